Source: an optimization exercise on an open RTL-to-GDS flow (aim: small area, a short achievable clock period and few clock cycles). Production flows keep margins and buffers that such runs may drop.
At most, simulation tests tie the RTL to the original design; equivalence was not proved.
The runs stand in the order in which they began. Some may have run side by side, so a run need not build on the results above it, and the first need not be the original design.
Not every run is shown, and edits may drop behaviour that the tests do not exercise.
No functional check of the RTL was part of runs 3 to 5.
Power figures rest on the tool's default switching activity, not on a simulated workload.

### flow/design.v
package drb_pkg;
  localparam int MAX_COLS   = 64;
  localparam int MAX_ROWS   = 64;
  localparam int MAX_RADIUS = 15;
  localparam int ROW_AW = (MAX_ROWS > 1) ? $clog2(MAX_ROWS) : 1;
  localparam int COL_CW = 9;
  localparam int WORLD_W  = 24;
  localparam int DIV_W    = 25;
  localparam int DEN_W    = 16;
  localparam int CTR_W    = 18;
  localparam int POS_W    = 19;
  localparam int CENTER_LIMIT = 65536;
  localparam int DIV_CNT_W = $clog2(DIV_W);
  localparam int CFG_IDX_W  = 3;
  localparam int CFG_DATA_W = 24;
  typedef enum logic [1:0] {
    CMD_DISC = 2'd0,
    CMD_CELL = 2'd1,
    CMD_READ = 2'd2,
    CMD_NONE = 2'd3
  } cmd_t;
  localparam logic [CFG_IDX_W-1:0] REG_GRID_COLS = 3'd0;
  localparam logic [CFG_IDX_W-1:0] REG_GRID_ROWS = 3'd1;
  localparam logic [CFG_IDX_W-1:0] REG_ORIGIN_X  = 3'd2;
  localparam logic [CFG_IDX_W-1:0] REG_ORIGIN_Y  = 3'd3;
  localparam logic [CFG_IDX_W-1:0] REG_CELL_SIZE = 3'd4;
  localparam logic [6:0]       RST_GRID_COLS = 7'd64;
  localparam logic [6:0]       RST_GRID_ROWS = 7'd64;
  localparam logic [DEN_W-1:0] RST_CELL_SIZE = 16'd8192;
  function automatic logic [3:0] half_width(input logic [3:0] r, input logic [3:0] a);
    logic [8:0] rr;
    logic [8:0] aa;
    logic [3:0] w;
    rr = 9'(r) * 9'(r);
    aa = 9'(a) * 9'(a);
    w  = '0;
    for (int k = 0; k <= MAX_RADIUS; k++) begin
      if (9'(k * k) + aa <= rr) w = 4'(k);
    end
    half_width = w;
  endfunction
endpackage
module drb_div (
  input  logic                                clk,
  input  logic                                rst_n,
  input  logic                                start,
  input  logic signed [drb_pkg::DIV_W-1:0]    num,
  input  logic        [drb_pkg::DEN_W-1:0]    den,
  output logic                                done,
  output logic signed [drb_pkg::CTR_W-1:0]    quo
);
  logic                                run_r;
  logic                                fin_r;
  logic                                done_r;
  logic [drb_pkg::DIV_CNT_W-1:0]       cnt_r;
  logic                                neg_r;
  logic [drb_pkg::DIV_W-1:0]           dvd_r;
  logic [drb_pkg::DEN_W-1:0]           rem_r;
  logic [drb_pkg::DIV_W-1:0]           q_r;
  logic [drb_pkg::DEN_W-1:0]           den_r;
  logic signed [drb_pkg::CTR_W-1:0]    quo_r;
  logic [drb_pkg::DEN_W:0]             part;
  logic [drb_pkg::DEN_W+1:0]           diff;
  logic                                ge;
  logic [drb_pkg::DIV_W:0]             mag;
  logic [drb_pkg::CTR_W-2:0]           mag_sat;
  logic signed [drb_pkg::CTR_W-1:0]    quo_nxt;
  always_comb begin
    part = {rem_r, dvd_r[drb_pkg::DIV_W-1]};
    diff = {1'b0, part} - {2'b00, den_r};
    ge   = !diff[drb_pkg::DEN_W+1];
    mag  = {1'b0, q_r} + (drb_pkg::DIV_W+1)'(neg_r && (rem_r != '0));
    if (mag > (drb_pkg::DIV_W+1)'(drb_pkg::CENTER_LIMIT)) begin
      mag_sat = (drb_pkg::CTR_W-1)'(drb_pkg::CENTER_LIMIT);
    end else begin
      mag_sat = mag[drb_pkg::CTR_W-2:0];
    end
    quo_nxt = neg_r ? -$signed({1'b0, mag_sat}) : $signed({1'b0, mag_sat});
  end
  always_ff @(posedge clk) begin
    if (!rst_n) begin
      run_r  <= 1'b0;
      fin_r  <= 1'b0;
      done_r <= 1'b0;
    end else begin
      done_r <= 1'b0;
      if (start) begin
        run_r <= 1'b1;
        fin_r <= 1'b0;
      end else if (run_r) begin
        if (cnt_r == '0) begin
          run_r <= 1'b0;
          fin_r <= 1'b1;
        end
      end else if (fin_r) begin
        fin_r  <= 1'b0;
        done_r <= 1'b1;
      end
    end
  end
  always_ff @(posedge clk) begin
    if (start) begin
      neg_r <= num[drb_pkg::DIV_W-1];
      dvd_r <= num[drb_pkg::DIV_W-1] ? drb_pkg::DIV_W'(-num) : drb_pkg::DIV_W'(num);
      rem_r <= '0;
      q_r   <= '0;
      den_r <= (den == '0) ? drb_pkg::DEN_W'(1) : den;
      cnt_r <= drb_pkg::DIV_CNT_W'(drb_pkg::DIV_W - 1);
    end else if (run_r) begin
      rem_r <= ge ? diff[drb_pkg::DEN_W-1:0] : part[drb_pkg::DEN_W-1:0];
      q_r   <= {q_r[drb_pkg::DIV_W-2:0], ge};
      dvd_r <= {dvd_r[drb_pkg::DIV_W-2:0], 1'b0};
      cnt_r <= cnt_r - 1'b1;
    end else if (fin_r) begin
      quo_r <= quo_nxt;
    end
  end
  assign done = done_r;
  assign quo  = quo_r;
endmodule
module disc_reveal_bitmap (
  input  logic                                clk,
  input  logic                                rst_n,
  input  logic                                in_valid,
  output logic                                in_ready,
  input  logic [1:0]                          in_cmd,
  input  logic signed [23:0]                  in_world_x,
  input  logic signed [23:0]                  in_world_y,
  input  logic [3:0]                          in_radius,
  input  logic signed [7:0]                   in_cell_x,
  input  logic signed [7:0]                   in_cell_y,
  output logic                                out_valid,
  input  logic                                out_ready,
  output logic                                out_revealed_bit,
  output logic                                out_in_bounds,
  output logic signed [17:0]                  out_center_x,
  output logic signed [17:0]                  out_center_y,
  input  logic                                cfg_we,
  input  logic [drb_pkg::CFG_IDX_W-1:0]       cfg_idx,
  input  logic [drb_pkg::CFG_DATA_W-1:0]      cfg_wdata
);
  typedef enum logic [2:0] {
    S_IDLE,
    S_DIV,
    S_ROWS,
    S_DRAIN,
    S_LOAD
  } state_t;
  state_t state_r, state_nxt;
  logic [6:0]                        grid_cols_r;
  logic [6:0]                        grid_rows_r;
  logic signed [drb_pkg::WORLD_W-1:0] origin_x_r;
  logic signed [drb_pkg::WORLD_W-1:0] origin_y_r;
  logic [drb_pkg::DEN_W-1:0]         cell_size_r;
  logic [drb_pkg::COL_CW-1:0]        cols_eff;
  logic [6:0]                        rows_eff;
  drb_pkg::cmd_t                     cmd_r;
  logic [3:0]                        rad_r;
  logic [4:0]                        cnt_r;
  logic signed [drb_pkg::CTR_W-1:0]  ctr_x_r;
  logic signed [drb_pkg::CTR_W-1:0]  ctr_y_r;
  logic                              bit_r;
  logic                              out_vld_r;
  logic                              out_bit_r;
  logic                              out_inb_r;
  logic signed [drb_pkg::CTR_W-1:0]  out_cx_r;
  logic signed [drb_pkg::CTR_W-1:0]  out_cy_r;
  logic                              in_xfer;
  logic                              out_xfer;
  logic                              load_go;
  logic                              div_start;
  logic signed [drb_pkg::DIV_W-1:0]  num_x;
  logic signed [drb_pkg::DIV_W-1:0]  num_y;
  logic                              div_done_x;
  logic                              div_done_y;
  logic signed [drb_pkg::CTR_W-1:0]  quo_x;
  logic signed [drb_pkg::CTR_W-1:0]  quo_y;
  logic [3:0]                        rad_sat;
  logic signed [5:0]                 s0_dy;
  logic [3:0]                        s0_abs;
  logic [3:0]                        s0_w;
  logic signed [drb_pkg::POS_W-1:0]  s0_row;
  logic                              s0_row_ok;
  logic [drb_pkg::ROW_AW-1:0]        s0_idx;
  logic                              s1_vld_r;
  logic                              s1_wr_r;
  logic [drb_pkg::ROW_AW-1:0]        s1_row_r;
  logic signed [drb_pkg::POS_W-1:0]  s1_lo_r;
  logic signed [drb_pkg::POS_W-1:0]  s1_hi_r;
  logic                              rd_vld_r;
  logic [drb_pkg::MAX_COLS-1:0]      rd_data_r;
  logic [drb_pkg::MAX_COLS-1:0]      s1_old;
  logic [drb_pkg::MAX_COLS-1:0]      s1_mask;
  logic [drb_pkg::MAX_COLS-1:0]      map_mem [drb_pkg::MAX_ROWS];
  logic [drb_pkg::MAX_ROWS-1:0]      row_vld_r;
  logic                              inb;
  assign in_xfer   = in_valid && in_ready;
  assign out_xfer  = out_vld_r && out_ready;
  assign in_ready = (state_r == S_IDLE);
  assign load_go   = (state_r == S_LOAD) && (!out_vld_r || out_ready);
  assign div_start = in_xfer && (in_cmd == drb_pkg::CMD_DISC);
  assign rad_sat   = (in_radius > 4'(drb_pkg::MAX_RADIUS)) ?
                     4'(drb_pkg::MAX_RADIUS) : in_radius;
  assign num_x = drb_pkg::DIV_W'(in_world_x) - drb_pkg::DIV_W'(origin_x_r);
  assign num_y = drb_pkg::DIV_W'(in_world_y) - drb_pkg::DIV_W'(origin_y_r);
  assign cols_eff = (grid_cols_r > 7'(drb_pkg::MAX_COLS)) ?
                    drb_pkg::COL_CW'(drb_pkg::MAX_COLS) : drb_pkg::COL_CW'(grid_cols_r);
  assign rows_eff = (grid_rows_r > 7'(drb_pkg::MAX_ROWS)) ?
                    7'(drb_pkg::MAX_ROWS) : grid_rows_r;
  drb_div u_div_x (
    .clk   (clk),
    .rst_n (rst_n),
    .start (div_start),
    .num   (num_x),
    .den   (cell_size_r),
    .done  (div_done_x),
    .quo   (quo_x)
  );
  drb_div u_div_y (
    .clk   (clk),
    .rst_n (rst_n),
    .start (div_start),
    .num   (num_y),
    .den   (cell_size_r),
    .done  (div_done_y),
    .quo   (quo_y)
  );
  always_comb begin
    s0_dy     = $signed({1'b0, cnt_r}) - $signed({2'b00, rad_r});
    s0_abs    = s0_dy[5] ? 4'(-s0_dy) : 4'(s0_dy);
    s0_w      = drb_pkg::half_width(rad_r, s0_abs);
    s0_row    = drb_pkg::POS_W'(ctr_y_r) + drb_pkg::POS_W'(s0_dy);
    s0_row_ok = (s0_row >= 0) && (s0_row < $signed(drb_pkg::POS_W'(rows_eff)));
    s0_idx    = s0_row[drb_pkg::ROW_AW-1:0];
  end
  always_comb begin
    s1_old = rd_vld_r ? rd_data_r : '0;
    for (int i = 0; i < drb_pkg::MAX_COLS; i++) begin
      s1_mask[i] = ($signed(drb_pkg::POS_W'(i)) >= s1_lo_r) &&
                   ($signed(drb_pkg::POS_W'(i)) <= s1_hi_r) &&
                   (drb_pkg::COL_CW'(i) < cols_eff);
    end
  end
  always_comb begin
    inb = (cmd_r != drb_pkg::CMD_NONE) && (ctr_x_r >= 0) && (ctr_y_r >= 0) &&
          (ctr_x_r < $signed(drb_pkg::CTR_W'(cols_eff))) &&
          (ctr_y_r < $signed(drb_pkg::CTR_W'(rows_eff)));
  end
  always_comb begin
    state_nxt = state_r;
    case (state_r)
      S_IDLE: begin
        if (in_xfer) begin
          case (in_cmd)
            drb_pkg::CMD_DISC: state_nxt = S_DIV;
            drb_pkg::CMD_NONE: state_nxt = S_LOAD;
            default:           state_nxt = S_ROWS;
          endcase
        end
      end
      S_DIV:   if (div_done_x && div_done_y) state_nxt = S_ROWS;
      S_ROWS:  if (cnt_r == {rad_r, 1'b0}) state_nxt = S_DRAIN;
      S_DRAIN: state_nxt = S_LOAD;
      S_LOAD:  if (load_go) state_nxt = S_IDLE;
      default: state_nxt = S_IDLE;
    endcase
  end
  always_ff @(posedge clk) begin
    if (!rst_n) begin
      state_r   <= S_IDLE;
      out_vld_r <= 1'b0;
      s1_vld_r  <= 1'b0;
    end else begin
      state_r  <= state_nxt;
      s1_vld_r <= (state_r == S_ROWS) && s0_row_ok;
      if (load_go) begin
        out_vld_r <= 1'b1;
        out_bit_r <= bit_r;
        out_inb_r <= inb;
        out_cx_r  <= (cmd_r == drb_pkg::CMD_DISC) ? ctr_x_r : '0;
        out_cy_r  <= (cmd_r == drb_pkg::CMD_DISC) ? ctr_y_r : '0;
      end else if (out_xfer) begin
        out_vld_r <= 1'b0;
      end
    end
  end
  always_ff @(posedge clk) begin
    if (in_xfer) begin
      cmd_r   <= drb_pkg::cmd_t'(in_cmd);
      rad_r   <= (in_cmd == drb_pkg::CMD_DISC) ? rad_sat : 4'd0;
      cnt_r   <= '0;
      bit_r   <= 1'b0;
      ctr_x_r <= drb_pkg::CTR_W'(in_cell_x);
      ctr_y_r <= drb_pkg::CTR_W'(in_cell_y);
    end else begin
      if ((state_r == S_DIV) && div_done_x && div_done_y) begin
        ctr_x_r <= quo_x;
        ctr_y_r <= quo_y;
      end
      if (state_r == S_ROWS) cnt_r <= cnt_r + 1'b1;
      if (s1_vld_r && !s1_wr_r) bit_r <= |(s1_old & s1_mask);
    end
    s1_wr_r  <= (cmd_r != drb_pkg::CMD_READ);
    s1_row_r <= s0_idx;
    s1_lo_r  <= drb_pkg::POS_W'(ctr_x_r) - drb_pkg::POS_W'(s0_w);
    s1_hi_r  <= drb_pkg::POS_W'(ctr_x_r) + drb_pkg::POS_W'(s0_w);
  end
  always_ff @(posedge clk) begin
    rd_data_r <= map_mem[s0_idx];
    if (s1_vld_r && s1_wr_r) map_mem[s1_row_r] <= s1_old | s1_mask;
  end
  always_ff @(posedge clk) begin
    if (!rst_n) begin
      row_vld_r <= '0;
      rd_vld_r  <= 1'b0;
    end else begin
      rd_vld_r <= row_vld_r[s0_idx];
      if (s1_vld_r && s1_wr_r) row_vld_r[s1_row_r] <= 1'b1;
    end
  end
  always_ff @(posedge clk) begin
    if (!rst_n) begin
      grid_cols_r <= drb_pkg::RST_GRID_COLS;
      grid_rows_r <= drb_pkg::RST_GRID_ROWS;
      origin_x_r  <= '0;
      origin_y_r  <= '0;
      cell_size_r <= drb_pkg::RST_CELL_SIZE;
    end else if (cfg_we) begin
      case (cfg_idx)
        drb_pkg::REG_GRID_COLS: grid_cols_r <= cfg_wdata[6:0];
        drb_pkg::REG_GRID_ROWS: grid_rows_r <= cfg_wdata[6:0];
        drb_pkg::REG_ORIGIN_X:  origin_x_r  <= cfg_wdata[drb_pkg::WORLD_W-1:0];
        drb_pkg::REG_ORIGIN_Y:  origin_y_r  <= cfg_wdata[drb_pkg::WORLD_W-1:0];
        drb_pkg::REG_CELL_SIZE: cell_size_r <= cfg_wdata[drb_pkg::DEN_W-1:0];
        default: ;
      endcase
    end
  end
  assign out_valid        = out_vld_r;
  assign out_revealed_bit = out_bit_r;
  assign out_in_bounds    = out_inb_r;
  assign out_center_x     = out_cx_r;
  assign out_center_y     = out_cy_r;
endmodule
### flow/run.sh
#!/bin/bash
# synth_recipe.tcl (not shown) runs the flow's synth.tcl, then flattens the netlist and writes it again
# the make line also repeats each setting of config.mk as NAME=value (left out here)
make -C /OpenROAD-flow-scripts/flow DESIGN_CONFIG=/design/flow/config.mk WORK_HOME=/design/flow/orfs CLKGATE_MAP_FILE= SYNTH_SCRIPT=/design/flow/synth_recipe.tcl finish
### flow/config.mk
export PLATFORM = sky130hd
export DESIGN_NAME = disc_reveal_bitmap
export DESIGN_NICKNAME = disc_reveal_bitmap
export VERILOG_FILES = /design/flow/design.v
export SDC_FILE = /design/flow/constraint.sdc
export NUM_CORES = 8
export LEC_CHECK = 0
export CAP_MARGIN = 20
export CORE_MARGIN = 2
export CORE_UTILIZATION = 45
export PLACE_DENSITY = 0.6
export SLEW_MARGIN = 20
export SYNTH_MEMORY_MAX_BITS = 8192
### flow/constraint.sdc
create_clock -name core_clock -period 10.0 [get_ports {clk}]
set_input_delay 2.0000 -clock core_clock [delete_from_list [all_inputs] [get_ports {clk}]]
set_output_delay 2.0000 -clock core_clock [all_outputs]
set_load 0.01 [all_outputs]
==> results of run 1 <==
[cell families (layout without fill, tap and decap cells)]
logic type,Yosys count,count (layout)
AO/OA/AOI/OAI,1144,1144
XOR/XNOR,253,253
adder cells (fa/ha/maj),225,225
buffers and inverters,739,1527
flip-flops,4640,4640
multiplexers,1376,1376
other,0,8
AND/OR/NAND/NOR,1791,1791
[power by group]
part / leakage (nW) / switching, mW / internal (mW)
sequential: 42.1 / 0.735 / 23.5
combinational: 20.1 / 24.3 / 19.3
clock: 7.59 / 7.51 / 10.2
total: 69.7 / 32.5 / 52.9
[registers in the layout, indices dropped and copies added (netlist names), 19 cells and up]
register       count
map_mem         4096
rd_data_r         64
row_vld_r         64
u_div_x.dvd_r     25
u_div_x.q_r       25
u_div_y.dvd_r     25
u_div_y.q_r       25
origin_x_r        24
origin_y_r        24
s1_hi_r           19
[Yosys cell counts, drive strengths merged, types with 9 or more instances]
master	number	area, µm²
nor2	421	1595
inv	186	698.2
o21a	87	653.1
nor4b	10	100.1
and4	9	78.83
o211ai	22	170.2
and2	125	782.0
or3	24	160.2
or4	9	67.56
nand3b	11	82.58
a2111oi	15	151.4
nor2b	60	375.4
o31ai	24	203.9
a211oi	91	700.7
nor4	51	359.1
a21boi	80	604.3
a21oi	241	1214
nand4	45	281.5
o21bai	12	90.09
edfxtp	4280	128500
xnor2	148	1319
dfxtp	360	7207
ha	215	2690
a221oi	12	105.1
xor2	105	919.6
clkbuf	430	1614
fa	10	200.2
or2	22	140.1
o22ai	14	87.58
and3	44	275.3
a22o	15	131.4
a211o	13	113.9
a31oi	102	638.1
buf	120	471.7
mux2i	72	720.7
a21o	92	690.7
nand3	108	540.5
o2111ai	9	78.83
a22oi	12	90.09
nand2b	46	287.8
nor3	106	555.5
nand2	678	2545
o21ai	222	1115
a31o	12	105.1
mux4	1301	29300
[metrics by stage]
stage          setup WS [ps]  hold slack (ps)
6_report                1016            462.1
5_1_grt                215.1            476.3
4_1_cts                947.1            465.9
3_5_place_dp           968.4            451.8
3_3_place_gp            1061            440.3
2_1_floorplan           2644            407.6
[worst max path at each step]
stage | startpoint | end
3_5_place_dp | rad_r[0] | s1_lo_r[14]
5_1_grt | rad_r[0] | s1_lo_r[14]
6_report | rad_r[0] | s1_hi_r[17]
3_3_place_gp | rad_r[0] | s1_hi_r[15]
2_1_floorplan | cnt_r[0] | s1_hi_r[15]
4_1_cts | rad_r[0] | s1_lo_r[16]
[layer usage]
| layer | track usage | share of wire | up-vias |
|---|---|---|---|
| met5 | 0 | 0.00014 | - |
| met4 | 0.07519 | 0.032 | 10 |
| met3 | 0.04467 | 0.091 | 927 |
| met2 | 0.4157 | 0.48 | 5066 |
| met1 | 0.3592 | 0.40 | 55720 |
| li1 | - | - | 41960 |
[layout make-up]
class                   count  share of cell area
inverters                 189            0.003326
clock inverters           282             0.01426
well taps                5640             0.03274
repair buffers            468             0.02082
clock buffers             588             0.05776
diodes                      8          0.00009288
flip-flops and latches   4640              0.6298
multi-input cells        4789              0.2412
[placed cells by master, fill, tap and decap left out, types with 91 or more instances in the layout]
| cell | instances |
|---|---|
| xnor2_1 | 143 |
| and2_1 | 124 |
| nand2_1 | 673 |
| clkbuf_16 | 468 |
| a31oi_1 | 102 |
| edfxtp_1 | 4280 |
| clkinv_1 | 95 |
| clkdlybuf4s50_1 | 140 |
| ha_1 | 214 |
| nor2_1 | 350 |
| xor2_1 | 103 |
| nor3_1 | 95 |
| o21ai_0 | 201 |
| inv_1 | 180 |
| dfxtp_1 | 356 |
| buf_4 | 280 |
| a21oi_1 | 239 |
| a21o_1 | 91 |
| mux4_2 | 1301 |
| nand3_1 | 108 |
==> results.yml, run 1 <==
logic_synthesis:
  yosysWarnings: 2
  yosys.area_share.simple: 0.04445
  synth_compound_area_frac: 0.04011
  syn_inst: 10170
  postSynthAreaPerCell_um2: 18.66
  synth_edf_count: 4280
  synth.area.mux_share: 0.1584
  synth_seq_cells: 4640
  ys.flop_type: "edfxtp_1"
  synth_comb_area_leader: "multiplexers"
  synth_xor_area_frac: 0.01180
  async_flop_share: 0
  synth_area_um2: 189800
  synth_cell_types: 112
  yosysSeqAreaShare: 0.7153
  synthAdderAreaFrac: 0.01523
timing:
  rsz0062_at_grt: "no"
  max_freq_ghz: 0.1113
  slew_violations: 0
  worstMarginPinSlew_ps: 1263
  fin_crit_ps: 8984
  fin_skew_ps: 100.2
  layout_worst_path_cycle_share: 0.8984
  finalSetupViolations: 0
  finalSetupTns_ps: 0
  maxSlewHeadroom: 0.1577
  hold_violations: 0
floorplanning:
  start_util: 0.4516
  io_pins: 142
  core_um2: 420200
  die-area_um2: 426900
  die_h_um: 653.4
  die_w_um: 653.4
  fp-row-count: 238
routing:
  vias: 103700
  wl_per_cell_um: 33.36
  ant_nets: 0
  dr.pass1.iters: 6
  vias_per_cell: 6.245
  drc: 0
  wirelength_um: 553900
  drt_iter0_markers: 13510
clocking:
  path_clk_slew_ps: 60
  htreeDepth: 5
  ctsHoldBuffers: 0
  cts-resized-gates: 0
  cts_root_buffer: "clkbuf_16"
  cts_sinks: 4640
  clk_path_buf_depth: 4
  clk_latency_ps: 1050
  cts_setup_buffers: 0
  cts_tree: "built"
  cts_buffers: 462
layout:
  fillers: 33260
  post-route-cell-area_um2: 215500
  fin_nets: 10880
  instances_no_fill: 16600
  drive_gt1_frac: 0.2290
  multi_input_area_um2: 51990
  seqCellArea_um2: 135700
  area.growth.synth_to_final_pct: 13.58
  fin_util: 0.5130
worst_setup_path:
  reg2reg_from: "rad_r[0]"
  reg2reg_depth: 37
  cp-end-kind: "flop"
  cp.buffers_inverters: 5
  worst_path_most_repeated_cell: "ha_1"
  critPathRequiredTime_ps: 10900
  worstPathArrival_ps: 9890
  crit_fanout: 13
  cp_num_cells: 37
  path_class: "reg -> reg"
  worstSetupStartpointType: "flop"
  path_delay_family: "adder cells"
  worst_path_largest_cell_delay_ps: 630
  critPathSlowestCell: "fa_1"
  r2r_setup_slack_ps: 1020
  rr_endpoint: "s1_hi_r[17]"
outcome:
  status: "finished clean"
pwr:
  power.leakage_nw: 69.74
  irDropWorstVdd_mv: 0.8837
  power_mw: 85.45
  power_density_nw_per_um2: 396.5
global_routing:
  grt-ovfl-total: 0
  antenna_found_initial: 17
  grt.total_usage: 0.2568
  grt_pass1_wl_um: 780100
  grt_pass1_vias: 102800
  grt_max_degree: 114
worst_hold_path:
  hold_depth: 1
  holdCritPathClass: "reg -> reg"
  min-delay-start: "row_vld_r[2]"
  holdPathEnd: "row_vld_r[2]"
placed_design:
  io_buffers: 141
  post_dp_cell_area_um2: 199900
  hpwl_um: 308900
  gp_congestion: 0.9380
  dp.cells: 15720
flow_run:
  drv_cap: 0
Testbench counts, summed over its fixed seeds: cycles 80,305.
==> inputs of run 2 (changes only) <==
==> flow/design.v (replaced) <==
package drb_pkg;
  function automatic logic [3:0] rect_count(input logic [3:0] r);
    case (r)
      4'd0: rect_count = 4'd1;
      4'd1: rect_count = 4'd2;
      4'd2: rect_count = 4'd3;
      4'd3: rect_count = 4'd3;
      4'd4: rect_count = 4'd4;
      4'd5: rect_count = 4'd4;
      4'd6: rect_count = 4'd5;
      4'd7: rect_count = 4'd6;
      4'd8: rect_count = 4'd6;
      4'd9: rect_count = 4'd7;
      4'd10: rect_count = 4'd7;
      4'd11: rect_count = 4'd8;
      4'd12: rect_count = 4'd9;
      4'd13: rect_count = 4'd9;
      4'd14: rect_count = 4'd10;
      4'd15: rect_count = 4'd10;
      default: rect_count = 4'd0;
    endcase
  endfunction
  function automatic logic [7:0] rect_wa(input logic [3:0] r, input logic [3:0] idx);
    case ({r, idx})
      8'h00: rect_wa = {4'd0, 4'd0};
      8'h10: rect_wa = {4'd1, 4'd0};
      8'h11: rect_wa = {4'd0, 4'd1};
      8'h20: rect_wa = {4'd2, 4'd0};
      8'h21: rect_wa = {4'd1, 4'd1};
      8'h22: rect_wa = {4'd0, 4'd2};
      8'h30: rect_wa = {4'd3, 4'd0};
      8'h31: rect_wa = {4'd2, 4'd2};
      8'h32: rect_wa = {4'd0, 4'd3};
      8'h40: rect_wa = {4'd4, 4'd0};
      8'h41: rect_wa = {4'd3, 4'd2};
      8'h42: rect_wa = {4'd2, 4'd3};
      8'h43: rect_wa = {4'd0, 4'd4};
      8'h50: rect_wa = {4'd5, 4'd0};
      8'h51: rect_wa = {4'd4, 4'd3};
      8'h52: rect_wa = {4'd3, 4'd4};
      8'h53: rect_wa = {4'd0, 4'd5};
      8'h60: rect_wa = {4'd6, 4'd0};
      8'h61: rect_wa = {4'd5, 4'd3};
      8'h62: rect_wa = {4'd4, 4'd4};
      8'h63: rect_wa = {4'd3, 4'd5};
      8'h64: rect_wa = {4'd0, 4'd6};
      8'h70: rect_wa = {4'd7, 4'd0};
      8'h71: rect_wa = {4'd6, 4'd3};
      8'h72: rect_wa = {4'd5, 4'd4};
      8'h73: rect_wa = {4'd4, 4'd5};
      8'h74: rect_wa = {4'd3, 4'd6};
      8'h75: rect_wa = {4'd0, 4'd7};
      8'h80: rect_wa = {4'd8, 4'd0};
      8'h81: rect_wa = {4'd7, 4'd3};
      8'h82: rect_wa = {4'd6, 4'd5};
      8'h83: rect_wa = {4'd5, 4'd6};
      8'h84: rect_wa = {4'd3, 4'd7};
      8'h85: rect_wa = {4'd0, 4'd8};
      8'h90: rect_wa = {4'd9, 4'd0};
      8'h91: rect_wa = {4'd8, 4'd4};
      8'h92: rect_wa = {4'd7, 4'd5};
      8'h93: rect_wa = {4'd6, 4'd6};
      8'h94: rect_wa = {4'd5, 4'd7};
      8'h95: rect_wa = {4'd4, 4'd8};
      8'h96: rect_wa = {4'd0, 4'd9};
      8'ha0: rect_wa = {4'd10, 4'd0};
      8'ha1: rect_wa = {4'd9, 4'd4};
      8'ha2: rect_wa = {4'd8, 4'd6};
      8'ha3: rect_wa = {4'd7, 4'd7};
      8'ha4: rect_wa = {4'd6, 4'd8};
      8'ha5: rect_wa = {4'd4, 4'd9};
      8'ha6: rect_wa = {4'd0, 4'd10};
      8'hb0: rect_wa = {4'd11, 4'd0};
      8'hb1: rect_wa = {4'd10, 4'd4};
      8'hb2: rect_wa = {4'd9, 4'd6};
      8'hb3: rect_wa = {4'd8, 4'd7};
      8'hb4: rect_wa = {4'd7, 4'd8};
      8'hb5: rect_wa = {4'd6, 4'd9};
      8'hb6: rect_wa = {4'd4, 4'd10};
      8'hb7: rect_wa = {4'd0, 4'd11};
      8'hc0: rect_wa = {4'd12, 4'd0};
      8'hc1: rect_wa = {4'd11, 4'd4};
      8'hc2: rect_wa = {4'd10, 4'd6};
      8'hc3: rect_wa = {4'd9, 4'd7};
      8'hc4: rect_wa = {4'd8, 4'd8};
      8'hc5: rect_wa = {4'd7, 4'd9};
      8'hc6: rect_wa = {4'd6, 4'd10};
      8'hc7: rect_wa = {4'd4, 4'd11};
      8'hc8: rect_wa = {4'd0, 4'd12};
      8'hd0: rect_wa = {4'd13, 4'd0};
      8'hd1: rect_wa = {4'd12, 4'd5};
      8'hd2: rect_wa = {4'd11, 4'd6};
      8'hd3: rect_wa = {4'd10, 4'd8};
      8'hd4: rect_wa = {4'd9, 4'd9};
      8'hd5: rect_wa = {4'd8, 4'd10};
      8'hd6: rect_wa = {4'd6, 4'd11};
      8'hd7: rect_wa = {4'd5, 4'd12};
      8'hd8: rect_wa = {4'd0, 4'd13};
      8'he0: rect_wa = {4'd14, 4'd0};
      8'he1: rect_wa = {4'd13, 4'd5};
      8'he2: rect_wa = {4'd12, 4'd7};
      8'he3: rect_wa = {4'd11, 4'd8};
      8'he4: rect_wa = {4'd10, 4'd9};
      8'he5: rect_wa = {4'd9, 4'd10};
      8'he6: rect_wa = {4'd8, 4'd11};
      8'he7: rect_wa = {4'd7, 4'd12};
      8'he8: rect_wa = {4'd5, 4'd13};
      8'he9: rect_wa = {4'd0, 4'd14};
      8'hf0: rect_wa = {4'd15, 4'd0};
      8'hf1: rect_wa = {4'd14, 4'd5};
      8'hf2: rect_wa = {4'd13, 4'd7};
      8'hf3: rect_wa = {4'd12, 4'd9};
      8'hf4: rect_wa = {4'd11, 4'd10};
      8'hf5: rect_wa = {4'd10, 4'd11};
      8'hf6: rect_wa = {4'd9, 4'd12};
      8'hf7: rect_wa = {4'd7, 4'd13};
      8'hf8: rect_wa = {4'd5, 4'd14};
      8'hf9: rect_wa = {4'd0, 4'd15};
      default: rect_wa = 8'h00;
    endcase
  endfunction
endpackage
module disc_reveal_bitmap (
  input  logic                                clk,
  input  logic                                rst_n,
  input  logic                                in_valid,
  output logic                                in_ready,
  input  logic [1:0]                          in_cmd,
  input  logic signed [23:0]                  in_world_x,
  input  logic signed [23:0]                  in_world_y,
  input  logic [3:0]                          in_radius,
  input  logic signed [7:0]                   in_cell_x,
  input  logic signed [7:0]                   in_cell_y,
  output logic                                out_valid,
  input  logic                                out_ready,
  output logic                                out_revealed_bit,
  output logic                                out_in_bounds,
  output logic signed [17:0]                  out_center_x,
  output logic signed [17:0]                  out_center_y,
  input  logic                                cfg_we,
  input  logic [2:0]                          cfg_idx,
  input  logic [23:0]                         cfg_wdata
);
  localparam int NP = 3;    
  localparam logic [1:0] CMD_DISC = 2'd0;
  localparam logic [1:0] CMD_CELL = 2'd1;
  localparam logic [1:0] CMD_READ = 2'd2;
  logic [6:0]         grid_cols_r;
  logic [6:0]         grid_rows_r;
  logic signed [23:0] origin_x_r;
  logic signed [23:0] origin_y_r;
  logic [15:0]        cell_size_r;
  always_ff @(posedge clk) begin
    if (!rst_n) begin
      grid_cols_r <= 7'd64;
      grid_rows_r <= 7'd64;
      origin_x_r  <= '0;
      origin_y_r  <= '0;
      cell_size_r <= 16'd8192;
    end else if (cfg_we) begin
      case (cfg_idx)
        3'd0: grid_cols_r <= cfg_wdata[6:0];
        3'd1: grid_rows_r <= cfg_wdata[6:0];
        3'd2: origin_x_r  <= cfg_wdata;
        3'd3: origin_y_r  <= cfg_wdata;
        3'd4: cell_size_r <= cfg_wdata[15:0];
        default: ;
      endcase
    end
  end
  function automatic logic [4:0] bit_len16(input logic [15:0] v);
    logic [4:0] n;
    n = '0;
    for (int i = 0; i < 16; i++) begin
      if (v[i]) n = 5'(i + 1);
    end
    bit_len16 = n;
  endfunction
  logic [6:0]  cols_eff;
  logic [6:0]  rows_eff;
  logic [15:0] den;
  logic [4:0]  den_len;
  always_ff @(posedge clk) begin
    cols_eff <= (grid_cols_r > 7'd64) ? 7'd64 : grid_cols_r;
    rows_eff <= (grid_rows_r > 7'd64) ? 7'd64 : grid_rows_r;
    den      <= (cell_size_r == '0) ? 16'd1 : cell_size_r;
    den_len  <= (cell_size_r == '0) ? 5'd1 : bit_len16(cell_size_r);
  end
  typedef struct packed {
    logic [1:0]  cmd;
    logic [3:0]  rad;
    logic        negx;
    logic [23:0] ax;
    logic        negy;
    logic [23:0] ay;
  } if_t;
  if_t        if0;
  if_t        if1;
  logic [1:0] if_cnt;
  logic       in_ready_r;
  if_t        if_new;
  logic       if_acc;
  logic       if_pop;
  logic signed [24:0] off_x;
  logic signed [24:0] off_y;
  assign off_x = 25'(in_world_x) - 25'(origin_x_r);
  assign off_y = 25'(in_world_y) - 25'(origin_y_r);
  always_comb begin
    if_new.cmd = in_cmd;
    if_new.rad = in_radius;
    if (in_cmd == CMD_DISC) begin
      if_new.negx = off_x[24];
      if_new.ax   = off_x[23:0] ^ {24{off_x[24]}};
      if_new.negy = off_y[24];
      if_new.ay   = off_y[23:0] ^ {24{off_y[24]}};
    end else begin
      if_new.negx = 1'b0;
      if_new.ax   = 24'(in_cell_x);
      if_new.negy = 1'b0;
      if_new.ay   = 24'(in_cell_y);
    end
  end
  assign in_ready = in_ready_r;
  assign if_acc   = in_valid && in_ready_r;
  always_ff @(posedge clk) begin
    logic [1:0] nxt_cnt;
    if (!rst_n) begin
      if_cnt     <= '0;
      in_ready_r <= 1'b1;
    end else begin
      nxt_cnt    = if_cnt + 2'(if_acc) - 2'(if_pop);
      if_cnt     <= nxt_cnt;
      in_ready_r <= (nxt_cnt < 2'd2);
    end
  end
  always_ff @(posedge clk) begin
    if (if_pop) begin
      if0 <= (if_cnt == 2'd2) ? if1 : if_new;
      if (if_acc && if_cnt == 2'd2) if1 <= if_new;
    end else if (if_acc) begin
      if (if_cnt == 2'd0) if0 <= if_new;
      else                if1 <= if_new;
    end
  end
  typedef struct packed {
    logic        neg;
    logic        ovf;
    logic [15:0] rem;
    logic [19:0] sq;
  } ax_t;
  typedef struct packed {
    logic [1:0] cmd;
    logic [3:0] rad;
    logic [2:0] chunks;
    ax_t        x;
    ax_t        y;
  } dv_t;
  function automatic logic [4:0] bit_len(input logic [23:0] v);
    logic [4:0] n;
    n = '0;
    for (int i = 0; i < 24; i++) begin
      if (v[i]) n = 5'(i + 1);
    end
    bit_len = n;
  endfunction
  function automatic logic [2:0] chunks_for(input logic [23:0] a, input logic [4:0] dl);
    logic signed [6:0] s;
    s = $signed({2'b00, bit_len(a)}) - $signed({2'b00, dl}) + 7'sd1;
    if (s <= 0)       chunks_for = 3'd0;
    else if (s <= 4)  chunks_for = 3'd1;
    else if (s <= 8)  chunks_for = 3'd2;
    else if (s <= 12) chunks_for = 3'd3;
    else if (s <= 16) chunks_for = 3'd4;
    else              chunks_for = 3'd5;
  endfunction
  function automatic ax_t align(input logic neg, input logic [23:0] a, input logic [2:0] c,
                                input logic [15:0] d);
    ax_t o;
    o.neg = neg;
    o.ovf = (d[15:4] == '0) && (a[23:20] >= d[3:0]);
    case (c)
      3'd0:    begin o.rem = a[15:0];          o.sq = '0;                end
      3'd1:    begin o.rem = 16'(a[23:4]);     o.sq = {a[3:0], 16'd0};   end
      3'd2:    begin o.rem = 16'(a[23:8]);     o.sq = {a[7:0], 12'd0};   end
      3'd3:    begin o.rem = 16'(a[23:12]);    o.sq = {a[11:0], 8'd0};   end
      3'd4:    begin o.rem = 16'(a[23:16]);    o.sq = {a[15:0], 4'd0};   end
      default: begin o.rem = 16'(a[23:20]);    o.sq = a[19:0];           end
    endcase
    align = o;
  endfunction
  dv_t  n_q;
  logic n_v;
  dv_t  n_new;
  always_comb begin
    logic [2:0] cx;
    logic [2:0] cy;
    logic [2:0] c;
    cx = chunks_for(if0.ax, den_len);
    cy = chunks_for(if0.ay, den_len);
    c  = (cx > cy) ? cx : cy;
    n_new.cmd = if0.cmd;
    n_new.rad = if0.rad;
    if (if0.cmd == CMD_DISC) begin
      n_new.chunks = c;
      n_new.x      = align(if0.negx, if0.ax, c, den);
      n_new.y      = align(if0.negy, if0.ay, c, den);
    end else begin
      n_new.chunks = 3'd0;
      n_new.x      = {1'b0, 1'b0, 16'd0, 12'd0, if0.ax[7:0]};
      n_new.y      = {1'b0, 1'b0, 16'd0, 12'd0, if0.ay[7:0]};
    end
  end
  function automatic ax_t chunk(input ax_t i, input logic [15:0] d);
    ax_t         o;
    logic [16:0] p;
    logic [17:0] t;
    o = i;
    for (int k = 0; k < 4; k++) begin
      p = {o.rem, o.sq[19]};
      t = {1'b0, p} - {2'b00, d};
      if (!t[17]) o.rem = t[15:0];
      else        o.rem = p[15:0];
      o.sq = {o.sq[18:0], !t[17]};
    end
    chunk = o;
  endfunction
  dv_t  c1_q;
  logic c1_v;
  dv_t  c2_q;
  logic c2_v;
  logic c1_iter;
  logic c1_leave;
  logic c2_leave;
  logic n_leave;
  logic bq_room;
  dv_t  u1_in;
  dv_t  u1_out;
  dv_t  u2_out;
  assign c2_leave = c2_v && bq_room;
  assign c1_iter  = c1_v && (c1_q.chunks >= 3'd2);
  assign c1_leave = c1_v && !c1_iter && (!c2_v || c2_leave);
  assign n_leave  = n_v && (!c1_v || c1_leave);
  assign if_pop   = (if_cnt != 2'd0) && (!n_v || n_leave);
  always_comb begin
    u1_in    = c1_iter ? c1_q : n_q;
    u1_out   = u1_in;
    u1_out.x = chunk(u1_in.x, den);
    u1_out.y = chunk(u1_in.y, den);
    u1_out.chunks = u1_in.chunks - 3'd1;
    u2_out   = c1_q;
    if (c1_q.chunks == 3'd1) begin
      u2_out.x = chunk(c1_q.x, den);
      u2_out.y = chunk(c1_q.y, den);
    end
  end
  always_ff @(posedge clk) begin
    if (!rst_n) begin
      n_v  <= 1'b0;
      c1_v <= 1'b0;
      c2_v <= 1'b0;
    end else begin
      if (if_pop)                n_v <= 1'b1;
      else if (n_leave)          n_v <= 1'b0;
      if (n_leave)               c1_v <= 1'b1;
      else if (c1_leave)         c1_v <= 1'b0;
      if (c1_leave)              c2_v <= 1'b1;
      else if (c2_leave)         c2_v <= 1'b0;
    end
  end
  always_ff @(posedge clk) begin
    if (if_pop) n_q <= n_new;
    if (c1_iter) begin
      c1_q <= u1_out;
    end else if (n_leave) begin
      c1_q <= (n_q.chunks >= 3'd2) ? u1_out : n_q;
    end
    if (c1_leave) c2_q <= u2_out;
  end
  typedef struct packed {
    logic              rd;
    logic [3:0]        rad;
    logic [3:0]        nrect;
    logic signed [7:0] xc;
    logic signed [7:0] yc;
    logic              inb;
    logic [17:0]       ocx;
    logic [17:0]       ocy;
  } bq_t;
  function automatic logic signed [17:0] centre(input ax_t a);
    logic [19:0] q;
    q = a.sq;
    if (!a.neg) begin
      if (a.ovf || q > 20'd65536) centre = 18'sd65536;
      else                        centre = {1'b0, q[16:0]};
    end else begin
      if (a.ovf || q[19:16] != '0) centre = -18'sd65536;
      else                          centre = ~{2'b00, q[15:0]};
    end
  endfunction
  function automatic logic signed [7:0] clampc(input logic signed [17:0] v);
    if (v < -18'sd16)     clampc = -8'sd16;
    else if (v > 18'sd79) clampc = 8'sd79;
    else                  clampc = v[7:0];
  endfunction
  function automatic logic on_axis(input logic signed [17:0] v, input logic [6:0] lim);
    on_axis = (v[17:6] == '0) && ({1'b0, v[5:0]} < lim);
  endfunction
  bq_t post_new;
  always_comb begin
    logic signed [17:0] vx;
    logic signed [17:0] vy;
    logic               disc;
    disc = (c2_q.cmd == CMD_DISC);
    vx = disc ? centre(c2_q.x) : {{10{c2_q.x.sq[7]}}, c2_q.x.sq[7:0]};
    vy = disc ? centre(c2_q.y) : {{10{c2_q.y.sq[7]}}, c2_q.y.sq[7:0]};
    post_new.rd    = (c2_q.cmd == CMD_READ);
    post_new.rad   = disc ? c2_q.rad : 4'd0;
    post_new.nrect = disc ? drb_pkg::rect_count(c2_q.rad) :
                     (c2_q.cmd == CMD_CELL) ? 4'd1 : 4'd0;
    post_new.xc    = clampc(vx);
    post_new.yc    = clampc(vy);
    post_new.inb   = (c2_q.cmd != 2'd3) && on_axis(vx, cols_eff) && on_axis(vy, rows_eff);
    post_new.ocx   = disc ? vx : '0;
    post_new.ocy   = disc ? vy : '0;
  end
  bq_t        bq0;
  bq_t        bq1;
  bq_t        bq2;
  logic [1:0] bq_cnt;
  logic       retire;
  assign bq_room = (bq_cnt != 2'd3);
  always_ff @(posedge clk) begin
    if (!rst_n) begin
      bq_cnt <= '0;
    end else begin
      bq_cnt <= bq_cnt + 2'(c2_leave) - 2'(retire);
    end
  end
  always_ff @(posedge clk) begin
    if (retire) begin
      bq0 <= (bq_cnt == 2'd1) ? post_new : bq1;
      bq1 <= (bq_cnt == 2'd2) ? post_new : bq2;
      if (bq_cnt == 2'd3) bq2 <= post_new;
    end else if (c2_leave) begin
      case (bq_cnt)
        2'd0:    bq0 <= post_new;
        2'd1:    bq1 <= post_new;
        default: bq2 <= post_new;
      endcase
    end
  end
  typedef struct packed {
    logic       v;
    logic [5:0] rlo;
    logic [5:0] rhi;
    logic [5:0] clo;
    logic [5:0] chi;
  } rect_t;
  logic [3:0] prog_r;         
  logic [1:0] out_cnt;
  logic       b1_res_v;
  logic [NP-1:0]   b0_v;
  logic [NP*6-1:0] b0_rlo;
  logic [NP*6-1:0] b0_rhi;
  logic [NP*6-1:0] b0_clo;
  logic [NP*6-1:0] b0_chi;
  logic       credit;
  logic [3:0] m0;
  logic [3:0] prog_nxt;
  function automatic rect_t make_rect(input logic signed [7:0] xc, input logic signed [7:0] yc,
                                      input logic [7:0] wa, input logic [6:0] cols,
                                      input logic [6:0] rows);
    rect_t             o;
    logic signed [8:0] rlo;
    logic signed [8:0] rhi;
    logic signed [8:0] clo;
    logic signed [8:0] chi;
    rlo = 9'(yc) - $signed({5'd0, wa[3:0]});
    rhi = 9'(yc) + $signed({5'd0, wa[3:0]});
    clo = 9'(xc) - $signed({5'd0, wa[7:4]});
    chi = 9'(xc) + $signed({5'd0, wa[7:4]});
    if (rlo < 0) rlo = '0;
    if (clo < 0) clo = '0;
    if (rhi >= $signed({2'b00, rows})) rhi = $signed({2'b00, rows}) - 9'sd1;
    if (chi >= $signed({2'b00, cols})) chi = $signed({2'b00, cols}) - 9'sd1;
    o.v   = (rlo <= rhi) && (clo <= chi);
    o.rlo = rlo[5:0];
    o.rhi = rhi[5:0];
    o.clo = clo[5:0];
    o.chi = chi[5:0];
    make_rect = o;
  endfunction
  always_comb begin
    logic [24:0] rc;
    logic [3:0]  used0;
    logic [3:0] room;
    logic [3:0] n1;
    credit = ({1'b0, out_cnt} + 3'(b1_res_v)) <= 3'd2;
    m0     = bq0.nrect - prog_r;
    used0  = (bq_cnt == 2'd0) ? 4'd0 : (m0 > 4'(NP)) ? 4'(NP) : m0;
    retire = (bq_cnt != 2'd0) && credit && (m0 <= 4'(NP));
    room   = 4'(NP) - used0;
    n1     = (bq_cnt >= 2'd2) ? bq1.nrect : 4'd0;
    if (retire) prog_nxt = (n1 < room) ? n1 : room;
    else        prog_nxt = prog_r + used0;
    for (int p = 0; p < NP; p++) begin
      if (bq_cnt != 2'd0 && 4'(p) < used0) begin
        rc = make_rect(bq0.xc, bq0.yc, drb_pkg::rect_wa(bq0.rad, prog_r + 4'(p)),
                               cols_eff, rows_eff);
      end else if (retire && 4'(p) - used0 < n1) begin
        rc = make_rect(bq1.xc, bq1.yc, drb_pkg::rect_wa(bq1.rad, 4'(p) - used0),
                               cols_eff, rows_eff);
      end else begin
        rc = '0;
      end
      b0_v[p]          = rc[24];
      b0_rlo[p*6 +: 6] = rc[23:18];
      b0_rhi[p*6 +: 6] = rc[17:12];
      b0_clo[p*6 +: 6] = rc[11:6];
      b0_chi[p*6 +: 6] = rc[5:0];
    end
  end
  always_ff @(posedge clk) begin
    if (!rst_n) prog_r <= '0;
    else        prog_r <= prog_nxt;
  end
  logic [NP-1:0]   b1_v;
  logic [NP*6-1:0] b1_rlo;
  logic [NP*6-1:0] b1_rhi;
  logic [NP*6-1:0] b1_clo;
  logic [NP*6-1:0] b1_chi;
  logic        b1_rd_v;
  logic [5:0]  b1_rd_x;
  logic [5:0]  b1_rd_y;
  logic        b1_inb;
  logic [17:0] b1_ocx;
  logic [17:0] b1_ocy;
  logic        keep_r;
  always_ff @(posedge clk) begin
    keep_r <= rst_n;
    if (!rst_n) begin
      for (int p = 0; p < NP; p++) b1_v[p] <= 1'b0;
      b1_res_v <= 1'b0;
      b1_rd_v  <= 1'b0;
    end else begin
      for (int p = 0; p < NP; p++) b1_v[p] <= b0_v[p];
      b1_res_v <= retire;
      b1_rd_v  <= retire && bq0.rd && bq0.inb;
    end
    for (int p = 0; p < NP; p++) begin
      b1_rlo[p*6 +: 6] <= b0_rlo[p*6 +: 6];
      b1_rhi[p*6 +: 6] <= b0_rhi[p*6 +: 6];
      b1_clo[p*6 +: 6] <= b0_clo[p*6 +: 6];
      b1_chi[p*6 +: 6] <= b0_chi[p*6 +: 6];
    end
    b1_rd_x <= bq0.xc[5:0];
    b1_rd_y <= bq0.yc[5:0];
    b1_inb  <= bq0.inb;
    b1_ocx  <= bq0.ocx;
    b1_ocy  <= bq0.ocy;
  end
  logic [4095:0]    map_q;
  logic [4095:0]    map_d;
  logic [NP*64-1:0] rmask;    
  logic [NP*64-1:0] cmask;    
  always_comb begin
    for (int p = 0; p < NP; p++) begin
      for (int i = 0; i < 64; i++) begin
        rmask[i*NP+p] = b1_v[p] && (6'(i) >= b1_rlo[p*6 +: 6]) && (6'(i) <= b1_rhi[p*6 +: 6]);
        cmask[i*NP+p] = (6'(i) >= b1_clo[p*6 +: 6]) && (6'(i) <= b1_chi[p*6 +: 6]);
      end
    end
  end
  for (genvar y = 0; y < 64; y++) begin : g_row
    for (genvar x = 0; x < 64; x++) begin : g_col
      assign map_d[y*64+x] = (map_q[y*64+x] && keep_r) ||
                             (|(rmask[y*NP +: NP] & cmask[x*NP +: NP]));
    end
  end
  always_ff @(posedge clk) begin
    map_q <= map_d;
  end
  logic        rd_bit;
  logic [63:0] rd_row;
  always_comb begin
    logic [63:0] csel;
    logic [63:0] rsel;
    for (int i = 0; i < 64; i++) begin
      csel[i] = (b1_rd_x == 6'(i));
      rsel[i] = (b1_rd_y == 6'(i));
    end
    for (int y = 0; y < 64; y++) begin
      rd_row[y] = |(map_q[y*64 +: 64] & csel);
    end
    rd_bit = b1_rd_v && |(rd_row & rsel);
  end
  typedef struct packed {
    logic        bit_;
    logic        inb;
    logic [17:0] cx;
    logic [17:0] cy;
  } res_t;
  res_t oq0;
  res_t oq1;
  res_t oq2;
  logic out_vld_r;
  res_t res_new;
  logic out_pop;
  assign res_new = {rd_bit, b1_inb, b1_ocx, b1_ocy};
  assign out_pop = (out_cnt != 2'd0) && out_ready;
  always_ff @(posedge clk) begin
    logic [1:0] nxt_cnt;
    if (!rst_n) begin
      out_cnt   <= '0;
      out_vld_r <= 1'b0;
    end else begin
      nxt_cnt   = out_cnt + 2'(b1_res_v) - 2'(out_pop);
      out_cnt   <= nxt_cnt;
      out_vld_r <= (nxt_cnt != 2'd0);
    end
  end
  always_ff @(posedge clk) begin
    if (out_pop) begin
      oq0 <= (out_cnt == 2'd1) ? res_new : oq1;
      oq1 <= (out_cnt == 2'd2) ? res_new : oq2;
      if (out_cnt == 2'd3) oq2 <= res_new;
    end else if (b1_res_v) begin
      case (out_cnt)
        2'd0:    oq0 <= res_new;
        2'd1:    oq1 <= res_new;
        default: oq2 <= res_new;
      endcase
    end
  end
  assign out_valid        = out_vld_r;
  assign out_revealed_bit = oq0.bit_;
  assign out_in_bounds    = oq0.inb;
  assign out_center_x     = oq0.cx;
  assign out_center_y     = oq0.cy;
endmodule
==> results.yml, run 2 <==
global_routing:
  grt_pass1_vias: 333700
  grt.total_usage: 0.8497
  grt_max_degree: 231
  grt-ovfl-total: 1597
  grt_pass1_wl_um: 3508000
logic_synthesis:
  synth_seq_cells: 4986
  synth_edf_count: 632
  postSynthAreaPerCell_um2: 8.791
  yosysSeqAreaShare: 0.3935
  yosysWarnings: 1
  syn_inst: 30680
  yosysMostFrequentCell: "dfxtp_1"
  ys.flop_type: "dfxtp_1"
  synth_cell_types: 113
  synth_area_um2: 269700
  synth_common_cells: "4354 x dfxtp_1, 4086 x a22oi_1, 3595 x clkbuf_1"
  yosys-top-cells-area: "dfxtp_1 32%, a22oi_1 11%, edfxtp_1 7.0%"
  synth_top_cell_area_share: 0.3232
  synth_top_area_cell: "dfxtp_1"
  async_flop_share: 0
floorplanning:
  die_h_um: 778.2
  die_w_um: 778.2
  fp-row-count: 284
  io_pins: 142
  start_util: 0.4513
outcome:
  status: "aborted with a tool error"
  stop_error: "[ERROR GRT-0116] Global routing finished with congestion. Check the congestion regions in the DRC Viewer."
  lastStage: "global routing (5_1_grt)"
placed_design:
  hpwl_um: 1543000
  io_buffers: 141
  post_dp_cell_area_um2: 286200
  gp_congestion: 1.308
  pre_cts_ws_ps: -634.6
clocking:
  clk_path_buf_depth: 4
  cts_root_buffer: "clkbuf_16"
  cts_buffers: 576
  cts_sinks: 4986
  ctsHoldBuffers: 0
  htreeDepth: 6
[run 2: cell count changes after synthesis, sizes merged, moves of 533 or more]
cell and change:
edfxtp -3648, a21oi +652, nor2 +720, a22oi +4075, o221ai +726, clkbuf +3167, mux4 -1295, dfxtp +3994
a222oi +773, nand2 +1946, a221o +1467, nand3 +533, o21ai +1274, o22ai +1742
[run 2: timing repair]
item	in CTS
setup endpoints to repair	36
pin swaps	11
resized for setup	44
setup buffers	13
gates cloned	1
[run 2: worst max path at each step]
stage,cells after the start,slack [ps],endpoint,startpoint
after floorplan,50,-120,c1_q[0],c1_v
after global placement,46,-750,c1_q[25],c1_q[77]
after detailed placement,46,-630,c1_q[25],c1_q[77]
after CTS,48,-230,c1_q[28],c1_q[78]
[run 2: cell families after synthesis]
family	synth area share
and+or+nand+nor	0.1098
adders and majority gates	0.03597
xor gates and xnor gates	0.01211
other	0.00002784
muxes	0.01751
AOI/OAI and AO/OA	0.3669
buffers and inverters	0.06413
DFF	0.3935
[run 2: per-stage QoR]
stage	std cells	total power, mW	hold slack (ps)
after floorplan	30700	64.91	323.3
after global placement	36610	97.23	326.7
after detailed placement	36630	97.55	326.9
after CTS	37670	122.0	332.6
[run 2: power groups by stage]
stage | clock network, mW | registers [mW] | logic (mW)
CTS | 22.2 | 23.3 | 76.6
detailed placement | 0 | 23.7 | 73.9
global placement | 0 | 23.7 | 73.6
floorplan | 0 | 23.0 | 41.9
[run 2: metal layers]
metal	GRT usage	overflow
met1	0.8489	195
met2	0.9393	686
met3	0.7654	213
met4	0.8384	482
met5	0.6631	21
Testbench counts for the RTL of run 2, summed over its fixed seeds: cycles 3,947.
==> inputs of run 3 (changes only) <==
==> flow/design.v (replaced) <==
package drb_pkg;
  function automatic logic [3:0] rect_count(input logic [3:0] r);
    case (r)
      4'd0: rect_count = 4'd1;
      4'd1: rect_count = 4'd2;
      4'd2: rect_count = 4'd3;
      4'd3: rect_count = 4'd3;
      4'd4: rect_count = 4'd4;
      4'd5: rect_count = 4'd4;
      4'd6: rect_count = 4'd5;
      4'd7: rect_count = 4'd6;
      4'd8: rect_count = 4'd6;
      4'd9: rect_count = 4'd7;
      4'd10: rect_count = 4'd7;
      4'd11: rect_count = 4'd8;
      4'd12: rect_count = 4'd9;
      4'd13: rect_count = 4'd9;
      4'd14: rect_count = 4'd10;
      4'd15: rect_count = 4'd10;
      default: rect_count = 4'd0;
    endcase
  endfunction
  function automatic logic [7:0] rect_wa(input logic [3:0] r, input logic [3:0] idx);
    case ({r, idx})
      8'h00: rect_wa = {4'd0, 4'd0};
      8'h10: rect_wa = {4'd1, 4'd0};
      8'h11: rect_wa = {4'd0, 4'd1};
      8'h20: rect_wa = {4'd2, 4'd0};
      8'h21: rect_wa = {4'd1, 4'd1};
      8'h22: rect_wa = {4'd0, 4'd2};
      8'h30: rect_wa = {4'd3, 4'd0};
      8'h31: rect_wa = {4'd2, 4'd2};
      8'h32: rect_wa = {4'd0, 4'd3};
      8'h40: rect_wa = {4'd4, 4'd0};
      8'h41: rect_wa = {4'd3, 4'd2};
      8'h42: rect_wa = {4'd2, 4'd3};
      8'h43: rect_wa = {4'd0, 4'd4};
      8'h50: rect_wa = {4'd5, 4'd0};
      8'h51: rect_wa = {4'd4, 4'd3};
      8'h52: rect_wa = {4'd3, 4'd4};
      8'h53: rect_wa = {4'd0, 4'd5};
      8'h60: rect_wa = {4'd6, 4'd0};
      8'h61: rect_wa = {4'd5, 4'd3};
      8'h62: rect_wa = {4'd4, 4'd4};
      8'h63: rect_wa = {4'd3, 4'd5};
      8'h64: rect_wa = {4'd0, 4'd6};
      8'h70: rect_wa = {4'd7, 4'd0};
      8'h71: rect_wa = {4'd6, 4'd3};
      8'h72: rect_wa = {4'd5, 4'd4};
      8'h73: rect_wa = {4'd4, 4'd5};
      8'h74: rect_wa = {4'd3, 4'd6};
      8'h75: rect_wa = {4'd0, 4'd7};
      8'h80: rect_wa = {4'd8, 4'd0};
      8'h81: rect_wa = {4'd7, 4'd3};
      8'h82: rect_wa = {4'd6, 4'd5};
      8'h83: rect_wa = {4'd5, 4'd6};
      8'h84: rect_wa = {4'd3, 4'd7};
      8'h85: rect_wa = {4'd0, 4'd8};
      8'h90: rect_wa = {4'd9, 4'd0};
      8'h91: rect_wa = {4'd8, 4'd4};
      8'h92: rect_wa = {4'd7, 4'd5};
      8'h93: rect_wa = {4'd6, 4'd6};
      8'h94: rect_wa = {4'd5, 4'd7};
      8'h95: rect_wa = {4'd4, 4'd8};
      8'h96: rect_wa = {4'd0, 4'd9};
      8'ha0: rect_wa = {4'd10, 4'd0};
      8'ha1: rect_wa = {4'd9, 4'd4};
      8'ha2: rect_wa = {4'd8, 4'd6};
      8'ha3: rect_wa = {4'd7, 4'd7};
      8'ha4: rect_wa = {4'd6, 4'd8};
      8'ha5: rect_wa = {4'd4, 4'd9};
      8'ha6: rect_wa = {4'd0, 4'd10};
      8'hb0: rect_wa = {4'd11, 4'd0};
      8'hb1: rect_wa = {4'd10, 4'd4};
      8'hb2: rect_wa = {4'd9, 4'd6};
      8'hb3: rect_wa = {4'd8, 4'd7};
      8'hb4: rect_wa = {4'd7, 4'd8};
      8'hb5: rect_wa = {4'd6, 4'd9};
      8'hb6: rect_wa = {4'd4, 4'd10};
      8'hb7: rect_wa = {4'd0, 4'd11};
      8'hc0: rect_wa = {4'd12, 4'd0};
      8'hc1: rect_wa = {4'd11, 4'd4};
      8'hc2: rect_wa = {4'd10, 4'd6};
      8'hc3: rect_wa = {4'd9, 4'd7};
      8'hc4: rect_wa = {4'd8, 4'd8};
      8'hc5: rect_wa = {4'd7, 4'd9};
      8'hc6: rect_wa = {4'd6, 4'd10};
      8'hc7: rect_wa = {4'd4, 4'd11};
      8'hc8: rect_wa = {4'd0, 4'd12};
      8'hd0: rect_wa = {4'd13, 4'd0};
      8'hd1: rect_wa = {4'd12, 4'd5};
      8'hd2: rect_wa = {4'd11, 4'd6};
      8'hd3: rect_wa = {4'd10, 4'd8};
      8'hd4: rect_wa = {4'd9, 4'd9};
      8'hd5: rect_wa = {4'd8, 4'd10};
      8'hd6: rect_wa = {4'd6, 4'd11};
      8'hd7: rect_wa = {4'd5, 4'd12};
      8'hd8: rect_wa = {4'd0, 4'd13};
      8'he0: rect_wa = {4'd14, 4'd0};
      8'he1: rect_wa = {4'd13, 4'd5};
      8'he2: rect_wa = {4'd12, 4'd7};
      8'he3: rect_wa = {4'd11, 4'd8};
      8'he4: rect_wa = {4'd10, 4'd9};
      8'he5: rect_wa = {4'd9, 4'd10};
      8'he6: rect_wa = {4'd8, 4'd11};
      8'he7: rect_wa = {4'd7, 4'd12};
      8'he8: rect_wa = {4'd5, 4'd13};
      8'he9: rect_wa = {4'd0, 4'd14};
      8'hf0: rect_wa = {4'd15, 4'd0};
      8'hf1: rect_wa = {4'd14, 4'd5};
      8'hf2: rect_wa = {4'd13, 4'd7};
      8'hf3: rect_wa = {4'd12, 4'd9};
      8'hf4: rect_wa = {4'd11, 4'd10};
      8'hf5: rect_wa = {4'd10, 4'd11};
      8'hf6: rect_wa = {4'd9, 4'd12};
      8'hf7: rect_wa = {4'd7, 4'd13};
      8'hf8: rect_wa = {4'd5, 4'd14};
      8'hf9: rect_wa = {4'd0, 4'd15};
      default: rect_wa = 8'h00;
    endcase
  endfunction
endpackage
module drb_cell #(
  parameter int NP = 4
) (
  input  logic          clk,
  input  logic          keep,
  input  logic [NP-1:0] r,
  input  logic [NP-1:0] c,
  output logic          q
);
  always_ff @(posedge clk) begin
    q <= (q && keep) || (|(r & c));
  end
endmodule
module drb_rdcol (
  input  logic [4095:0] map,
  input  logic [5:0]    x,
  output logic [63:0]   rows
);
  logic [63:0] csel;
  always_comb begin
    for (int i = 0; i < 64; i++) csel[i] = (x == 6'(i));
  end
  for (genvar r = 0; r < 64; r++) begin : g_row
    drb_sel64 u_row (.d(map[r*64 +: 64]), .s(csel), .o(rows[r]));
  end
endmodule
module drb_rdrow (
  input  logic [63:0] rows,
  input  logic        hit,
  input  logic        en,
  input  logic [5:0]  y,
  output logic        bit_
);
  logic [63:0] rsel;
  logic        any;
  always_comb begin
    for (int i = 0; i < 64; i++) rsel[i] = (y == 6'(i));
  end
  drb_sel64 u_sel (.d(rows), .s(rsel), .o(any));
  assign bit_ = en && (any || hit);
endmodule
module drb_sel64 (
  input  logic [63:0] d,
  input  logic [63:0] s,
  output logic        o
);
  assign o = |(d & s);
endmodule
module drb_mask (
  input  logic        en,
  input  logic [5:0]  lo,
  input  logic [5:0]  hi,
  output logic [63:0] m
);
  logic [63:0] ge;
  logic [63:0] le;
  drb_therm #(.LE(0)) u_ge (.v(lo), .t(ge));
  drb_therm #(.LE(1)) u_le (.v(hi), .t(le));
  assign m = ge & le & {64{en}};
endmodule
module drb_therm #(
  parameter bit LE = 0
) (
  input  logic [5:0]  v,
  output logic [63:0] t
);
  always_comb begin
    t = '0;
    t[0] = LE ? 1'b1 : !v[0];
    t[1] = LE ? v[0] : 1'b1;
    for (int k = 1; k < 6; k++) begin
      for (int i = 0; i < (1 << k); i++) begin
        if (LE) begin
          t[(1 << k) + i] = v[k] && t[i];
          t[i]            = v[k] || t[i];
        end else begin
          t[(1 << k) + i] = !v[k] || t[i];
          t[i]            = !v[k] && t[i];
        end
      end
    end
  end
endmodule
module drb_dstep (
  input  logic [85:0] s,
  input  logic [15:0] d,
  input  logic [17:0] d3,
  output logic [85:0] o
);
  function automatic logic [16:0] sub18(input logic [17:0] a, input logic [17:0] b);
    logic [17:0] g;
    logic [17:0] p;
    logic [17:0] pp;
    logic [17:0] sm;
    logic [17:0] nb;
    nb = ~b;
    g = a & nb;
    p = a ^ nb;
    g[0] = g[0] | p[0];
    pp = p;
    for (int lv = 0; lv < 5; lv++) begin
      for (int i = 17; i >= (1 << lv); i--) begin
        g[i]  = g[i] | (pp[i] & g[i - (1 << lv)]);
        pp[i] = pp[i] & pp[i - (1 << lv)];
      end
    end
    sm = p ^ {g[16:0], 1'b1};
    sub18 = {g[17], sm[15:0]};
  endfunction
  function automatic logic [37:0] step4(input logic [37:0] a, input logic [15:0] dd,
                                        input logic [17:0] dd3);
    logic [17:0] p;
    logic [16:0] t1;
    logic [16:0] t2;
    logic [16:0] t3;
    logic [15:0] rem;
    p  = {a[35:20], a[19:18]};
    t1 = sub18(p, {2'b00, dd});
    t2 = sub18(p, {1'b0, dd, 1'b0});
    t3 = sub18(p, dd3);
    if (t3[16])      rem = t3[15:0];
    else if (t2[16]) rem = t2[15:0];
    else if (t1[16]) rem = t1[15:0];
    else             rem = p[15:0];
    step4 = {a[37:36], rem, a[17:0], t2[16], t3[16] || (t1[16] && !t2[16])};
  endfunction
  always_comb begin
    if (s[85:84] == 2'd0) o = {s[85:80], s[79:76] - 4'd1, step4(s[75:38], d, d3),
                               step4(s[37:0], d, d3)};
    else                  o = s;
  end
endmodule
module drb_rect_rom (
  input  logic [3:0] r,
  input  logic [3:0] idx,
  output logic [7:0] wa
);
  assign wa = drb_pkg::rect_wa(r, idx);
endmodule
module drb_rect_cnt (
  input  logic [3:0] r,
  output logic [3:0] n
);
  assign n = drb_pkg::rect_count(r);
endmodule
module disc_reveal_bitmap (
  input  logic                                clk,
  input  logic                                rst_n,
  input  logic                                in_valid,
  output logic                                in_ready,
  input  logic [1:0]                          in_cmd,
  input  logic signed [23:0]                  in_world_x,
  input  logic signed [23:0]                  in_world_y,
  input  logic [3:0]                          in_radius,
  input  logic signed [7:0]                   in_cell_x,
  input  logic signed [7:0]                   in_cell_y,
  output logic                                out_valid,
  input  logic                                out_ready,
  output logic                                out_revealed_bit,
  output logic                                out_in_bounds,
  output logic signed [17:0]                  out_center_x,
  output logic signed [17:0]                  out_center_y,
  input  logic                                cfg_we,
  input  logic [2:0]                          cfg_idx,
  input  logic [23:0]                         cfg_wdata
);
  localparam int NP = 4;    
  localparam int NQ = 4;    
  localparam logic [1:0] CMD_DISC = 2'd0;
  localparam logic [1:0] CMD_CELL = 2'd1;
  localparam logic [1:0] CMD_READ = 2'd2;
  localparam logic [1:0] CMD_NONE = 2'd3;
  function automatic logic [25:0] add25(input logic [24:0] a, input logic [24:0] b,
                                        input logic ci);
    logic [24:0] g;
    logic [24:0] p;
    logic [24:0] pp;
    logic [24:0] s;
    g = a & b;
    p = a ^ b;
    g[0] = g[0] | (p[0] & ci);
    pp = p;
    for (int lv = 0; lv < 5; lv++) begin
      for (int i = 24; i >= (1 << lv); i--) begin
        g[i]  = g[i] | (pp[i] & g[i - (1 << lv)]);
        pp[i] = pp[i] & pp[i - (1 << lv)];
      end
    end
    s = p ^ {g[23:0], ci};
    add25 = {g[24], s};
  endfunction
  function automatic logic [17:0] sub17(input logic [16:0] a, input logic [16:0] b);
    logic [16:0] g;
    logic [16:0] p;
    logic [16:0] pp;
    logic [16:0] s;
    logic [16:0] nb;
    nb = ~b;
    g = a & nb;
    p = a ^ nb;
    g[0] = g[0] | p[0];
    pp = p;
    for (int lv = 0; lv < 5; lv++) begin
      for (int i = 16; i >= (1 << lv); i--) begin
        g[i]  = g[i] | (pp[i] & g[i - (1 << lv)]);
        pp[i] = pp[i] & pp[i - (1 << lv)];
      end
    end
    s = p ^ {g[15:0], 1'b1};
    sub17 = {g[16], s};
  endfunction
  function automatic logic [63:0] therm_ge(input logic [5:0] v);
    logic [63:0] t;
    t = '0;
    t[1] = 1'b1;
    t[0] = !v[0];
    for (int k = 1; k < 6; k++) begin
      for (int i = 0; i < (1 << k); i++) begin
        t[(1 << k) + i] = !v[k] || t[i];
        t[i]            = !v[k] && t[i];
      end
    end
    therm_ge = t;
  endfunction
  function automatic logic [63:0] therm_le(input logic [5:0] v);
    logic [63:0] t;
    t = '0;
    t[0] = 1'b1;
    t[1] = v[0];
    for (int k = 1; k < 6; k++) begin
      for (int i = 0; i < (1 << k); i++) begin
        t[(1 << k) + i] = v[k] && t[i];
        t[i]            = v[k] || t[i];
      end
    end
    therm_le = t;
  endfunction
  function automatic logic [63:0] mask_ge(input logic [7:0] v);
    if (v[7])      mask_ge = '1;
    else if (v[6]) mask_ge = '0;
    else           mask_ge = therm_ge(v[5:0]);
  endfunction
  function automatic logic [63:0] mask_le(input logic [7:0] v);
    if (v[7])      mask_le = '0;
    else if (v[6]) mask_le = '1;
    else           mask_le = therm_le(v[5:0]);
  endfunction
  function automatic logic [63:0] mask_lt(input logic [6:0] n);
    if (n[6]) mask_lt = '1;
    else      mask_lt = ~therm_ge(n[5:0]);
  endfunction
  function automatic logic [23:0] mask24_ge(input logic [4:0] n);
    logic [23:0] m;
    for (int i = 0; i < 24; i++) m[i] = (5'(i) >= n);
    mask24_ge = m;
  endfunction
  logic [6:0]         grid_cols_r;
  logic [6:0]         grid_rows_r;
  logic signed [23:0] origin_x_r;
  logic signed [23:0] origin_y_r;
  logic [15:0]        cell_size_r;
  always_ff @(posedge clk) begin
    if (!rst_n) begin
      grid_cols_r <= 7'd64;
      grid_rows_r <= 7'd64;
      origin_x_r  <= '0;
      origin_y_r  <= '0;
      cell_size_r <= 16'd8192;
    end else if (cfg_we) begin
      case (cfg_idx)
        3'd0: grid_cols_r <= cfg_wdata[6:0];
        3'd1: grid_rows_r <= cfg_wdata[6:0];
        3'd2: origin_x_r  <= cfg_wdata;
        3'd3: origin_y_r  <= cfg_wdata;
        3'd4: cell_size_r <= cfg_wdata[15:0];
        default: ;
      endcase
    end
  end
  logic [6:0]  cols_eff;
  logic [6:0]  rows_eff;
  logic [15:0] den;
  logic [17:0] den3;       
  logic [23:0] big3;       
  logic [23:0] big4;       
  always_ff @(posedge clk) begin
    logic [4:0] dl;
    dl = 5'd1;
    for (int i = 0; i < 16; i++) begin
      if (cell_size_r[i]) dl = 5'(i + 1);
    end
    cols_eff <= (grid_cols_r > 7'd64) ? 7'd64 : grid_cols_r;
    rows_eff <= (grid_rows_r > 7'd64) ? 7'd64 : grid_rows_r;
    den      <= (cell_size_r == '0) ? 16'd1 : cell_size_r;
    big3     <= mask24_ge(dl + 5'd5);
    big4     <= mask24_ge(dl + 5'd7);
    den3     <= {2'b00, den} + {1'b0, den, 1'b0};
  end
  localparam int IFW = 56;
  logic [IFW-1:0] if0;
  logic [IFW-1:0] if1;
  logic [1:0]     if_cnt;
  logic           in_ready_r;
  logic [IFW-1:0] if_new;
  logic           if_acc;
  logic           if_pop;
  always_comb begin
    logic [25:0] sx;
    logic [25:0] sy;
    sx = add25({in_world_x[23], in_world_x}, ~{origin_x_r[23], origin_x_r}, 1'b1);
    sy = add25({in_world_y[23], in_world_y}, ~{origin_y_r[23], origin_y_r}, 1'b1);
    if (in_cmd == CMD_DISC) begin
      if_new = {in_cmd, in_radius, sx[24], sx[23:0] ^ {24{sx[24]}},
                sy[24], sy[23:0] ^ {24{sy[24]}}};
    end else begin
      if_new = {in_cmd, in_radius, 1'b0, 16'd0, in_cell_x, 1'b0, 16'd0, in_cell_y};
    end
  end
  assign in_ready = in_ready_r;
  assign if_acc   = in_valid && in_ready_r;
  always_ff @(posedge clk) begin
    logic [1:0] nxt_cnt;
    if (!rst_n) begin
      if_cnt     <= '0;
      in_ready_r <= 1'b1;
    end else begin
      nxt_cnt    = if_cnt + 2'(if_acc) - 2'(if_pop);
      if_cnt     <= nxt_cnt;
      in_ready_r <= (nxt_cnt < 2'd2);
    end
  end
  always_ff @(posedge clk) begin
    if (if_pop) begin
      if0 <= (if_cnt == 2'd2) ? if1 : if_new;
    end else if (if_acc && if_cnt == 2'd0) begin
      if0 <= if_new;
    end
    if (if_acc && (if_cnt == 2'd1) != if_pop) begin
      if1 <= if_new;
    end
  end
  localparam int AXW = 38;
  localparam int DVW = 10 + 2 * AXW;
  function automatic logic [AXW-1:0] align(input logic neg, input logic [23:0] a,
                                           input logic [1:0] sel, input logic [15:0] d);
    logic ovf;
    ovf = (d[15:4] == '0) && (a[23:20] >= d[3:0]);
    case (sel)
      2'd0:    align = {neg, 1'b0, a[21:6], a[5:0], 14'd0};    
      2'd1:    align = {neg, 1'b0, a[23:8], a[7:0], 12'd0};    
      default: align = {neg, ovf, 12'd0, a[23:20], a[19:0]};   
    endcase
  endfunction
  logic [DVW-1:0] a_q;
  logic           a_v;
  logic [DVW-1:0] d1_q;
  logic           d1_v;
  logic [DVW-1:0] d2_q;
  logic           d2_v;
  logic [DVW-1:0] d3_q;
  logic           d3_v;
  logic [DVW-1:0] a_new;
  logic [DVW-1:0] a_step;
  logic [DVW-1:0] d1_step;
  logic [DVW-1:0] d2_step;
  logic a_loop;
  logic a_leave;
  logic d1_leave;
  logic d2_leave;
  logic d3_leave;
  logic bq_room;
  always_comb begin
    logic [1:0]  cmd;
    logic [23:0] ax;
    logic [23:0] ay;
    logic [1:0]  sel;
    cmd = if0[55:54];
    ax  = if0[48:25];
    ay  = if0[23:0];
    if (!(|(ax & big3)) && !(|(ay & big3)))      sel = 2'd0;
    else if (!(|(ax & big4)) && !(|(ay & big4))) sel = 2'd1;
    else                                          sel = 2'd2;
    if (cmd == CMD_DISC) begin
      a_new = {cmd, if0[53:50], (sel == 2'd0) ? 4'd3 : (sel == 2'd1) ? 4'd4 : 4'd10,
               align(if0[49], ax, sel, den), align(if0[24], ay, sel, den)};
    end else begin
      a_new = {cmd, if0[53:50], 4'd0, 30'd0, ax[7:0], 30'd0, ay[7:0]};
    end
  end
  drb_dstep u_step_a  (.s(a_q),  .d(den), .d3(den3), .o(a_step));
  drb_dstep u_step_d1 (.s(d1_q), .d(den), .d3(den3), .o(d1_step));
  drb_dstep u_step_d2 (.s(d2_q), .d(den), .d3(den3), .o(d2_step));
  assign d3_leave = d3_v && bq_room;
  assign d2_leave = d2_v && (!d3_v || d3_leave);
  assign d1_leave = d1_v && (!d2_v || d2_leave);
  assign a_loop   = a_v && (a_q[2*AXW+3 -: 4] > 4'd3);
  assign a_leave  = a_v && !a_loop && (!d1_v || d1_leave);
  assign if_pop   = (if_cnt != 2'd0) && (!a_v || a_leave);
  always_ff @(posedge clk) begin
    if (!rst_n) begin
      a_v  <= 1'b0;
      d1_v <= 1'b0;
      d2_v <= 1'b0;
      d3_v <= 1'b0;
    end else begin
      if (if_pop)        a_v  <= 1'b1;
      else if (a_leave)  a_v  <= 1'b0;
      if (a_leave)       d1_v <= 1'b1;
      else if (d1_leave) d1_v <= 1'b0;
      if (d1_leave)      d2_v <= 1'b1;
      else if (d2_leave) d2_v <= 1'b0;
      if (d2_leave)      d3_v <= 1'b1;
      else if (d3_leave) d3_v <= 1'b0;
    end
  end
  always_ff @(posedge clk) begin
    if (if_pop)        a_q  <= a_new;
    else if (a_loop)   a_q  <= a_step;
    if (a_leave)       d1_q <= a_step;
    if (d1_leave)      d2_q <= d1_step;
    if (d2_leave)      d3_q <= d2_step;
  end
  localparam int BQW = 62;
  function automatic logic [17:0] centre(input logic [AXW-1:0] s);
    logic [19:0] q;
    q = s[19:0];
    if (!s[37]) begin
      if (s[36] || (q[19:17] != '0) || (q[16] && q[15:0] != '0)) centre = 18'd65536;
      else                                                         centre = {1'b0, q[16:0]};
    end else begin
      if (s[36] || q[19:16] != '0) centre = 18'h30000;
      else                         centre = ~{2'b00, q[15:0]};
    end
  endfunction
  function automatic logic [7:0] clampc(input logic [17:0] v);
    if (v[17] && (v[16:4] != 13'h1fff))       clampc = 8'hf0;     
    else if (!v[17] && (v[16:7] != '0 || v[6:0] > 7'd79)) clampc = 8'd79;
    else                                      clampc = v[7:0];
  endfunction
  function automatic logic on_axis(input logic [17:0] v, input logic [6:0] lim);
    on_axis = (v[17:6] == '0) && ({1'b0, v[5:0]} < lim);
  endfunction
  logic [BQW-1:0] post_new;
  logic [3:0]     post_n;
  drb_rect_cnt u_cnt (.r(d3_q[DVW-3 -: 4]), .n(post_n));
  always_comb begin
    logic [17:0] vx;
    logic [17:0] vy;
    logic [1:0]  cmd;
    logic        disc;
    cmd  = d3_q[DVW-1 -: 2];
    disc = (cmd == CMD_DISC);
    vx   = disc ? centre(d3_q[2*AXW-1 -: AXW]) : {{10{d3_q[AXW+7]}}, d3_q[AXW+7 -: 8]};
    vy   = disc ? centre(d3_q[AXW-1:0])       : {{10{d3_q[7]}}, d3_q[7:0]};
    post_new = {cmd == CMD_READ,
                disc ? d3_q[DVW-3 -: 4] : 4'd0,
                disc ? post_n : (cmd == CMD_CELL) ? 4'd1 : 4'd0,
                clampc(vx), clampc(vy),
                (cmd != CMD_NONE) && on_axis(vx, cols_eff) && on_axis(vy, rows_eff),
                disc ? vx : 18'd0, disc ? vy : 18'd0};
  end
  logic [BQW-1:0] bq0;
  logic [BQW-1:0] bq1;
  logic [BQW-1:0] bq2;
  logic [1:0]     bq_cnt;
  logic           retire;
  assign bq_room = (bq_cnt != 2'd3);
  always_ff @(posedge clk) begin
    if (!rst_n) bq_cnt <= '0;
    else        bq_cnt <= bq_cnt + 2'(d3_leave) - 2'(retire);
  end
  always_ff @(posedge clk) begin
    if (retire) begin
      bq0 <= (bq_cnt == 2'd1) ? post_new : bq1;
      bq1 <= (bq_cnt == 2'd2) ? post_new : bq2;
      if (bq_cnt == 2'd3) bq2 <= post_new;
    end else if (d3_leave) begin
      case (bq_cnt)
        2'd0:    bq0 <= post_new;
        2'd1:    bq1 <= post_new;
        default: bq2 <= post_new;
      endcase
    end
  end
  logic [3:0] m0_r;           
  logic       credit_r;       
  logic [2:0] out_cnt;
  logic       b0b_res_v;
  logic       b1_res_v;
  logic       out_pop;
  logic [NP*25-1:0] b0_iss;
  logic [3:0]       m0_nxt;
  always_comb begin
    logic [3:0] used0;
    logic [3:0] room;
    logic [3:0] n1;
    logic [3:0] nx;
    logic       v0;
    logic       v1;
    v0     = (bq_cnt != 2'd0);
    v1     = (bq_cnt >= 2'd2);
    used0  = !v0 ? 4'd0 : (m0_r > 4'(NP)) ? 4'(NP) : m0_r;
    retire = v0 && credit_r && (m0_r <= 4'(NP));
    room   = 4'(NP) - used0;
    n1     = v1 ? bq1[56:53] : 4'd0;
    nx     = (n1 < room) ? n1 : room;
    if (retire)   m0_nxt = v1 ? n1 - nx : post_new[56:53];
    else if (!v0) m0_nxt = post_new[56:53];
    else          m0_nxt = m0_r - used0;
    for (int p = 0; p < NP; p++) begin
      if (4'(p) < used0) begin
        b0_iss[p*25 +: 25] = {1'b1, bq0[60:57], m0_r - 4'd1 - 4'(p), bq0[52:37]};
      end else if (retire && (4'(p) - used0) < n1) begin
        b0_iss[p*25 +: 25] = {1'b1, bq1[60:57], n1 - 4'd1 - (4'(p) - used0), bq1[52:37]};
      end else begin
        b0_iss[p*25 +: 25] = '0;
      end
    end
  end
  always_ff @(posedge clk) begin
    logic [2:0] oc;
    oc = out_cnt + 3'(b1_res_v) - 3'(out_pop);
    if (!rst_n) begin
      m0_r     <= '0;
      credit_r <= 1'b1;
    end else begin
      m0_r     <= m0_nxt;
      credit_r <= ({1'b0, oc} + 4'(retire) + 4'(b0b_res_v)) <= 4'(NQ - 1);
    end
  end
  logic [NP*25-1:0] b0b_iss;
  logic             b0b_rd_v;
  logic [5:0]       b0b_rd_x;
  logic [5:0]       b0b_rd_y;
  logic [36:0]      b0b_res;       
  always_ff @(posedge clk) begin
    if (!rst_n) begin
      b0b_iss   <= '0;
      b0b_res_v <= 1'b0;
      b0b_rd_v  <= 1'b0;
    end else begin
      b0b_iss   <= b0_iss;
      b0b_res_v <= retire;
      b0b_rd_v  <= retire && bq0[61] && bq0[36];
    end
    b0b_rd_x <= bq0[50:45];
    b0b_rd_y <= bq0[42:37];
    b0b_res  <= bq0[36:0];
  end
  logic [NP*25-1:0] b0b_rect;
  logic [NP*8-1:0] b0b_wa;
  for (genvar p = 0; p < NP; p++) begin : g_rom
    drb_rect_rom u_rom (.r(b0b_iss[p*25+23 -: 4]), .idx(b0b_iss[p*25+19 -: 4]),
                        .wa(b0b_wa[p*8 +: 8]));
  end
  function automatic logic [12:0] clip(input logic [7:0] c, input logic [3:0] w,
                                       input logic [6:0] lim);
    logic [7:0] lo;
    logic [7:0] hi;
    lo = c - {4'd0, w};
    hi = c + {4'd0, w};
    if ($signed(hi) >= $signed({1'b0, lim})) hi = {1'b0, lim} - 8'd1;
    clip = {!(!lo[7] && lo[6]) && !hi[7], lo[7] ? 6'd0 : lo[5:0], hi[5:0]};
  endfunction
  always_comb begin
    logic [24:0] is;
    logic [7:0]  wa;
    logic [12:0] rb;
    logic [12:0] cb;
    for (int p = 0; p < NP; p++) begin
      is = b0b_iss[p*25 +: 25];
      wa = b0b_wa[p*8 +: 8];
      rb = clip(is[7:0], wa[3:0], rows_eff);
      cb = clip(is[15:8], wa[7:4], cols_eff);
      b0b_rect[p*25 +: 25] = {is[24] && rb[12] && cb[12], rb[11:0], cb[11:0]};
    end
  end
  logic [NP*25-1:0] b1_rect;
  logic             b1_rd_v;
  logic [5:0]       b1_rd_y;
  logic [36:0]      b1_res;
  logic             keep_r;
  always_ff @(posedge clk) begin
    keep_r <= rst_n;
    if (!rst_n) begin
      b1_rect  <= '0;
      b1_res_v <= 1'b0;
      b1_rd_v  <= 1'b0;
    end else begin
      b1_rect  <= b0b_rect;
      b1_res_v <= b0b_res_v;
      b1_rd_v  <= b0b_rd_v;
    end
    b1_rd_y <= b0b_rd_y;
    b1_res  <= b0b_res;
  end
  logic [4095:0]    map_q;
  logic [NP*64-1:0] rmask;    
  logic [NP*64-1:0] cmask;    
  for (genvar p = 0; p < NP; p++) begin : g_port
    logic [63:0] rm;
    logic [63:0] cm;
    drb_mask u_rmask (
      .en  (b1_rect[p*25+24]),
      .lo  (b1_rect[p*25+23 -: 6]),
      .hi  (b1_rect[p*25+17 -: 6]),
      .m   (rm)
    );
    drb_mask u_cmask (
      .en  (1'b1),
      .lo  (b1_rect[p*25+11 -: 6]),
      .hi  (b1_rect[p*25+5 -: 6]),
      .m   (cm)
    );
    for (genvar i = 0; i < 64; i++) begin : g_bit
      assign rmask[i*NP+p] = rm[i];
      assign cmask[i*NP+p] = cm[i];
    end
  end
  for (genvar y = 0; y < 64; y++) begin : g_row
    for (genvar x = 0; x < 64; x++) begin : g_col
      drb_cell #(.NP(NP)) u_cell (
        .clk  (clk),
        .keep (keep_r),
        .r    (rmask[y*NP +: NP]),
        .c    (cmask[x*NP +: NP]),
        .q    (map_q[y*64+x])
      );
    end
  end
  logic [63:0] rd_rows;
  logic        rd_hit;
  logic [63:0] b1_rows;
  logic        b1_hit;
  logic        rd_bit;
  drb_rdcol u_rdcol (.map(map_q), .x(b0b_rd_x), .rows(rd_rows));
  always_comb begin
    logic [24:0] rc;
    rd_hit = 1'b0;
    for (int p = 0; p < NP; p++) begin
      rc = b1_rect[p*25 +: 25];
      if (rc[24] && b0b_rd_y >= rc[23:18] && b0b_rd_y <= rc[17:12] &&
          b0b_rd_x >= rc[11:6] && b0b_rd_x <= rc[5:0]) begin
        rd_hit = 1'b1;
      end
    end
  end
  always_ff @(posedge clk) begin
    b1_rows <= rd_rows;
    b1_hit  <= rd_hit;
  end
  drb_rdrow u_rdrow (.rows(b1_rows), .hit(b1_hit), .en(b1_rd_v), .y(b1_rd_y), .bit_(rd_bit));
  logic [37:0] oq [NQ];
  logic [37:0] res_new;
  logic        out_vld_r;
  assign res_new = {rd_bit, b1_res};
  assign out_pop = out_vld_r && out_ready;
  always_ff @(posedge clk) begin
    logic [2:0] nxt_cnt;
    if (!rst_n) begin
      out_cnt   <= '0;
      out_vld_r <= 1'b0;
    end else begin
      nxt_cnt   = out_cnt + 3'(b1_res_v) - 3'(out_pop);
      out_cnt   <= nxt_cnt;
      out_vld_r <= (nxt_cnt != 3'd0);
    end
  end
  always_ff @(posedge clk) begin
    for (int i = 0; i < NQ; i++) begin
      if (out_pop) begin
        if (b1_res_v && out_cnt == 3'(i + 1)) oq[i] <= res_new;
        else if (i < NQ - 1)                   oq[i] <= oq[i + 1];
      end else if (b1_res_v && out_cnt == 3'(i)) begin
        oq[i] <= res_new;
      end
    end
  end
  assign out_valid        = out_vld_r;
  assign out_revealed_bit = oq[0][37];
  assign out_in_bounds    = oq[0][36];
  assign out_center_x     = oq[0][35:18];
  assign out_center_y     = oq[0][17:0];
endmodule
--- a/flow/config.mk
+++ b/flow/config.mk
@@ -8,6 +8,9 @@
 export CAP_MARGIN = 20
 export CORE_MARGIN = 2
-export CORE_UTILIZATION = 45
-export PLACE_DENSITY = 0.6
+export CORE_UTILIZATION = 30
+export MIN_ROUTING_LAYER = met2
+export PLACE_DENSITY = 0.4
+export SETUP_SLACK_MARGIN = 5
 export SLEW_MARGIN = 20
+export SYNTH_HIERARCHICAL = 1
 export SYNTH_MEMORY_MAX_BITS = 8192
==> results.yml, run 3 <==
outcome:
  status: "aborted with a tool error"
  lastStage: "global routing (5_1_grt)"
  stop_error: "[ERROR GRT-0116] Global routing finished with congestion. Check the congestion regions in the DRC Viewer."
floorplanning:
  fp-row-count: 360
  die_h_um: 985.5
  io_pins: 142
  die_w_um: 985.5
  start_util: 0.3008
placed_design:
  dp.cells: 43460
  gp_congestion: 1.155
  io_buffers: 141
  hpwl_um: 1468000
  post_dp_cell_area_um2: 313900
logic_synthesis:
  synth_area_um2: 289000
  syn_inst: 30220
  postSynthAreaPerCell_um2: 9.565
  yosysWarnings: 16
clocking:
  ctsHoldBuffers: 0
  cts_root_buffer: "clkbuf_16"
  htreeDepth: 6
  cts_buffers: 691
  clk_path_buf_depth: 5
global_routing:
  grt_max_degree: 215
  grt.total_usage: 0.7426
  grt_pass1_vias: 489400
  grt-ovfl-total: 1533
  grt_pass1_wl_um: 3356000
run 3: what timing repair did:
item / in CTS
gates cloned: 2
endpoints found under the hold margin: 0
setup buffers: 12
pin swaps: 4
endpoints found under the setup margin: 71
gates resized for setup: 47
run 3: per-layer routing:
| metal | GRT overflow | track usage |
|---|---|---|
| met1 | - | - |
| met2 | 38 | 0.7874 |
| met3 | 1232 | 0.8301 |
| met4 | 52 | 0.5330 |
| met5 | 211 | 0.6140 |
run 3: worst max path at each step:
stage | start | endpoint | slack [ps] | cells past startpoint
floorplan | keep_r | g_row[0].g_col[0].u_cell.q | -10670 | 2
global placement | in_world_y[0] | if0[5] | 3580 | 14
CTS | b0b_iss[41] | b1_rect[26] | 4980 | 22
detailed placement | in_world_y[0] | if0[13] | 3650 | 14
run 3: through the flow:
stage	setup WS (ps)	hold slack (ps)	power (mW)
after floorplan	-10670	309.6	39.77
after global placement	3576	313.0	54.45
after CTS	4983	314.4	80.20
after detailed placement	3647	312.1	54.32
run 3: power by group through the flow:
stage               registers (mW)  logic, mW  clock network [mW]
detailed placement            26.9       27.4                   0
global placement              26.9       27.6                   0
floorplan                     25.7       14.1                   0
CTS                           26.4       27.6                26.2
==> inputs of run 4 (changes only) <==
--- a/flow/config.mk
+++ b/flow/config.mk
@@ -7,8 +7,9 @@
 export LEC_CHECK = 0
 export CAP_MARGIN = 20
+export CELL_PAD_IN_SITES_DETAIL_PLACEMENT = 1
+export CELL_PAD_IN_SITES_GLOBAL_PLACEMENT = 1
 export CORE_MARGIN = 2
-export CORE_UTILIZATION = 30
-export MIN_ROUTING_LAYER = met2
-export PLACE_DENSITY = 0.4
+export CORE_UTILIZATION = 25
+export PLACE_DENSITY = 0.35
 export SETUP_SLACK_MARGIN = 5
 export SLEW_MARGIN = 20
==> results.yml, run 4 <==
clocking:
  clk_latency_ps: 1270
  ctsHoldBuffers: 0
  path_clk_slew_ps: 60
  clk_path_buf_depth: 5
  cts_root_buffer: "clkbuf_16"
  htreeDepth: 6
  cts_sinks: 5392
  cts_tree: "built"
  cts_buffers: 733
routing:
  wirelength_um: 2523000
  wl_per_cell_um: 51.86
  drt_iter0_markers: 70430
  drc: 0
  ant_nets: 0
  vias: 342800
  dr.pass1.iters: 13
  vias_per_cell: 7.047
timing:
  max_freq_ghz: 0.1843
  hold_violations: 0
  finalSetupTns_ps: 0
  fin_crit_ps: 5425
  slew_violations: 0
  worstMarginPinSlew_ps: 1405
  maxSlewHeadroom: 0.06333
  finalSetupViolations: 0
  layout_worst_path_cycle_share: 0.5425
  fin_skew_ps: 113.5
  rsz0062_at_grt: "yes"
pwr:
  power_density_nw_per_um2: 240.9
  power.leakage_nw: 131.8
  irDropWorstVdd_mv: 0.4303
  power_mw: 83.53
logic_synthesis:
  yosysWarnings: 16
  syn_inst: 30220
  synth_area_um2: 289000
  postSynthAreaPerCell_um2: 9.565
global_routing:
  grt-ovfl-total: 0
  antenna_found_initial: 446
  grt_pass1_vias: 331600
  grt.total_usage: 0.4097
  grt_pass1_wl_um: 3278000
  grt_max_degree: 190
layout:
  multi_input_area_um2: 171000
  drive_gt1_frac: 0.1221
  fillers: 130600
  mostFrequentLayoutCell: "nand2_1"
  seqCellArea_um2: 114700
  post-route-cell-area_um2: 346700
  largest_registers: "g_row.g_col.u_cell.q: 4096 flops, oq: 152 flops"
  area.growth.synth_to_final_pct: 19.95
  largest-register: "g_row.g_col.u_cell.q"
  largest_register_ffs: 4096
  fin_nets: 32380
  layout_common_cells: "5537 x nand2_1, 4695 x dfxtp_1, 4157 x a22oi_1"
worst_setup_path:
  cp-end-kind: "flop"
  worstSetupStartpointType: "flop"
  worstPathArrival_ps: 6510
  crit_fanout: 31
  critPathRequiredTime_ps: 11080
  path_class: "reg -> reg"
placed_design:
  gp_congestion: 0.9740
  io_buffers: 141
  post_dp_cell_area_um2: 318800
  hpwl_um: 1567000
floorplanning:
  die_w_um: 1079
  core_um2: 1155000
  io_pins: 142
  fp-row-count: 395
  die-area_um2: 1165000
  die_h_um: 1079
  start_util: 0.2503
outcome:
  status: "finished clean"
flow_run:
  drv_cap: 0
worst_hold_path:
  holdCritPathClass: "reg -> reg"
==> run 4: layer usage <==
metal | share of wire | wire [µm] | track usage
met1 | 0.39 | 991200 | 0.5108
met2 | 0.42 | 1065000 | 0.6087
met3 | 0.11 | 267100 | 0.1161
met4 | 0.078 | 197500 | 0.2865
met5 | 0.00065 | 1636 | 0.001704
==> run 4: area by class of cell <==
type | count | area share
tap | 15280 | 0.05516
clock inverter | 159 | 0.004992
inverter | 621 | 0.006796
timing repair buffer | 1371 | 0.03589
multi-input combinational | 23400 | 0.4932
antenna | 1271 | 0.009175
clock buffer | 1150 | 0.06393
sequential | 5392 | 0.3309
==> run 4: where the power goes <==
part	switching (mW)	total (mW)	internal, mW
logic	22.9	29.6	6.73
registers	2.26	26.4	24.1
clock network	11.9	27.5	15.6
==> run 4: metrics by stage <==
| step | setup WS, ps | util | std cells | hold WS (ps) |
|---|---|---|---|---|
| 2_1_floorplan | -10670 | - | 30260 | 309.6 |
| 3_3_place_gp | 3746 | 0.2746 | 45980 | 312.0 |
| 3_5_place_dp | 3863 | 0.2761 | 46040 | 313.5 |
| 4_1_cts | 4985 | 0.2969 | 47350 | 297.7 |
| 5_1_grt | 4809 | 0.2998 | 48440 | 301.1 |
| 6_report | 4575 | 0.3003 | 48650 | 300.0 |
==> run 4: final timing paths <==
path | cells after the start | to | from | slack [ps]
worst min-delay path | 0 | b1_res[21] | b0b_res[21] | 300
worst min register to register | 0 | b1_res[21] | b0b_res[21] | 300
worst max register to register | 8 | b1_rows[4] | b0b_rd_x[4] | 4580
worst max-delay path | 8 | b1_rows[4] | b0b_rd_x[4] | 4580
==> run 4: critical path, cell delays in order (launching register included) <==
cell	delay (ps)
dfxtp_1	310
buf_4	410
or4b_1	770
nor2_4	70
buf_4	320
buf_4	430
a221oi_1	770
nand4_1	1160
or4_1	870
==> run 4: what timing repair did <==
item	CTS	global route
pin swaps	5	11
setup buffers	1	24
setup endpoints to repair	108	61
gates resized for setup	36	79
cloned	0	0
==> inputs of run 5 (changes only) <==
--- a/flow/design.v
+++ b/flow/design.v
@@ -167,5 +167,36 @@
   output logic        o
 );
-  assign o = |(d & s);
+  logic [23:0] y;    
+  logic [5:0]  z;    
+  for (genvar i = 0; i < 22; i++) begin : g_a
+    if (3 * i + 2 < 64) begin : g_3
+      drb_aoi222 u_aoi (.a0(d[3*i]), .b0(s[3*i]), .a1(d[3*i+1]), .b1(s[3*i+1]),
+                        .a2(d[3*i+2]), .b2(s[3*i+2]), .y(y[i]));
+    end else begin : g_1
+      assign y[i] = !(d[3*i] && s[3*i]);
+    end
+  end
+  assign y[23:22] = 2'b11;
+  for (genvar i = 0; i < 6; i++) begin : g_n
+    drb_nand4 u_nand (.a(y[4*i +: 4]), .y(z[i]));
+  end
+  assign o = |z;
+endmodule
+module drb_aoi222 (
+  input  logic a0,
+  input  logic b0,
+  input  logic a1,
+  input  logic b1,
+  input  logic a2,
+  input  logic b2,
+  output logic y
+);
+  assign y = !((a0 && b0) || (a1 && b1) || (a2 && b2));
+endmodule
+module drb_nand4 (
+  input  logic [3:0] a,
+  output logic       y
+);
+  assign y = !(&a);
 endmodule
 module drb_mask (
@@ -374,5 +405,5 @@
   function automatic logic [23:0] mask24_ge(input logic [4:0] n);
     logic [23:0] m;
-    for (int i = 0; i < 24; i++) m[i] = (5'(i) >= n);
+    for (int i = 0; i < 24; i++) m[i] = (n <= 5'(i));
     mask24_ge = m;
   endfunction
@@ -404,4 +435,5 @@
   logic [15:0] den;
   logic [17:0] den3;       
+  logic [4:0]  dlen;       
   logic [23:0] big3;       
   logic [23:0] big4;       
@@ -415,8 +447,9 @@
     rows_eff <= (grid_rows_r > 7'd64) ? 7'd64 : grid_rows_r;
     den      <= (cell_size_r == '0) ? 16'd1 : cell_size_r;
-    big3     <= mask24_ge(dl + 5'd5);
-    big4     <= mask24_ge(dl + 5'd7);
+    dlen     <= dl;
     den3     <= {2'b00, den} + {1'b0, den, 1'b0};
   end
+  assign big3 = mask24_ge(dlen + 5'd5);
+  assign big4 = mask24_ge(dlen + 5'd7);
   localparam int IFW = 56;
   logic [IFW-1:0] if0;
@@ -543,5 +576,5 @@
     if (d2_leave)      d3_q <= d2_step;
   end
-  localparam int BQW = 62;
+  localparam int BQW = 47;
   function automatic logic [17:0] centre(input logic [AXW-1:0] s);
     logic [19:0] q;
@@ -575,10 +608,9 @@
     vx   = disc ? centre(d3_q[2*AXW-1 -: AXW]) : {{10{d3_q[AXW+7]}}, d3_q[AXW+7 -: 8]};
     vy   = disc ? centre(d3_q[AXW-1:0])       : {{10{d3_q[7]}}, d3_q[7:0]};
-    post_new = {cmd == CMD_READ,
+    post_new = {cmd == CMD_READ, disc,
                 disc ? d3_q[DVW-3 -: 4] : 4'd0,
                 disc ? post_n : (cmd == CMD_CELL) ? 4'd1 : 4'd0,
-                clampc(vx), clampc(vy),
                 (cmd != CMD_NONE) && on_axis(vx, cols_eff) && on_axis(vy, rows_eff),
-                disc ? vx : 18'd0, disc ? vy : 18'd0};
+                vx, vy};
   end
   logic [BQW-1:0] bq0;
@@ -620,4 +652,12 @@
     logic       v0;
     logic       v1;
+    logic [7:0] xc0;
+    logic [7:0] yc0;
+    logic [7:0] xc1;
+    logic [7:0] yc1;
+    xc0    = clampc(bq0[35:18]);
+    yc0    = clampc(bq0[17:0]);
+    xc1    = clampc(bq1[35:18]);
+    yc1    = clampc(bq1[17:0]);
     v0     = (bq_cnt != 2'd0);
     v1     = (bq_cnt >= 2'd2);
@@ -625,14 +665,14 @@
     retire = v0 && credit_r && (m0_r <= 4'(NP));
     room   = 4'(NP) - used0;
-    n1     = v1 ? bq1[56:53] : 4'd0;
+    n1     = v1 ? bq1[40:37] : 4'd0;
     nx     = (n1 < room) ? n1 : room;
-    if (retire)   m0_nxt = v1 ? n1 - nx : post_new[56:53];
-    else if (!v0) m0_nxt = post_new[56:53];
+    if (retire)   m0_nxt = v1 ? n1 - nx : post_new[40:37];
+    else if (!v0) m0_nxt = post_new[40:37];
     else          m0_nxt = m0_r - used0;
     for (int p = 0; p < NP; p++) begin
       if (4'(p) < used0) begin
-        b0_iss[p*25 +: 25] = {1'b1, bq0[60:57], m0_r - 4'd1 - 4'(p), bq0[52:37]};
+        b0_iss[p*25 +: 25] = {1'b1, bq0[44:41], m0_r - 4'd1 - 4'(p), xc0, yc0};
       end else if (retire && (4'(p) - used0) < n1) begin
-        b0_iss[p*25 +: 25] = {1'b1, bq1[60:57], n1 - 4'd1 - (4'(p) - used0), bq1[52:37]};
+        b0_iss[p*25 +: 25] = {1'b1, bq1[44:41], n1 - 4'd1 - (4'(p) - used0), xc1, yc1};
       end else begin
         b0_iss[p*25 +: 25] = '0;
@@ -664,9 +704,9 @@
       b0b_iss   <= b0_iss;
       b0b_res_v <= retire;
-      b0b_rd_v  <= retire && bq0[61] && bq0[36];
+      b0b_rd_v  <= retire && bq0[46] && bq0[36];
     end
-    b0b_rd_x <= bq0[50:45];
-    b0b_rd_y <= bq0[42:37];
-    b0b_res  <= bq0[36:0];
+    b0b_rd_x <= bq0[23:18];
+    b0b_rd_y <= bq0[5:0];
+    b0b_res  <= {bq0[36], bq0[45] ? bq0[35:0] : 36'd0};
   end
   logic [NP*25-1:0] b0b_rect;
==> flow/flow/run.sh (new file) <==
#!/bin/bash
# Own layout flow: the standard flow (standard.sh), with one extra step between floorplan
# and global placement that places the bit-map cells as a regular array (flow/place_map.py).
# Each step's full output goes to a log file of its own in the work folder.
set -euo pipefail
RES=orfs/results/${FLOW_PLATFORM}/disc_reveal_bitmap/base
bash standard.sh synth floorplan > std_synth_floorplan.log 2>&1
openroad -python -no_init -exit flow/place_map.py "$RES/2_floorplan.odb" > place_map.log 2>&1
bash standard.sh > std_place_to_finish.log 2>&1
==> flow/flow/place_map.py (new file) <==
# Places the bit-map cells (instances g_row[y].g_col[x].u_cell.*) in a regular 64 x 64 array
# before global placement, and marks them FIRM so that the placer arranges the rest around it.
# Bit (x, y): its flip-flop in row R0 + 3y, its gates in the row above; the third row of each
# bit row is left to the placer (read-mux cells, buffers).
import odb
import re
import sys

path = sys.argv[1]
px = int(sys.argv[2]) if len(sys.argv) > 2 else 20     # bit pitch in sites
r0 = int(sys.argv[3]) if len(sys.argv) > 3 else 2      # first row
s0 = int(sys.argv[4]) if len(sys.argv) > 4 else 2      # first site

db = odb.dbDatabase.create()
odb.read_db(db, path)
blk = db.getChip().getBlock()
rows = sorted(blk.getRows(), key=lambda r: r.getOrigin()[1])
site_w = rows[0].getSite().getWidth()

# occupied sites per row (tap cells and anything already placed)
occ = [set() for _ in rows]
row_of_y = {r.getOrigin()[1]: i for i, r in enumerate(rows)}
for inst in blk.getInsts():
    if inst.getPlacementStatus() in ("FIXED", "FIRM", "LOCKED", "PLACED") and \
            inst.getMaster().getName().startswith("sky130_fd_sc_hd__tap"):
        x, y = inst.getLocation()
        ri = row_of_y.get(y)
        if ri is None:
            continue
        s = (x - rows[ri].getOrigin()[0]) // site_w
        for k in range(inst.getMaster().getWidth() // site_w):
            occ[ri].add(s + k)

pat = re.compile(r'g_row\\?\[(\d+)\\?\]\.g_col\\?\[(\d+)\\?\]\.u_cell\.')


def driver(net):
    for it in net.getITerms():
        if it.isOutputSignal():
            return it.getInst()
    return None


def cone(flop):
    # the flip-flop and the gates that feed only its D input
    out = [flop]
    todo = [it.getNet() for it in flop.getITerms() if it.getMTerm().getName() == "D"]
    while todo:
        net = todo.pop()
        if net is None or len(net.getITerms()) != 2 or net.getBTerms():
            continue
        drv = driver(net)
        if drv is None or drv.getMaster().isSequential() or drv in out:
            continue
        out.append(drv)
        for it in drv.getITerms():
            if it.isInputSignal():
                todo.append(it.getNet())
    return out


cells = {}
for inst in blk.getInsts():
    m = pat.match(inst.getName())
    if m and inst.getMaster().isSequential():
        cells[(int(m.group(1)), int(m.group(2)))] = cone(inst)

want = {}   # row index -> list of (desired site, width, inst)
for (y, x), insts in cells.items():
    flops = [i for i in insts if i.getMaster().isSequential()]
    gates = sorted([i for i in insts if not i.getMaster().isSequential()],
                   key=lambda i: -i.getMaster().getWidth())
    ra = r0 + 3 * y
    base = s0 + px * x
    for i in flops:
        want.setdefault(ra, []).append((base, i.getMaster().getWidth() // site_w, i))
    s = base
    for i in gates:
        w = i.getMaster().getWidth() // site_w
        want.setdefault(ra + 1, []).append((s, w, i))
        s += w

placed = 0
maxdrift = 0
for ri, lst in want.items():
    row = rows[ri]
    ox, oy = row.getOrigin()
    cur = 0
    for d, w, inst in sorted(lst, key=lambda t: t[0]):
        s = max(d, cur)
        while any((s + k) in occ[ri] for k in range(w)):
            s += 1
        if s + w > row.getSiteCount():
            raise SystemExit("array does not fit in row %d" % ri)
        for k in range(w):
            occ[ri].add(s + k)
        cur = s + w
        maxdrift = max(maxdrift, s - d)
        inst.setOrient(row.getOrient())
        inst.setLocation(ox + s * site_w, oy)
        inst.setPlacementStatus("FIRM")
        placed += 1

print("placed %d map cells, %d bits, largest shift %d sites" % (placed, len(cells), maxdrift))
odb.write_db(db, path)
==> flow/standard.sh (new file) <==
#!/bin/bash
# synth_recipe.tcl (not shown) runs the flow's synth.tcl, then flattens the netlist and writes it again
# the make line also repeats each setting of config.mk as NAME=value (left out here)
make -C /OpenROAD-flow-scripts/flow DESIGN_CONFIG=/design/flow/config.mk WORK_HOME=/design/flow/orfs CLKGATE_MAP_FILE= SYNTH_SCRIPT=/design/flow/synth_recipe.tcl "${@:-finish}"
--- a/flow/config.mk
+++ b/flow/config.mk
@@ -7,9 +7,8 @@
 export LEC_CHECK = 0
 export CAP_MARGIN = 20
-export CELL_PAD_IN_SITES_DETAIL_PLACEMENT = 1
-export CELL_PAD_IN_SITES_GLOBAL_PLACEMENT = 1
 export CORE_MARGIN = 2
-export CORE_UTILIZATION = 25
-export PLACE_DENSITY = 0.35
+export CORE_UTILIZATION = 40
+export MIN_ROUTING_LAYER = met2
+export PLACE_DENSITY = 0.6
 export SETUP_SLACK_MARGIN = 5
 export SLEW_MARGIN = 20
removed: flow/run.sh
==> results.yml, run 5 <==
logic_synthesis:
  synth_area_um2: 281400
  yosysWarnings: 16
  postSynthAreaPerCell_um2: 9.421
  syn_inst: 29870
outcome:
  status: "aborted with a tool error"
  lastStage: "global routing (5_1_grt)"
  stop_error: "[ERROR GRT-0116] Global routing finished with congestion. Check the congestion regions in the DRC Viewer."
global_routing:
  grt_pass1_wl_um: 2522000
  grt.total_usage: 0.6832
  grt-ovfl-total: 3673
  grt_max_degree: 258
  grt_pass1_vias: 495300
placed_design:
  hpwl_um: 1011000
  dp.cells: 39430
  gp_congestion: 1.276
  io_buffers: 141
floorplanning:
  start_util: 0.4008
  die_w_um: 842.8
  die_h_um: 842.8
  io_pins: 142
  fp-row-count: 308
clocking:
  cts_root_buffer: "clkbuf_16"
  htreeDepth: 6
  clk_path_buf_depth: 4
  cts_buffers: 586
## run 5: worst max-delay path by stage
stage	cells past startpoint	to	slack (ps)
after floorplan	2	g_row[0].g_col[0].u_cell.q	-10670
after global placement	19	b1_rect[49]	3320
after detailed placement	19	b1_rect[49]	3300
after CTS	20	b1_rect[77]	4860
## run 5: through the flow
step	power (mW)	worst slack, ps	cell area, µm²
after detailed placement	49.11	3298	297800
after CTS	71.13	4860	317700
after global placement	49.14	3321	297800
after floorplan	39.92	-10670	281800
## run 5: timing repair
item                       in CTS
hold buffers                    0
setup endpoints to repair     140
setup buffers                  11
pin swaps                      12
resized for setup             128
## run 5: metal layers
metal,track usage,overflow
met1,-,-
met2,0.7187,115
met3,0.7943,2893
met4,0.4478,104
met5,0.5859,561
## run 5: power groups by stage
| stage | clock network [mW] | logic, mW | registers (mW) |
|---|---|---|---|
| 3_3_place_gp | 0 | 22.8 | 26.3 |
| 3_5_place_dp | 0 | 22.8 | 26.3 |
| 2_1_floorplan | 0 | 14.6 | 25.3 |
| 4_1_cts | 22.2 | 23.1 | 25.9 |
==> inputs of run 6 (changes only) <==
--- a/flow/design.v
+++ b/flow/design.v
@@ -204,4 +204,5 @@
   input  logic [5:0]  lo,
   input  logic [5:0]  hi,
+  input  logic [63:0] lim,
   output logic [63:0] m
 );
@@ -210,5 +211,5 @@
   drb_therm #(.LE(0)) u_ge (.v(lo), .t(ge));
   drb_therm #(.LE(1)) u_le (.v(hi), .t(le));
-  assign m = ge & le & {64{en}};
+  assign m = ge & le & lim & {64{en}};
 endmodule
 module drb_therm #(
@@ -297,4 +298,171 @@
   assign n = drb_pkg::rect_count(r);
 endmodule
+module drb_insub (
+  input  logic [23:0] w,
+  input  logic [23:0] o,
+  output logic [24:0] f
+);
+  logic [24:0] n;
+  assign n = {w[23], w} - {o[23], o};
+  assign f = {n[24], n[23:0] ^ {24{n[24]}}};
+endmodule
+module drb_align (
+  input  logic [55:0] i,
+  input  logic [15:0] d,
+  input  logic [4:0]  big3_at,
+  input  logic [4:0]  big4_at,
+  output logic [85:0] o
+);
+  function automatic logic [37:0] align(input logic neg, input logic [23:0] a,
+                                        input logic [1:0] sel, input logic [15:0] dd);
+    logic ovf;
+    ovf = (dd[15:4] == '0) && (a[23:20] >= dd[3:0]);
+    case (sel)
+      2'd0:    align = {neg, 1'b0, a[21:6], a[5:0], 14'd0};    
+      2'd1:    align = {neg, 1'b0, a[23:8], a[7:0], 12'd0};    
+      default: align = {neg, ovf, 12'd0, a[23:20], a[19:0]};   
+    endcase
+  endfunction
+  logic [23:0] m3;
+  logic [23:0] m4;
+  logic [1:0]  sel;
+  always_comb begin
+    for (int k = 0; k < 24; k++) begin
+      m3[k] = (big3_at <= 5'(k));
+      m4[k] = (big4_at <= 5'(k));
+    end
+    if (!(|(i[48:25] & m3)) && !(|(i[23:0] & m3)))      sel = 2'd0;
+    else if (!(|(i[48:25] & m4)) && !(|(i[23:0] & m4))) sel = 2'd1;
+    else                                                  sel = 2'd2;
+    if (i[55:54] == 2'd0) begin
+      o = {i[55:50], (sel == 2'd0) ? 4'd3 : (sel == 2'd1) ? 4'd4 : 4'd10,
+           align(i[49], i[48:25], sel, d), align(i[24], i[23:0], sel, d)};
+    end else begin
+      o = {i[55:50], 4'd0, 30'd0, i[32:25], 30'd0, i[7:0]};
+    end
+  end
+endmodule
+module drb_post (
+  input  logic [1:0]  cmd,
+  input  logic [3:0]  rad,
+  input  logic [21:0] x,       
+  input  logic [21:0] y,
+  input  logic [6:0]  cols,
+  input  logic [6:0]  rows,
+  output logic [46:0] e
+);
+  function automatic logic [17:0] centre(input logic [21:0] a);
+    logic [19:0] q;
+    q = a[19:0];
+    if (!a[21]) begin
+      if (a[20] || (q[19:17] != '0) || (q[16] && q[15:0] != '0)) centre = 18'd65536;
+      else                                                         centre = {1'b0, q[16:0]};
+    end else begin
+      if (a[20] || q[19:16] != '0) centre = 18'h30000;
+      else                         centre = ~{2'b00, q[15:0]};
+    end
+  endfunction
+  function automatic logic on_axis(input logic [17:0] v, input logic [6:0] lim);
+    on_axis = (v[17:6] == '0) && ({1'b0, v[5:0]} < lim);
+  endfunction
+  logic [3:0]  n;
+  logic [17:0] vx;
+  logic [17:0] vy;
+  logic        disc;
+  drb_rect_cnt u_cnt (.r(rad), .n(n));
+  always_comb begin
+    disc = (cmd == 2'd0);
+    vx   = disc ? centre(x) : {{10{x[7]}}, x[7:0]};
+    vy   = disc ? centre(y) : {{10{y[7]}}, y[7:0]};
+    e    = {cmd == 2'd2, disc, disc ? rad : 4'd0,
+            disc ? n : (cmd == 2'd1) ? 4'd1 : 4'd0,
+            (cmd != 2'd3) && on_axis(vx, cols) && on_axis(vy, rows), vx, vy};
+  end
+endmodule
+module drb_issue (
+  input  logic [46:0]  bq0,
+  input  logic [46:0]  bq1,
+  input  logic [1:0]   cnt,
+  input  logic [3:0]   j,
+  input  logic [3:0]   m0,
+  input  logic         credit,
+  input  logic [3:0]   new_n,
+  output logic         retire,
+  output logic [3:0]   j_nxt,
+  output logic [3:0]   m0_nxt,
+  output logic [99:0]  iss
+);
+  function automatic logic [7:0] clampc(input logic [17:0] v);
+    if (v[17] && (v[16:4] != 13'h1fff))                    clampc = 8'hf0;    
+    else if (!v[17] && (v[16:7] != '0 || v[6:0] > 7'd79)) clampc = 8'd79;
+    else                                                   clampc = v[7:0];
+  endfunction
+  logic       v0;
+  logic       v1;
+  logic       go;
+  logic       fin;
+  logic [3:0] n1;
+  logic [3:0] nx;
+  logic [7:0] xc0;
+  logic [7:0] yc0;
+  logic [7:0] xc1;
+  logic [7:0] yc1;
+  always_comb begin
+    v0     = (cnt != 2'd0);
+    v1     = cnt[1];
+    go     = v0 && credit;
+    fin    = (m0 <= 4'd4);
+    retire = go && fin;
+    n1     = bq1[40:37];
+    nx     = (n1 < 4'd4 - m0) ? n1 : 4'd4 - m0;
+    xc0    = clampc(bq0[35:18]);
+    yc0    = clampc(bq0[17:0]);
+    xc1    = clampc(bq1[35:18]);
+    yc1    = clampc(bq1[17:0]);
+    if (retire) begin
+      j_nxt  = v1 ? nx : 4'd0;
+      m0_nxt = v1 ? n1 - nx : new_n;
+    end else if (go) begin
+      j_nxt  = j + 4'd4;
+      m0_nxt = m0 - 4'd4;
+    end else if (v0) begin
+      j_nxt  = j;
+      m0_nxt = m0;
+    end else begin
+      j_nxt  = 4'd0;
+      m0_nxt = new_n;
+    end
+    for (int p = 0; p < 4; p++) begin
+      if (go && m0 > 4'(p)) begin
+        iss[p*25 +: 25] = {1'b1, bq0[44:41], j + 4'(p), xc0, yc0};
+      end else if (retire && v1 && 4'(p) >= m0 && 4'(p) - m0 < n1) begin
+        iss[p*25 +: 25] = {1'b1, bq1[44:41], 4'(p) - m0, xc1, yc1};
+      end else begin
+        iss[p*25 +: 25] = '0;
+      end
+    end
+  end
+endmodule
+module drb_bounds (
+  input  logic [24:0] iss,
+  output logic [24:0] rect
+);
+  function automatic logic [12:0] clip(input logic [7:0] c, input logic [3:0] w);
+    logic [7:0] lo;
+    logic [7:0] hi;
+    lo = c - {4'd0, w};
+    hi = c + {4'd0, w};
+    clip = {!(!lo[7] && lo[6]) && !hi[7], lo[7] ? 6'd0 : lo[5:0], hi[6] ? 6'd63 : hi[5:0]};
+  endfunction
+  logic [7:0]  wa;
+  logic [12:0] rb;
+  logic [12:0] cb;
+  drb_rect_rom u_rom (.r(iss[23:20]), .idx(iss[19:16]), .wa(wa));
+  always_comb begin
+    rb   = clip(iss[7:0], wa[3:0]);
+    cb   = clip(iss[15:8], wa[7:4]);
+    rect = {iss[24] && rb[12] && cb[12], rb[11:0], cb[11:0]};
+  end
+endmodule
 module disc_reveal_bitmap (
   input  logic                                clk,
@@ -321,91 +489,4 @@
   localparam int NQ = 4;    
   localparam logic [1:0] CMD_DISC = 2'd0;
-  localparam logic [1:0] CMD_CELL = 2'd1;
-  localparam logic [1:0] CMD_READ = 2'd2;
-  localparam logic [1:0] CMD_NONE = 2'd3;
-  function automatic logic [25:0] add25(input logic [24:0] a, input logic [24:0] b,
-                                        input logic ci);
-    logic [24:0] g;
-    logic [24:0] p;
-    logic [24:0] pp;
-    logic [24:0] s;
-    g = a & b;
-    p = a ^ b;
-    g[0] = g[0] | (p[0] & ci);
-    pp = p;
-    for (int lv = 0; lv < 5; lv++) begin
-      for (int i = 24; i >= (1 << lv); i--) begin
-        g[i]  = g[i] | (pp[i] & g[i - (1 << lv)]);
-        pp[i] = pp[i] & pp[i - (1 << lv)];
-      end
-    end
-    s = p ^ {g[23:0], ci};
-    add25 = {g[24], s};
-  endfunction
-  function automatic logic [17:0] sub17(input logic [16:0] a, input logic [16:0] b);
-    logic [16:0] g;
-    logic [16:0] p;
-    logic [16:0] pp;
-    logic [16:0] s;
-    logic [16:0] nb;
-    nb = ~b;
-    g = a & nb;
-    p = a ^ nb;
-    g[0] = g[0] | p[0];
-    pp = p;
-    for (int lv = 0; lv < 5; lv++) begin
-      for (int i = 16; i >= (1 << lv); i--) begin
-        g[i]  = g[i] | (pp[i] & g[i - (1 << lv)]);
-        pp[i] = pp[i] & pp[i - (1 << lv)];
-      end
-    end
-    s = p ^ {g[15:0], 1'b1};
-    sub17 = {g[16], s};
-  endfunction
-  function automatic logic [63:0] therm_ge(input logic [5:0] v);
-    logic [63:0] t;
-    t = '0;
-    t[1] = 1'b1;
-    t[0] = !v[0];
-    for (int k = 1; k < 6; k++) begin
-      for (int i = 0; i < (1 << k); i++) begin
-        t[(1 << k) + i] = !v[k] || t[i];
-        t[i]            = !v[k] && t[i];
-      end
-    end
-    therm_ge = t;
-  endfunction
-  function automatic logic [63:0] therm_le(input logic [5:0] v);
-    logic [63:0] t;
-    t = '0;
-    t[0] = 1'b1;
-    t[1] = v[0];
-    for (int k = 1; k < 6; k++) begin
-      for (int i = 0; i < (1 << k); i++) begin
-        t[(1 << k) + i] = v[k] && t[i];
-        t[i]            = v[k] || t[i];
-      end
-    end
-    therm_le = t;
-  endfunction
-  function automatic logic [63:0] mask_ge(input logic [7:0] v);
-    if (v[7])      mask_ge = '1;
-    else if (v[6]) mask_ge = '0;
-    else           mask_ge = therm_ge(v[5:0]);
-  endfunction
-  function automatic logic [63:0] mask_le(input logic [7:0] v);
-    if (v[7])      mask_le = '0;
-    else if (v[6]) mask_le = '1;
-    else           mask_le = therm_le(v[5:0]);
-  endfunction
-  function automatic logic [63:0] mask_lt(input logic [6:0] n);
-    if (n[6]) mask_lt = '1;
-    else      mask_lt = ~therm_ge(n[5:0]);
-  endfunction
-  function automatic logic [23:0] mask24_ge(input logic [4:0] n);
-    logic [23:0] m;
-    for (int i = 0; i < 24; i++) m[i] = (n <= 5'(i));
-    mask24_ge = m;
-  endfunction
   logic [6:0]         grid_cols_r;
   logic [6:0]         grid_rows_r;
@@ -435,7 +516,6 @@
   logic [15:0] den;
   logic [17:0] den3;       
-  logic [4:0]  dlen;       
-  logic [23:0] big3;       
-  logic [23:0] big4;       
+  logic [4:0]  big3_at;    
+  logic [4:0]  big4_at;    
   always_ff @(posedge clk) begin
     logic [4:0] dl;
@@ -447,9 +527,8 @@
     rows_eff <= (grid_rows_r > 7'd64) ? 7'd64 : grid_rows_r;
     den      <= (cell_size_r == '0) ? 16'd1 : cell_size_r;
-    dlen     <= dl;
     den3     <= {2'b00, den} + {1'b0, den, 1'b0};
+    big3_at  <= dl + 5'd5;
+    big4_at  <= dl + 5'd7;
   end
-  assign big3 = mask24_ge(dlen + 5'd5);
-  assign big4 = mask24_ge(dlen + 5'd7);
   localparam int IFW = 56;
   logic [IFW-1:0] if0;
@@ -460,15 +539,11 @@
   logic           if_acc;
   logic           if_pop;
+  logic [24:0]    fx;
+  logic [24:0]    fy;
+  drb_insub u_subx (.w(in_world_x), .o(origin_x_r), .f(fx));
+  drb_insub u_suby (.w(in_world_y), .o(origin_y_r), .f(fy));
   always_comb begin
-    logic [25:0] sx;
-    logic [25:0] sy;
-    sx = add25({in_world_x[23], in_world_x}, ~{origin_x_r[23], origin_x_r}, 1'b1);
-    sy = add25({in_world_y[23], in_world_y}, ~{origin_y_r[23], origin_y_r}, 1'b1);
-    if (in_cmd == CMD_DISC) begin
-      if_new = {in_cmd, in_radius, sx[24], sx[23:0] ^ {24{sx[24]}},
-                sy[24], sy[23:0] ^ {24{sy[24]}}};
-    end else begin
-      if_new = {in_cmd, in_radius, 1'b0, 16'd0, in_cell_x, 1'b0, 16'd0, in_cell_y};
-    end
+    if (in_cmd == CMD_DISC) if_new = {in_cmd, in_radius, fx, fy};
+    else if_new = {in_cmd, in_radius, 1'b0, 16'd0, in_cell_x, 1'b0, 16'd0, in_cell_y};
   end
   assign in_ready = in_ready_r;
@@ -495,16 +570,5 @@
     end
   end
-  localparam int AXW = 38;
-  localparam int DVW = 10 + 2 * AXW;
-  function automatic logic [AXW-1:0] align(input logic neg, input logic [23:0] a,
-                                           input logic [1:0] sel, input logic [15:0] d);
-    logic ovf;
-    ovf = (d[15:4] == '0) && (a[23:20] >= d[3:0]);
-    case (sel)
-      2'd0:    align = {neg, 1'b0, a[21:6], a[5:0], 14'd0};    
-      2'd1:    align = {neg, 1'b0, a[23:8], a[7:0], 12'd0};    
-      default: align = {neg, ovf, 12'd0, a[23:20], a[19:0]};   
-    endcase
-  endfunction
+  localparam int DVW = 86;
   logic [DVW-1:0] a_q;
   logic           a_v;
@@ -525,22 +589,5 @@
   logic d3_leave;
   logic bq_room;
-  always_comb begin
-    logic [1:0]  cmd;
-    logic [23:0] ax;
-    logic [23:0] ay;
-    logic [1:0]  sel;
-    cmd = if0[55:54];
-    ax  = if0[48:25];
-    ay  = if0[23:0];
-    if (!(|(ax & big3)) && !(|(ay & big3)))      sel = 2'd0;
-    else if (!(|(ax & big4)) && !(|(ay & big4))) sel = 2'd1;
-    else                                          sel = 2'd2;
-    if (cmd == CMD_DISC) begin
-      a_new = {cmd, if0[53:50], (sel == 2'd0) ? 4'd3 : (sel == 2'd1) ? 4'd4 : 4'd10,
-               align(if0[49], ax, sel, den), align(if0[24], ay, sel, den)};
-    end else begin
-      a_new = {cmd, if0[53:50], 4'd0, 30'd0, ax[7:0], 30'd0, ay[7:0]};
-    end
-  end
+  drb_align u_align (.i(if0), .d(den), .big3_at(big3_at), .big4_at(big4_at), .o(a_new));
   drb_dstep u_step_a  (.s(a_q),  .d(den), .d3(den3), .o(a_step));
   drb_dstep u_step_d1 (.s(d1_q), .d(den), .d3(den3), .o(d1_step));
@@ -549,5 +596,5 @@
   assign d2_leave = d2_v && (!d3_v || d3_leave);
   assign d1_leave = d1_v && (!d2_v || d2_leave);
-  assign a_loop   = a_v && (a_q[2*AXW+3 -: 4] > 4'd3);
+  assign a_loop   = a_v && (a_q[79:76] > 4'd3);
   assign a_leave  = a_v && !a_loop && (!d1_v || d1_leave);
   assign if_pop   = (if_cnt != 2'd0) && (!a_v || a_leave);
@@ -577,41 +624,5 @@
   end
   localparam int BQW = 47;
-  function automatic logic [17:0] centre(input logic [AXW-1:0] s);
-    logic [19:0] q;
-    q = s[19:0];
-    if (!s[37]) begin
-      if (s[36] || (q[19:17] != '0) || (q[16] && q[15:0] != '0)) centre = 18'd65536;
-      else                                                         centre = {1'b0, q[16:0]};
-    end else begin
-      if (s[36] || q[19:16] != '0) centre = 18'h30000;
-      else                         centre = ~{2'b00, q[15:0]};
-    end
-  endfunction
-  function automatic logic [7:0] clampc(input logic [17:0] v);
-    if (v[17] && (v[16:4] != 13'h1fff))       clampc = 8'hf0;     
-    else if (!v[17] && (v[16:7] != '0 || v[6:0] > 7'd79)) clampc = 8'd79;
-    else                                      clampc = v[7:0];
-  endfunction
-  function automatic logic on_axis(input logic [17:0] v, input logic [6:0] lim);
-    on_axis = (v[17:6] == '0) && ({1'b0, v[5:0]} < lim);
-  endfunction
   logic [BQW-1:0] post_new;
-  logic [3:0]     post_n;
-  drb_rect_cnt u_cnt (.r(d3_q[DVW-3 -: 4]), .n(post_n));
-  always_comb begin
-    logic [17:0] vx;
-    logic [17:0] vy;
-    logic [1:0]  cmd;
-    logic        disc;
-    cmd  = d3_q[DVW-1 -: 2];
-    disc = (cmd == CMD_DISC);
-    vx   = disc ? centre(d3_q[2*AXW-1 -: AXW]) : {{10{d3_q[AXW+7]}}, d3_q[AXW+7 -: 8]};
-    vy   = disc ? centre(d3_q[AXW-1:0])       : {{10{d3_q[7]}}, d3_q[7:0]};
-    post_new = {cmd == CMD_READ, disc,
-                disc ? d3_q[DVW-3 -: 4] : 4'd0,
-                disc ? post_n : (cmd == CMD_CELL) ? 4'd1 : 4'd0,
-                (cmd != CMD_NONE) && on_axis(vx, cols_eff) && on_axis(vy, rows_eff),
-                vx, vy};
-  end
   logic [BQW-1:0] bq0;
   logic [BQW-1:0] bq1;
@@ -619,4 +630,7 @@
   logic [1:0]     bq_cnt;
   logic           retire;
+  drb_post u_post (.cmd(d3_q[85:84]), .rad(d3_q[83:80]), .x({d3_q[75:74], d3_q[57:38]}),
+                   .y({d3_q[37:36], d3_q[19:0]}), .cols(cols_eff), .rows(rows_eff),
+                   .e(post_new));
   assign bq_room = (bq_cnt != 2'd3);
   always_ff @(posedge clk) begin
@@ -637,4 +651,5 @@
     end
   end
+  logic [3:0] j_r;            
   logic [3:0] m0_r;           
   logic       credit_r;       
@@ -644,47 +659,28 @@
   logic       out_pop;
   logic [NP*25-1:0] b0_iss;
+  logic [3:0]       j_nxt;
   logic [3:0]       m0_nxt;
-  always_comb begin
-    logic [3:0] used0;
-    logic [3:0] room;
-    logic [3:0] n1;
-    logic [3:0] nx;
-    logic       v0;
-    logic       v1;
-    logic [7:0] xc0;
-    logic [7:0] yc0;
-    logic [7:0] xc1;
-    logic [7:0] yc1;
-    xc0    = clampc(bq0[35:18]);
-    yc0    = clampc(bq0[17:0]);
-    xc1    = clampc(bq1[35:18]);
-    yc1    = clampc(bq1[17:0]);
-    v0     = (bq_cnt != 2'd0);
-    v1     = (bq_cnt >= 2'd2);
-    used0  = !v0 ? 4'd0 : (m0_r > 4'(NP)) ? 4'(NP) : m0_r;
-    retire = v0 && credit_r && (m0_r <= 4'(NP));
-    room   = 4'(NP) - used0;
-    n1     = v1 ? bq1[40:37] : 4'd0;
-    nx     = (n1 < room) ? n1 : room;
-    if (retire)   m0_nxt = v1 ? n1 - nx : post_new[40:37];
-    else if (!v0) m0_nxt = post_new[40:37];
-    else          m0_nxt = m0_r - used0;
-    for (int p = 0; p < NP; p++) begin
-      if (4'(p) < used0) begin
-        b0_iss[p*25 +: 25] = {1'b1, bq0[44:41], m0_r - 4'd1 - 4'(p), xc0, yc0};
-      end else if (retire && (4'(p) - used0) < n1) begin
-        b0_iss[p*25 +: 25] = {1'b1, bq1[44:41], n1 - 4'd1 - (4'(p) - used0), xc1, yc1};
-      end else begin
-        b0_iss[p*25 +: 25] = '0;
-      end
-    end
-  end
+  drb_issue u_issue (
+    .bq0     (bq0),
+    .bq1     (bq1),
+    .cnt     (bq_cnt),
+    .j       (j_r),
+    .m0      (m0_r),
+    .credit  (credit_r),
+    .new_n   (post_new[40:37]),
+    .retire  (retire),
+    .j_nxt   (j_nxt),
+    .m0_nxt  (m0_nxt),
+    .iss     (b0_iss)
+  );
   always_ff @(posedge clk) begin
     logic [2:0] oc;
     oc = out_cnt + 3'(b1_res_v) - 3'(out_pop);
     if (!rst_n) begin
+      j_r      <= '0;
       m0_r     <= '0;
       credit_r <= 1'b1;
     end else begin
+      j_r      <= j_nxt;
       m0_r     <= m0_nxt;
       credit_r <= ({1'b0, oc} + 4'(retire) + 4'(b0b_res_v)) <= 4'(NQ - 1);
@@ -711,30 +707,6 @@
   end
   logic [NP*25-1:0] b0b_rect;
-  logic [NP*8-1:0] b0b_wa;
-  for (genvar p = 0; p < NP; p++) begin : g_rom
-    drb_rect_rom u_rom (.r(b0b_iss[p*25+23 -: 4]), .idx(b0b_iss[p*25+19 -: 4]),
-                        .wa(b0b_wa[p*8 +: 8]));
-  end
-  function automatic logic [12:0] clip(input logic [7:0] c, input logic [3:0] w,
-                                       input logic [6:0] lim);
-    logic [7:0] lo;
-    logic [7:0] hi;
-    lo = c - {4'd0, w};
-    hi = c + {4'd0, w};
-    if ($signed(hi) >= $signed({1'b0, lim})) hi = {1'b0, lim} - 8'd1;
-    clip = {!(!lo[7] && lo[6]) && !hi[7], lo[7] ? 6'd0 : lo[5:0], hi[5:0]};
-  endfunction
-  always_comb begin
-    logic [24:0] is;
-    logic [7:0]  wa;
-    logic [12:0] rb;
-    logic [12:0] cb;
-    for (int p = 0; p < NP; p++) begin
-      is = b0b_iss[p*25 +: 25];
-      wa = b0b_wa[p*8 +: 8];
-      rb = clip(is[7:0], wa[3:0], rows_eff);
-      cb = clip(is[15:8], wa[7:4], cols_eff);
-      b0b_rect[p*25 +: 25] = {is[24] && rb[12] && cb[12], rb[11:0], cb[11:0]};
-    end
+  for (genvar p = 0; p < NP; p++) begin : g_bnd
+    drb_bounds u_bnd (.iss(b0b_iss[p*25 +: 25]), .rect(b0b_rect[p*25 +: 25]));
   end
   logic [NP*25-1:0] b1_rect;
@@ -760,4 +732,12 @@
   logic [NP*64-1:0] rmask;    
   logic [NP*64-1:0] cmask;    
+  logic [63:0] rlim;
+  logic [63:0] clim;
+  logic [63:0] rlim_ge;
+  logic [63:0] clim_ge;
+  drb_therm #(.LE(0)) u_rlim (.v(rows_eff[5:0]), .t(rlim_ge));
+  drb_therm #(.LE(0)) u_clim (.v(cols_eff[5:0]), .t(clim_ge));
+  assign rlim = rows_eff[6] ? '1 : ~rlim_ge;
+  assign clim = cols_eff[6] ? '1 : ~clim_ge;
   for (genvar p = 0; p < NP; p++) begin : g_port
     logic [63:0] rm;
@@ -767,4 +747,5 @@
       .lo  (b1_rect[p*25+23 -: 6]),
       .hi  (b1_rect[p*25+17 -: 6]),
+      .lim (rlim),
       .m   (rm)
     );
@@ -773,4 +754,5 @@
       .lo  (b1_rect[p*25+11 -: 6]),
       .hi  (b1_rect[p*25+5 -: 6]),
+      .lim (clim),
       .m   (cm)
     );
==> flow/flow/run.sh (replaced) <==
#!/bin/bash
set -euo pipefail
bash standard.sh SETUP_SLACK_MARGIN=6.2 finish > std_flow.log 2>&1
==> flow/config.mk (replaced) <==
export PLATFORM = sky130hd
export DESIGN_NAME = disc_reveal_bitmap
export DESIGN_NICKNAME = disc_reveal_bitmap
export VERILOG_FILES = /design/flow/design.v
export SDC_FILE = /design/flow/constraint.sdc
export NUM_CORES = 8
export LEC_CHECK = 0
export CAP_MARGIN = 30
export CELL_PAD_IN_SITES_DETAIL_PLACEMENT = 1
export CELL_PAD_IN_SITES_GLOBAL_PLACEMENT = 1
export CORE_MARGIN = 2
export CORE_UTILIZATION = 25
export PLACE_DENSITY = 0.35
export SLEW_MARGIN = 40
export SYNTH_HIERARCHICAL = 1
export SYNTH_MEMORY_MAX_BITS = 8192
removed: flow/flow/place_map.py
==> results.yml, run 6 <==
worst_setup_path:
  critPathSlowestCell: "nor2_2"
  reg2reg_depth: 11
  crit_fanout: 30
  worstSetupStartpointType: "flop"
  startpoint: "b0b_rd_x[0]"
  cp_num_cells: 11
  worstPathArrival_ps: 5310
  cp-end-kind: "flop"
  worst_path_largest_cell_delay_ps: 870
  path_class: "reg -> reg"
  worstSetupEndpoint: "b1_rows[58]"
  r2r_setup_slack_ps: 5810
  cp.buffers_inverters: 5
  worstPathCellList: "nand2b_2 -> buf_12 -> buf_4 -> nor2_4 -> buf_6 -> buf_16 -> buf_4 -> a222oi_1 -> nand4_1 -> nor2_2 -> nand2_1"
  worst_path_most_repeated_cell: "buf_4"
  critPathRequiredTime_ps: 11120
  rr_endpoint: "b1_rows[58]"
  path_delay_family: "simple AND/OR/NAND/NOR gates"
  reg2reg_from: "b0b_rd_x[0]"
global_routing:
  grt-ovfl-total: 0
  grt_pass1_vias: 336400
  grt_pass1_wl_um: 3283000
  grt.total_usage: 0.4144
  antenna_found_initial: 382
  grt_max_degree: 192
routing:
  wl_met3_um: 310700
  drt_iter0_markers: 80280
  routed.top_layer: "met5"
  route.met2.wl_um: 1057000
  dr.pass1.iters: 14
  ant_nets: 0
  vias: 352500
  drc: 0
  vias_per_cell: 7.336
  wirelength_um: 2572000
  met1_length_um: 991300
  wl_per_cell_um: 53.53
floorplanning:
  die_h_um: 1071
  fp-row-count: 391
  start_util: 0.2510
  core_um2: 1134000
  die_w_um: 1071
  io_pins: 142
  die-area_um2: 1147000
clocking:
  cts_sinks: 5316
  cts_tree: "built"
  path_clk_slew_ps: 60
  cts_root_buffer: "clkbuf_16"
  cts_buffers: 721
  clk_latency_ps: 1310
  htreeDepth: 6
  ctsHoldBuffers: 0
  clk_path_buf_depth: 5
timing:
  finalSetupViolations: 0
  worstMarginPinSlew_ps: 1395
  fin_crit_ps: 4188
  layout_worst_path_cycle_share: 0.4188
  setup_ws_ps: 5812
  hold_violations: 0
  max_freq_ghz: 0.2388
  finalSetupTns_ps: 0
  slew_violations: 0
  maxSlewHeadroom: 0.07031
  rsz0062_at_grt: "yes"
  fin_skew_ps: 168.8
layout:
  layout_common_cells: "5462 x a222oi_1, 5425 x nand2_1, 4602 x dfxtp_1"
  drive_gt1_frac: 0.1505
  largest_register_ffs: 4096
  largest-register: "g_row.g_col.u_cell.q"
  mostFrequentLayoutCell: "a222oi_1"
  largest_registers: "g_row.g_col.u_cell.q: 4096 flops, oq: 152 flops"
  area.growth.synth_to_final_pct: 23.60
  post-route-cell-area_um2: 351800
  fin_nets: 32710
placed_design:
  post_dp_cell_area_um2: 316600
  io_buffers: 141
  hpwl_um: 1560000
  pre_cts_ws_ps: 4325
  gp_congestion: 0.9730
pwr:
  power_mw: 76.26
  irDropWorstVdd_mv: 0.2435
  power.leakage_nw: 132.0
  power_density_nw_per_um2: 216.8
logic_synthesis:
  syn_inst: 29990
  yosysWarnings: 20
  postSynthAreaPerCell_um2: 9.490
  synth_area_um2: 284600
outcome:
  status: "finished clean"
flow_run:
  drv_cap: 0
worst_hold_path:
  holdCritPathClass: "reg -> reg"
[run 6: worst min path at each step]
stage                            from    endpoint  slack, ps  depth (start not counted)
after detailed placement  b0b_res[36]  b1_res[36]        310                          0
final                     b0b_res[11]  b1_res[11]        330                          0
after global routing      b0b_res[15]  b1_res[15]        330                          0
after floorplan            b0b_res[0]   b1_res[0]        310                          0
after CTS                 b0b_res[15]  b1_res[15]        320                          0
after global placement     b0b_res[1]   b1_res[1]        320                          0
[run 6: final cells by class]
cell class	count	area, µm²
clock inverters	157	1703
well taps	15130	18930
repair inverters	1	8.758
repair buffers	2064	22810
multi-input cells	23250	170500
diodes	420	1051
clock buffers	1129	21600
inverters	586	2326
fillers	127500	782200
flip-flops and latches	5316	112900
[run 6: worst reg2reg max path, stage by stage (launching register included)]
cell	delay, ps
dfxtp_1	430
nand2b_2	190
buf_12	220
buf_4	200
nor2_4	40
buf_6	240
buf_16	470
buf_4	270
a222oi_1	390
nand4_1	600
nor2_2	880
nand2_1	120
[run 6: where the power goes]
| group | switching (mW) | total, mW | leakage, nW | internal [mW] |
|---|---|---|---|---|
| Clock | 11.7 | 26.9 | 11.4 | 15.2 |
| Combinational | 17.2 | 24.2 | 76.7 | 6.94 |
| Sequential | 1.74 | 25.2 | 43.8 | 23.5 |
[run 6: timing repair]
| action | 4_1_cts | 5_1_grt |
|---|---|---|
| pin swaps | 183 | 258 |
| cloned | 28 | 49 |
| resized for setup | 833 | 555 |
| endpoints found under the setup margin | 1282 | 1143 |
| endpoints found under the hold margin | 0 | 0 |
| setup buffers | 207 | 242 |
[run 6: metal layers]
| layer | global-route usage | vias up |
|---|---|---|
| met4 | 0.2917 | 126 |
| met2 | 0.6007 | 27750 |
| met5 | 0.003082 | - |
| met3 | 0.1374 | 6779 |
| met1 | 0.5153 | 184400 |
| li1 | - | 133500 |
[run 6: per-stage QoR]
step,instances,hold WS [ps],utilization
after floorplan,30060,309.6,-
after global placement,45540,316.1,0.2746
after detailed placement,45780,313.5,0.2792
after CTS,47300,322.7,0.3040
after global routing,47850,333.8,0.3098
final,48050,328.2,0.3102
Testbench counts for the RTL of run 6, summed over its fixed seeds: cycles 3,621.
==> inputs of run 7 (changes only) <==
--- a/flow/design.v
+++ b/flow/design.v
@@ -136,11 +136,7 @@
 module drb_rdcol (
   input  logic [4095:0] map,
-  input  logic [5:0]    x,
+  input  logic [63:0]   csel,
   output logic [63:0]   rows
 );
-  logic [63:0] csel;
-  always_comb begin
-    for (int i = 0; i < 64; i++) csel[i] = (x == 6'(i));
-  end
   for (genvar r = 0; r < 64; r++) begin : g_row
     drb_sel64 u_row (.d(map[r*64 +: 64]), .s(csel), .o(rows[r]));
@@ -204,5 +200,4 @@
   input  logic [5:0]  lo,
   input  logic [5:0]  hi,
-  input  logic [63:0] lim,
   output logic [63:0] m
 );
@@ -211,5 +206,5 @@
   drb_therm #(.LE(0)) u_ge (.v(lo), .t(ge));
   drb_therm #(.LE(1)) u_le (.v(hi), .t(le));
-  assign m = ge & le & lim & {64{en}};
+  assign m = ge & le & {64{en}};
 endmodule
 module drb_therm #(
@@ -292,4 +287,12 @@
   assign wa = drb_pkg::rect_wa(r, idx);
 endmodule
+module drb_rect_rom_k #(
+  parameter int K = 0
+) (
+  input  logic [3:0] r,
+  output logic [7:0] wa
+);
+  assign wa = drb_pkg::rect_wa(r, 4'(K));
+endmodule
 module drb_rect_cnt (
   input  logic [3:0] r,
@@ -408,4 +411,10 @@
   logic [7:0] xc1;
   logic [7:0] yc1;
+  logic [31:0] wa0;      
+  logic [31:0] wa1;      
+  for (genvar p = 0; p < 4; p++) begin : g_rom
+    drb_rect_rom u_rom0 (.r(bq0[44:41]), .idx(j + 4'(p)), .wa(wa0[p*8 +: 8]));
+    drb_rect_rom_k #(.K(p)) u_rom1 (.r(bq1[44:41]), .wa(wa1[p*8 +: 8]));
+  end
   always_comb begin
     v0     = (cnt != 2'd0);
@@ -435,7 +444,7 @@
     for (int p = 0; p < 4; p++) begin
       if (go && m0 > 4'(p)) begin
-        iss[p*25 +: 25] = {1'b1, bq0[44:41], j + 4'(p), xc0, yc0};
+        iss[p*25 +: 25] = {1'b1, wa0[p*8 +: 8], xc0, yc0};
       end else if (retire && v1 && 4'(p) >= m0 && 4'(p) - m0 < n1) begin
-        iss[p*25 +: 25] = {1'b1, bq1[44:41], 4'(p) - m0, xc1, yc1};
+        iss[p*25 +: 25] = {1'b1, wa1[(p - int'(m0)) * 8 +: 8], xc1, yc1};
       end else begin
         iss[p*25 +: 25] = '0;
@@ -446,20 +455,22 @@
 module drb_bounds (
   input  logic [24:0] iss,
+  input  logic [6:0]  rows,
+  input  logic [6:0]  cols,
   output logic [24:0] rect
 );
-  function automatic logic [12:0] clip(input logic [7:0] c, input logic [3:0] w);
+  function automatic logic [12:0] clip(input logic [7:0] c, input logic [3:0] w,
+                                       input logic [6:0] lim);
     logic [7:0] lo;
     logic [7:0] hi;
     lo = c - {4'd0, w};
     hi = c + {4'd0, w};
-    clip = {!(!lo[7] && lo[6]) && !hi[7], lo[7] ? 6'd0 : lo[5:0], hi[6] ? 6'd63 : hi[5:0]};
+    if (!hi[7] && hi[6:0] >= lim) hi = {1'b0, lim} - 8'd1;
+    clip = {!(!lo[7] && lo[6]) && !hi[7], lo[7] ? 6'd0 : lo[5:0], hi[5:0]};
   endfunction
-  logic [7:0]  wa;
   logic [12:0] rb;
   logic [12:0] cb;
-  drb_rect_rom u_rom (.r(iss[23:20]), .idx(iss[19:16]), .wa(wa));
   always_comb begin
-    rb   = clip(iss[7:0], wa[3:0]);
-    cb   = clip(iss[15:8], wa[7:4]);
+    rb   = clip(iss[7:0], iss[19:16], rows);
+    cb   = clip(iss[15:8], iss[23:20], cols);
     rect = {iss[24] && rb[12] && cb[12], rb[11:0], cb[11:0]};
   end
@@ -690,4 +701,5 @@
   logic             b0b_rd_v;
   logic [5:0]       b0b_rd_x;
+  logic [63:0]      b0b_rd_csel;   
   logic [5:0]       b0b_rd_y;
   logic [36:0]      b0b_res;       
@@ -703,4 +715,5 @@
     end
     b0b_rd_x <= bq0[23:18];
+    for (int i = 0; i < 64; i++) b0b_rd_csel[i] <= (bq0[23:18] == 6'(i));
     b0b_rd_y <= bq0[5:0];
     b0b_res  <= {bq0[36], bq0[45] ? bq0[35:0] : 36'd0};
@@ -708,5 +721,6 @@
   logic [NP*25-1:0] b0b_rect;
   for (genvar p = 0; p < NP; p++) begin : g_bnd
-    drb_bounds u_bnd (.iss(b0b_iss[p*25 +: 25]), .rect(b0b_rect[p*25 +: 25]));
+    drb_bounds u_bnd (.iss(b0b_iss[p*25 +: 25]), .rows(rows_eff), .cols(cols_eff),
+                      .rect(b0b_rect[p*25 +: 25]));
   end
   logic [NP*25-1:0] b1_rect;
@@ -732,12 +746,4 @@
   logic [NP*64-1:0] rmask;    
   logic [NP*64-1:0] cmask;    
-  logic [63:0] rlim;
-  logic [63:0] clim;
-  logic [63:0] rlim_ge;
-  logic [63:0] clim_ge;
-  drb_therm #(.LE(0)) u_rlim (.v(rows_eff[5:0]), .t(rlim_ge));
-  drb_therm #(.LE(0)) u_clim (.v(cols_eff[5:0]), .t(clim_ge));
-  assign rlim = rows_eff[6] ? '1 : ~rlim_ge;
-  assign clim = cols_eff[6] ? '1 : ~clim_ge;
   for (genvar p = 0; p < NP; p++) begin : g_port
     logic [63:0] rm;
@@ -747,5 +753,4 @@
       .lo  (b1_rect[p*25+23 -: 6]),
       .hi  (b1_rect[p*25+17 -: 6]),
-      .lim (rlim),
       .m   (rm)
     );
@@ -754,5 +759,4 @@
       .lo  (b1_rect[p*25+11 -: 6]),
       .hi  (b1_rect[p*25+5 -: 6]),
-      .lim (clim),
       .m   (cm)
     );
@@ -778,5 +782,5 @@
   logic        b1_hit;
   logic        rd_bit;
-  drb_rdcol u_rdcol (.map(map_q), .x(b0b_rd_x), .rows(rd_rows));
+  drb_rdcol u_rdcol (.map(map_q), .csel(b0b_rd_csel), .rows(rd_rows));
   always_comb begin
     logic [24:0] rc;
==> flow/flow/run.sh (replaced) <==
#!/bin/bash
set -euo pipefail
bash standard.sh SETUP_SLACK_MARGIN=6.6 finish > std_flow.log 2>&1
==> results.yml, run 7 <==
outcome:
  status: "finished clean"
routing:
  vias: 341900
  drt_iter0_markers: 76920
  wl_per_cell_um: 51.12
  wirelength_um: 2455000
  vias_per_cell: 7.119
  dr.pass1.iters: 14
  ant_nets: 0
  drc: 0
pwr:
  power_mw: 81.29
  power_density_nw_per_um2: 229.5
  power.leakage_nw: 133.8
  irDropWorstVdd_mv: 0.1930
layout:
  drive_gt1_frac: 0.1521
  largest-register: "g_row.g_col.u_cell.q"
  layout_common_cells: "5462 x a222oi_1, 5340 x nand2_1, 4591 x dfxtp_1"
  instances_no_fill: 48020
  area.growth.synth_to_final_pct: 23.27
  mostFrequentLayoutCell: "a222oi_1"
  largest_registers: "g_row.g_col.u_cell.q: 4096 flops, oq: 152 flops"
  fin_nets: 32810
  largest_register_ffs: 4096
floorplanning:
  start_util: 0.2509
  fp-row-count: 393
  io_pins: 142
  die_w_um: 1076
  die-area_um2: 1158000
  die_h_um: 1076
  core_um2: 1145000
worst_setup_path:
  critPathRequiredTime_ps: 8000
  worst_path_largest_cell_delay_ps: 490
  startpoint: "oq[0][13]"
  worstPathArrival_ps: 1850
  r2r_setup_slack_ps: 6230
  worstSetupEndpoint: "out_center_y[13]"
  cp.buffers_inverters: 1
  cp-end-kind: "output port"
  crit_fanout: 1
  worstPathCellList: "buf_6"
  reg2reg_depth: 13
  rr_endpoint: "bq1[36]"
  worstSetupStartpointType: "flop"
  path_delay_family: "flip-flops"
  cp_num_cells: 1
  path_class: "reg -> out"
  critPathSlowestCell: "edfxtp_1"
  reg2reg_from: "d3_q[51]"
global_routing:
  grt_max_degree: 222
  grt_util_met2: 0.5787
  grt_pass1_vias: 331200
  grt.total_usage: 0.3978
  use_met1: 0.5095
  antenna_found_initial: 349
  met3_usage: 0.1247
  grt-busiest-layer: "met2"
  grt_pass1_wl_um: 3184000
  grt-ovfl-total: 0
timing:
  fin_crit_ps: 3853
  maxSlewHeadroom: 0.1830
  fin_skew_ps: 86.34
  finalSetupViolations: 0
  max_freq_ghz: 0.2595
  worstMarginPinSlew_ps: 1225
  slew_violations: 0
  rsz0062_at_grt: "yes"
  hold_violations: 0
  finalSetupTns_ps: 0
  layout_worst_path_cycle_share: 0.3853
clocking:
  cts_buffers: 728
  clk_latency_ps: 1230
  ctsHoldBuffers: 0
  cts_tree: "built"
  clk_path_buf_depth: 5
  path_clk_slew_ps: 60
  htreeDepth: 6
  cts_sinks: 5380
  cts_root_buffer: "clkbuf_16"
flow_run:
  drv_cap: 0
logic_synthesis:
  syn_inst: 30100
  postSynthAreaPerCell_um2: 9.547
  synth_area_um2: 287300
  yosysWarnings: 23
placed_design:
  dp.cells: 45940
  hpwl_um: 1523000
  gp_congestion: 0.9703
  io_buffers: 141
worst_hold_path:
  holdCritPathClass: "reg -> reg"
[run 7: through the flow]
step / cell area [µm²] / util / setup slack [ps] / hold slack, ps
detailed placement: 319200 / 0.2787 / 4402 / 313.6
floorplan: 287700 / - / -10670 / 309.6
finish: 354200 / 0.3093 / 6147 / 301.9
CTS: 348500 / 0.3043 / 6053 / 311.9
global placement: 314600 / 0.2747 / 4341 / 312.2
global route: 353900 / 0.3090 / 6084 / 325.0
[run 7: metal layers]
metal	vias to the layer above	share of wire
met3	4664	0.11
met1	180700	0.40
met2	23440	0.41
met4	64	0.074
li1	133000	-
met5	-	0.00024
[run 7: layout make-up]
cell class / instances / area, µm²
antenna: 272 / 680.7
clock buffer: 1134 / 21550
clock inverter: 163 / 2018
fill: 128400 / 791000
inverter: 648 / 2524
multi-input combinational: 23300 / 173400
sequential: 5380 / 114400
tap: 15210 / 19030
timing repair buffer: 1918 / 20580
[run 7: power breakdown]
group | internal, mW | switching, mW | leakage, nW | total [mW]
Sequential | 23.7 | 1.97 | 44.4 | 25.7
Clock | 15.4 | 11.8 | 11.5 | 27.2
Combinational | 8.67 | 19.7 | 77.9 | 28.4
Total | 47.8 | 33.5 | 134 | 81.3
[run 7: how the worst min path moves through the flow]
stage,start,end,depth (start not counted)
floorplan,b0b_res[0],b1_res[0],0
global placement,b0b_res[36],b1_res[36],0
detailed placement,b0b_res[25],b1_res[25],0
CTS,b0b_res[5],b1_res[5],0
global route,b0b_res[29],b1_res[29],0
finish,b0b_res[5],b1_res[5],0
[run 7: timing repair]
item / CTS / global route
setup buffers: 241 / 186
cloned: 24 / 15
pin swaps: 209 / 295
gates resized for setup: 1061 / 605
setup endpoints to repair: 1936 / 1593
Testbench counts for the RTL of run 7, summed over its fixed seeds: cycles 3,621.
==> inputs of run 8 (changes only) <==
==> flow/flow/run.sh (replaced) <==
#!/bin/bash
set -euo pipefail
RES=orfs/results/${FLOW_PLATFORM}/disc_reveal_bitmap/base
bash standard.sh SETUP_SLACK_MARGIN=6.6 synth floorplan > std_synth_floorplan.log 2>&1
openroad -python -no_init -exit flow/place_map.py "$RES/2_floorplan.odb" 22 4 2 1 9 > place_map.log 2>&1
bash standard.sh SETUP_SLACK_MARGIN=6.6 finish > std_place_to_finish.log 2>&1
==> flow/flow/place_map.py (new file) <==
# Places the bit-map cells (instances g_row[y].g_col[x].u_cell.*) in a regular 64 x 64 array
# before global placement, and marks them FIRM so that the placer arranges the rest around it.
# Bit (x, y): its flip-flop in row r0 + rb*y, its gates go rows above it, spaced gg sites
# apart; the other rows of each bit row are left to the placer (read-mux cells, buffers)
# and to the router.
import odb
import re
import sys

path = sys.argv[1]
px = int(sys.argv[2]) if len(sys.argv) > 2 else 22     # bit pitch in sites
rb = int(sys.argv[3]) if len(sys.argv) > 3 else 4      # rows per bit row
go = int(sys.argv[4]) if len(sys.argv) > 4 else 2      # row of the gates above the flip-flop
gg = int(sys.argv[5]) if len(sys.argv) > 5 else 1      # sites left between gates
jit = int(sys.argv[6]) if len(sys.argv) > 6 else 9     # row-to-row offset spread, sites
r0 = 2                                                  # first row
s0 = 2                                                  # first site

db = odb.dbDatabase.create()
odb.read_db(db, path)
blk = db.getChip().getBlock()
rows = sorted(blk.getRows(), key=lambda r: r.getOrigin()[1])
site_w = rows[0].getSite().getWidth()

# occupied sites per row (tap cells and anything already placed)
occ = [set() for _ in rows]
row_of_y = {r.getOrigin()[1]: i for i, r in enumerate(rows)}
for inst in blk.getInsts():
    if inst.getPlacementStatus() in ("FIXED", "FIRM", "LOCKED", "PLACED") and \
            inst.getMaster().getName().startswith("sky130_fd_sc_hd__tap"):
        x, y = inst.getLocation()
        ri = row_of_y.get(y)
        if ri is None:
            continue
        s = (x - rows[ri].getOrigin()[0]) // site_w
        for k in range(inst.getMaster().getWidth() // site_w):
            occ[ri].add(s + k)

pat = re.compile(r'g_row\\?\[(\d+)\\?\]\.g_col\\?\[(\d+)\\?\]\.u_cell\.')


def driver(net):
    for it in net.getITerms():
        if it.isOutputSignal():
            return it.getInst()
    return None


def cone(flop):
    # the flip-flop and the gates that feed only its D input
    out = [flop]
    todo = [it.getNet() for it in flop.getITerms() if it.getMTerm().getName() == "D"]
    while todo:
        net = todo.pop()
        if net is None or len(net.getITerms()) != 2 or net.getBTerms():
            continue
        drv = driver(net)
        if drv is None or drv.getMaster().isSequential() or drv in out:
            continue
        out.append(drv)
        for it in drv.getITerms():
            if it.isInputSignal():
                todo.append(it.getNet())
    return out


cells = {}
for inst in blk.getInsts():
    m = pat.match(inst.getName())
    if m and inst.getMaster().isSequential():
        cells[(int(m.group(1)), int(m.group(2)))] = cone(inst)

want = {}   # row index -> list of (desired site, width, inst)
flip = {}   # gates mirrored left-right: every other bit
for (y, x), insts in cells.items():
    flops = [i for i in insts if i.getMaster().isSequential()]
    gates = sorted([i for i in insts if not i.getMaster().isSequential()],
                   key=lambda i: -i.getMaster().getWidth())
    ra = r0 + rb * y
    # rows are offset from each other so that a column's cells do not stack exactly
    base = s0 + px * x + ((y * 5) % jit if jit else 0)
    for i in flops:
        want.setdefault(ra, []).append((base, i.getMaster().getWidth() // site_w, i))
    s = base
    for i in gates:
        w = i.getMaster().getWidth() // site_w
        want.setdefault(ra + go, []).append((s, w, i))
        flip[i.getName()] = (x + y) & 1
        s += w + gg

placed = 0
maxdrift = 0
for ri, lst in want.items():
    row = rows[ri]
    ox, oy = row.getOrigin()
    cur = 0
    for d, w, inst in sorted(lst, key=lambda t: t[0]):
        s = max(d, cur)
        while any((s + k) in occ[ri] for k in range(w)):
            s += 1
        if s + w > row.getSiteCount():
            raise SystemExit("array does not fit in row %d" % ri)
        for k in range(w):
            occ[ri].add(s + k)
        cur = s + w
        maxdrift = max(maxdrift, s - d)
        o = row.getOrient()
        if flip.get(inst.getName()):
            o = "MY" if o == "R0" else "R180"
        inst.setOrient(o)
        inst.setLocation(ox + s * site_w, oy)
        inst.setPlacementStatus("FIRM")
        placed += 1

print("placed %d map cells, %d bits, largest shift %d sites" % (placed, len(cells), maxdrift))
odb.write_db(db, path)
==> results.yml, run 8 <==
logic_synthesis:
  synth_area_um2: 287300
  postSynthAreaPerCell_um2: 9.547
  yosysWarnings: 23
  syn_inst: 30100
placed_design:
  hpwl_um: 1123000
  gp_congestion: 0.9551
  io_buffers: 141
floorplanning:
  die_h_um: 1076
  io_pins: 142
  fp-row-count: 393
  start_util: 0.2509
  die_w_um: 1076
outcome:
  lastStage: "detailed placement (3_5_place_dp)"
  status: "aborted with a tool error"
  stop_error: "[ERROR DPL-0033] detailed placement checks failed during check placement."
## run 8: worst max-delay path by stage
stage                                           to  slack, ps  cells past startpoint
after floorplan         g_row[0].g_col[0].u_cell.q     -10670                      2
after global placement                     if0[21]       4280                     13
## run 8: per-stage QoR
step / instance area, µm² / hold slack (ps) / std cells / power [mW] / worst slack, ps
2_1_floorplan: 287700 / 309.6 / 30200 / 38.75 / -10670
3_3_place_gp: 310500 / 310.8 / 45490 / 47.19 / 4283
## run 8: power groups by stage
stage	clock (mW)	combinational, mW	sequential [mW]
floorplan	0	13.4	25.4
global placement	0	20.9	26.3
==> inputs of run 9 (changes only) <==
==> flow/flow/run.sh (replaced) <==
#!/bin/bash
set -euo pipefail
RES=orfs/results/${FLOW_PLATFORM}/disc_reveal_bitmap/base
bash standard.sh SETUP_SLACK_MARGIN=6.6 synth floorplan > std_synth_floorplan.log 2>&1
openroad -python -no_init -exit flow/place_map.py "$RES/2_floorplan.odb" 26 4 2 2 9 1 > place_map.log 2>&1
bash standard.sh SETUP_SLACK_MARGIN=6.6 finish > std_place_to_finish.log 2>&1
--- a/flow/flow/place_map.py
+++ b/flow/flow/place_map.py
@@ -14,4 +14,5 @@
 gg = int(sys.argv[5]) if len(sys.argv) > 5 else 1      # sites left between gates
 jit = int(sys.argv[6]) if len(sys.argv) > 6 else 9     # row-to-row offset spread, sites
+pad = int(sys.argv[7]) if len(sys.argv) > 7 else 1     # free sites kept on each side of a cell
 r0 = 2                                                  # first row
 s0 = 2                                                  # first site
@@ -97,12 +98,13 @@
     for d, w, inst in sorted(lst, key=lambda t: t[0]):
         s = max(d, cur)
-        while any((s + k) in occ[ri] for k in range(w)):
+        while any((s + k) in occ[ri] for k in range(-2 * pad, w + 2 * pad)):
             s += 1
-        if s + w > row.getSiteCount():
+        if s + w + pad > row.getSiteCount():
             raise SystemExit("array does not fit in row %d" % ri)
         for k in range(w):
             occ[ri].add(s + k)
-        cur = s + w
+        cur = s + w + 2 * pad
         maxdrift = max(maxdrift, s - d)
+        inst.setPlacementStatus("PLACED")
         o = row.getOrient()
         if flip.get(inst.getName()):
==> results.yml, run 9 <==
outcome:
  status: "finished clean"
timing:
  max_freq_ghz: 0.2515
  setup_ws_ps: 6024
  fin_skew_ps: 157.3
  hold_violations: 0
  layout_worst_path_cycle_share: 0.3976
  finalSetupTns_ps: 0
  finalSetupViolations: 0
  rsz0062_at_grt: "yes"
  maxSlewHeadroom: 0.2745
  slew_violations: 0
  fin_crit_ps: 3976
  worstMarginPinSlew_ps: 1082
floorplanning:
  core_um2: 1145000
  die-area_um2: 1158000
  fp-row-count: 393
  die_h_um: 1076
  die_w_um: 1076
  io_pins: 142
  start_util: 0.2509
flow_run:
  drv_cap: 0
layout:
  largest_register_ffs: 4096
  fin_nets: 32450
  largest-register: "g_row.g_col.u_cell.q"
  largest_registers: "g_row.g_col.u_cell.q: 4096 flops, oq: 152 flops"
  drive_gt1_frac: 0.1439
  post-route-cell-area_um2: 348100
  fillers: 127600
  layout_common_cells: "5462 x a222oi_1, 5337 x nand2_1, 4588 x dfxtp_1"
  area.growth.synth_to_final_pct: 21.16
  mostFrequentLayoutCell: "a222oi_1"
worst_setup_path:
  path_class: "reg -> reg"
  r2r_setup_slack_ps: 6020
  worstSetupStartpointType: "flop"
  crit_fanout: 7
  reg2reg_depth: 13
  cp-end-kind: "flop"
  worstPathArrival_ps: 4950
  critPathRequiredTime_ps: 10970
routing:
  route.met2.wl_um: 616700
  wl_per_cell_um: 32.82
  dr.pass1.iters: 14
  met1_length_um: 685400
  vias_per_cell: 6.487
  routed.top_layer: "met5"
  drc: 0
  wirelength_um: 1556000
  drt_iter0_markers: 64620
  ant_nets: 0
  vias: 307500
  wl_met3_um: 212300
logic_synthesis:
  syn_inst: 30100
  yosysWarnings: 23
  synth_area_um2: 287300
  postSynthAreaPerCell_um2: 9.547
global_routing:
  antenna_found_initial: 128
  grt-ovfl-total: 0
  grt_pass1_wl_um: 2224000
  grt_pass1_vias: 296000
  grt.total_usage: 0.2484
  grt_max_degree: 183
worst_hold_path:
  hold_depth: 0
  holdCritPathClass: "reg -> reg"
clocking:
  cts_tree: "built"
  ctsHoldBuffers: 0
  htreeDepth: 6
  clk_latency_ps: 1230
  path_clk_slew_ps: 60
  cts_root_buffer: "clkbuf_16"
  cts_buffers: 673
  cts_sinks: 5380
  clk_path_buf_depth: 5
placed_design:
  hpwl_um: 1195000
  post_dp_cell_area_um2: 313100
  io_buffers: 141
  gp_congestion: 0.9542
  pre_cts_ws_ps: 4033
pwr:
  power.leakage_nw: 131.7
  power_density_nw_per_um2: 217.8
  irDropWorstVdd_mv: 0.1519
-- run 9: power by group --
| group | leakage (nW) | internal [mW] | total, mW | switching [mW] |
|---|---|---|---|---|
| Sequential | 44.3 | 23.7 | 25.7 | 1.99 |
| Clock | 10.9 | 14.4 | 25.2 | 10.8 |
| Combinational | 76.5 | 8.64 | 24.9 | 16.2 |
| Total | 132 | 46.8 | 75.8 | 29.0 |
-- run 9: final cells by class --
type	instances	area (µm²)	area share
Tap cell	15210	19030	0.05465
Clock buffer	1010	19830	0.05696
Clock inverter	199	2351	0.006753
Multi-Input combinational cell	23280	172400	0.4951
Sequential cell	5380	114300	0.3283
Inverter	648	2551	0.007328
Antenna cell	49	122.6	0.0003522
Timing Repair Buffer	1632	17570	0.05048
-- run 9: timing repair --
item | 4_1_cts | 5_1_grt
pin swaps | 247 | 279
setup buffers | 316 | 206
resized for setup | 1068 | 506
endpoints found under the setup margin | 849 | 812
gates cloned | 21 | 13
-- run 9: final timing paths --
path,endpoint,from
setup / recovery,bq1[36],d3_q[43]
hold / removal,b1_res[10],b0b_res[10]
setup reg to reg,bq1[36],d3_q[43]
hold reg to reg,b1_res[10],b0b_res[10]
-- run 9: critical path: stages (launching register included) --
cell and delay [ps]:
edfxtp_1 390, or4_4 560, o41ai_4 460, a21oi_4 170, mux2i_2 220, ha_1 290, a211oi_2 190, nor3_1 70
or4_4 450, nor4b_4 300, and3_4 270, o22ai_2 60, a221o_1 300, a21oi_1 110
-- run 9: per-stage QoR --
step | utilization | cells | power, mW | hold slack (ps)
after floorplan | - | 30200 | 38.75 | 309.6
after global placement | 0.2706 | 45320 | 47.22 | 315.1
after detailed placement | 0.2734 | 45470 | 47.61 | 313.5
after CTS | 0.2983 | 47020 | 74.51 | 308.6
after global routing | 0.3039 | 47370 | 78.48 | 328.5
final | 0.3040 | 47400 | 75.82 | 312.0
-- run 9: per-layer routing --
layer  up-vias  global-route usage
met5         -            0.004028
met4        58             0.05961
met3      1804             0.07807
met2     22090              0.3391
met1    152000              0.3720
li1     131600                   -
==> inputs of run 10 (changes only) <==
--- a/flow/design.v
+++ b/flow/design.v
@@ -366,6 +366,6 @@
     end
   endfunction
-  function automatic logic on_axis(input logic [17:0] v, input logic [6:0] lim);
-    on_axis = (v[17:6] == '0) && ({1'b0, v[5:0]} < lim);
+  function automatic logic on_axis(input logic [21:0] a, input logic [6:0] lim);
+    on_axis = (a[21:6] == '0) && ({1'b0, a[5:0]} < lim);
   endfunction
   logic [3:0]  n;
@@ -380,5 +380,5 @@
     e    = {cmd == 2'd2, disc, disc ? rad : 4'd0,
             disc ? n : (cmd == 2'd1) ? 4'd1 : 4'd0,
-            (cmd != 2'd3) && on_axis(vx, cols) && on_axis(vy, rows), vx, vy};
+            (cmd != 2'd3) && on_axis(x, cols) && on_axis(y, rows), vx, vy};
   end
 endmodule
==> results.yml, run 10 <==
timing:
  rsz0062_at_grt: "yes"
  max_freq_ghz: 0.2726
  maxSlewHeadroom: 0.2184
  finalSetupViolations: 0
  slew_violations: 0
  hold_ws_ps: 314.1
  fin_skew_ps: 180.5
  layout_worst_path_cycle_share: 0.3669
  hold_violations: 0
  worstMarginPinSlew_ps: 1169
  fin_crit_ps: 3669
  finalSetupTns_ps: 0
clocking:
  cts_root_buffer: "clkbuf_16"
  clk_latency_ps: 1250
  path_clk_slew_ps: 60
  cts_buffers: 669
  ctsHoldBuffers: 0
  cts_sinks: 5380
  cts_tree: "built"
  htreeDepth: 6
  clk_path_buf_depth: 5
floorplanning:
  core_um2: 1145000
  die-area_um2: 1157000
  die_w_um: 1076
  start_util: 0.2508
  die_h_um: 1076
  fp-row-count: 393
  io_pins: 142
flow_run:
  drv_cap: 0
outcome:
  status: "finished clean"
pwr:
  power_density_nw_per_um2: 218.5
  power.leakage_nw: 131.0
  irDropWorstVdd_mv: 0.1372
  power_mw: 75.78
global_routing:
  grt_max_degree: 190
  grt-ovfl-total: 0
  grt_pass1_wl_um: 2220000
  grt_pass1_vias: 295400
  grt.total_usage: 0.2479
  met3_usage: 0.07526
  grt_util_met2: 0.3404
  grt-busiest-layer: "met1"
  antenna_found_initial: 114
  use_met1: 0.3730
placed_design:
  hpwl_um: 1193000
  gp_congestion: 0.9592
  post_dp_cell_area_um2: 313100
  io_buffers: 141
worst_setup_path:
  cp-end-kind: "flop"
  path_class: "in -> reg"
  worstSetupStartpointType: "input pin"
  critPathRequiredTime_ps: 10830
  crit_fanout: 6
  critPathSlowestCell: "fa_2"
  worstPathCellList: "buf_8 -> inv_4 -> ha_4 -> fa_2 -> nand2b_4 -> a21oi_4 -> o31a_1 -> o21ai_4 -> o31ai_4 -> buf_12 -> buf_12 -> xnor2_2 -> mux2_4 -> mux2_4"
  worst_path_largest_cell_delay_ps: 340
  worstPathArrival_ps: 4500
routing:
  drc: 0
  drt_iter0_markers: 63380
  vias: 306600
  wl_per_cell_um: 32.75
  dr.pass1.iters: 15
  vias_per_cell: 6.484
  ant_nets: 0
  wirelength_um: 1548000
logic_synthesis:
  synth_area_um2: 287100
  syn_inst: 30060
  yosysWarnings: 23
  postSynthAreaPerCell_um2: 9.550
layout:
  post-route-cell-area_um2: 346800
  area.growth.synth_to_final_pct: 20.82
  layout_common_cells: "5462 x a222oi_1, 5346 x nand2_1, 4582 x dfxtp_1"
  fin_util: 0.3030
  mostFrequentLayoutCell: "a222oi_1"
  fin_nets: 32370
  largest_register_ffs: 4096
  drive_gt1_frac: 0.1415
  largest-register: "g_row.g_col.u_cell.q"
  largest_registers: "g_row.g_col.u_cell.q: 4096 flops, oq: 152 flops"
worst_hold_path:
  holdCritPathClass: "reg -> reg"
==> run 10: per-layer routing <==
layer | part of all wire | vias up | routed length (µm)
li1 | - | 131400 | -
met1 | 0.44 | 151600 | 683500
met2 | 0.40 | 21870 | 616800
met3 | 0.14 | 1764 | 210700
met4 | 0.024 | 32 | 36990
met5 | 0.00030 | - | 468
==> run 10: repair_timing <==
action / CTS / global route
endpoints found under the hold margin: 0 / 0
setup endpoints to repair: 768 / 561
pin swaps: 224 / 269
setup buffers: 306 / 166
gates cloned: 20 / 7
gates resized for setup: 995 / 446
==> run 10: final timing paths <==
check / start / endpoint / slack (ps) / cells after the start
worst max-delay path: in_world_y[0] / if0[5] / 6330 / 14
worst min register to register: b0b_res[14] / b1_res[14] / 310 / 0
worst min-delay path: b0b_res[14] / b1_res[14] / 310 / 0
worst max register to register: b1_rect[75] / g_row[5].g_col[47].u_cell.q / 6450 / 6
==> run 10: cell type report <==
type	instances	area (µm²)
multi-input cells	23250	172000
well taps	15210	19030
fillers	128200	797900
flip-flops and latches	5380	114300
inverters	647	2531
clock inverters	209	2599
repair buffers	1585	16770
clock buffers	993	19520
diodes	19	47.55
==> run 10: metrics by stage <==
stage,worst slack [ps],instances
after floorplan,-10670,30170
after global placement,4305,45300
after detailed placement,4351,45450
after CTS,6255,46980
after global routing,6266,47270
final,6331,47290
==> run 10: critical path, delay by kind of cell <==
kind / cells / cell delay, ps
AO/OA/AOI/OAI: 4 / 790
multiplexers: 2 / 530
adder cells (fa/ha/maj): 2 / 490
buffers and inverters: 4 / 440
AND/OR/NAND/NOR: 1 / 170
XOR/XNOR: 1 / 70
==> run 10: power by group <==
group          internal, mW  leakage, nW  switching (mW)
Combinational          8.58         75.7            16.2
Sequential             23.7         44.3            1.95
Clock                  14.5         10.9            10.8
Total                  46.8          131            29.0
Testbench counts for the RTL of run 10, summed over its fixed seeds: cycles 3,621.
==> inputs of run 11 (changes only) <==
--- a/flow/config.mk
+++ b/flow/config.mk
@@ -11,4 +11,6 @@
 export CORE_MARGIN = 2
 export CORE_UTILIZATION = 25
+export CTS_CLUSTER_DIAMETER = 60
+export CTS_CLUSTER_SIZE = 20
 export PLACE_DENSITY = 0.35
 export SLEW_MARGIN = 40
==> results.yml, run 11 <==
floorplanning:
  die_w_um: 1076
  io_pins: 142
  die_h_um: 1076
  core_um2: 1145000
  die-area_um2: 1157000
  fp-row-count: 393
  start_util: 0.2508
worst_setup_path:
  worstSetupStartpointType: "input pin"
  reg2reg_from: "b1_rect[84]"
  reg2reg_depth: 9
  path_class: "in -> reg"
  critPathRequiredTime_ps: 10820
  crit_fanout: 6
  r2r_setup_slack_ps: 6400
  worstPathArrival_ps: 4510
  rr_endpoint: "b1_hit"
  cp-end-kind: "flop"
timing:
  hold_violations: 0
  rsz0062_at_grt: "yes"
  slew_violations: 0
  finalSetupViolations: 0
  fin_skew_ps: 172.9
  layout_worst_path_cycle_share: 0.3690
  setup_ws_ps: 6310
  worstMarginPinSlew_ps: 1155
  maxSlewHeadroom: 0.2277
  fin_crit_ps: 3690
  max_freq_ghz: 0.2710
  finalSetupTns_ps: 0
global_routing:
  grt_max_degree: 190
  grt_pass1_wl_um: 2217000
  antenna_found_initial: 135
  grt-ovfl-total: 0
  grt.total_usage: 0.2475
  grt_pass1_vias: 294800
routing:
  vias: 306200
  drt_iter0_markers: 63800
  ant_nets: 0
  wl_per_cell_um: 32.75
  dr.pass1.iters: 15
  wirelength_um: 1547000
  vias_per_cell: 6.482
  drc: 0
clocking:
  clk_path_buf_depth: 5
  cts_buffers: 628
  cts_root_buffer: "clkbuf_16"
  path_clk_slew_ps: 50
  cts_tree: "built"
  htreeDepth: 6
  ctsHoldBuffers: 0
  clk_latency_ps: 1230
  cts_sinks: 5380
layout:
  area.growth.synth_to_final_pct: 20.78
  largest-register: "g_row.g_col.u_cell.q"
  largest_register_ffs: 4096
  drive_gt1_frac: 0.1441
  layout_common_cells: "5462 x a222oi_1, 5349 x nand2_1, 4586 x dfxtp_1"
  largest_registers: "g_row.g_col.u_cell.q: 4096 flops, oq: 152 flops"
  post-route-cell-area_um2: 346700
  mostFrequentLayoutCell: "a222oi_1"
  fin_nets: 32300
flow_run:
  drv_cap: 0
worst_hold_path:
  holdPathEnd: "b1_res[1]"
  hold_depth: 0
  holdCritPathClass: "reg -> reg"
  min-delay-start: "b0b_res[1]"
pwr:
  power_mw: 75.67
  irDropWorstVdd_mv: 0.1787
  power.leakage_nw: 130.7
  power_density_nw_per_um2: 218.2
placed_design:
  post_dp_cell_area_um2: 313100
  io_buffers: 141
  hpwl_um: 1193000
  pre_cts_ws_ps: 4351
  gp_congestion: 0.9592
outcome:
  status: "finished clean"
logic_synthesis:
  yosysWarnings: 23
  synth_area_um2: 287100
  postSynthAreaPerCell_um2: 9.550
  syn_inst: 30060
-- run 11: layer usage --
layer | wire, µm | global-route usage | vias to the layer above
li1 | - | - | 131400
met1 | 681700 | 0.3717 | 151200
met2 | 615600 | 0.3386 | 21830
met3 | 211200 | 0.07661 | 1747
met4 | 37580 | 0.05759 | 58
met5 | 920 | 0.003411 | -
-- run 11: what timing repair did --
action / 4_1_cts / 5_1_grt
endpoints found under the setup margin: 770 / 679
cloned: 19 / 9
pin swaps: 221 / 228
setup buffers: 306 / 135
gates resized for setup: 1024 / 436
-- run 11: where the power goes --
group | internal (mW) | switching (mW)
clock | 13.9 | 11.4
sequential | 23.7 | 1.99
combinational | 8.52 | 16.2
total | 46.2 | 29.5
-- run 11: cell type report --
| type | instances | area [µm²] |
|---|---|---|
| inverters | 647 | 2520 |
| fillers | 128100 | 798000 |
| well taps | 15210 | 19030 |
| flip-flops and latches | 5380 | 114300 |
| clock inverters | 424 | 5087 |
| multi-input cells | 23250 | 172000 |
| clock buffers | 733 | 16910 |
| diodes | 44 | 110.1 |
| repair buffers | 1560 | 16730 |
-- run 11: critical path, stage by stage --
cell	delay, ps
buf_8	80
inv_4	30
ha_4	150
fa_2	340
nand2b_4	170
a21oi_4	170
o31a_1	300
o21ai_4	110
o31ai_4	210
buf_12	170
buf_12	160
xor2_1	80
mux2_4	270
mux2_4	260
-- run 11: through the flow --
step                  util  hold slack (ps)  std cells
detailed placement  0.2735            313.5      45450
global route        0.3028            331.1      47200
global placement    0.2706            313.9      45300
finish              0.3029            325.5      47240
floorplan                -            309.6      30170
CTS                 0.2981            325.7      46940
-- run 11: worst max path at each step --
stage | to | from | depth (start not counted)
finish | if0[0] | in_world_y[0] | 14
global route | if0[0] | in_world_y[0] | 14
CTS | out_center_y[17] | oq[0][17] | 1
detailed placement | if0[34] | in_world_x[0] | 14
global placement | if0[34] | in_world_x[0] | 14
floorplan | g_row[0].g_col[0].u_cell.q | keep_r | 2
==> inputs of run 12 (changes only) <==
--- a/flow/design.v
+++ b/flow/design.v
@@ -121,17 +121,27 @@
   endfunction
 endpackage
-module drb_cell #(
-  parameter int NP = 4
-) (
-  input  logic          clk,
-  input  logic          keep,
-  input  logic [NP-1:0] r,
-  input  logic [NP-1:0] c,
-  output logic          q
+module drb_cell (
+  input  logic       clk,
+  input  logic       keep,
+  input  logic [3:0] r,
+  input  logic [3:0] c,
+  output logic       q
 );
+  logic y;
+  drb_aoi222 u_aoi (.a0(q), .b0(keep), .a1(r[0]), .b1(c[0]), .a2(r[1]), .b2(c[1]), .y(y));
   always_ff @(posedge clk) begin
-    q <= (q && keep) || (|(r & c));
+    q <= !((r[2] || c[2]) && (r[3] || c[3]) && y);
   end
 endmodule
+module drb_oai221 (
+  input  logic a1,
+  input  logic a2,
+  input  logic b1,
+  input  logic b2,
+  input  logic c,
+  output logic y
+);
+  assign y = !((a1 || a2) && (b1 || b2) && c);
+endmodule
 module drb_rdcol (
   input  logic [4095:0] map,
@@ -196,5 +206,7 @@
   assign y = !(&a);
 endmodule
-module drb_mask (
+module drb_mask #(
+  parameter bit INV = 0
+) (
   input  logic        en,
   input  logic [5:0]  lo,
@@ -206,5 +218,5 @@
   drb_therm #(.LE(0)) u_ge (.v(lo), .t(ge));
   drb_therm #(.LE(1)) u_le (.v(hi), .t(le));
-  assign m = ge & le & {64{en}};
+  assign m = INV ? ~(ge & le & {64{en}}) : (ge & le & {64{en}});
 endmodule
 module drb_therm #(
@@ -304,9 +316,7 @@
   input  logic [23:0] w,
   input  logic [23:0] o,
-  output logic [24:0] f
+  output logic [24:0] n
 );
-  logic [24:0] n;
   assign n = {w[23], w} - {o[23], o};
-  assign f = {n[24], n[23:0] ^ {24{n[24]}}};
 endmodule
 module drb_align (
@@ -329,4 +339,6 @@
   logic [23:0] m3;
   logic [23:0] m4;
+  logic [23:0] ax;
+  logic [23:0] ay;
   logic [1:0]  sel;
   always_comb begin
@@ -335,10 +347,12 @@
       m4[k] = (big4_at <= 5'(k));
     end
-    if (!(|(i[48:25] & m3)) && !(|(i[23:0] & m3)))      sel = 2'd0;
-    else if (!(|(i[48:25] & m4)) && !(|(i[23:0] & m4))) sel = 2'd1;
-    else                                                  sel = 2'd2;
+    ax = i[48:25] ^ {24{i[49]}};
+    ay = i[23:0] ^ {24{i[24]}};
+    if (!(|(ax & m3)) && !(|(ay & m3)))      sel = 2'd0;
+    else if (!(|(ax & m4)) && !(|(ay & m4))) sel = 2'd1;
+    else                                      sel = 2'd2;
     if (i[55:54] == 2'd0) begin
       o = {i[55:50], (sel == 2'd0) ? 4'd3 : (sel == 2'd1) ? 4'd4 : 4'd10,
-           align(i[49], i[48:25], sel, d), align(i[24], i[23:0], sel, d)};
+           align(i[49], ax, sel, d), align(i[24], ay, sel, d)};
     end else begin
       o = {i[55:50], 4'd0, 30'd0, i[32:25], 30'd0, i[7:0]};
@@ -498,4 +512,5 @@
 );
   localparam int NP = 4;    
+  localparam int NH = 2;    
   localparam int NQ = 4;    
   localparam logic [1:0] CMD_DISC = 2'd0;
@@ -552,6 +567,6 @@
   logic [24:0]    fx;
   logic [24:0]    fy;
-  drb_insub u_subx (.w(in_world_x), .o(origin_x_r), .f(fx));
-  drb_insub u_suby (.w(in_world_y), .o(origin_y_r), .f(fy));
+  drb_insub u_subx (.w(in_world_x), .o(origin_x_r), .n(fx));
+  drb_insub u_suby (.w(in_world_y), .o(origin_y_r), .n(fy));
   always_comb begin
     if (in_cmd == CMD_DISC) if_new = {in_cmd, in_radius, fx, fy};
@@ -749,5 +764,5 @@
     logic [63:0] rm;
     logic [63:0] cm;
-    drb_mask u_rmask (
+    drb_mask #(.INV(p >= NH)) u_rmask (
       .en  (b1_rect[p*25+24]),
       .lo  (b1_rect[p*25+23 -: 6]),
@@ -755,5 +770,5 @@
       .m   (rm)
     );
-    drb_mask u_cmask (
+    drb_mask #(.INV(p >= NH)) u_cmask (
       .en  (1'b1),
       .lo  (b1_rect[p*25+11 -: 6]),
@@ -768,5 +783,5 @@
   for (genvar y = 0; y < 64; y++) begin : g_row
     for (genvar x = 0; x < 64; x++) begin : g_col
-      drb_cell #(.NP(NP)) u_cell (
+      drb_cell u_cell (
         .clk  (clk),
         .keep (keep_r),
--- a/flow/flow/place_map.py
+++ b/flow/flow/place_map.py
@@ -72,4 +72,16 @@
         cells[(int(m.group(1)), int(m.group(2)))] = cone(inst)
 
+# The gates of a cell drive one pin each, next to them: use their smallest drive strength.
+swapped = 0
+for insts in cells.values():
+    for i in insts:
+        name = i.getMaster().getName()
+        base = re.sub(r'_\d+$', '', name)
+        small = db.findMaster(base + "_1")
+        if not i.getMaster().isSequential() and small is not None and name != base + "_1":
+            i.swapMaster(small)
+            swapped += 1
+print("map-cell gates set to drive strength 1: %d" % swapped)
+
 want = {}   # row index -> list of (desired site, width, inst)
 flip = {}   # gates mirrored left-right: every other bit
--- a/flow/config.mk
+++ b/flow/config.mk
@@ -11,6 +11,4 @@
 export CORE_MARGIN = 2
 export CORE_UTILIZATION = 25
-export CTS_CLUSTER_DIAMETER = 60
-export CTS_CLUSTER_SIZE = 20
 export PLACE_DENSITY = 0.35
 export SLEW_MARGIN = 40
==> results.yml, run 12 <==
clocking:
  cts_tree: "built"
  cts_buffers: 668
  path_clk_slew_ps: 60
  cts_sinks: 5380
  clk_latency_ps: 1240
  clk_path_buf_depth: 5
  htreeDepth: 6
  ctsHoldBuffers: 0
  cts_root_buffer: "clkbuf_16"
worst_setup_path:
  critPathRequiredTime_ps: 10920
  worstPathArrival_ps: 4680
  reg2reg_depth: 14
  reg2reg_from: "if0[24]"
  path_class: "reg -> reg"
  crit_fanout: 8
  worstSetupStartpointType: "flop"
  startpoint: "if0[24]"
  cp-end-kind: "flop"
timing:
  finalSetupTns_ps: 0
  hold_violations: 0
  slew_violations: 0
  rsz0062_at_grt: "yes"
  max_freq_ghz: 0.2660
  layout_worst_path_cycle_share: 0.3759
  finalSetupViolations: 0
  fin_skew_ps: 170.0
  setup_ws_ps: 6241
  worstMarginPinSlew_ps: 1056
  fin_crit_ps: 3759
  maxSlewHeadroom: 0.2936
global_routing:
  grt-busiest-layer: "met1"
  grt_util_met2: 0.3229
  use_met1: 0.3458
  grt-ovfl-total: 0
  grt.total_usage: 0.2292
  grt_pass1_vias: 286600
  antenna_found_initial: 106
  met3_usage: 0.05750
  grt_max_degree: 192
  grt_pass1_wl_um: 2164000
floorplanning:
  fp-row-count: 404
  die_h_um: 1105
  core_um2: 1209000
  die-area_um2: 1220000
  start_util: 0.2505
  io_pins: 142
  die_w_um: 1105
placed_design:
  post_dp_cell_area_um2: 308300
  gp_congestion: 0.9387
  pre_cts_ws_ps: 4811
  dp.cells: 42280
  io_buffers: 141
  hpwl_um: 1156000
layout:
  seqCellArea_um2: 114300
  largest-register: "g_row.g_col.u_cell.q"
  multi_input_area_um2: 163900
  fin_nets: 28170
  fin_util: 0.2809
  instances_no_fill: 43930
  largest_register_ffs: 4096
  mostFrequentLayoutCell: "a222oi_1"
  post-route-cell-area_um2: 339700
  fillers: 133800
  drive_gt1_frac: 0.1531
  largest_registers: "g_row.g_col.u_cell.q: 4096 flops, oq: 152 flops"
  layout_common_cells: "5461 x a222oi_1, 4591 x dfxtp_1, 4138 x o221ai_1"
  area.growth.synth_to_final_pct: 12.14
logic_synthesis:
  postSynthAreaPerCell_um2: 11.63
  yosysWarnings: 23
  synth_area_um2: 302900
  syn_inst: 26040
pwr:
  power_density_nw_per_um2: 224.4
  irDropWorstVdd_mv: 0.1602
  power.leakage_nw: 105.8
routing:
  vias: 293700
  drc: 0
  ant_nets: 0
  wl_per_cell_um: 34.41
  drt_iter0_markers: 70050
  wirelength_um: 1512000
  vias_per_cell: 6.686
  dr.pass1.iters: 22
flow_run:
  drv_cap: 0
outcome:
  status: "finished clean"
worst_hold_path:
  hold_depth: 0
  min-delay-start: "b0b_res[12]"
  holdCritPathClass: "reg -> reg"
## run 12: final cells by class
class                   count  area share
multi-input cells       19230      0.4825
flip-flops and latches   5380      0.3365
well taps               16040     0.05908
clock buffers             993     0.05682
repair buffers           1421     0.04970
clock inverters           206    0.007861
inverters                 641    0.007356
diodes                     21   0.0001547
## run 12: per-stage QoR
step,hold slack (ps),power [mW]
3_5_place_dp,313.5,48.69
5_1_grt,331.1,79.12
4_1_cts,325.6,75.46
6_report,324.0,76.22
3_3_place_gp,310.8,48.13
2_1_floorplan,309.6,40.01
## run 12: critical path, cell delays in order (launching register included)
cell and delay (ps):
edfxtp_1 450, buf_6 180, buf_16 150, or3_4 390
a22oi_2 310, o2111ai_2 190, o311ai_4 330, buf_6 160
nand4_4 150, buf_6 190, buf_12 120, mux2_2 290
a221oi_2 250, a21oi_2 70, mux2_2 260
## run 12: power by group
group / total [mW] / internal, mW / switching [mW]
sequential: 25.8 / 23.7 / 2.04
combinational: 25.3 / 8.51 / 16.8
clock: 25.1 / 14.3 / 10.8
## run 12: final timing paths
kind,to,slack [ps]
worst max-delay path,a_q[20],6240
worst min-delay path,b1_res[12],320
worst max register to register,a_q[20],6240
worst min register to register,b1_res[12],320
## run 12: what timing repair did
item / in CTS / in global routing
gates resized for setup: 815 / 394
setup buffers: 197 / 111
pin swaps: 160 / 184
gates cloned: 22 / 9
endpoints found under the setup margin: 1046 / 538
## run 12: per-layer routing
metal  part of all wire  vias up  wire [µm]
met5            0.00018        -        278
met4              0.024       44      36270
met3               0.12     1678     184700
met2               0.40    20100     611800
met1               0.45   148400     678700
li1                   -   123400          -
Testbench counts for the RTL of run 12, summed over its fixed seeds: cycles 3,621.
==> inputs of run 13 (changes only) <==
--- a/flow/design.v
+++ b/flow/design.v
@@ -341,4 +341,8 @@
   logic [23:0] ax;
   logic [23:0] ay;
+  logic        bx3;
+  logic        by3;
+  logic        bx4;
+  logic        by4;
   logic [1:0]  sel;
   always_comb begin
@@ -349,7 +353,11 @@
     ax = i[48:25] ^ {24{i[49]}};
     ay = i[23:0] ^ {24{i[24]}};
-    if (!(|(ax & m3)) && !(|(ay & m3)))      sel = 2'd0;
-    else if (!(|(ax & m4)) && !(|(ay & m4))) sel = 2'd1;
-    else                                      sel = 2'd2;
+    bx3 = i[49] ? |(~i[48:25] & m3) : |(i[48:25] & m3);
+    by3 = i[24] ? |(~i[23:0] & m3)  : |(i[23:0] & m3);
+    bx4 = i[49] ? |(~i[48:25] & m4) : |(i[48:25] & m4);
+    by4 = i[24] ? |(~i[23:0] & m4)  : |(i[23:0] & m4);
+    if (!bx3 && !by3)      sel = 2'd0;
+    else if (!bx4 && !by4) sel = 2'd1;
+    else                   sel = 2'd2;
     if (i[55:54] == 2'd0) begin
       o = {i[55:50], (sel == 2'd0) ? 4'd3 : (sel == 2'd1) ? 4'd4 : 4'd10,
==> results.yml, run 13 <==
outcome:
  status: "finished clean"
placed_design:
  pre_cts_ws_ps: 4635
  dp.cells: 42480
  gp_congestion: 0.9445
  io_buffers: 141
  post_dp_cell_area_um2: 309200
  hpwl_um: 1156000
global_routing:
  grt_max_degree: 195
  met3_usage: 0.05381
  grt_util_met2: 0.3255
  grt-busiest-layer: "met1"
  use_met1: 0.3457
  grt_pass1_vias: 289800
  grt.total_usage: 0.2292
  antenna_found_initial: 80
  grt-ovfl-total: 0
  grt_pass1_wl_um: 2171000
clocking:
  cts_tree: "built"
  cts_root_buffer: "clkbuf_16"
  cts_sinks: 5380
  ctsHoldBuffers: 0
  cts_buffers: 671
  clk_path_buf_depth: 5
  clk_latency_ps: 1220
  path_clk_slew_ps: 60
  htreeDepth: 6
worst_setup_path:
  worstSetupStartpointType: "flop"
  cp-end-kind: "output port"
  worstPathCellList: "buf_2"
  cp.buffers_inverters: 1
  r2r_setup_slack_ps: 6380
  worst_path_largest_cell_delay_ps: 430
  critPathSlowestCell: "edfxtp_1"
  path_delay_family: "flip-flops"
  crit_fanout: 1
  critPathRequiredTime_ps: 8000
  path_class: "reg -> out"
  worstPathArrival_ps: 1680
floorplanning:
  die_h_um: 1106
  core_um2: 1211000
  start_util: 0.2509
  die_w_um: 1106
  io_pins: 142
  die-area_um2: 1224000
  fp-row-count: 404
layout:
  instances_no_fill: 44300
  fin_nets: 28550
  area.growth.synth_to_final_pct: 13.14
  fin_util: 0.2839
  layout_common_cells: "5462 x a222oi_1, 4596 x dfxtp_1, 4145 x o221ai_1"
  mostFrequentLayoutCell: "a222oi_1"
  post-route-cell-area_um2: 343600
  drive_gt1_frac: 0.1633
  largest-register: "g_row.g_col.u_cell.q"
  largest_registers: "g_row.g_col.u_cell.q: 4096 flops, oq: 152 flops"
  largest_register_ffs: 4096
pwr:
  irDropWorstVdd_mv: 0.2307
  power.leakage_nw: 107.7
  power_density_nw_per_um2: 225.6
  power_mw: 77.54
timing:
  worstMarginPinSlew_ps: 1032
  fin_crit_ps: 3675
  finalSetupTns_ps: 0
  layout_worst_path_cycle_share: 0.3675
  setup_ws_ps: 6325
  slew_violations: 0
  max_freq_ghz: 0.2721
  hold_ws_ps: 325.4
  maxSlewHeadroom: 0.3103
  fin_skew_ps: 138.4
  rsz0062_at_grt: "yes"
  finalSetupViolations: 0
  hold_violations: 0
routing:
  wirelength_um: 1517000
  drt_iter0_markers: 69150
  drc: 0
  vias: 294800
  dr.pass1.iters: 22
  wl_per_cell_um: 34.24
  ant_nets: 0
  vias_per_cell: 6.655
logic_synthesis:
  postSynthAreaPerCell_um2: 11.57
  syn_inst: 26260
  yosysWarnings: 23
  synth_area_um2: 303700
flow_run:
  drv_cap: 0
worst_hold_path:
  holdCritPathClass: "reg -> reg"
run 13: where the power goes:
part / switching (mW) / internal [mW]
Clock: 10.7 / 14.6
Sequential: 1.85 / 23.7
Combinational: 17.5 / 9.04
Total: 30.1 / 47.4
run 13: cell type report:
cell class / count / area (µm²)
antenna: 26 / 65.06
clock buffer: 1013 / 20030
clock inverter: 185 / 2377
fill: 133500 / 867000
inverter: 682 / 2689
multi-input combinational: 19360 / 165200
sequential: 5380 / 114300
tap: 16040 / 20070
timing repair buffer: 1619 / 18970
run 13: worst paths after layout:
kind,startpoint,to,cells past startpoint
hold / removal,b0b_res[32],b1_res[32],0
hold reg to reg,b0b_res[32],b1_res[32],0
setup / recovery,oq[0][0],out_center_y[0],1
setup reg to reg,den[2],a_q[73],19
run 13: layer usage:
metal,part of all wire,routed length [µm],vias up
met3,0.12,178800,1671
met1,0.45,682100,148600
met5,0.00011,161,-
met2,0.41,618500,20000
li1,-,-,124500
met4,0.025,37280,18
run 13: repair_timing:
item	CTS	global route
cloned	26	14
pin swaps	197	261
gates resized for setup	888	555
setup buffers	311	154
setup endpoints to repair	811	802
Testbench counts for the RTL of run 13, summed over its fixed seeds: cycles 3,621.
==> inputs of run 14 (changes only) <==
--- a/flow/design.v
+++ b/flow/design.v
@@ -825,4 +825,7 @@
   logic [37:0] res_new;
   logic        out_vld_r;
+  logic [1:0]  oq_h;        
+  logic [1:0]  oq_t;        
+  logic [37:0] out_r;
   assign res_new = {rd_bit, b1_res};
   assign out_pop = out_vld_r && out_ready;
@@ -832,24 +835,26 @@
       out_cnt   <= '0;
       out_vld_r <= 1'b0;
+      oq_h      <= '0;
+      oq_t      <= '0;
     end else begin
       nxt_cnt   = out_cnt + 3'(b1_res_v) - 3'(out_pop);
       out_cnt   <= nxt_cnt;
       out_vld_r <= (nxt_cnt != 3'd0);
+      oq_h      <= oq_h + 2'(out_pop);
+      oq_t      <= oq_t + 2'(b1_res_v);
     end
   end
   always_ff @(posedge clk) begin
+    logic [1:0] h;
     for (int i = 0; i < NQ; i++) begin
-      if (out_pop) begin
-        if (b1_res_v && out_cnt == 3'(i + 1)) oq[i] <= res_new;
-        else if (i < NQ - 1)                   oq[i] <= oq[i + 1];
-      end else if (b1_res_v && out_cnt == 3'(i)) begin
-        oq[i] <= res_new;
-      end
+      if (b1_res_v && oq_t == 2'(i)) oq[i] <= res_new;
     end
+    h = oq_h + 2'(out_pop);
+    out_r <= (b1_res_v && oq_t == h) ? res_new : oq[h];
   end
   assign out_valid        = out_vld_r;
-  assign out_revealed_bit = oq[0][37];
-  assign out_in_bounds    = oq[0][36];
-  assign out_center_x     = oq[0][35:18];
-  assign out_center_y     = oq[0][17:0];
+  assign out_revealed_bit = out_r[37];
+  assign out_in_bounds    = out_r[36];
+  assign out_center_x     = out_r[35:18];
+  assign out_center_y     = out_r[17:0];
 endmodule
==> results.yml, run 14 <==
outcome:
  status: "finished clean"
layout:
  layout_common_cells: "5462 x a222oi_1, 4530 x dfxtp_1, 4119 x o221ai_1"
  fillers: 133200
  largest_registers: "g_row.g_col.u_cell.q: 4096 flops, oq: 152 flops"
  multi_input_area_um2: 162800
  fin_nets: 28060
  largest_register_ffs: 4096
  mostFrequentLayoutCell: "a222oi_1"
  seqCellArea_um2: 116000
  largest-register: "g_row.g_col.u_cell.q"
  drive_gt1_frac: 0.1587
  area.growth.synth_to_final_pct: 12.57
pwr:
  irDropWorstVdd_mv: 0.2096
  power_density_nw_per_um2: 221.5
  power.leakage_nw: 106.5
timing:
  rsz0062_at_grt: "yes"
  hold_violations: 0
  fin_crit_ps: 3685
  fin_skew_ps: 167.6
  worstMarginPinSlew_ps: 1056
  layout_worst_path_cycle_share: 0.3685
  finalSetupViolations: 0
  max_freq_ghz: 0.2714
  finalSetupTns_ps: 0
  maxSlewHeadroom: 0.2936
  hold_ws_ps: 314.8
  slew_violations: 0
worst_setup_path:
  worstSetupStartpointType: "flop"
  cp-end-kind: "flop"
  crit_fanout: 4
  worstPathArrival_ps: 4550
  worstSetupEndpoint: "a_q[20]"
  reg2reg_depth: 16
  critPathSlowestCell: "edfxtp_1"
  worstPathCellList: "inv_2 -> ha_4 -> inv_2 -> fa_2 -> a21o_1 -> a21o_1 -> a2111oi_4 -> buf_4 -> o21ai_4 -> a41oi_4 -> o21ai_4 -> buf_12 -> buf_16 -> a211o_1 -> a22o_1 -> mux2_2"
  worst_path_largest_cell_delay_ps: 400
  r2r_setup_slack_ps: 6310
  startpoint: "a_q[18]"
  path_class: "reg -> reg"
  rr_endpoint: "a_q[20]"
  critPathRequiredTime_ps: 10860
  reg2reg_from: "a_q[18]"
global_routing:
  grt.total_usage: 0.2271
  grt_pass1_vias: 287700
  grt-ovfl-total: 0
  grt_pass1_wl_um: 2147000
  antenna_found_initial: 92
  grt_util_met2: 0.3227
  met3_usage: 0.05548
  grt-busiest-layer: "met1"
  grt_max_degree: 195
  use_met1: 0.3423
flow_run:
  drv_cap: 0
floorplanning:
  core_um2: 1210000
  die_w_um: 1105
  start_util: 0.2507
  die-area_um2: 1222000
  fp-row-count: 404
  die_h_um: 1105
  io_pins: 142
routing:
  wl_per_cell_um: 34.23
  drt_iter0_markers: 68560
  vias: 291600
  dr.pass1.iters: 17
  drc: 0
  vias_per_cell: 6.652
  ant_nets: 0
  wirelength_um: 1500000
clocking:
  cts_tree: "built"
  clk_path_buf_depth: 5
  htreeDepth: 6
  clk_latency_ps: 1210
  path_clk_slew_ps: 60
  cts_root_buffer: "clkbuf_16"
  cts_buffers: 674
  cts_sinks: 5422
  ctsHoldBuffers: 0
logic_synthesis:
  synth_area_um2: 303300
  yosysWarnings: 23
  postSynthAreaPerCell_um2: 11.74
  syn_inst: 25840
placed_design:
  io_buffers: 141
  gp_congestion: 0.9330
  hpwl_um: 1145000
worst_hold_path:
  holdCritPathClass: "reg -> reg"
==> run 14: worst min-delay path by stage <==
stage	depth (start not counted)	startpoint	endpoint	slack, ps
floorplan	0	b0b_res[0]	b1_res[0]	310
global placement	0	b0b_res[5]	b1_res[5]	310
detailed placement	0	b0b_res[34]	b1_res[34]	310
CTS	0	b0b_res[14]	b1_res[14]	310
global route	0	b0b_res[11]	b1_res[11]	330
finish	0	b0b_res[14]	b1_res[14]	310
==> run 14: per-layer routing <==
metal	vias up	part of all wire	routed length (µm)
li1	123000	-	-
met1	147600	0.45	677500
met2	19400	0.41	612800
met3	1540	0.12	176200
met4	14	0.022	33500
met5	-	0.000066	99
==> run 14: area by class of cell <==
type / count / share of cell area
Clock inverter: 164 / 0.005941
Clock buffer: 1047 / 0.05850
Timing Repair Buffer: 1490 / 0.05225
Sequential cell: 5422 / 0.3396
Inverter: 675 / 0.007818
Tap cell: 16040 / 0.05878
Antenna cell: 29 / 0.0002126
Multi-Input combinational cell: 18970 / 0.4769
==> run 14: what timing repair did <==
action	CTS	global route
gates cloned	19	8
hold endpoints to repair	0	0
pin swaps	202	194
setup buffers	251	120
endpoints found under the setup margin	642	834
gates resized for setup	940	442
==> run 14: worst max-delay path, delay by kind of cell (launching register included) <==
family,cells,cell delay [ps]
AO/OA/AOI/OAI,8,1640
buffers and inverters,5,630
adder cells (fa/ha/maj),2,490
flip-flops,1,400
multiplexers,1,260
==> run 14: stage by stage <==
stage,utilization,worst slack (ps),std cells,power [mW],area (µm²)
final,0.2822,6315,43830,75.61,341400
after CTS,0.2781,6293,43580,74.83,336400
after floorplan,-,-11200,25930,39.35,303600
after detailed placement,0.2553,4487,42100,47.94,308800
after global placement,0.2505,4213,41820,47.38,303000
after global routing,0.2822,6192,43810,78.51,341300
==> run 14: where the power goes <==
group	total, mW	leakage [nW]	switching (mW)	internal (mW)
logic	25.2	51.1	16.6	8.54
registers	25.5	44.7	1.72	23.7
clock network	25.0	10.7	10.6	14.3
Testbench counts for the RTL of run 14, summed over its fixed seeds: cycles 3,621.
==> inputs of run 15 (changes only) <==
--- a/flow/config.mk
+++ b/flow/config.mk
@@ -11,4 +11,6 @@
 export CORE_MARGIN = 2
 export CORE_UTILIZATION = 25
+export CTS_CLUSTER_DIAMETER = 80
+export CTS_CLUSTER_SIZE = 30
 export PLACE_DENSITY = 0.35
 export SLEW_MARGIN = 40
==> results.yml, run 15 <==
clocking:
  clk_latency_ps: 1240
  htreeDepth: 5
  clk_path_buf_depth: 5
  cts_sinks: 5422
  cts_buffers: 398
  path_clk_slew_ps: 100
  ctsHoldBuffers: 0
  cts_tree: "built"
  cts_root_buffer: "clkbuf_16"
routing:
  wirelength_um: 1493000
  ant_nets: 0
  vias: 289000
  drc: 0
  wl_per_cell_um: 34.41
  dr.pass1.iters: 14
  vias_per_cell: 6.662
  drt_iter0_markers: 68090
pwr:
  power.leakage_nw: 103.0
  seqPwrFrac: 0.365
  power_density_nw_per_um2: 208.2
  p_sw_frac: 0.4097
  p_int_mw: 41.09
  p_sw_mw: 28.52
  comb_power_share: 0.362
  p_clk_frac: 0.273
  irDropWorstVdd_mv: 0.1638
timing:
  layout_worst_path_cycle_share: 0.3634
  fin_crit_ps: 3634
  finalSetupViolations: 0
  worstMarginPinSlew_ps: 1071
  fin_skew_ps: 210.0
  hold_ws_ps: 302.6
  maxSlewHeadroom: 0.2820
  rsz0062_at_grt: "yes"
  slew_violations: 0
  finalSetupTns_ps: 0
  hold_violations: 0
  max_freq_ghz: 0.2752
layout:
  fillers: 133600
  drive_gt1_frac: 0.1529
  mostFrequentLayoutCell: "a222oi_1"
  fin_util: 0.2763
  layout_common_cells: "5462 x a222oi_1, 4525 x dfxtp_1, 4121 x o221ai_1"
  largest_register_ffs: 4096
  area.growth.synth_to_final_pct: 10.21
  largest-register: "g_row.g_col.u_cell.q"
  largest_registers: "g_row.g_col.u_cell.q: 4096 flops, oq: 152 flops"
  fin_nets: 27820
floorplanning:
  io_pins: 142
  die_w_um: 1105
  die_h_um: 1105
  start_util: 0.2507
  die-area_um2: 1222000
  fp-row-count: 404
  core_um2: 1210000
global_routing:
  grt_pass1_wl_um: 2134000
  grt-ovfl-total: 0
  grt_max_degree: 195
  grt.total_usage: 0.2258
  grt_pass1_vias: 284500
  antenna_found_initial: 97
worst_hold_path:
  holdCritPathClass: "reg -> reg"
  hold_depth: 0
worst_setup_path:
  cp-end-kind: "flop"
  worstPathCellList: "inv_2 -> ha_4 -> inv_2 -> fa_2 -> a21o_1 -> a21o_1 -> a2111oi_4 -> o21ai_2 -> a41oi_2 -> buf_4 -> o21bai_4 -> xor2_1 -> and3_1 -> a221o_1"
  critPathRequiredTime_ps: 10780
  cp.buffers_inverters: 3
  cp_num_cells: 14
  critPathSlowestCell: "edfxtp_1"
  path_class: "reg -> reg"
  worstSetupStartpointType: "flop"
  path_delay_family: "compound AO/OA/AOI/OAI gates"
  crit_fanout: 3
  worstPathArrival_ps: 4420
  worst_path_largest_cell_delay_ps: 560
  reg2reg_depth: 14
logic_synthesis:
  yosysWarnings: 23
  syn_inst: 25840
  synth_area_um2: 303300
  postSynthAreaPerCell_um2: 11.74
outcome:
  status: "finished clean"
placed_design:
  hpwl_um: 1145000
  io_buffers: 141
  gp_congestion: 0.9330
flow_run:
  drv_cap: 0
-- run 15: final cells by class --
cell class,instances,area (µm²),share of cell area
inverter,675,2666,0.007977
timing repair buffer,1518,18040,0.05396
sequential,5422,116000,0.3469
clock inverter,289,3931,0.01176
clock buffer,447,10550,0.03156
tap,16040,20070,0.06003
multi-input combinational,18970,163000,0.4876
antenna,28,70.07,0.0002096
-- run 15: power groups by stage --
stage | clock network (mW) | registers (mW) | logic (mW)
finish | 19.0 | 25.4 | 25.2
floorplan | 0 | 25.2 | 14.2
detailed placement | 0 | 26.1 | 21.9
CTS | 19.4 | 25.4 | 23.9
global route | 20.0 | 25.5 | 26.9
global placement | 0 | 26.1 | 21.2
-- run 15: stage by stage --
step	cells	instance area [µm²]	worst slack (ps)	total power, mW
after floorplan	25930	303600	-11200	39.35
after global placement	41820	303000	4213	47.38
after detailed placement	42100	308800	4487	47.94
after CTS	43080	328700	6282	68.66
after global routing	43360	334200	6237	72.43
final	43380	334200	6366	69.60
-- run 15: what timing repair did --
action	CTS	global route
gates cloned	21	11
setup endpoints to repair	648	763
resized for setup	927	488
setup buffers	224	167
pin swaps	171	242
endpoints found under the hold margin	0	0
-- run 15: worst paths after layout --
| path | start | end | slack, ps |
|---|---|---|---|
| worst max register to register | d1_q[18] | d2_q[34] | 6370 |
| worst min-delay path | b0b_res[36] | b1_res[36] | 300 |
| worst min register to register | b0b_res[36] | b1_res[36] | 300 |
| worst max-delay path | d1_q[18] | d2_q[34] | 6370 |
-- run 15: per-layer routing --
metal	vias to the layer above	GRT usage	share of wire
met3	1338	0.05792	0.12
met5	-	0	0.000076
met4	16	0.04471	0.022
met2	18830	0.3214	0.41
met1	146500	0.3395	0.45
li1	122300	-	-

## static timing again, ports no longer ideal
No port has a modelled driver above. Below, the same layouts with a new extraction and two added sets of constraints.
Step 1: set_driving_cell puts a clkbuf_16 on clk and a buf_2 on each other input, an assumption about the parent block.
Step 2 also shifts input and output timing later by t, the mid clock arrival at the registers, as if the neighbouring blocks saw the same clock.
Slacks: ideal / step 1 / step 2; pairs: ideal / step 1.
| run | t (ns) | slack for setup (ns) | hold slack, ns | worst data-port slew with drivers (ns) |
|---|---|---|---|---|
| run 1 | 1.119 | 1.016 / 1.016 / 1.016 | 0.462 / 0.462 / 0.462 | 0.06 |
| run 4 | 1.367 | 4.575 / 4.575 / 3.913 | 0.300 / 0.300 / 0.300 | 0.11 |
| run 6 | 1.384 | 5.812 / 5.812 / 4.989 | 0.328 / 0.328 / 0.328 | 0.13 |
| run 7 | 1.350 | 6.147 / 5.979 / 5.230 | 0.302 / 0.302 / 0.302 | 0.14 |
| run 9 | 1.327 | 6.024 / 6.024 / 5.162 | 0.312 / 0.312 / 0.312 | 0.18 |
| run 10 | 1.312 | 6.331 / 6.210 / 5.113 | 0.314 / 0.314 / 0.314 | 0.17 |
| run 11 | 1.304 | 6.310 / 6.201 / 5.104 | 0.325 / 0.325 / 0.325 | 0.18 |
| run 12 | 1.325 | 6.241 / 6.162 / 5.382 | 0.324 / 0.324 / 0.324 | 0.13 |
| run 13 | 1.289 | 6.325 / 6.168 / 5.456 | 0.325 / 0.325 / 0.325 | 0.15 |
| run 14 | 1.302 | 6.315 / 6.275 / 5.441 | 0.315 / 0.315 / 0.315 | 0.18 |
| run 15 | 1.312 | 6.366 / 6.233 / 5.438 | 0.303 / 0.303 / 0.303 | 0.18 |
After both steps setup and hold are still met in every run listed. For run 10, which loses most, drivers alone change the setup slack by -0.121 ns; drivers and shift together by -1.218 ns.
